What follows belongs to an exercise in optimizing a design on an open flow for small area; a production flow would make more cautious choices. At most, simulation tests tie the RTL to the original design; equivalence was not proved. Order is by start time. A run may have started before the one above it ended, and the first run may already hold edits. Not every run is shown, and edits may drop behaviour that the tests do not exercise. Only the layout flow was run in runs 3, 9 and 19; the RTL was not checked for function there. No driver is modelled on the clock port, so clocking that relies on it looks cheaper here than on a real chip. No activity file was given, so power comes from the tool's default toggle rates.

==> flow/design.v <==
`default_nettype none
module controlUnit (
    input  logic [32-1:0] instr,
    output logic [3:0]             flagW,
    output logic                   pcs,
    output logic                   regW,
    output logic                   noWrite,
    output logic                   aluSrc,
    output logic [3:0]             aluCtl,
    output logic [1:0]             instClass
);
    logic [1:0] op;
    logic [5:0] funct;
    logic [3:0] rd;
    logic       branch;
    logic       dpOp;
    assign op        = instr[27:26];
    assign funct     = instr[25:20];
    assign rd        = instr[15:12];
    assign instClass = op;
    always_comb begin
        branch = 1'b0;
        regW   = 1'b0;
        aluSrc = 1'b0;
        dpOp   = 1'b0;
        case (op)
            2'b00: begin
                aluSrc = funct[5];
                if (!funct[5] && instr[7:4] == 4'b1001 && instr[24:21] == 4'b0000) begin
                    regW = 1'b0;     
                end else begin
                    regW = 1'b1;
                    dpOp = 1'b1;
                end
            end
            2'b01: begin
                aluSrc = ~funct[5];
                regW = funct[0] && !(funct == 6'b111111 && instr[7:4] == 4'b1111);
            end
            2'b10: begin
                branch = 1'b1;
                aluSrc = 1'b1;
            end
            default: aluSrc = 1'b0;     
        endcase
    end
    always_comb begin
        aluCtl  = 4'd4;
        flagW   = 4'b0000;
        noWrite = 1'b0;
        if (dpOp) begin
            aluCtl  = funct[4:1];
            noWrite = funct[4:3] == 2'b10;     
            if (funct[0]) begin
                flagW = ((funct[4:1]) == 4'd0 || (funct[4:1]) == 4'd1 || (funct[4:1]) == 4'd8 || 
                         (funct[4:1]) == 4'd9 || (funct[4:1]) == 4'd12 || (funct[4:1]) == 4'd13 || 
                         (funct[4:1]) == 4'd14 || (funct[4:1]) == 4'd15) ? 4'b1110 : 4'b1111;
            end
        end else if (op == 2'b01) begin
            aluCtl = funct[3] ? 4'd4 : 4'd2;     
        end
    end
    assign pcs = branch || (rd == 4'd15 && regW);
endmodule
`default_nettype wire
`default_nettype none
module aluCore (
    input  logic [32-1:0]  a,
    input  logic [32-1:0]  b,
    input  logic [3:0] op,
    input  logic   cIn,
    output logic [32-1:0]  y,
    output logic [3:0]  flags
);
    logic [32-1:0]              addX;
    logic [32-1:0]              addY;
    logic               addC;
    logic [32:0] sum;
    logic               overflow;
    logic               logicOp;
    always_comb begin
        addX = a;
        addY = b;
        addC = 1'b0;
        case (op)
            4'd2, 4'd10: begin
                addY = ~b;
                addC = 1'b1;
            end
            4'd3: begin
                addX = b;
                addY = ~a;
                addC = 1'b1;
            end
            4'd5: addC = cIn;
            4'd6: begin
                addY = ~b;
                addC = cIn;
            end
            4'd7: begin
                addX = b;
                addY = ~a;
                addC = cIn;
            end
            default: addC = 1'b0;     
        endcase
    end
    assign sum      = {1'b0, addX} + {1'b0, addY} + {{32{1'b0}}, addC};
    assign overflow = (addX[32-1] == addY[32-1]) &&
                      (sum[32-1] != addX[32-1]);
    assign logicOp  = ((op) == 4'd0 || (op) == 4'd1 || (op) == 4'd8 || 
                         (op) == 4'd9 || (op) == 4'd12 || (op) == 4'd13 || 
                         (op) == 4'd14 || (op) == 4'd15);
    always_comb begin
        case (op)
            4'd0, 4'd8: y = a & b;
            4'd1, 4'd9: y = a ^ b;
            4'd12:          y = a | b;
            4'd13:          y = b;
            4'd14:          y = a & ~b;
            4'd15:          y = ~b;
            default:          y = sum[32-1:0];
        endcase
    end
    assign flags = {y[32-1], y == '0,
                    logicOp ? cIn : sum[32],
                    logicOp ? 1'b0 : overflow};
endmodule
`default_nettype wire
`default_nettype none
module execLane (
    input  logic    clk,
    input  logic    rstN,
    input  logic    issue,
    input  logic [32-1:0]   instr,
    input  logic [32-1:0]   opA,
    input  logic [32-1:0]   opB,
    output logic    resValid,
    output logic [32-1:0]   result,
    output logic [16-1:0] status
);
    logic [3:0]      flags;
    logic [3:0]      flagW;
    logic [3:0]      aluFlags;
    logic [3:0]      flagMask;
    logic [3:0]      nextFlags;
    logic       n;
    logic       z;
    logic       c;
    logic       v;
    logic       pcs;
    logic       regW;
    logic       noWrite;
    logic       aluSrc;
    logic [3:0]     aluCtl;
    logic [1:0] instClass;
    logic [3:0]      cond;
    logic       condPass;
    logic       doExec;
    logic       doWrite;
    logic [32-1:0]      immVal;
    logic [32-1:0]      operand2;
    logic [32-1:0]      aluY;
    logic [32-1:0]      nextResult;
    logic [2*32-1:0] immRot;
    controlUnit uControlUnit (
        .instr     (instr),
        .flagW     (flagW),
        .pcs       (pcs),
        .regW      (regW),
        .noWrite   (noWrite),
        .aluSrc    (aluSrc),
        .aluCtl    (aluCtl),
        .instClass (instClass)
    );
    aluCore uAluCore (
        .a     (opA),
        .b     (operand2),
        .op    (aluCtl),
        .cIn   (c),
        .y     (aluY),
        .flags (aluFlags)
    );
    assign {n, z, c, v} = flags;
    assign cond = instr[31:28];
    always_comb begin
        case (cond)
            4'h0:    condPass = z;
            4'h1:    condPass = !z;
            4'h2:    condPass = c;
            4'h3:    condPass = !c;
            4'h4:    condPass = n;
            4'h5:    condPass = !n;
            4'h6:    condPass = v;
            4'h7:    condPass = !v;
            4'h8:    condPass = c && !z;
            4'h9:    condPass = !c || z;
            4'hA:    condPass = n == v;
            4'hB:    condPass = n != v;
            4'hC:    condPass = !z && (n == v);
            4'hD:    condPass = z || (n != v);
            default: condPass = 1'b1;     
        endcase
    end
    assign immRot   = {2{{(32-8){1'b0}}, instr[7:0]}} >> {instr[11:8], 1'b0};
    assign immVal   = immRot[32-1:0];
    assign operand2 = aluSrc ? immVal : opB;
    assign doExec     = condPass && instClass == 2'd0 && regW;
    assign doWrite    = doExec && !noWrite;
    assign flagMask   = doExec ? flagW : 4'b0000;
    assign nextFlags  = (flags & ~flagMask) | (aluFlags & flagMask);
    assign nextResult = doWrite ? aluY : result;
    always_ff @(posedge clk) begin
        if (!rstN) begin
            resValid <= 1'b0;
            flags    <= '0;
            result   <= '0;
        end else begin
            resValid <= issue;
            if (issue) begin
                flags  <= nextFlags;
                result <= nextResult;
            end
        end
    end
    always_ff @(posedge clk) begin
        if (issue) begin
            status <= {nextResult == '0, doExec, instr[15:12], instClass, nextFlags,
                       flagMask != 4'b0000, pcs, doWrite, 1'b1};
        end
    end
endmodule
`default_nettype wire
`default_nettype none
module issueDispatcher (
    input  logic                  clk,
    input  logic                  rstN,
    input  logic                  wbCyc,
    input  logic                  wbStb,
    input  logic                  wbWe,
    input  logic [3:0]            wbAdr,
    input  logic [32-1:0]                 wbDatW,
    output logic                  wbAck,
    output logic [32-1:0]                 wbDatR,
    output logic [4-1:0] issue,
    output logic [32-1:0]                 instr,
    output logic [32-1:0]                 opA,
    output logic [32-1:0]                 opB,
    output logic [$clog2(4)-1:0]              rdLane,
    output logic                  rdStatus,
    output logic                  clrDone,
    input  logic [32-1:0]                 rdData
);
    localparam logic [4-1:0] LANE0 = 1;
    logic                   state;
    logic                   request;
    logic                   isInstr;
    logic [3:0]             wrOff;
    logic [$clog2(4)-1:0] wrLane;
    assign request  = state == 1'b0 && wbCyc && wbStb;
    assign isInstr  = wbAdr >= 4'd2 && wbAdr <= 4'd5;
    assign wrOff    = wbAdr - 4'd2;
    assign wrLane   = wrOff[$clog2(4)-1:0];
    assign rdLane   = wbAdr[$clog2(4)-1:0];
    assign rdStatus = wbAdr[2];
    assign clrDone  = request && !wbWe && wbAdr[3:2] == 2'b11;
    always_ff @(posedge clk) begin
        if (!rstN) begin
            state <= 1'b0;
            wbAck <= 1'b0;
            issue <= '0;
        end else begin
            wbAck <= 1'b0;
            issue <= '0;
            case (state)
                1'b0: begin
                    if (request) begin
                        state <= 1'b1;
                        wbAck <= 1'b1;
                        if (wbWe && isInstr) begin
                            issue <= LANE0 << wrLane;     
                        end
                    end
                end
                1'b1: state <= 1'b0;     
            endcase
        end
    end
    always_ff @(posedge clk) begin
        if (request && wbWe) begin
            if (wbAdr == 4'd0) begin
                opA <= wbDatW;
            end
            if (wbAdr == 4'd1) begin
                opB <= wbDatW;
            end
            if (isInstr) begin
                instr <= wbDatW;
            end
        end
        if (request && !wbWe) begin
            wbDatR <= wbAdr[3] ? rdData : '0;
        end
    end
endmodule
`default_nettype wire
`default_nettype none
module resultCollector (
    input  logic                                   clk,
    input  logic                                   rstN,
    input  logic [4-1:0]                  resValid,
    input  logic [4*32-1:0]      result,
    input  logic [4*16-1:0]  status,
    input  logic [$clog2(4)-1:0]                               rdLane,
    input  logic                                   rdStatus,
    input  logic                                   clrDone,
    output logic [32-1:0]                                  rdData
);
    localparam int SW = 16;
    logic [32-1:0]   resReg  [4];
    logic [16-1:0] statReg [4];
    logic [32-1:0]   selRes;
    logic [16-1:0] selStat;
    always_ff @(posedge clk) begin
        if (!rstN) begin
            for (int i = 0; i < 4; i++) begin
                resReg[i]  <= '0;
                statReg[i] <= '0;
            end
        end else begin
            for (int i = 0; i < 4; i++) begin
                if (resValid[i]) begin
                    resReg[i]  <= result[i*32 +: 32];
                    statReg[i] <= status[i*SW +: SW];     
                end
                if (clrDone && int'(rdLane) == i) begin
                    statReg[i][0] <= 1'b0;
                end
            end
        end
    end
    always_comb begin
        if (resValid[rdLane]) begin
            selRes  = result[rdLane*32 +: 32];
            selStat = status[rdLane*SW +: SW];
        end else begin
            selRes  = resReg[rdLane];
            selStat = statReg[rdLane];
        end
        rdData = rdStatus ? {{(32-16){1'b0}}, selStat} : selRes;
    end
endmodule
`default_nettype wire
`default_nettype none
module dpCluster (
    input  logic       clk,
    input  logic       rstN,
    input  logic       wbCyc,
    input  logic       wbStb,
    input  logic       wbWe,
    input  logic [3:0] wbAdr,
    input  logic [32-1:0]      wbDatW,
    output logic [32-1:0]      wbDatR,
    output logic       wbAck
);
    localparam int SW = 16;
    logic [4-1:0]             issue;
    logic [4-1:0]             resValid;
    logic [32-1:0]                             instr;
    logic [32-1:0]                             opA;
    logic [32-1:0]                             opB;
    logic [4*32-1:0] laneResult;
    logic [4*SW-1:0]          laneStatus;
    logic [$clog2(4)-1:0]                          rdLane;
    logic                              rdStatus;
    logic                              clrDone;
    logic [32-1:0]                             rdData;
    issueDispatcher uDispatcher (
        .clk      (clk),
        .rstN     (rstN),
        .wbCyc    (wbCyc),
        .wbStb    (wbStb),
        .wbWe     (wbWe),
        .wbAdr    (wbAdr),
        .wbDatW   (wbDatW),
        .wbAck    (wbAck),
        .wbDatR   (wbDatR),
        .issue    (issue),
        .instr    (instr),
        .opA      (opA),
        .opB      (opB),
        .rdLane   (rdLane),
        .rdStatus (rdStatus),
        .clrDone  (clrDone),
        .rdData   (rdData)
    );
    for (genvar i = 0; i < 4; i++) begin : gLane
        execLane uLane (
            .clk      (clk),
            .rstN     (rstN),
            .issue    (issue[i]),
            .instr    (instr),
            .opA      (opA),
            .opB      (opB),
            .resValid (resValid[i]),
            .result   (laneResult[i*32 +: 32]),
            .status   (laneStatus[i*SW +: SW])
        );
    end
    resultCollector uCollector (
        .clk      (clk),
        .rstN     (rstN),
        .resValid (resValid),
        .result   (laneResult),
        .status   (laneStatus),
        .rdLane   (rdLane),
        .rdStatus (rdStatus),
        .clrDone  (clrDone),
        .rdData   (rdData)
    );
endmodule
`default_nettype wire
==> flow/run.sh <==
#!/bin/bash
# synth_recipe.tcl (not shown) runs the flow's synth.tcl, then flattens the netlist and writes it again
# the make line also repeats each setting of config.mk as NAME=value (left out here)
make -C /OpenROAD-flow-scripts/flow DESIGN_CONFIG=/design/flow/config.mk WORK_HOME=/design/flow/orfs CLKGATE_MAP_FILE= SYNTH_SCRIPT=/design/flow/synth_recipe.tcl finish
==> flow/config.mk <==
export PLATFORM = sky130hd
export DESIGN_NAME = dpCluster
export DESIGN_NICKNAME = dpCluster
export VERILOG_FILES = /design/flow/design.v
export SDC_FILE = /design/flow/constraint.sdc
export NUM_CORES = 4
export LEC_CHECK = 0
export CAP_MARGIN = 20
export CORE_MARGIN = 2
export CORE_UTILIZATION = 40
export SLEW_MARGIN = 20
==> flow/constraint.sdc <==
create_clock -name core_clock -period 10.0 [get_ports {clk}]
set_input_delay 2.0000 -clock core_clock [delete_from_list [all_inputs] [get_ports {clk}]]
set_output_delay 2.0000 -clock core_clock [all_outputs]
set_load 0.01 [all_outputs]
==> results.toml, run 1 <==
[outcome]
status = "complete, no violations"

[clocking]
cts_root_buf = "clkbuf_16"
cts_hold_buf = 0
cts_max_level = 2
cts_sinks = 529
post_cts_resized = 0
clkSlewWorstSetupHoldPaths_ps = 60
clockBufferDepth = 3
cts_tree = "built"
cts_setup_buffers = 0
clkLatencyLatePin_ps = 660
cts_buffers = 58

[timing]
slew-limit-headroom = 0.1882
hold_violations = 0
fin_crit_sh = 0.8653
finalClockSkew_ps = 71.74
setup_ws_ps = 1347
rsz0062_at_grt = "no"
fin_setup_tns_ps = 0
tightestPinTransition_ps = 1207
finalSetupViolCount = 0
fmax_ghz = 0.1156
fin_crit_ps = 8653
slew_viol_final = 0

[power]
cellLeakagePower_uw = 0.01313
pwr_density_cell_nw_per_um2 = 127.7
ir_drop_uv = 134.7

[synthesis]
seq_area_frac_synth = 0.3630
synth-edff-count = 184
synth_top_area_share = 0.2017
yosys-top-cells-area = "dfxtp_1, edfxtp_1, mux2i_1, mux4_2, nor2_1"
syn_nets = 3919
synth_cell_types = 98
synth_area_um2 = 34250
synthArstFlopShare = 0
synth_cells = 3741
ys_ff_latch = 529
yosysTopAreaCell = "dfxtp_1"
synthFlopType = "dfxtp_1"
ys_warn_count = 7
synth_area_per_cell_um2 = 9.155

[detailed_routing]
vias = 31337
wl_per_cell_um = 29.51
drtAntennaViolNets = 0
drc = 0
drt-initial-drc-count = 3758
routed_via_density = 6.410
dr.pass1.iters = 7
finalWirelength_um = 144300

[hold_path]
holdPathStages = 2
hp-start = "uCollector.statReg[2][6]"
hold_path.class = "reg2reg"

[worst_setup_path]
start_kind = "flip-flop"
r2r_start = "uDispatcher.instr[27]"
reg2reg_depth = 18
crit_end = "gLane[0].uLane.status[15]"
crit_path_cell_trace = "o21a_1 -> nor2_1 -> mux2i_1 -> inv_1 -> nor2_1 -> o22ai_1 -> ha_1 -> o211ai_1 -> o21a_1 -> xnor2_1 -> nand3_1 -> nor4_1 -> nand3_1 -> o31ai_1 -> a21o_1 -> a31oi_1 -> or4_1 -> nor4_1"
rr_endpoint = "gLane[0].uLane.status[15]"
end_kind = "flip-flop"
r2r_slack_ps = 1350
path_max_fanout = 20
crit_slowest_cell = "nor4_1"
arrival_ps = 9090
required_ps = 10430
worstSetupStartpoint = "uDispatcher.instr[27]"
max_stage_delay_ps = 1150
crit_type = "reg2reg"

[global_routing]
grt_max_degree = 191
grt_remaining_overflow = 0
grt_use_total = 0.3220
grt_pass1_wl_um = 207100
grt_pass1_vias = 28700
antenna_found_initial = 4

[die]
die_w_um = 296.6
core_um2 = 85010
io_pins = 74
row_count = 107
start_util = 0.4029
dieArea_um2 = 87980
die_height_um = 296.6

[placed_design]
place_area_um2 = 36220
dp_hpwl_um = 109500
io_buffer_count = 73
place_ws_ps = 1679
gp_congestion = 1.017

[final_layout]
fin_area_um2 = 38280
syn_to_final_growth_pct = 11.78
seqCellArea_um2 = 12450
fin_nets = 3871
fillers = 8269
drive_gt1_frac = 0.1114
multi_input_area_um2 = 20520

[run]
cap_violations = 0
[layout make-up]
cell class                      count  share of cell area
Antenna cell                        3           0.0001961
Sequential cell                   529              0.3252
Clock inverter                     34             0.01088
Inverter                          102             0.01020
Multi-Input combinational cell   2835              0.5359
Clock buffer                       75             0.04219
Timing Repair Buffer              167             0.03801
Tap cell                         1144             0.03739
[registers in the layout, indices dropped and copies added (netlist names)]
register / count
uDispatcher.opA: 32
gLane.uLane.status: 60
uDispatcher.wbAck: 1
uCollector.resReg: 128
uDispatcher.wbDatR: 32
uCollector.statReg: 64
uDispatcher.instr: 28
uDispatcher.issue: 4
uDispatcher.opB: 32
gLane.uLane.resValid: 4
gLane.uLane.result: 128
gLane.uLane.flags: 16
[where the power goes]
| part | total (uW) | internal [uW] | switching [uW] | leakage [uW] |
|---|---|---|---|---|
| Clock | 2240 | 1290 | 948 | 0.000993 |
| Sequential | 2230 | 2220 | 7.53 | 0.00445 |
| Combinational | 416 | 127 | 289 | 0.00769 |
| Total | 4890 | 3640 | 1240 | 0.0131 |
[worst max-delay path: cells and delay by family (launching register included)]
family,cells,cell delay (ps)
xor gates and xnor gates,1,820
adders and majority gates,1,440
AOI/OAI and AO/OA,7,1710
DFF,1,670
muxes,1,460
buffers and inverters,1,120
and+or+nand+nor,7,4220
[worst min path at each step]
stage / endpoint / slack [ps]
finish: uCollector.statReg[2][6] / 490
global route: uCollector.resReg[2][29] / 510
CTS: uCollector.statReg[0][1] / 480
detailed placement: uCollector.resReg[2][29] / 480
global placement: uCollector.resReg[3][18] / 470
floorplan: gLane[1].uLane.result[2] / 450
[per-stage QoR]
step,hold slack (ps),total power (uW),utilization,cells
2_1_floorplan,453.9,2515,-,3741
3_3_place_gp,467.8,2682,0.4260,4776
3_5_place_dp,475.3,2679,0.4260,4776
4_1_cts,483.2,4905,0.4499,4885
5_1_grt,510.3,5020,0.4502,4886
6_report,489.5,4887,0.4503,4889
[cell usage after synthesis, types with 10 or more instances]
library cell,count
nor2_1,514
nand4_1,66
nor2b_1,17
nor3_1,109
a21oi_1,141
or2_2,18
inv_1,99
nor4_1,80
a41oi_1,10
and2_1,37
edfxtp_1,184
a22oi_1,34
a211o_1,12
nand3_1,89
mux2i_1,300
buf_1,38
a211oi_1,65
buf_2,13
and4_1,15
o211ai_1,34
xnor2_1,78
o21a_1,29
ha_1,136
xor2_1,18
or3_1,30
dfxtp_1,345
a21o_1,15
o211a_1,16
a221oi_1,14
o31a_1,12
o21ba_2,12
or4_1,30
a31oi_1,51
nand2b_1,17
and3_1,28
o21ai_0,212
mux4_2,112
clkbuf_1,222
o2111ai_1,17
o22ai_1,27
o31ai_1,24
mux2_2,12
nand2_1,235
[cells by family (layout without fill, tap and decap cells)]
| family | count (synthesis) | in the layout | share of synthesized area |
|---|---|---|---|
| muxes | 424 | 424 | 0.1653 |
| adders and majority gates | 137 | 137 | 0.05027 |
| and+or+nand+nor | 1339 | 1339 | 0.1898 |
| DFF | 529 | 529 | 0.3630 |
| other | 0 | 3 | 0 |
| buffers and inverters | 377 | 378 | 0.04205 |
| xor gates and xnor gates | 96 | 96 | 0.02455 |
| AOI/OAI and AO/OA | 839 | 839 | 0.1651 |
[per-layer routing]
metal / GRT usage / vias to the layer above / wire length, um / share of wire
met5: 0 / - / 10 / 0.000069
li1: - / 13936 / - / -
met4: 0.1500 / 2 / 7901 / 0.055
met2: 0.4939 / 1616 / 63710 / 0.44
met3: 0.04879 / 346 / 11700 / 0.081
met1: 0.4458 / 15437 / 60950 / 0.42
[cells in the final DEF, fill, tap and decap left out, types with 77 or more instances in the layout]
master | Yosys | final
edfxtp_1 | 184 | 184
ha_1 | 136 | 136
buf_4 | 0 | 93
o21ai_0 | 212 | 210
dfxtp_1 | 345 | 337
xnor2_1 | 78 | 78
nor3_1 | 109 | 102
nand2_1 | 235 | 235
nor2_1 | 514 | 504
mux4_2 | 112 | 112
a21oi_1 | 141 | 141
mux2i_1 | 300 | 299
nor4_1 | 80 | 77
inv_1 | 99 | 99
nand3_1 | 89 | 88
==> run 2: changes to the inputs <==
==> flow/design.v (replaced) <==
`default_nettype none
module dpCluster (
    input  logic       clk,
    input  logic       rstN,
    input  logic       wbCyc,
    input  logic       wbStb,
    input  logic       wbWe,
    input  logic [3:0] wbAdr,
    input  logic [32-1:0]      wbDatW,
    output logic [32-1:0]      wbDatR,
    output logic       wbAck
);
    localparam int W = 32;
    localparam int L = 4;
    logic [W-1:0] opA;
    logic [W-1:0] opB;
    logic [W-1:0] res   [L];
    logic [3:0]   flg   [L];
    logic [3:0]   rdS   [L];
    logic [3:0]   enc   [L];     
    logic [L-1:0] zS;            
    logic [L-1:0] done;
    logic [L-1:0] valid;         
    logic       take;
    logic [3:0] adrR;
    logic       weR;
    assign take = !wbAck && wbCyc && wbStb;
    always_ff @(posedge clk) begin
        wbAck <= rstN && take;
        adrR  <= wbAdr;
        weR   <= wbWe;
    end
    always_ff @(posedge clk) begin
        if (take && wbWe && wbAdr == 4'd0) opA <= wbDatW;
        if (take && wbWe && wbAdr == 4'd1) opB <= wbDatW;
    end
    logic [W-1:0] ins;
    logic [1:0]   iLane;
    logic         isIssue;
    logic [3:0]   fl;
    logic         zOld;
    logic         n, z, c, v;
    assign ins     = wbDatW;
    assign iLane   = {wbAdr[2], wbAdr[0]};
    assign isIssue = take && wbWe && wbAdr[3:1] != 3'b000 && wbAdr[3:1] != 3'b011 && !wbAdr[3];
    assign fl      = valid[iLane] ? flg[iLane] : 4'b0000;
    assign zOld    = !valid[iLane] || zS[iLane];
    assign {n, z, c, v} = fl;
    logic [3:0] cond;
    logic       condPass;
    logic [1:0] cls;
    logic [3:0] opc;
    logic       mul;
    logic       dp;
    logic       regW;
    logic       exec;
    logic       noWrite;
    logic       doWrite;
    logic       logicOp;
    assign cond = ins[31:28];
    assign cls  = ins[27:26];
    assign opc  = ins[24:21];
    always_comb begin
        case (cond)
            4'h0:    condPass = z;
            4'h1:    condPass = !z;
            4'h2:    condPass = c;
            4'h3:    condPass = !c;
            4'h4:    condPass = n;
            4'h5:    condPass = !n;
            4'h6:    condPass = v;
            4'h7:    condPass = !v;
            4'h8:    condPass = c && !z;
            4'h9:    condPass = !c || z;
            4'hA:    condPass = n == v;
            4'hB:    condPass = n != v;
            4'hC:    condPass = !z && (n == v);
            4'hD:    condPass = z || (n != v);
            default: condPass = 1'b1;
        endcase
    end
    assign mul     = !ins[25] && ins[7:4] == 4'b1001 && opc == 4'b0000;
    assign dp      = cls == 2'd0 && !mul;
    assign regW    = cls == 2'd0 ? !mul :
                     cls == 2'd1 ? ins[20] && !(ins[25:20] == 6'b111111 && ins[7:4] == 4'b1111) :
                     1'b0;
    assign exec    = dp && condPass;
    assign noWrite = opc[3:2] == 2'b10;
    assign doWrite = exec && !noWrite;
    assign logicOp = ((opc) == 4'd0 || (opc) == 4'd1 || (opc) == 4'd8 || 
                         (opc) == 4'd9 || (opc) == 4'd12 || (opc) == 4'd13 || 
                         (opc) == 4'd14 || (opc) == 4'd15);
    logic [2*W-1:0] immRot;
    logic [W-1:0]   op2;
    assign immRot = {2{{(W-8){1'b0}}, ins[7:0]}} >> {ins[11:8], 1'b0};
    assign op2    = ins[25] ? immRot[W-1:0] : opB;
    logic         invB;
    logic         revS;
    logic         cin;
    logic [W-1:0] y2;
    logic [W:0]   sum;
    logic [W-1:0] aluY;
    logic         cOut;
    logic         ovf;
    always_comb begin
        invB = 1'b0;
        revS = 1'b0;
        cin  = 1'b0;
        case (opc)
            4'd2, 4'd10: begin invB = 1'b1; cin = 1'b1; end
            4'd3:           begin invB = 1'b1; revS = 1'b1; end
            4'd5:           cin = c;
            4'd6:           begin invB = 1'b1; cin = c; end
            4'd7:           begin invB = 1'b1; revS = 1'b1; cin = !c; end
            4'd14, 4'd15: invB = 1'b1;
            default:            ;
        endcase
    end
    assign y2   = op2 ^ {W{invB}};
    logic [W:0] cy;
    assign cy[0] = cin;
    for (genvar i = 0; i < W; i++) begin : gAdd
        assign cy[i+1] = (opA[i] & y2[i]) | (cy[i] & (opA[i] ^ y2[i]));
        assign sum[i]  = opA[i] ^ y2[i] ^ cy[i];
    end
    assign sum[W] = cy[W];
    assign cOut = sum[W] ^ revS;
    assign ovf  = (opA[W-1] == y2[W-1]) && (sum[W-1] != opA[W-1]);
    always_comb begin
        case (opc)
            4'd0, 4'd8, 4'd14: aluY = opA & y2;
            4'd1, 4'd9:          aluY = opA ^ y2;
            4'd12:                    aluY = opA | y2;
            4'd13, 4'd15:          aluY = y2;
            default:                     aluY = sum[W-1:0] ^ {W{revS}};
        endcase
    end
    logic [3:0] aluFlags;
    logic [3:0] mask;
    logic [3:0] newFlags;
    logic       aluZ;
    assign aluZ     = aluY == '0;
    assign aluFlags = {aluY[W-1], aluZ, logicOp ? c : cOut, ovf};
    assign mask     = (exec && ins[20]) ? (logicOp ? 4'b1110 : 4'b1111) : 4'b0000;
    assign newFlags = (fl & ~mask) | (aluFlags & mask);
    logic [3:0] newEnc;
    logic       clrSel;
    assign newEnc = {exec, exec ? {ins[20], !noWrite} : cls, regW};
    assign clrSel = wbAck && !weR && adrR[3:2] == 2'b11;
    for (genvar i = 0; i < L; i++) begin : gLane
        logic iss;
        assign iss = isIssue && iLane == i;
        always_ff @(posedge clk) begin
            if (iss) begin
                flg[i]  <= newFlags;
                rdS[i]  <= ins[15:12];
                enc[i]  <= newEnc;
                zS[i]   <= doWrite ? aluZ : zOld;
            end
            if (iss && doWrite) res[i] <= aluY;
            if (iss) begin
                done[i] <= 1'b1;
            end else if (clrSel && adrR[1:0] == i) begin
                done[i] <= 1'b0;
            end
            if (!rstN) begin
                valid[i] <= 1'b0;
            end else if (iss) begin
                valid[i] <= 1'b1;
            end
        end
    end
    logic [1:0]  rLane;
    logic        rValid;
    logic [3:0]  rEnc;
    logic [3:0]  rRd;
    logic [15:0] rStat;
    logic        rPcs;
    assign rLane  = adrR[1:0];
    assign rValid = valid[rLane];
    assign rEnc   = enc[rLane];
    assign rRd    = rdS[rLane];
    assign rPcs   = (rRd == 4'd15 && rEnc[0]) || (!rEnc[3] && rEnc[2:1] == 2'd2);
    assign rStat  = {zS[rLane], rEnc[3], rRd, rEnc[3] ? 2'b00 : rEnc[2:1], flg[rLane],
                     rEnc[3] && rEnc[2], rPcs, rEnc[3] && rEnc[1], done[rLane]};
    always_comb begin
        wbDatR = '0;
        if (adrR[3] && rValid) begin
            if (adrR[2]) begin
                wbDatR = {{(W-16){1'b0}}, rStat};
            end else if (!zS[rLane]) begin
                wbDatR = res[rLane];
            end
        end
    end
endmodule
`default_nettype wire
==> results.toml, run 2 <==
[final_layout]
n_antenna_cell = 0
fillers = 3333
final_cell_mix = "edfxtp_1, buf_4, inv_1"
largest_reg_flops = 128
fin_nets = 1561
top_register = "res"
fin_area_um2 = 19130
final_common_cell = "edfxtp_1"
drive_gt1_frac = 0.2739
top_regs = "res x128, opA x32, opB x32"
syn_to_final_growth_pct = 24.37

[die]
core_um2 = 37760
dieArea_um2 = 40050
die_height_um = 200.1
start_util = 0.4075
row_count = 71
io_pins = 74
die_w_um = 200.1

[timing]
fin_hold_ws_ps = 452.1
fin_crit_ps = 15790
tightestPinTransition_ps = 1331
finalClockSkew_ps = 23.28
fmax_ghz = 0.06332
slew_viol_final = 0
finalSetupViolCount = 80
fin_setup_tns_ps = -283210
slew-limit-headroom = 0.1106
setup_ws_ps = -5794
hold_violations = 0
rsz0062_at_grt = "yes"
fin_crit_sh = 1.579

[placed_design]
io_buffer_count = 73
gp_congestion = 0.9503
dp_hpwl_um = 32970
place_area_um2 = 17810

[clocking]
cts_root_buf = "clkbuf_16"
cts_hold_buf = 0
cts_max_level = 1
cts_sinks = 258
clkSlewWorstSetupHoldPaths_ps = 60
clkLatencyLatePin_ps = 590
cts_buffers = 28
cts_tree = "built"
clockBufferDepth = 3

[worst_setup_path]
crit_type = "in2reg"
required_ps = 10410
path_max_fanout = 4
arrival_ps = 16200
reg2reg_depth = 47
start_kind = "input port"
max_stage_delay_ps = 540
critPathMostFrequentCell = "fa_2"
end_kind = "flip-flop"
crit_slowest_cell = "mux4_2"

[global_routing]
grt_max_degree = 64
grt_use_total = 0.2296
antenna_found_initial = 1
grt_pass1_wl_um = 69830
grt_remaining_overflow = 0
grt_pass1_vias = 10961

[synthesis]
seq_area_frac_synth = 0.4945
yosys-top-cells-count = "edfxtp_1, inv_1, ha_1, o21ai_0, nand2_1"
synth_cells = 1237
yosysTopAreaCell = "edfxtp_1"
synthArstFlopShare = 0
syn_nets = 1374
ys_warn_count = 5
synth_area_per_cell_um2 = 12.44
yosys-top-cells-area = "edfxtp_1, mux4_2, ha_1, fa_1, xnor2_1"
synthFlopType = "edfxtp_1"
ys_ff_latch = 258
synth-edff-count = 244
synth_cell_types = 84
synth_area_um2 = 15380
synth.most_common_cell = "edfxtp_1"
synth_top_area_share = 0.4763

[power]
switching_share = 0.2652
pwr_density_cell_nw_per_um2 = 153.7
cellLeakagePower_uw = 0.006985
seqPwrFrac = 0.414
p_sw_uw = 779.9
internal_power_uw = 2161
ir_drop_uv = 119.7
pwr-share-clk = 0.383
p_total_uw = 2941
combPwrFrac = 0.203

[hold_path]
holdPathStages = 2
hold_path.class = "reg2reg"

[detailed_routing]
drtAntennaViolNets = 0
wl_per_cell_um = 23.70
dr.pass1.iters = 5
routed_via_density = 5.721
vias = 11196
drc = 0
drt-initial-drc-count = 1075
finalWirelength_um = 46380

[run]
cap_violations = 0

[outcome]
status = "complete, but fails checks"
so_faults = "negative setup slack"
-- run 2: cell types whose count changed after synthesis, moves of 74 or more --
cell	change
o21ai_0	-155
nor3_1	-98
nor4_1	-74
nand2_1	-180
a21oi_1	-99
mux2i_1	-271
nor2_1	-465
clkbuf_1	-169
dfxtp_1	-331
-- run 2: power by group through the flow --
stage,combinational (uW),clock (uW),sequential [uW]
2_1_floorplan,322,0,1240
4_1_cts,576,1140,1220
3_3_place_gp,542,0,1240
5_1_grt,643,1180,1220
3_5_place_dp,553,0,1240
6_report,596,1130,1220
-- run 2: critical path, delay by kind of cell --
kind | cells | cell delay (ps)
buffers and inverters | 4 | 250
AND/OR/NAND/NOR | 4 | 600
AO/OA/AOI/OAI | 7 | 1060
adder cells (fa/ha/maj) | 32 | 11730
multiplexers | 1 | 540
-- run 2: through the flow --
step,setup slack [ps],cells,util
after floorplan,-6149,1237,-
after global placement,-7153,1900,0.4711
after detailed placement,-7267,1901,0.4718
after CTS,-5864,1957,0.5036
after global routing,-6212,1957,0.5068
final,-5794,1957,0.5068
-- run 2: layout make-up --
| type | instances | area (um^2) | share of cell area |
|---|---|---|---|
| inverters | 88 | 330.3 | 0.01726 |
| well taps | 511 | 639.4 | 0.03341 |
| clock buffers | 35 | 747.0 | 0.03904 |
| repair buffers | 245 | 2039 | 0.1066 |
| clock inverters | 17 | 264.0 | 0.01380 |
| multi-input cells | 803 | 7502 | 0.3921 |
| flip-flops and latches | 258 | 7612 | 0.3978 |
-- run 2: kinds of logic (layout without fill, tap and decap cells) --
| kind of cell | Yosys count | after routing | synth area share |
|---|---|---|---|
| compound gates | 274 | 274 | 0.1270 |
| mux | 87 | 87 | 0.1026 |
| flops | 258 | 258 | 0.4945 |
| xor+xnor | 49 | 49 | 0.02790 |
| buf+inv | 176 | 385 | 0.04603 |
| fa+ha+maj | 96 | 96 | 0.09369 |
| simple gates | 297 | 297 | 0.1083 |
-- run 2: per-layer routing --
layer,share of wire,GRT usage,vias up
met1,0.44,0.3290,5560
met2,0.46,0.3562,442
met4,0.033,0.07436,0
met3,0.066,0.03872,82
li1,-,-,5112
met5,0,0,-
-- run 2: final timing paths --
path	start	to	slack, ps
worst max-delay path	wbAdr[2]	zS[2]	-5790
worst min-delay path	done[1]	done[1]	450
worst max register to register	flg[1][1]	zS[2]	-4690
worst min register to register	done[1]	done[1]	450
-- run 2: repair_timing --
action                                 in CTS  in global routing
gates resized for setup                    61                 34
pin swaps                                  34                 13
endpoints found under the hold margin       0                  0
setup endpoints to repair                  88                 84
setup buffers                               9                  5
==> run 3: changes to the inputs <==
--- a/flow/design.v
+++ b/flow/design.v
@@ -92,14 +92,19 @@
                          (opc) == 4'd14 || (opc) == 4'd15);
-    logic [2*W-1:0] immRot;
-    logic [W-1:0]   op2;
-    assign immRot = {2{{(W-8){1'b0}}, ins[7:0]}} >> {ins[11:8], 1'b0};
-    assign op2    = ins[25] ? immRot[W-1:0] : opB;
-    logic         invB;
-    logic         revS;
-    logic         cin;
-    logic [W-1:0] y2;
-    logic [W:0]   sum;
-    logic [W-1:0] aluY;
-    logic         cOut;
-    logic         ovf;
+    logic [15:0]  rotDec;
+    logic [W-1:0] immVal;
+    logic [W-1:0] op2;
+    always_comb begin
+        rotDec = '0;
+        rotDec[ins[11:8]] = 1'b1;
+        for (int j = 0; j < W; j++) begin
+            immVal[j] = 1'b0;
+            for (int r = 0; r < 16; r++) begin
+                if (((j + 2*r) % W) < 8) immVal[j] = immVal[j] | (rotDec[r] & ins[(j + 2*r) % W]);
+            end
+        end
+    end
+    assign op2 = ins[25] ? immVal : opB;
+    logic invB;
+    logic revS;
+    logic cin;
     always_comb begin
@@ -118,21 +123,39 @@
     end
-    assign y2   = op2 ^ {W{invB}};
-    logic [W:0] cy;
-    assign cy[0] = cin;
-    for (genvar i = 0; i < W; i++) begin : gAdd
-        assign cy[i+1] = (opA[i] & y2[i]) | (cy[i] & (opA[i] ^ y2[i]));
-        assign sum[i]  = opA[i] ^ y2[i] ^ cy[i];
-    end
-    assign sum[W] = cy[W];
-    assign cOut = sum[W] ^ revS;
-    assign ovf  = (opA[W-1] == y2[W-1]) && (sum[W-1] != opA[W-1]);
+    logic [3:0] lut;
     always_comb begin
         case (opc)
-            4'd0, 4'd8, 4'd14: aluY = opA & y2;
-            4'd1, 4'd9:          aluY = opA ^ y2;
-            4'd12:                    aluY = opA | y2;
-            4'd13, 4'd15:          aluY = y2;
-            default:                     aluY = sum[W-1:0] ^ {W{revS}};
+            4'd0, 4'd8, 4'd14: lut = 4'b1000;
+            4'd1, 4'd9:          lut = 4'b0110;
+            4'd12:                    lut = 4'b1110;
+            4'd13, 4'd15:          lut = 4'b1010;
+            default:                     lut = revS ? 4'b1001 : 4'b0110;
         endcase
     end
+    localparam int H = W / 2;
+    logic [W-1:0] y2;
+    logic [H:0]   cLo;
+    logic [H:0]   cHi0;
+    logic [H:0]   cHi1;
+    logic [W-1:0] cy;
+    logic         cTop;
+    logic [W-1:0] aluY;
+    assign y2 = op2 ^ {W{invB}};
+    assign cLo[0]  = cin;
+    assign cHi0[0] = 1'b0;
+    assign cHi1[0] = 1'b1;
+    for (genvar i = 0; i < H; i++) begin : gCarry
+        assign cLo[i+1]  = (opA[i] & y2[i]) | (cLo[i] & (opA[i] | y2[i]));
+        assign cHi0[i+1] = (opA[H+i] & y2[H+i]) | (cHi0[i] & (opA[H+i] | y2[H+i]));
+        assign cHi1[i+1] = (opA[H+i] & y2[H+i]) | (cHi1[i] & (opA[H+i] | y2[H+i]));
+        assign cy[i]     = cLo[i];
+        assign cy[H+i]   = cLo[H] ? cHi1[i] : cHi0[i];
+    end
+    assign cTop = cLo[H] ? cHi1[H] : cHi0[H];
+    for (genvar i = 0; i < W; i++) begin : gBit
+        assign aluY[i] = lut[{opA[i], y2[i] ^ (!logicOp && cy[i])}];
+    end
+    logic cOut;
+    logic ovf;
+    assign cOut = cTop ^ revS;
+    assign ovf  = cTop ^ cy[W-1];
     logic [3:0] aluFlags;
==> flow/flow/run.sh (new file) <==
#!/bin/bash
# The standard layout with three changes: ABC maps with the area script
# in area.abc, ports are buffered with buf_1 and CTS adds no dummy loads.
# Everything else, the synthesis passes and the register names included, is
# the standard flow's.
set -euo pipefail
HERE=$(pwd)
F=$HERE/flow

# ORFS synthesis, with abc_args pointed at our script (the -D period stays)
sed "/^read_checkpoint /a set abc_args [lreplace \$abc_args 1 1 $F/area.abc]" \
    "$FLOW_HOME/scripts/synth.tcl" > "$HERE/my_synth.tcl"
grep -q "area.abc" "$HERE/my_synth.tcl"
sed "s#\$::env(SCRIPTS_DIR)/synth.tcl#$HERE/my_synth.tcl#" synth_recipe.tcl > "$HERE/my_synth_recipe.tcl"
grep -q "my_synth.tcl" "$HERE/my_synth_recipe.tcl"

bash standard.sh \
    "SYNTH_SCRIPT=$HERE/my_synth_recipe.tcl" \
    "BUFFER_PORTS_ARGS=-buffer_cell sky130_fd_sc_hd__buf_1" \
    "CTS_ARGS=-sink_clustering_enable -repair_clock_nets -dont_use_dummy_load" \
    finish > "$HERE/flow.log" 2>&1
==> flow/flow/area.abc (new file) <==
strash
&get -n
&fraig -x
&put
scorr
dc2
strash
&get -n
&dch -f
&nf
&put
==> flow/standard.sh (new file) <==
#!/bin/bash
# synth_recipe.tcl (not shown) runs the flow's synth.tcl, then flattens the netlist and writes it again
# the make line also repeats each setting of config.mk as NAME=value (left out here)
make -C /OpenROAD-flow-scripts/flow DESIGN_CONFIG=/design/flow/config.mk WORK_HOME=/design/flow/orfs CLKGATE_MAP_FILE= SYNTH_SCRIPT=/design/flow/synth_recipe.tcl "${@:-finish}"
removed: flow/run.sh
==> results.toml, run 3 <==
[timing]
tightestPinTransition_ps = 910.2
hold_violations = 0
slew_viol_final = 0
rsz0062_at_grt = "no"
slew-limit-headroom = 0.3917
fin_crit_ps = 9419
finalSetupViolCount = 0
fin_setup_tns_ps = 0
setup_ws_ps = 581.4
fin_hold_ws_ps = 467.1
fmax_ghz = 0.1062
finalClockSkew_ps = 37.15
fin_crit_sh = 0.9419

[outcome]
status = "complete, no violations"

[clocking]
cts_sinks = 258
cts_root_buf = "clkbuf_16"
clkSlewWorstSetupHoldPaths_ps = 50
cts_max_level = 1
cts_setup_buffers = 0
clockBufferDepth = 3
cts_tree = "built"
cts_buffers = 29
cts_hold_buf = 0
clkLatencyLatePin_ps = 560

[detailed_routing]
routed_via_density = 6.024
finalWirelength_um = 36810
drc = 0
drtAntennaViolNets = 0
drt-initial-drc-count = 1016
vias = 10175
dr.pass1.iters = 9
wl_per_cell_um = 21.79

[worst_setup_path]
end_kind = "flip-flop"
arrival_ps = 9820
required_ps = 10400
max_stage_delay_ps = 620
path_buf_inv = 5
path_delay_family = "compound AO/OA/AOI/OAI gates"
crit_slowest_cell = "or4_1"
start_kind = "input port"
crit_cells = 31
reg2reg_depth = 28
crit_type = "in2reg"
path_max_fanout = 7
r2r_slack_ps = 2000

[final_layout]
multi_input_area_um2 = 5229
final_cell_mix = "edfxtp_1, nand2_1, nor2_1"
syn_to_final_growth_pct = 18.71
final_common_cell = "edfxtp_1"
n_antenna_cell = 0
top_register = "res"
drive_gt1_frac = 0.1103
fin_nets = 1334
largest_reg_flops = 128
fillers = 2854
seqCellArea_um2 = 7607
top_regs = "res x128, opA x32, opB x32"

[die]
die_w_um = 182.6
io_pins = 74
die_height_um = 182.6
core_um2 = 31470
dieArea_um2 = 33350
start_util = 0.4055
row_count = 65

[power]
p_total_uw = 2576
cellLeakagePower_uw = 0.004881
ir_drop_uv = 138.7
pwr_density_cell_nw_per_um2 = 170.0

[global_routing]
grt_remaining_overflow = 0
grt_pass1_wl_um = 55720
grt_pass1_vias = 9737
antenna_found_initial = 1
grt_max_degree = 44
grt_use_total = 0.2163

[synthesis]
synth_comb_area_leader = "compound AO/OA/AOI/OAI gates"
synth_top_area_share = 0.5741
synthMuxAreaShare = 0.01637
yosys-top-cells-area = "edfxtp_1, a22oi_1, nand2_1, a21oi_1, nor2_1"
synth_cell_types = 52
synth_cells = 1096
ys_warn_count = 5
synth_compound_area_frac = 0.1959
synth-edff-count = 244
yosysTopAreaCell = "edfxtp_1"
synth_xor_area_frac = 0.04461
syn_nets = 1141
synth_area_um2 = 12760
ys_ff_latch = 258
synth.most_common_cell = "edfxtp_1"
synthSimpleGateAreaFrac = 0.1374
synthFlopType = "edfxtp_1"
seq_area_frac_synth = 0.5961
synthAdderAreaFrac = 0.004706
yosys-top-cells-count = "edfxtp_1, nand2_1, nor2_1, a21oi_1, a22oi_1"
synthArstFlopShare = 0
synth_area_per_cell_um2 = 11.64

[run]
cap_violations = 0

[hold_path]
holdPathStages = 2
hold_path.class = "reg2reg"

[placed_design]
dp_hpwl_um = 24520
io_buffer_count = 73
gp_congestion = 0.8660
place_ws_ps = -354.2
==> run 3: cell types whose count changed in the layout (fill, tap and decap cells not counted), moves of 43 or more <==
cell | previous run | this run
inv_1 | 83 | 0
buf_1 | 0 | 72
a22oi_1 | 4 | 76
clkdlybuf4s50_1 | 60 | 0
ha_1 | 64 | 4
mux4_2 | 53 | 3
buf_4 | 163 | 84
nor2_1 | 45 | 88
nand2_1 | 51 | 111
==> run 3: metal layers <==
layer  track usage  wire length (um)  vias up
met5             0                 0        -
met4       0.06129               957        0
met3       0.02674              2497       57
met2        0.3571             17070      380
met1        0.3013             16280     4960
li1              -                 -     4778
==> run 3: worst min-delay path, stage by stage (launching register included) <==
cell	delay, ps
dfxtp_1	300
o21ai_0	70
nand2_1	50
==> run 3: cells by family (layout without fill, tap and decap cells) <==
kind of cell | Yosys count | count (layout)
buffers and inverters | 17 | 208
adder cells (fa/ha/maj) | 5 | 5
AND/OR/NAND/NOR | 366 | 366
multiplexers | 17 | 17
XOR/XNOR | 65 | 65
flip-flops | 258 | 258
AO/OA/AOI/OAI | 368 | 368
==> run 3: timing repair <==
action / CTS / global route
hold endpoints to repair: 0 / 0
setup endpoints to repair: 0 / 24
gates resized for setup: 0 / 8
==> run 3: worst paths after layout <==
path / startpoint / to
max: wbDatW[10] / flg[1][2]
min: done[3] / done[3]
max reg2reg: valid[0] / flg[1][2]
min reg2reg: done[3] / done[3]
==> run 3: where the power goes <==
part / internal [uW] / total [uW] / switching [uW]
combinational: 172 / 466 / 294
clock: 503 / 889 / 386
sequential: 1220 / 1220 / 3.97
total: 1890 / 2580 / 683
==> run 3: through the flow <==
| stage | area [um^2] | util | instances |
|---|---|---|---|
| 2_1_floorplan | 12770 | - | 1096 |
| 3_3_place_gp | 14280 | 0.4536 | 1655 |
| 3_5_place_dp | 14300 | 0.4543 | 1656 |
| 4_1_cts | 15020 | 0.4773 | 1685 |
| 5_1_grt | 15150 | 0.4813 | 1689 |
| 6_report | 15150 | 0.4813 | 1689 |
==> run 3: cell type report <==
type                            instances  area share
Clock buffer                           29     0.04790
Inverter                               17    0.004212
Multi-Input combinational cell        821      0.3451
Sequential cell                       258      0.5021
Tap cell                              402     0.03320
Timing Repair Buffer                  162     0.06739
==> run 4: changes to the inputs <==
==> flow/design.v (replaced) <==
`default_nettype none
module aluCore (
    input  logic [32-1:0] ins,
    input  logic [32-1:0] opA,
    input  logic [32-1:0] opB,
    input  logic [3:0]             fl,
    input  logic                   zOld,
    output logic [32-1:0] aluY,
    output logic [3:0]             newFlags,
    output logic [3:0]             newEnc,
    output logic                   doWrite,
    output logic                   zNew
);
    localparam int W = 32;
    logic n, z, c, v;
    assign {n, z, c, v} = fl;
    logic [3:0] cond;
    logic       condPass;
    logic [1:0] cls;
    logic [3:0] opc;
    logic       mul;
    logic       dp;
    logic       regW;
    logic       exec;
    logic       noWrite;
    logic       logicOp;
    assign cond = ins[31:28];
    assign cls  = ins[27:26];
    assign opc  = ins[24:21];
    always_comb begin
        case (cond)
            4'h0:    condPass = z;
            4'h1:    condPass = !z;
            4'h2:    condPass = c;
            4'h3:    condPass = !c;
            4'h4:    condPass = n;
            4'h5:    condPass = !n;
            4'h6:    condPass = v;
            4'h7:    condPass = !v;
            4'h8:    condPass = c && !z;
            4'h9:    condPass = !c || z;
            4'hA:    condPass = n == v;
            4'hB:    condPass = n != v;
            4'hC:    condPass = !z && (n == v);
            4'hD:    condPass = z || (n != v);
            default: condPass = 1'b1;
        endcase
    end
    assign mul     = !ins[25] && ins[7:4] == 4'b1001 && opc == 4'b0000;
    assign dp      = cls == 2'd0 && !mul;
    assign regW    = cls == 2'd0 ? !mul :
                     cls == 2'd1 ? ins[20] && !(ins[25:20] == 6'b111111 && ins[7:4] == 4'b1111) :
                     1'b0;
    assign exec    = dp && condPass;
    assign noWrite = opc[3:2] == 2'b10;
    assign doWrite = exec && !noWrite;
    assign logicOp = ((opc) == 4'd0 || (opc) == 4'd1 || (opc) == 4'd8 || 
                         (opc) == 4'd9 || (opc) == 4'd12 || (opc) == 4'd13 || 
                         (opc) == 4'd14 || (opc) == 4'd15);
    logic [15:0]  rotDec;
    logic [W-1:0] immVal;
    logic [W-1:0] op2;
    logic [13:0] rotA;
    logic [W-1:0] rotB;
    always_comb begin
        for (int k = 0; k < 14; k++) begin
            rotA[k] = 1'b0;
            for (int s2 = 0; s2 < 4; s2++) begin
                if ((((k + 26) % 32 + 2*s2) % 32) < 8)
                    rotA[k] = rotA[k] | (ins[9:8] == s2 && ins[(((k + 26) % 32) + 2*s2) % 32]);
            end
        end
        for (int j = 0; j < W; j++) begin
            immVal[j] = 1'b0;
            for (int q = 0; q < 4; q++) begin
                if (((((j + 8*q) % 32) + 6) % 32) < 14)
                    immVal[j] = immVal[j] | (ins[11:10] == q && rotA[(((j + 8*q) % 32) + 6) % 32]);
            end
        end
    end
    assign op2 = ins[25] ? immVal : opB;
    logic invB;
    logic revS;
    logic cin;
    always_comb begin
        invB = 1'b0;
        revS = 1'b0;
        cin  = 1'b0;
        case (opc)
            4'd2, 4'd10: begin invB = 1'b1; cin = 1'b1; end
            4'd3:           begin invB = 1'b1; revS = 1'b1; end
            4'd5:           cin = c;
            4'd6:           begin invB = 1'b1; cin = c; end
            4'd7:           begin invB = 1'b1; revS = 1'b1; cin = !c; end
            4'd14, 4'd15: invB = 1'b1;
            default:            ;
        endcase
    end
    logic [3:0] lut;
    always_comb begin
        case (opc)
            4'd0, 4'd8, 4'd14: lut = 4'b1000;
            4'd1, 4'd9:          lut = 4'b0110;
            4'd12:                    lut = 4'b1110;
            4'd13, 4'd15:          lut = 4'b1010;
            default:                     lut = revS ? 4'b1001 : 4'b0110;
        endcase
    end
    localparam int H = W / 2;
    logic [W-1:0] y2;
    logic [H:0]   cLo;
    logic [H:0]   cHi0;
    logic [H:0]   cHi1;
    logic [W-1:0] cy;
    logic         cTop;
    assign y2 = op2 ^ {W{invB}};
    assign cLo[0]  = cin;
    assign cHi0[0] = 1'b0;
    assign cHi1[0] = 1'b1;
    for (genvar i = 0; i < H; i++) begin : gCarry
        assign cLo[i+1]  = (opA[i] & y2[i]) | (cLo[i] & (opA[i] | y2[i]));
        assign cHi0[i+1] = (opA[H+i] & y2[H+i]) | (cHi0[i] & (opA[H+i] | y2[H+i]));
        assign cHi1[i+1] = (opA[H+i] & y2[H+i]) | (cHi1[i] & (opA[H+i] | y2[H+i]));
        assign cy[i]     = cLo[i];
        assign cy[H+i]   = cLo[H] ? cHi1[i] : cHi0[i];
    end
    assign cTop = cLo[H] ? cHi1[H] : cHi0[H];
    for (genvar i = 0; i < W; i++) begin : gBit
        assign aluY[i] = lut[{opA[i], y2[i] ^ (!logicOp && cy[i])}];
    end
    logic cOut;
    logic ovf;
    assign cOut = cTop ^ revS;
    assign ovf  = cTop ^ cy[W-1];
    logic [3:0] aluFlags;
    logic [3:0] mask;
    logic       aluZ;
    assign aluZ     = aluY == '0;
    assign aluFlags = {aluY[W-1], aluZ, logicOp ? c : cOut, ovf};
    assign mask     = (exec && ins[20]) ? (logicOp ? 4'b1110 : 4'b1111) : 4'b0000;
    assign newFlags = (fl & ~mask) | (aluFlags & mask);
    assign newEnc = {exec, exec ? {ins[20], !noWrite} : cls, regW};
    assign zNew   = doWrite ? aluZ : zOld;
endmodule
`default_nettype wire
`default_nettype none
module dpCluster (
    input  logic       clk,
    input  logic       rstN,
    input  logic       wbCyc,
    input  logic       wbStb,
    input  logic       wbWe,
    input  logic [3:0] wbAdr,
    input  logic [32-1:0]      wbDatW,
    output logic [32-1:0]      wbDatR,
    output logic       wbAck
);
    localparam int W = 32;
    localparam int L = 4;
    logic [W-1:0] opA;
    logic [W-1:0] opB;
    logic [W-1:0] res   [L];
    logic [3:0]   flg   [L];
    logic [3:0]   rdS   [L];
    logic [3:0]   enc   [L];     
    logic [L-1:0] zS;            
    logic [L-1:0] done;
    logic [L-1:0] valid;         
    logic       take;
    logic [3:0] adrR;
    logic       weR;
    assign take = !wbAck && wbCyc && wbStb;
    always_ff @(posedge clk) begin
        wbAck <= rstN && take;
        adrR  <= wbAdr;
        weR   <= wbWe;
    end
    always_ff @(posedge clk) begin
        if (take && wbWe && wbAdr == 4'd0) opA <= wbDatW;
        if (take && wbWe && wbAdr == 4'd1) opB <= wbDatW;
    end
    logic [W-1:0] ins;
    logic [1:0]   iLane;
    logic         isIssue;
    logic [3:0]   fl;
    logic         zOld;
    assign ins     = wbDatW;
    assign iLane   = {wbAdr[2], wbAdr[0]};
    assign isIssue = take && wbWe && wbAdr[3:1] != 3'b000 && wbAdr[3:1] != 3'b011 && !wbAdr[3];
    assign fl      = valid[iLane] ? flg[iLane] : 4'b0000;
    assign zOld    = !valid[iLane] || zS[iLane];
    logic [W-1:0] aluY;
    logic [3:0]   newFlags;
    logic [3:0]   newEnc;
    logic         doWrite;
    logic         zNew;
    aluCore uAlu (
        .ins      (ins),
        .opA      (opA),
        .opB      (opB),
        .fl       (fl),
        .zOld     (zOld),
        .aluY     (aluY),
        .newFlags (newFlags),
        .newEnc   (newEnc),
        .doWrite  (doWrite),
        .zNew     (zNew)
    );
    logic       clrSel;
    assign clrSel = wbAck && !weR && adrR[3:2] == 2'b11;
    for (genvar i = 0; i < L; i++) begin : gLane
        logic iss;
        assign iss = isIssue && iLane == i;
        always_ff @(posedge clk) begin
            if (iss) begin
                flg[i]  <= newFlags;
                rdS[i]  <= ins[15:12];
                enc[i]  <= newEnc;
                zS[i]   <= zNew;
            end
            if (iss && doWrite) res[i] <= aluY;
            if (iss) begin
                done[i] <= 1'b1;
            end else if (clrSel && adrR[1:0] == i) begin
                done[i] <= 1'b0;
            end
            if (!rstN) begin
                valid[i] <= 1'b0;
            end else if (iss) begin
                valid[i] <= 1'b1;
            end
        end
    end
    logic [1:0]  rLane;
    logic        rValid;
    logic [3:0]  rEnc;
    logic [3:0]  rRd;
    logic [15:0] rStat;
    logic        rPcs;
    assign rLane  = adrR[1:0];
    assign rValid = valid[rLane];
    assign rEnc   = enc[rLane];
    assign rRd    = rdS[rLane];
    assign rPcs   = (rRd == 4'd15 && rEnc[0]) || (!rEnc[3] && rEnc[2:1] == 2'd2);
    assign rStat  = {zS[rLane], rEnc[3], rRd, rEnc[3] ? 2'b00 : rEnc[2:1], flg[rLane],
                     rEnc[3] && rEnc[2], rPcs, rEnc[3] && rEnc[1], done[rLane]};
    always_comb begin
        wbDatR = '0;
        if (adrR[3] && rValid) begin
            if (adrR[2]) begin
                wbDatR = {{(W-16){1'b0}}, rStat};
            end else if (!zS[rLane]) begin
                wbDatR = res[rLane];
            end
        end
    end
endmodule
`default_nettype wire
==> results.toml, run 4 <==
[final_layout]
n_antenna_cell = 0
syn_to_final_growth_pct = 17.89
fin_area_um2 = 14350
multi_input_area_um2 = 4576
fin_nets = 1138
final_common_cell = "edfxtp_1"
final_cell_mix = "edfxtp_1, nand2_1, buf_4"
largest_reg_flops = 128
fillers = 2655
top_register = "res"
drive_gt1_frac = 0.1388
seqCellArea_um2 = 7607
fin_cells = 1485
top_regs = "res x128, opA x32, opB x32"

[detailed_routing]
drtAntennaViolNets = 0
dr.pass1.iters = 6
drc = 0
routed_via_density = 5.985
wl_per_cell_um = 22.64
drt-initial-drc-count = 933
finalWirelength_um = 33620
vias = 8887

[clocking]
clockBufferDepth = 3
clkSlewWorstSetupHoldPaths_ps = 50
cts_buffers = 28
cts_max_level = 1
cts_root_buf = "clkbuf_16"
cts_tree = "built"
clkLatencyLatePin_ps = 550
cts_sinks = 258

[power]
cellLeakagePower_uw = 0.004645
ir_drop_uv = 122.5
pwr_density_cell_nw_per_um2 = 169.2

[global_routing]
antenna_found_initial = 0
grt_max_degree = 46
grt_use_total = 0.2111
grt_pass1_vias = 8366
grt_pass1_wl_um = 50760
grt_remaining_overflow = 0

[placed_design]
dp_hpwl_um = 22330
place_area_um2 = 13570
dp_cells = 1454
place_ws_ps = -249.6
io_buffer_count = 73
gp_congestion = 0.8595

[worst_setup_path]
path_max_fanout = 9
crit_type = "in2reg"
required_ps = 10290
arrival_ps = 9710
end_kind = "flip-flop"
reg2reg_depth = 25
start_kind = "input port"

[timing]
fin_crit_sh = 0.9416
fmax_ghz = 0.1062
rsz0062_at_grt = "no"
finalSetupViolCount = 0
fin_hold_ws_ps = 465.4
hold_violations = 0
slew-limit-headroom = 0.3798
slew_viol_final = 0
setup_ws_ps = 584.3
tightestPinTransition_ps = 926.9
finalClockSkew_ps = 50.13
fin_crit_ps = 9416

[synthesis]
synth_area_um2 = 12170
ys_warn_count = 6
synth_cells = 917
synth_area_per_cell_um2 = 13.27
syn_nets = 958
synth_compound_area_frac = 0.1460
yosys-top-cells-count = "edfxtp_1, nand2_1, a21oi_1, nor2_1, xor2_1"
yosys-top-cells-area = "edfxtp_1, mux4_2, a222oi_1, nand2_1, xor2_1"
yosysTopAreaCell = "edfxtp_1"
synthFlopType = "edfxtp_1"
synthAdderAreaFrac = 0.0008225
ys_ff_latch = 258
synthMuxAreaShare = 0.05922
synth_xor_area_frac = 0.04894
synth-edff-count = 244
synthSimpleGateAreaFrac = 0.1129
synth_comb_area_leader = "compound AO/OA/AOI/OAI gates"
synthArstFlopShare = 0
synth.most_common_cell = "edfxtp_1"
seq_area_frac_synth = 0.6251
synth_cell_types = 48
synth_top_area_share = 0.6020

[die]
dieArea_um2 = 31840
die_w_um = 178.4
start_util = 0.4085
io_pins = 74
row_count = 63
die_height_um = 178.4
core_um2 = 29800

[outcome]
status = "complete, no violations"

[run]
cap_violations = 0

[hold_path]
hold_path.class = "reg2reg"
holdPathStages = 2
run 4: changes by cell type in the layout (fill, tap and decap cells not counted), moves of 20 or more:
| cell | delta |
|---|---|
| a22oi_1 | -45 |
| nor2_1 | -32 |
| xor2_1 | +20 |
| mux4_2 | +29 |
| o21ai_0 | -41 |
run 4: power by group:
group          internal (uW)  switching [uW]
clock                    487             369
sequential              1210            4.02
combinational            145             209
total                   1850             583
run 4: final cells by class:
class | instances | area share
flip-flops and latches | 258 | 0.5302
clock buffers | 28 | 0.04884
multi-input cells | 636 | 0.3189
inverters | 23 | 0.006017
repair buffers | 150 | 0.06200
well taps | 390 | 0.03401
run 4: final timing paths:
kind / end / startpoint / slack [ps]
setup / recovery: flg[0][2] / wbAdr[2] / 580
hold / removal: done[2] / done[2] / 470
setup reg to reg: flg[0][2] / valid[2] / 2010
hold reg to reg: done[2] / done[2] / 470
run 4: routing by layer:
layer	GRT usage	wire length, um	up-vias
li1	-	-	4053
met1	0.3048	15040	4429
met2	0.3361	15510	358
met3	0.02728	2237	47
met4	0.05793	835	0
met5	0	0	-
run 4: worst max-delay path, cell delays in order:
cell	delay [ps]
buf_1	110
buf_4	170
or2_0	240
a41o_1	240
o31ai_1	220
a31oi_1	180
maj3_1	390
o211a_1	250
nor3_1	140
o311ai_0	130
buf_4	160
a311oi_1	330
o311ai_0	160
buf_4	170
a311oi_1	340
buf_4	170
o21ai_0	90
xnor2_1	200
mux4_2	570
or4_1	500
or4_1	420
or4_1	410
or4_1	430
or4_1	410
or4_1	430
or4_1	510
o31ai_2	350
run 4: stage by stage:
stage	util	setup TNS, ps	total power [uW]
after global placement	0.4548	-286.8	1584
final	0.4815	0	2428
after CTS	0.4790	0	2442
after detailed placement	0.4555	-1943	1589
after floorplan	-	0	1452
after global routing	0.4815	0	2520
run 4: logic make-up (layout without fill, tap and decap cells):
logic type / Yosys count / in the layout
AND/OR/NAND/NOR: 291 / 291
flip-flops: 258 / 258
AO/OA/AOI/OAI: 244 / 244
XOR/XNOR: 68 / 68
multiplexers: 32 / 32
buffers and inverters: 23 / 201
adder cells (fa/ha/maj): 1 / 1
run 4: timing repair:
item                                    4_1_cts  5_1_grt
endpoints found under the hold margin         0        0
endpoints found under the setup margin        0       12
setup buffers                                 0        1
resized for setup                             0        6
hold buffers                                  0        0
==> run 5: changes to the inputs <==
--- a/flow/flow/run.sh
+++ b/flow/flow/run.sh
@@ -2,3 +2,4 @@
 # The standard layout with three changes: ABC maps with the area script
-# in area.abc, ports are buffered with buf_1 and CTS adds no dummy loads.
+# in area.abc, ports are buffered with buf_1, and CTS builds the tree from
+# small clock buffers without dummy loads.
 # Everything else, the synthesis passes and the register names included, is
@@ -19,3 +20,3 @@
     "BUFFER_PORTS_ARGS=-buffer_cell sky130_fd_sc_hd__buf_1" \
-    "CTS_ARGS=-sink_clustering_enable -repair_clock_nets -dont_use_dummy_load" \
+    "CTS_ARGS=-sink_clustering_enable -repair_clock_nets -dont_use_dummy_load -buf_list {sky130_fd_sc_hd__clkbuf_4 sky130_fd_sc_hd__clkbuf_8} -sink_clustering_size 16 -sink_clustering_max_diameter 60" \
     finish > "$HERE/flow.log" 2>&1
--- a/flow/config.mk
+++ b/flow/config.mk
@@ -10,2 +10,3 @@
 export CORE_UTILIZATION = 40
+export GPL_TIMING_DRIVEN = 0
 export SLEW_MARGIN = 20
==> results.toml, run 5 <==
[timing]
slew-limit-headroom = 0.2167
fmax_ghz = 0.1027
hold_violations = 0
tightestPinTransition_ps = 1167
fin_crit_sh = 0.9738
fin_hold_ws_ps = 471.6
fin_crit_ps = 9738
finalClockSkew_ps = 94.97
fin_setup_tns_ps = 0
setup_ws_ps = 262.1
finalSetupViolCount = 0
slew_viol_final = 0

[power]
p_sw_uw = 547.6
ir_drop_uv = 85.74
pwr-share-clk = 0.262
cellLeakagePower_uw = 0.004300
internal_power_uw = 1550
seqPwrFrac = 0.580
combPwrFrac = 0.158
pwr_density_cell_nw_per_um2 = 152.6
switching_share = 0.2611

[synthesis]
synth_area_um2 = 12170
yosys-top-cells-count = "edfxtp_1, nand2_1, a21oi_1, nor2_1, xor2_1"
syn_nets = 958
synth_area_per_cell_um2 = 13.27
synth.most_common_cell = "edfxtp_1"
ys_ff_latch = 258
synthArstFlopShare = 0
yosysTopAreaCell = "edfxtp_1"
synth_top_area_share = 0.6020
seq_area_frac_synth = 0.6251
synth_cell_types = 48
ys_warn_count = 6
synth-edff-count = 244
synth_cells = 917
yosys-top-cells-area = "edfxtp_1, mux4_2, a222oi_1, nand2_1, xor2_1"
synthFlopType = "edfxtp_1"

[final_layout]
final_cell_mix = "edfxtp_1, nand2_1, buf_1"
fillers = 2698
fin_cells = 1429
multi_input_area_um2 = 4636
final_common_cell = "edfxtp_1"
syn_to_final_growth_pct = 12.93
final_util = 0.4613
n_antenna_cell = 0
largest_reg_flops = 128
top_register = "res"
fin_nets = 1082
top_regs = "res x128, opA x32, opB x32"
seqCellArea_um2 = 7607
drive_gt1_frac = 0.1097

[detailed_routing]
drc = 0
dr.pass1.iters = 7
finalWirelength_um = 32430
drt-initial-drc-count = 1136
drtAntennaViolNets = 0
routed_via_density = 5.978
wl_per_cell_um = 22.70
vias = 8543

[global_routing]
grt_pass1_wl_um = 48510
grt_pass1_vias = 8099
grt_use_total = 0.2021
antenna_found_initial = 0
grt_remaining_overflow = 0
grt_max_degree = 36

[die]
core_um2 = 29800
row_count = 63
io_pins = 74
die_w_um = 178.4
dieArea_um2 = 31840
start_util = 0.4085
die_height_um = 178.4

[worst_setup_path]
start_kind = "input port"
crit_cells = 25
crit_type = "in2reg"
worstSetupStartpoint = "wbDatW[24]"
crit_slowest_cell = "or4_1"
path_max_fanout = 17
reg2reg_depth = 25
path_buf_inv = 1
max_stage_delay_ps = 690
end_kind = "flip-flop"
r2r_start = "valid[2]"
required_ps = 10330
arrival_ps = 10060
path_delay_family = "compound AO/OA/AOI/OAI gates"

[placed_design]
dp_cells = 1402
dp_hpwl_um = 22020
place_ws_ps = -3063
gp_congestion = 0.8333
io_buffer_count = 73

[clocking]
cts_sinks = 258
cts_root_buf = "clkbuf_8"
cts_max_level = 1
clkLatencyLatePin_ps = 590
clockBufferDepth = 3
cts_hold_buf = 0
clkSlewWorstSetupHoldPaths_ps = 90
cts_tree = "built"
cts_buffers = 24

[run]
cap_violations = 0

[hold_path]
hold_path.class = "reg2reg"
holdPathStages = 2
hp-start = "done[2]"

[outcome]
status = "complete, no violations"
## run 5: cell counts after synthesis
No cell type changed its count.
## run 5: stage by stage
step,instance area (um^2),power (uW)
6_report,13740,2097
5_1_grt,13740,2175
4_1_cts,13700,2105
3_5_place_dp,13300,1563
3_3_place_gp,12940,1549
2_1_floorplan,12180,1452
## run 5: worst paths after layout
check | endpoint | slack [ps]
max | zS[1] | 260
min | done[2] | 470
max reg2reg | zS[1] | 1690
min reg2reg | done[2] | 470
## run 5: kinds of logic after synthesis
family / count (synthesis) / share of synthesized area
flip-flops: 258 / 0.6251
multiplexers: 32 / 0.05922
AO/OA/AOI/OAI: 244 / 0.1460
buffers and inverters: 23 / 0.007093
adder cells (fa/ha/maj): 1 / 0.0008225
AND/OR/NAND/NOR: 291 / 0.1129
XOR/XNOR: 68 / 0.04894
## run 5: area by class of cell
class / count / share of cell area
clock buffers: 24 / 0.02403
well taps: 390 / 0.03550
inverters: 23 / 0.006645
repair buffers: 98 / 0.04306
multi-input cells: 636 / 0.3373
flip-flops and latches: 258 / 0.5535
## run 5: timing repair
item	in CTS	in global routing
pin swaps	1	1
setup endpoints to repair	56	15
gates resized for setup	19	8
setup buffers	3	0
## run 5: power by group through the flow
stage	logic [uW]	clock network, uW	registers (uW)
floorplan	214	0	1240
global placement	309	0	1240
detailed placement	322	0	1240
CTS	327	562	1220
global route	358	600	1220
finish	332	549	1220
## run 5: metal layers
metal / up-vias / wire, um / share of wire / track usage
met5: - / 0 / 0 / 0
met4: 0 / 516 / 0.016 / 0.04336
met3: 40 / 2011 / 0.062 / 0.02408
met2: 297 / 15320 / 0.47 / 0.3277
met1: 4270 / 14590 / 0.45 / 0.2932
li1: 3936 / - / - / -
## run 5: worst min-delay path, cell delays in order (launching register included)
cell	delay, ps
dfxtp_1	310
o21ai_0	70
nand2_1	50
==> run 6: changes to the inputs <==
--- a/flow/design.v
+++ b/flow/design.v
@@ -184,2 +184,4 @@
     logic         isIssue;
+    logic [1:0]   sLane;
+    logic         sValid;
     logic [3:0]   fl;
@@ -188,5 +190,7 @@
     assign iLane   = {wbAdr[2], wbAdr[0]};
+    assign sLane   = wbAck ? adrR[1:0] : iLane;
+    assign sValid  = valid[sLane];
     assign isIssue = take && wbWe && wbAdr[3:1] != 3'b000 && wbAdr[3:1] != 3'b011 && !wbAdr[3];
-    assign fl      = valid[iLane] ? flg[iLane] : 4'b0000;
-    assign zOld    = !valid[iLane] || zS[iLane];
+    assign fl      = sValid ? flg[sLane] : 4'b0000;
+    assign zOld    = !sValid || zS[sLane];
     logic [W-1:0] aluY;
@@ -212,3 +216,4 @@
         logic iss;
-        assign iss = isIssue && iLane == i;
+        assign iss      = isIssue && iLane == i;
+        assign valid[i] = !enc[i][3] || enc[i][0];
         always_ff @(posedge clk) begin
@@ -217,4 +222,8 @@
                 rdS[i]  <= ins[15:12];
+                zS[i]   <= zNew;
+            end
+            if (!rstN) begin
+                enc[i]  <= 4'b1000;
+            end else if (iss) begin
                 enc[i]  <= newEnc;
-                zS[i]   <= zNew;
             end
@@ -226,11 +235,4 @@
             end
-            if (!rstN) begin
-                valid[i] <= 1'b0;
-            end else if (iss) begin
-                valid[i] <= 1'b1;
-            end
-        end
-    end
-    logic [1:0]  rLane;
-    logic        rValid;
+        end
+    end
     logic [3:0]  rEnc;
@@ -239,16 +241,14 @@
     logic        rPcs;
-    assign rLane  = adrR[1:0];
-    assign rValid = valid[rLane];
-    assign rEnc   = enc[rLane];
-    assign rRd    = rdS[rLane];
+    assign rEnc   = enc[sLane];
+    assign rRd    = rdS[sLane];
     assign rPcs   = (rRd == 4'd15 && rEnc[0]) || (!rEnc[3] && rEnc[2:1] == 2'd2);
-    assign rStat  = {zS[rLane], rEnc[3], rRd, rEnc[3] ? 2'b00 : rEnc[2:1], flg[rLane],
-                     rEnc[3] && rEnc[2], rPcs, rEnc[3] && rEnc[1], done[rLane]};
+    assign rStat  = {zS[sLane], rEnc[3], rRd, rEnc[3] ? 2'b00 : rEnc[2:1], flg[sLane],
+                     rEnc[3] && rEnc[2], rPcs, rEnc[3] && rEnc[1], done[sLane]};
     always_comb begin
         wbDatR = '0;
-        if (adrR[3] && rValid) begin
+        if (adrR[3] && sValid) begin
             if (adrR[2]) begin
                 wbDatR = {{(W-16){1'b0}}, rStat};
-            end else if (!zS[rLane]) begin
-                wbDatR = res[rLane];
+            end else if (!zS[sLane]) begin
+                wbDatR = res[sLane];
             end
--- a/flow/flow/run.sh
+++ b/flow/flow/run.sh
@@ -20,3 +20,3 @@
     "BUFFER_PORTS_ARGS=-buffer_cell sky130_fd_sc_hd__buf_1" \
-    "CTS_ARGS=-sink_clustering_enable -repair_clock_nets -dont_use_dummy_load -buf_list {sky130_fd_sc_hd__clkbuf_4 sky130_fd_sc_hd__clkbuf_8} -sink_clustering_size 16 -sink_clustering_max_diameter 60" \
+    "CTS_ARGS=-sink_clustering_enable -repair_clock_nets -dont_use_dummy_load -buf_list {sky130_fd_sc_hd__clkbuf_8} -sink_clustering_size 18 -sink_clustering_max_diameter 60" \
     finish > "$HERE/flow.log" 2>&1
==> flow/flow/area.abc (replaced) <==
strash
&get -n
&fraig -x
&put
scorr
dc2
strash
&get -n
&dch -f
&nf -R 15
&put
--- a/flow/config.mk
+++ b/flow/config.mk
@@ -7,6 +7,6 @@
 export LEC_CHECK = 0
-export CAP_MARGIN = 20
+export CAP_MARGIN = 0
 export CORE_MARGIN = 2
-export CORE_UTILIZATION = 40
+export CORE_UTILIZATION = 55
 export GPL_TIMING_DRIVEN = 0
-export SLEW_MARGIN = 20
+export SLEW_MARGIN = 0
==> results.toml, run 6 <==
[outcome]
status = "complete, no violations"

[worst_setup_path]
worstSetupStartpoint = "wbAdr[0]"
r2r_start = "wbAck"
crit_type = "in2reg"
arrival_ps = 9890
required_ps = 10220
critPathMostFrequentCell = "o311a_1"
path_max_fanout = 9
crit_slowest_cell = "mux4_2"
reg2reg_depth = 29
max_stage_delay_ps = 600
rr_endpoint = "zS[2]"
end_kind = "flip-flop"
r2r_slack_ps = 1240
start_kind = "input port"

[global_routing]
grtUsageMet3 = 0.04641
grt_pass1_wl_um = 47640
antenna_found_initial = 0
grt_max_degree = 34
grt_use_total = 0.2817
use_met1 = 0.4049
busiest_layer = "met2"
grt_remaining_overflow = 0
grtUsageMet2 = 0.4452
grt_pass1_vias = 8076

[timing]
tightestPinTransition_ps = 1111
rsz0062_at_grt = "no"
slew_viol_final = 0
slew-limit-headroom = 0.2528
finalClockSkew_ps = 70.58
fin_crit_sh = 0.9672
hold_violations = 0
setup_ws_ps = 327.8
fin_crit_ps = 9672
finalSetupViolCount = 0
fmax_ghz = 0.1034

[die]
start_util = 0.5653
core_um2 = 21150
row_count = 53
dieArea_um2 = 22940
die_height_um = 151.5
io_pins = 74
die_w_um = 151.5

[synthesis]
synth_cell_types = 51
synth_area_um2 = 11960
synth_top_area_share = 0.5725
synth_area_per_cell_um2 = 12.41
yosysTopAreaCell = "edfxtp_1"
yosys-top-cells-count = "edfxtp_1, nand2_1, nor2_1, a21oi_1, xor2_1"
synth_cells = 964
ys_warn_count = 6
synth-edff-count = 228
yosys-top-cells-area = "edfxtp_1, mux4_2, nand2_1, dfxtp_1, a21oi_1"
ys_ff_latch = 254
syn_nets = 1005
synthFlopType = "edfxtp_1"
synthArstFlopShare = 0
synth.most_common_cell = "edfxtp_1"
seq_area_frac_synth = 0.6160

[detailed_routing]
wl_per_cell_um = 23.75
drtAntennaViolNets = 0
vias = 8712
drt-initial-drc-count = 992
finalWirelength_um = 32250
drc = 0
dr.pass1.iters = 6
routed_via_density = 6.415

[final_layout]
largest_reg_flops = 128
fillers = 1650
multi_input_area_um2 = 4787
top_register = "res"
drive_gt1_frac = 0.1025
final_common_cell = "edfxtp_1"
fin_nets = 1126
seqCellArea_um2 = 7367
fin_cells = 1358
final_cell_mix = "edfxtp_1, nand2_1, a21oi_1"
syn_to_final_growth_pct = 12.92
n_antenna_cell = 0
fin_area_um2 = 13500
top_regs = "res x128, opA x32, opB x32"

[power]
ir_drop_uv = 123.2
pwr_density_cell_nw_per_um2 = 157.1
cellLeakagePower_uw = 0.004275

[clocking]
clockBufferDepth = 3
cts_max_level = 1
clkSlewWorstSetupHoldPaths_ps = 100
cts_buffers = 21
cts_tree = "built"
cts_root_buf = "clkbuf_8"
clkLatencyLatePin_ps = 570
cts_sinks = 254

[hold_path]
holdPathStages = 2
hold_path.class = "reg2reg"
hp-start = "done[3]"
min_to = "done[3]"

[placed_design]
dp_cells = 1325
io_buffer_count = 73
gp_congestion = 0.8962
place_ws_ps = -2891
place_area_um2 = 12970
dp_hpwl_um = 22040

[run]
cap_violations = 0
==> run 6: cell count changes after synthesis, sizes merged, moves of 6 or more <==
cell	before	now
or4	10	3
edfxtp	244	228
nand2b	8	0
mux4	32	25
nor2	61	101
nand2	117	141
clkinv	23	13
and2	20	12
a221oi	5	11
a22oi	31	12
dfxtp	14	26
a21oi	62	96
nor2b	12	4
==> run 6: final cells by class <==
type | instances | share of cell area
Clock buffer | 21 | 0.02140
Inverter | 13 | 0.003984
Multi-Input combinational cell | 697 | 0.3545
Sequential cell | 254 | 0.5455
Tap cell | 275 | 0.02548
Timing Repair Buffer | 98 | 0.04911
==> run 6: critical path, delay by kind of cell <==
| kind | cells | cell delay, ps |
|---|---|---|
| fa+ha+maj | 2 | 700 |
| buf+inv | 1 | 170 |
| xor+xnor | 1 | 210 |
| compound gates | 22 | 5450 |
| mux | 2 | 980 |
| simple gates | 2 | 330 |
==> run 6: what timing repair did <==
item	in CTS	in global routing
hold buffers	0	0
endpoints found under the setup margin	48	16
setup buffers	8	3
resized for setup	20	15
pin swaps	1	2
==> run 6: logic make-up (layout without fill, tap and decap cells) <==
logic type | after synthesis | in the layout | synth area share
AND/OR/NAND/NOR | 331 | 331 | 0.1232
AO/OA/AOI/OAI | 265 | 265 | 0.1529
flip-flops | 254 | 254 | 0.6160
XOR/XNOR | 68 | 68 | 0.04980
multiplexers | 31 | 31 | 0.05231
buffers and inverters | 13 | 132 | 0.004081
adder cells (fa/ha/maj) | 2 | 2 | 0.001674
==> run 6: through the flow <==
step | util | setup TNS (ps) | power [uW] | hold WS, ps
after floorplan | - | 0 | 1478 | 422.7
after global placement | 0.5947 | -246450 | 1596 | 434.0
after detailed placement | 0.6132 | -93670 | 1616 | 449.5
after CTS | 0.6332 | 0 | 2115 | 464.1
after global routing | 0.6384 | 0 | 2200 | 490.4
final | 0.6384 | 0 | 2122 | 465.2
==> run 6: worst max-delay path by stage <==
stage / end
floorplan: zS[0]
finish: zS[2]
global route: zS[2]
detailed placement: flg[0][2]
CTS: zS[0]
global placement: flg[0][2]
==> run 6: metal layers <==
metal  wire (um)  vias up
met1       13430     4221
met5           0        -
met4         820        0
met2       15170      391
li1            -     4050
met3        2821       50
==> run 6: power breakdown <==
| group | total, uW | internal, uW | switching [uW] |
|---|---|---|---|
| Sequential | 1200 | 1190 | 5.32 |
| Clock | 505 | 188 | 317 |
| Combinational | 421 | 155 | 266 |
| Total | 2120 | 1530 | 588 |
==> run 7: changes to the inputs <==
--- a/flow/flow/run.sh
+++ b/flow/flow/run.sh
@@ -1,5 +1,6 @@
 #!/bin/bash
-# The standard layout with three changes: ABC maps with the area script
-# in area.abc, ports are buffered with buf_1, and CTS builds the tree from
-# small clock buffers without dummy loads.
+# The standard layout with four changes: ABC maps with the area script
+# in area.abc, ports are buffered with buf_1, CTS builds the tree from small
+# clock buffers without dummy loads, and the resizer may not use the largest
+# buffers (on top of the platform's don't-use cells).
 # Everything else, the synthesis passes and the register names included, is
@@ -17,6 +18,13 @@
 
+# The platform's don't-use list, plus the largest buffers
+DU=$(make -s -C "$FLOW_HOME" DESIGN_CONFIG="$FLOW_CONFIG" print-DONT_USE_CELLS | sed 's/^DONT_USE_CELLS *[:=] *//')
+echo "$DU" | grep -q "sky130_fd_sc_hd__probe_p_8"
+DU="$DU sky130_fd_sc_hd__buf_8 sky130_fd_sc_hd__buf_12 sky130_fd_sc_hd__buf_16 sky130_fd_sc_hd__bufbuf_8 sky130_fd_sc_hd__bufbuf_16"
+echo "$DU" > "$HERE/dont_use.txt"
+
 bash standard.sh \
     "SYNTH_SCRIPT=$HERE/my_synth_recipe.tcl" \
+    "DONT_USE_CELLS=$DU" \
     "BUFFER_PORTS_ARGS=-buffer_cell sky130_fd_sc_hd__buf_1" \
-    "CTS_ARGS=-sink_clustering_enable -repair_clock_nets -dont_use_dummy_load -buf_list {sky130_fd_sc_hd__clkbuf_8} -sink_clustering_size 18 -sink_clustering_max_diameter 60" \
+    "CTS_ARGS=-sink_clustering_enable -repair_clock_nets -dont_use_dummy_load -buf_list {sky130_fd_sc_hd__clkbuf_4} -sink_clustering_size 10 -sink_clustering_max_diameter 40" \
     finish > "$HERE/flow.log" 2>&1
--- a/flow/config.mk
+++ b/flow/config.mk
@@ -9,3 +9,3 @@
 export CORE_MARGIN = 2
-export CORE_UTILIZATION = 55
+export CORE_UTILIZATION = 65
 export GPL_TIMING_DRIVEN = 0
==> results.toml, run 7 <==
[die]
io_pins = 74
row_count = 49
die_height_um = 139.6
core_um2 = 18020
start_util = 0.6635
dieArea_um2 = 19500
die_w_um = 139.6

[global_routing]
antenna_found_initial = 0
grt_use_total = 0.3197
grt_max_degree = 35
grt_pass1_wl_um = 47930
grt_remaining_overflow = 0
grt_pass1_vias = 8545

[synthesis]
synth_cell_types = 51
syn_nets = 1005
synth_cells = 964
ys_warn_count = 6
yosysTopAreaCell = "edfxtp_1"
synth_top_area_share = 0.5725
yosys-top-cells-count = "edfxtp_1, nand2_1, nor2_1, a21oi_1, xor2_1"
synthArstFlopShare = 0
yosys-top-cells-area = "edfxtp_1, mux4_2, nand2_1, dfxtp_1, a21oi_1"
synthFlopType = "edfxtp_1"
synth.most_common_cell = "edfxtp_1"
synth_area_um2 = 11960
synth_area_per_cell_um2 = 12.41
seq_area_frac_synth = 0.6160
ys_ff_latch = 254
synth-edff-count = 228

[worst_setup_path]
r2r_start = "wbAck"
path_max_fanout = 33
worstSetupStartpoint = "wbDatW[25]"
r2r_slack_ps = 1180
start_kind = "input port"
max_stage_delay_ps = 600
path_delay_family = "compound AO/OA/AOI/OAI gates"
arrival_ps = 10020
critPathMostFrequentCell = "o311a_1"
crit_slowest_cell = "mux4_2"
path_buf_inv = 2
end_kind = "flip-flop"
required_ps = 10350
crit_type = "in2reg"

[clocking]
cts_tree = "built"
cts_max_level = 2
cts_sinks = 254
clkSlewWorstSetupHoldPaths_ps = 100
clkLatencyLatePin_ps = 650
cts_hold_buf = 0
cts_buffers = 37
clockBufferDepth = 3
cts_root_buf = "clkbuf_4"

[run]
cap_violations = 0

[power]
ir_drop_uv = 103.2
cellLeakagePower_uw = 0.004224
pwr_density_cell_nw_per_um2 = 158.2

[final_layout]
final_util = 0.7346
largest_reg_flops = 128
n_antenna_cell = 0
fin_nets = 1139
top_register = "res"
final_cell_mix = "edfxtp_1, nand2_1, a21oi_1"
top_regs = "res x128, opA x32, opB x32"
final_common_cell = "edfxtp_1"
syn_to_final_growth_pct = 10.71
drive_gt1_frac = 0.1168

[timing]
hold_violations = 0
fin_setup_tns_ps = 0
slew_viol_final = 0
fin_crit_ps = 9666
fin_crit_sh = 0.9666
tightestPinTransition_ps = 1122
finalClockSkew_ps = 87.68
fin_hold_ws_ps = 471.2
finalSetupViolCount = 0
slew-limit-headroom = 0.2451
fmax_ghz = 0.1035

[detailed_routing]
finalWirelength_um = 31300
dr.pass1.iters = 8
routed_via_density = 6.896
wl_per_cell_um = 23.62
drc = 0
drtAntennaViolNets = 0
vias = 9137
drt-initial-drc-count = 1394

[hold_path]
hold_path.class = "reg2reg"
hp-start = "done[3]"

[placed_design]
gp_congestion = 0.9381
dp_hpwl_um = 21190
io_buffer_count = 73

[outcome]
status = "complete, no violations"
## run 7: repair_timing
action	CTS	global route
setup buffers	3	7
gates cloned	0	0
gates resized for setup	21	17
pin swaps	0	2
endpoints found under the setup margin	48	16
## run 7: area by class of cell
type                            count  area (um^2)
Timing Repair Buffer               95        467.9
Sequential cell                   254         7367
Fill cell                        1253         4785
Tap cell                          229        286.5
Clock buffer                       37        277.8
Inverter                           13        53.80
Multi-Input combinational cell    697         4787
## run 7: worst paths after layout
check,endpoint,cells past startpoint
worst min register to register,done[3],2
worst max-delay path,flg[0][2],29
worst min-delay path,done[3],2
worst max register to register,flg[0][2],30
## run 7: per-stage QoR
step                instance area, um^2  total power, uW  worst slack [ps]  cells
CTS                               13120             2079             19.66   1318
finish                            13240             2094             333.6   1325
global route                      13240             2169            -42.53   1325
global placement                  12520             1588             -2800   1266
floorplan                         11960             1478             161.3    964
detailed placement                12750             1604             -2840   1278
## run 7: cells by family (layout without fill, tap and decap cells)
kind of cell,Yosys count,in the layout,share of synthesized area
DFF,254,254,0.6160
buffers and inverters,13,145,0.004081
AOI/OAI and AO/OA,265,265,0.1529
xor gates and xnor gates,68,68,0.04980
and+or+nand+nor,331,331,0.1232
muxes,31,31,0.05231
adders and majority gates,2,2,0.001674
## run 7: worst min-delay path: cells and delay by family, from the launching register on
family	cells	cell delay [ps]
AND/OR/NAND/NOR	2	110
flip-flops	1	330
## run 7: layer usage
metal	global-route usage	vias to the layer above	wire length [um]
met5	0	-	0
met4	0.1242	0	1033
li1	-	4096	-
met3	0.06194	78	3477
met2	0.4910	628	14660
met1	0.4600	4335	12130
## run 7: power by group
group / total (uW) / leakage (uW) / internal [uW] / switching (uW)
Sequential: 1200 / 0.00227 / 1190 / 5.36
Combinational: 411 / 0.00179 / 146 / 265
Clock: 488 / 0.000170 / 170 / 318
Total: 2090 / 0.00422 / 1510 / 588
==> run 8: changes to the inputs <==
--- a/flow/flow/run.sh
+++ b/flow/flow/run.sh
@@ -27,2 +27,3 @@
     "DONT_USE_CELLS=$DU" \
+    "RECOVER_POWER=100" \
     "BUFFER_PORTS_ARGS=-buffer_cell sky130_fd_sc_hd__buf_1" \
==> results.toml, run 8 <==
[outcome]
status = "complete, but fails checks"
so_faults = "max-capacitance violations, max-slew violations"

[timing]
hold_violations = 0
finalSetupViolCount = 0
fmax_ghz = 0.1035
tightestPinTransition_ps = 1894
fin_crit_ps = 9666
fin_crit_sh = 0.9666
setup_ws_ps = 334.4
fin_hold_ws_ps = 473.3
finalClockSkew_ps = 92.22
slew_viol_final = 94
slew-limit-headroom = -0.2628

[global_routing]
antenna_found_initial = 0
grt_pass1_wl_um = 47930
grt_pass1_vias = 8545
grt_remaining_overflow = 0
grt_max_degree = 35
grt_use_total = 0.3197

[die]
die_height_um = 139.6
io_pins = 74
row_count = 49
die_w_um = 139.6
core_um2 = 18020
start_util = 0.6635
dieArea_um2 = 19500

[detailed_routing]
drtAntennaViolNets = 0
drt-initial-drc-count = 1402
vias = 9172
finalWirelength_um = 31240
topRoutingLayerUsed = "met4"
wl_met2_um = 14500
wl_met1_um = 12130
dr.pass1.iters = 7
drc = 0
dr_wl_met3_um = 3523
wl_per_cell_um = 23.58
routed_via_density = 6.922

[placed_design]
place_ws_ps = -2840
dp_cells = 1278
io_buffer_count = 73
gp_congestion = 0.9381
dp_hpwl_um = 21190

[synthesis]
synthArstFlopShare = 0
synthFlopType = "edfxtp_1"
yosysTopAreaCell = "edfxtp_1"
yosys-top-cells-count = "edfxtp_1, nand2_1, nor2_1, a21oi_1, xor2_1"
syn_nets = 1005
synth_area_per_cell_um2 = 12.41
seq_area_frac_synth = 0.6160
synth_top_area_share = 0.5725
synth_cells = 964
ys_warn_count = 6
yosys-top-cells-area = "edfxtp_1, mux4_2, nand2_1, dfxtp_1, a21oi_1"
synth_area_um2 = 11960
synth-edff-count = 228
synth.most_common_cell = "edfxtp_1"
synth_cell_types = 51
ys_ff_latch = 254

[power]
ir_drop_uv = 103.1
p_total_uw = 2090
pwr_density_cell_nw_per_um2 = 159.2
cellLeakagePower_uw = 0.004184

[worst_setup_path]
end_kind = "flip-flop"
required_ps = 10350
crit_slowest_cell = "mux4_2"
path_delay_family = "compound AO/OA/AOI/OAI gates"
crit_type = "in2reg"
path_max_fanout = 33
critPathMostFrequentCell = "o311a_1"
r2r_start = "wbAck"
arrival_ps = 10020
max_stage_delay_ps = 600
worstSetupStartpoint = "wbDatW[25]"
path_buf_inv = 2
start_kind = "input port"

[final_layout]
syn_to_final_growth_pct = 9.814
final_common_cell = "edfxtp_1"
n_antenna_cell = 0
final_cell_mix = "edfxtp_1, nand2_1, nor2_1"
drive_gt1_frac = 0.1004
fin_nets = 1139
fillers = 1275
largest_reg_flops = 128
top_regs = "res x128, opA x32, opB x32"
top_register = "res"
final_util = 0.7286
fin_cells = 1325

[hold_path]
hold_path.class = "reg2reg"
hp-start = "done[3]"

[clocking]
cts_hold_buf = 0
clockBufferDepth = 3
cts_root_buf = "clkbuf_4"
cts_max_level = 2
cts_sinks = 254
cts_tree = "built"
clkSlewWorstSetupHoldPaths_ps = 90
clkLatencyLatePin_ps = 660
cts_buffers = 37

[run]
cap_violations = 4
-- run 8: cell counts after synthesis --
No cell type changed its count.
-- run 8: repair_timing --
item                                    in CTS  in global routing
pin swaps                                    0                  2
setup buffers                                3                  7
resized for setup                           21                 17
endpoints found under the hold margin        0                  0
endpoints found under the setup margin      48                 16
-- run 8: cells by family (layout without fill, tap and decap cells) --
kind of cell             count (synthesis)  in the layout  share of synthesized area
adder cells (fa/ha/maj)                  2              2                   0.001674
AND/OR/NAND/NOR                        331            331                     0.1232
multiplexers                            31             31                    0.05231
buffers and inverters                   13            145                   0.004081
flip-flops                             254            254                     0.6160
XOR/XNOR                                68             68                    0.04980
AO/OA/AOI/OAI                          265            265                     0.1529
-- run 8: per-layer routing --
layer	global-route usage	vias to the layer above
met3	0.06194	77
met2	0.4910	629
li1	-	4097
met1	0.4600	4369
met5	0	-
met4	0.1242	0
-- run 8: path summary, 6_finish.rpt --
check | end | slack, ps | cells after the start
setup / recovery | flg[0][2] | 330 | 29
hold reg to reg | done[3] | 470 | 2
setup reg to reg | flg[0][2] | 1190 | 30
hold / removal | done[3] | 470 | 2
-- run 8: final cells by class --
cell class / count / area, um^2 / area share
inverters: 13 / 53.80 / 0.004097
well taps: 229 / 286.5 / 0.02182
repair buffers: 95 / 414.1 / 0.03154
flip-flops and latches: 254 / 7367 / 0.5610
multi-input cells: 697 / 4733 / 0.3604
clock buffers: 37 / 277.8 / 0.02115
-- run 8: report_power, final --
part / switching (uW) / internal, uW / total (uW)
clock network: 318 / 170 / 488
registers: 5.24 / 1190 / 1200
logic: 263 / 144 / 407
total: 586 / 1500 / 2090
-- run 8: worst min-delay path: stages (launching register included) --
cell	delay [ps]
dfxtp_1	330
nand2_1	60
nand2_1	50
-- run 8: stage by stage --
stage,instance area [um^2],setup TNS (ps)
after global routing,13130,-95.61
after CTS,13120,0
after global placement,12520,-210140
after floorplan,11960,0
final,13130,0
after detailed placement,12750,-92300
==> run 9: changes to the inputs <==
--- a/flow/design.v
+++ b/flow/design.v
@@ -184,4 +184,2 @@
     logic         isIssue;
-    logic [1:0]   sLane;
-    logic         sValid;
     logic [3:0]   fl;
@@ -190,7 +188,5 @@
     assign iLane   = {wbAdr[2], wbAdr[0]};
-    assign sLane   = wbAck ? adrR[1:0] : iLane;
-    assign sValid  = valid[sLane];
     assign isIssue = take && wbWe && wbAdr[3:1] != 3'b000 && wbAdr[3:1] != 3'b011 && !wbAdr[3];
-    assign fl      = sValid ? flg[sLane] : 4'b0000;
-    assign zOld    = !sValid || zS[sLane];
+    assign fl      = valid[iLane] ? flg[iLane] : 4'b0000;
+    assign zOld    = !valid[iLane] || zS[iLane];
     logic [W-1:0] aluY;
@@ -237,2 +233,4 @@
     end
+    logic [1:0]  rLane;
+    logic        rValid;
     logic [3:0]  rEnc;
@@ -241,14 +239,16 @@
     logic        rPcs;
-    assign rEnc   = enc[sLane];
-    assign rRd    = rdS[sLane];
+    assign rLane  = adrR[1:0];
+    assign rValid = valid[rLane];
+    assign rEnc   = enc[rLane];
+    assign rRd    = rdS[rLane];
     assign rPcs   = (rRd == 4'd15 && rEnc[0]) || (!rEnc[3] && rEnc[2:1] == 2'd2);
-    assign rStat  = {zS[sLane], rEnc[3], rRd, rEnc[3] ? 2'b00 : rEnc[2:1], flg[sLane],
-                     rEnc[3] && rEnc[2], rPcs, rEnc[3] && rEnc[1], done[sLane]};
+    assign rStat  = {zS[rLane], rEnc[3], rRd, rEnc[3] ? 2'b00 : rEnc[2:1], flg[rLane],
+                     rEnc[3] && rEnc[2], rPcs, rEnc[3] && rEnc[1], done[rLane]};
     always_comb begin
         wbDatR = '0;
-        if (adrR[3] && sValid) begin
+        if (adrR[3] && rValid) begin
             if (adrR[2]) begin
                 wbDatR = {{(W-16){1'b0}}, rStat};
-            end else if (!zS[sLane]) begin
-                wbDatR = res[sLane];
+            end else if (!zS[rLane]) begin
+                wbDatR = res[rLane];
             end
--- a/flow/flow/run.sh
+++ b/flow/flow/run.sh
@@ -27,3 +27,2 @@
     "DONT_USE_CELLS=$DU" \
-    "RECOVER_POWER=100" \
     "BUFFER_PORTS_ARGS=-buffer_cell sky130_fd_sc_hd__buf_1" \
==> results.toml, run 9 <==
[worst_setup_path]
reg2reg_depth = 29
crit_slowest_cell = "mux4_2"
required_ps = 10460
start_kind = "input port"
end_kind = "flip-flop"
r2r_start = "enc[0][0]"
arrival_ps = 10200
max_stage_delay_ps = 610
path_max_fanout = 18
rr_endpoint = "flg[1][2]"
r2r_slack_ps = 1430
crit_type = "in2reg"

[clocking]
clkLatencyLatePin_ps = 660
cts_sinks = 254
cts_hold_buf = 0
clockBufferDepth = 3
cts_root_buf = "clkbuf_4"
cts_tree = "built"
cts_buffers = 36
clkSlewWorstSetupHoldPaths_ps = 100
cts_max_level = 2

[global_routing]
grt_pass1_wl_um = 48200
grt_max_degree = 36
grt_pass1_vias = 8583
antenna_found_initial = 0
grt_use_total = 0.3193
grt_remaining_overflow = 0

[synthesis]
synth_area_um2 = 12130
synthArstFlopShare = 0
synth_area_per_cell_um2 = 12.41
yosysTopAreaCell = "edfxtp_1"
synth-edff-count = 228
seq_area_frac_synth = 0.6072
yosys-top-cells-count = "edfxtp_1, nand2_1, a21oi_1, nor2_1, xor2_1"
synth_cells = 978
syn_nets = 1019
synthFlopType = "edfxtp_1"
synth.most_common_cell = "edfxtp_1"
synth_cell_types = 51
synth_top_area_share = 0.5643
yosys-top-cells-area = "edfxtp_1, mux4_2, dfxtp_1, a21oi_1, nand2_1"
ys_warn_count = 6
ys_ff_latch = 254

[final_layout]
final_common_cell = "edfxtp_1"
n_antenna_cell = 0
final_cell_mix = "edfxtp_1, nand2_1, a21oi_1"
fin_cells = 1337
largest_reg_flops = 128
multi_input_area_um2 = 4892
drive_gt1_frac = 0.1101
top_regs = "res x128, opA x32, opB x32"
syn_to_final_growth_pct = 10.49
fillers = 1283
top_register = "res"
seqCellArea_um2 = 7367
fin_nets = 1151

[placed_design]
dp_hpwl_um = 21180
io_buffer_count = 73
gp_congestion = 0.9266
dp_cells = 1294

[die]
dieArea_um2 = 19780
die_height_um = 140.6
row_count = 49
io_pins = 74
die_w_um = 140.6
core_um2 = 18150
start_util = 0.6686

[hold_path]
hold_path.class = "reg2reg"
hp-start = "done[2]"
min_to = "done[2]"
holdPathStages = 2

[detailed_routing]
vias = 9235
drtAntennaViolNets = 0
drc = 0
routed_via_density = 6.907
dr.pass1.iters = 8
finalWirelength_um = 31790
drt-initial-drc-count = 979
wl_per_cell_um = 23.77

[timing]
fin_crit_ps = 9738
hold_violations = 0
tightestPinTransition_ps = 1333
fin_setup_tns_ps = 0
slew_viol_final = 0
finalClockSkew_ps = 115.0
fmax_ghz = 0.1027
fin_crit_sh = 0.9738
slew-limit-headroom = 0.1057
finalSetupViolCount = 0

[power]
pwr_density_cell_nw_per_um2 = 152.5
cellLeakagePower_uw = 0.004288
ir_drop_uv = 103.3
p_total_uw = 2045

[outcome]
status = "complete, no violations"

[run]
cap_violations = 0
==> run 9: cell types whose count changed in the layout (fill, tap and decap cells not counted), sizes merged, moves of 10 or more <==
cell and change:
a22oi +12, buf +29, nor2 -23, clkbuf -31, clkinv +13, nand2 -14
nor2b +10, o211ai +10
==> run 9: cell families after synthesis <==
kind of cell | share of synthesized area
buffers and inverters | 0.008043
and+or+nand+nor | 0.1234
adders and majority gates | 0.001650
DFF | 0.6072
xor gates and xnor gates | 0.04764
AOI/OAI and AO/OA | 0.1605
muxes | 0.05156
==> run 9: layout make-up <==
cell class	count	share of cell area
Sequential cell	254	0.5496
Timing Repair Buffer	94	0.03631
Tap cell	229	0.02137
Multi-Input combinational cell	698	0.3649
Clock buffer	36	0.02016
Inverter	26	0.007653
==> run 9: per-stage QoR <==
stage               utilization  cell area, um^2  worst slack (ps)  hold slack (ps)
detailed placement       0.7128            12940             -3185            457.3
global route             0.7387            13410            -27.73            506.1
CTS                      0.7358            13350             16.46            472.1
global placement         0.6995            12690             -3066            451.6
floorplan                     -            12130             66.66            439.9
finish                   0.7387            13410             261.7            473.3
==> run 9: worst max path at each step <==
stage,slack (ps),depth (start not counted),startpoint,to
6_report,260,30,wbAdr[2],flg[1][2]
5_1_grt,-30,30,wbAdr[2],zS[3]
4_1_cts,20,30,wbAdr[2],zS[3]
3_5_place_dp,-3190,29,wbDatW[25],zS[0]
3_3_place_gp,-3070,29,wbDatW[25],zS[1]
2_1_floorplan,70,28,wbDatW[25],zS[0]
==> run 9: routing by layer <==
| metal | wire [um] | vias to the layer above | GRT usage |
|---|---|---|---|
| met4 | 966 | 0 | 0.1079 |
| met1 | 12830 | 4496 | 0.4547 |
| li1 | - | 4140 | - |
| met2 | 14710 | 522 | 0.4953 |
| met3 | 3282 | 77 | 0.07303 |
| met5 | 0 | - | 0 |
==> run 9: timing repair <==
action / in CTS / in global routing
endpoints found under the setup margin: 60 / 16
gates resized for setup: 29 / 8
pin swaps: 4 / 3
cloned: 0 / 0
setup buffers: 6 / 1
==> run 9: worst max-delay path: cells and delay by family <==
kind / cells / cell delay (ps)
multiplexers: 2 / 870
buffers and inverters: 2 / 360
AO/OA/AOI/OAI: 18 / 4920
XOR/XNOR: 1 / 230
adder cells (fa/ha/maj): 2 / 670
AND/OR/NAND/NOR: 5 / 1120
==> run 9: power breakdown <==
part | internal [uW] | leakage, uW | switching, uW
combinational | 131 | 0.00185 | 234
clock | 166 | 0.000166 | 323
sequential | 1190 | 0.00227 | 5.76
==> run 10: changes to the inputs <==
--- a/flow/design.v
+++ b/flow/design.v
@@ -184,2 +184,4 @@
     logic         isIssue;
+    logic [1:0]   sLane;
+    logic         sValid;
     logic [3:0]   fl;
@@ -188,5 +190,7 @@
     assign iLane   = {wbAdr[2], wbAdr[0]};
+    assign sLane   = wbAck ? adrR[1:0] : iLane;
+    assign sValid  = valid[sLane];
     assign isIssue = take && wbWe && wbAdr[3:1] != 3'b000 && wbAdr[3:1] != 3'b011 && !wbAdr[3];
-    assign fl      = valid[iLane] ? flg[iLane] : 4'b0000;
-    assign zOld    = !valid[iLane] || zS[iLane];
+    assign fl      = sValid ? flg[sLane] : 4'b0000;
+    assign zOld    = !sValid || zS[sLane];
     logic [W-1:0] aluY;
@@ -233,4 +237,2 @@
     end
-    logic [1:0]  rLane;
-    logic        rValid;
     logic [3:0]  rEnc;
@@ -239,16 +241,14 @@
     logic        rPcs;
-    assign rLane  = adrR[1:0];
-    assign rValid = valid[rLane];
-    assign rEnc   = enc[rLane];
-    assign rRd    = rdS[rLane];
+    assign rEnc   = enc[sLane];
+    assign rRd    = rdS[sLane];
     assign rPcs   = (rRd == 4'd15 && rEnc[0]) || (!rEnc[3] && rEnc[2:1] == 2'd2);
-    assign rStat  = {zS[rLane], rEnc[3], rRd, rEnc[3] ? 2'b00 : rEnc[2:1], flg[rLane],
-                     rEnc[3] && rEnc[2], rPcs, rEnc[3] && rEnc[1], done[rLane]};
+    assign rStat  = {zS[sLane], rEnc[3], rRd, rEnc[3] ? 2'b00 : rEnc[2:1], flg[sLane],
+                     rEnc[3] && rEnc[2], rPcs, rEnc[3] && rEnc[1], done[sLane]};
     always_comb begin
         wbDatR = '0;
-        if (adrR[3] && rValid) begin
+        if (adrR[3] && sValid) begin
             if (adrR[2]) begin
                 wbDatR = {{(W-16){1'b0}}, rStat};
-            end else if (!zS[rLane]) begin
-                wbDatR = res[rLane];
+            end else if (!zS[sLane]) begin
+                wbDatR = res[sLane];
             end
--- a/flow/flow/run.sh
+++ b/flow/flow/run.sh
@@ -27,2 +27,3 @@
     "DONT_USE_CELLS=$DU" \
+    "POST_CTS_TCL=$F/post_cts.tcl" \
     "BUFFER_PORTS_ARGS=-buffer_cell sky130_fd_sc_hd__buf_1" \
==> flow/flow/post_cts.tcl (new file) <==
# After CTS: downsize cells that have slack, then repair slew, capacitance and
# setup again, and legalize.
estimate_parasitics -placement
repair_timing -recover_power 100 -verbose
repair_design -slew_margin 0 -cap_margin 0 -verbose
repair_timing -setup -verbose
detailed_placement
check_placement -verbose
==> results.toml, run 10 <==
[placed_design]
dp_hpwl_um = 21190
gp_congestion = 0.9381
io_buffer_count = 73

[power]
cellLeakagePower_uw = 0.004195
p_total_uw = 2090
ir_drop_uv = 102.8
pwr_density_cell_nw_per_um2 = 159.0

[detailed_routing]
drt-initial-drc-count = 1416
wl_per_cell_um = 23.49
topRoutingLayerUsed = "met4"
routed_via_density = 6.878
dr_wl_met3_um = 3334
dr.pass1.iters = 8
drtAntennaViolNets = 0
wl_met1_um = 12210
vias = 9114
drc = 0
finalWirelength_um = 31130
wl_met2_um = 14490

[global_routing]
grt_remaining_overflow = 0
grt_use_total = 0.3197
grt_max_degree = 35
grt_pass1_wl_um = 47950
grt_pass1_vias = 8565
antenna_found_initial = 0

[worst_setup_path]
rr_endpoint = "flg[0][2]"
worstSetupStartpoint = "wbDatW[25]"
end_kind = "flip-flop"
crit_slowest_cell = "mux4_2"
r2r_start = "wbAck"
arrival_ps = 10020
required_ps = 10350
reg2reg_depth = 30
crit_type = "in2reg"
r2r_slack_ps = 1200
max_stage_delay_ps = 600
path_max_fanout = 33
crit_end = "flg[0][2]"
start_kind = "input port"
critPathMostFrequentCell = "o311a_1"

[synthesis]
seq_area_frac_synth = 0.6160
synth_area_um2 = 11960
syn_nets = 1005
ys_ff_latch = 254
ys_warn_count = 6
synth.most_common_cell = "edfxtp_1"
yosysTopAreaCell = "edfxtp_1"
synth_cells = 964
synth-edff-count = 228
yosys-top-cells-area = "edfxtp_1, mux4_2, nand2_1, dfxtp_1, a21oi_1"
synthArstFlopShare = 0
synth_area_per_cell_um2 = 12.41
synth_top_area_share = 0.5725
synth_cell_types = 51
yosys-top-cells-count = "edfxtp_1, nand2_1, nor2_1, a21oi_1, xor2_1"
synthFlopType = "edfxtp_1"

[timing]
tightestPinTransition_ps = 1341
hold_violations = 0
finalSetupViolCount = 0
fmax_ghz = 0.1034
finalClockSkew_ps = 86.52
slew_viol_final = 0
fin_crit_sh = 0.9667
slew-limit-headroom = 0.1060
fin_crit_ps = 9667
rsz0062_at_grt = "no"

[final_layout]
fillers = 1275
largest_reg_flops = 128
syn_to_final_growth_pct = 9.887
final_util = 0.7291
multi_input_area_um2 = 4735
top_regs = "res x128, opA x32, opB x32"
drive_gt1_frac = 0.1068
n_antenna_cell = 0
top_register = "res"
seqCellArea_um2 = 7367
fin_nets = 1139
final_common_cell = "edfxtp_1"
final_cell_mix = "edfxtp_1, nand2_1, nor2_1"

[die]
start_util = 0.6635
dieArea_um2 = 19500
io_pins = 74
die_w_um = 139.6
row_count = 49
core_um2 = 18020
die_height_um = 139.6

[clocking]
clkLatencyLatePin_ps = 650
cts_sinks = 254
cts_tree = "built"
clkSlewWorstSetupHoldPaths_ps = 100

[outcome]
status = "complete, no violations"

[hold_path]
holdPathStages = 2
hold_path.class = "reg2reg"

[run]
cap_violations = 0
## run 10: cell count changes after synthesis, moves of 6 or more
cell,before,now
o211ai_1,16,6
nor2_1,78,101
a221oi_1,5,11
nand3b_1,9,1
or2_0,11,19
nor2b_1,14,4
a22oi_1,24,12
clkinv_1,26,13
o22ai_1,4,12
nand2b_1,8,0
nand2_1,127,141
## run 10: area by class of cell
type,count,area share
sequential,254,0.5606
multi-input combinational,697,0.3603
timing repair buffer,95,0.03209
tap,229,0.02180
clock buffer,37,0.02114
inverter,13,0.004094
## run 10: worst max-delay path: cells and delay by family
kind / cells / cell delay [ps]
AO/OA/AOI/OAI: 20 / 5100
multiplexers: 1 / 600
AND/OR/NAND/NOR: 2 / 550
buffers and inverters: 2 / 550
adder cells (fa/ha/maj): 2 / 720
XOR/XNOR: 2 / 460
## run 10: power by group
part           internal [uW]  switching, uW
Combinational            145            263
Sequential              1190           5.18
Clock                    170            317
## run 10: worst min path at each step
| stage | startpoint | endpoint | slack (ps) |
|---|---|---|---|
| 3_5_place_dp | done[2] | done[2] | 450 |
| 2_1_floorplan | done[3] | done[3] | 420 |
| 3_3_place_gp | done[2] | done[2] | 430 |
| 5_1_grt | done[2] | done[2] | 470 |
| 6_report | done[3] | done[3] | 470 |
## run 10: stage by stage
| stage | setup WS, ps | instance area, um^2 | hold slack [ps] | TNS (ps) | instances |
|---|---|---|---|---|---|
| after global placement | -2800 | 12520 | 434.1 | -210140 | 1266 |
| final | 332.8 | 13140 | 468.5 | 0 | 1325 |
| after global routing | 6.139 | 13140 | 473.0 | 0 | 1325 |
| after detailed placement | -2840 | 12750 | 453.9 | -92300 | 1278 |
| after floorplan | 161.3 | 11960 | 422.7 | 0 | 964 |
## run 10: cell families after synthesis
| logic type | synth area share |
|---|---|
| flops | 0.6160 |
| fa+ha+maj | 0.001674 |
| xor+xnor | 0.04980 |
| simple gates | 0.1232 |
| buf+inv | 0.004081 |
| mux | 0.05231 |
| compound gates | 0.1529 |
## run 10: routing by layer
| metal | GRT usage | up-vias |
|---|---|---|
| met5 | 0 | - |
| met4 | 0.1242 | 0 |
| met3 | 0.06297 | 80 |
| met2 | 0.4923 | 605 |
| met1 | 0.4581 | 4330 |
| li1 | - | 4099 |
==> run 11: changes to the inputs <==
--- a/flow/config.mk
+++ b/flow/config.mk
@@ -9,3 +9,3 @@
 export CORE_MARGIN = 2
-export CORE_UTILIZATION = 65
+export CORE_UTILIZATION = 75
 export GPL_TIMING_DRIVEN = 0
==> results.toml, run 11 <==
[global_routing]
grt_max_degree = 36
grt_pass1_vias = 8606
grt_use_total = 0.3722
grt_remaining_overflow = 0
grt_pass1_wl_um = 46780
antenna_found_initial = 1

[timing]
fin_setup_tns_ps = 0
fin_hold_ws_ps = 487.4
slew_viol_final = 0
fin_crit_sh = 0.9686
finalClockSkew_ps = 59.67
finalSetupViolCount = 0
hold_violations = 0
fmax_ghz = 0.1032
setup_ws_ps = 313.5
fin_crit_ps = 9686
tightestPinTransition_ps = 1265
slew-limit-headroom = 0.1568

[placed_design]
io_buffer_count = 73
place_area_um2 = 12740
place_ws_ps = -2676
dp_hpwl_um = 20890
gp_congestion = 0.9598

[die]
die_w_um = 130.3
die_height_um = 130.3
dieArea_um2 = 16970
io_pins = 74
start_util = 0.7611
core_um2 = 15710
row_count = 46

[hold_path]
hold_path.class = "reg2reg"

[clocking]
cts_tree = "built"
clkSlewWorstSetupHoldPaths_ps = 100
clkLatencyLatePin_ps = 640
cts_sinks = 254

[synthesis]
synthAdderAreaFrac = 0.001674
synth.most_common_cell = "edfxtp_1"
synthSimpleGateAreaFrac = 0.1232
synth_cell_types = 51
yosysTopAreaCell = "edfxtp_1"
yosys-top-cells-count = "edfxtp_1, nand2_1, nor2_1, a21oi_1, xor2_1"
synth_xor_area_frac = 0.04980
synth_comb_area_leader = "compound AO/OA/AOI/OAI gates"
synth_top_area_share = 0.5725
yosys-top-cells-area = "edfxtp_1, mux4_2, nand2_1, dfxtp_1, a21oi_1"
synth_compound_area_frac = 0.1529
ys_warn_count = 6
synthMuxAreaShare = 0.05231
seq_area_frac_synth = 0.6160
synth_area_um2 = 11960
synth_cells = 964
synthArstFlopShare = 0
synth_area_per_cell_um2 = 12.41
ys_ff_latch = 254
syn_nets = 1005
synthFlopType = "edfxtp_1"
synth-edff-count = 228

[detailed_routing]
dr.pass1.iters = 9
wl_per_cell_um = 23.90
drtAntennaViolNets = 0
vias = 9306
drt-initial-drc-count = 1626
routed_via_density = 7.109
drc = 0
finalWirelength_um = 31280

[worst_setup_path]
critPathMostFrequentCell = "o311a_1"
crit_slowest_cell = "mux4_2"
arrival_ps = 9980
start_kind = "input port"
max_stage_delay_ps = 590
required_ps = 10300
path_max_fanout = 9
crit_type = "in2reg"
end_kind = "flip-flop"

[final_layout]
largest_reg_flops = 128
fin_area_um2 = 13160
fin_nets = 1135
top_register = "res"
final_common_cell = "edfxtp_1"
drive_gt1_frac = 0.1071
final_util = 0.8373
final_cell_mix = "edfxtp_1, nand2_1, a21oi_1"
top_regs = "res x128, opA x32, opB x32"
syn_to_final_growth_pct = 10.01

[power]
seqPwrFrac = 0.576
internal_power_uw = 1496
combPwrFrac = 0.196
p_sw_uw = 581.2
pwr-share-clk = 0.228
ir_drop_uv = 144.0
cellLeakagePower_uw = 0.004191
switching_share = 0.2798
pwr_density_cell_nw_per_um2 = 157.9

[outcome]
status = "complete, no violations"

[run]
cap_violations = 0
[run 11: path summary, 6_finish.rpt]
check / from / to / slack (ps) / cells after the start
min: done[3] / done[3] / 490 / 2
min reg2reg: done[3] / done[3] / 490 / 2
max: wbAdr[0] / zS[3] / 310 / 30
max reg2reg: wbAck / zS[3] / 1150 / 29
[run 11: through the flow]
stage | power [uW] | instances
after global placement | 1582 | 1253
after detailed placement | 1601 | 1265
after floorplan | 1478 | 964
after global routing | 2142 | 1309
final | 2077 | 1309
[run 11: power by group through the flow]
stage	clock [uW]	combinational, uW	sequential (uW)
finish	474	407	1200
detailed placement	0	382	1220
global route	509	437	1200
global placement	0	364	1220
floorplan	0	260	1220
[run 11: cells by family (layout without fill, tap and decap cells)]
kind of cell / after synthesis / count (layout)
fa+ha+maj: 2 / 2
simple gates: 331 / 331
mux: 31 / 31
other cells: 0 / 1
xor+xnor: 68 / 68
buf+inv: 13 / 141
compound gates: 265 / 265
flops: 254 / 254
[run 11: cell type report]
| class | count | area [um^2] |
|---|---|---|
| fillers | 884 | 2556 |
| diodes | 1 | 2.502 |
| flip-flops and latches | 254 | 7367 |
| clock buffers | 35 | 262.8 |
| well taps | 216 | 270.3 |
| inverters | 13 | 53.80 |
| repair buffers | 93 | 425.4 |
| multi-input cells | 697 | 4775 |
[run 11: layer usage]
metal	up-vias	track usage	part of all wire	wire, um
met4	0	0.1543	0.042	1299
met2	754	0.5889	0.47	14610
met3	118	0.08487	0.13	4167
li1	4084	-	-	-
met5	-	0	0	0
met1	4350	0.5087	0.36	11200
[run 11: worst max-delay path, delay by kind of cell]
kind / cells / cell delay [ps]
and+or+nand+nor: 2 / 340
adders and majority gates: 2 / 710
xor gates and xnor gates: 1 / 220
AOI/OAI and AO/OA: 22 / 5530
buffers and inverters: 1 / 170
muxes: 2 / 980
==> run 12: changes to the inputs <==
--- a/flow/flow/run.sh
+++ b/flow/flow/run.sh
@@ -27,2 +27,3 @@
     "DONT_USE_CELLS=$DU" \
+    "REMOVE_ABC_BUFFERS=1" \
     "POST_CTS_TCL=$F/post_cts.tcl" \
--- a/flow/config.mk
+++ b/flow/config.mk
@@ -9,3 +9,3 @@
 export CORE_MARGIN = 2
-export CORE_UTILIZATION = 75
+export CORE_UTILIZATION = 65
 export GPL_TIMING_DRIVEN = 0
==> results.toml, run 12 <==
[power]
pwr_density_cell_nw_per_um2 = 159.2
pwr-share-clk = 0.234
internal_power_uw = 1496
ir_drop_uv = 127.6
p_sw_uw = 581.8
cellLeakagePower_uw = 0.004151
switching_share = 0.2799
p_total_uw = 2078
combPwrFrac = 0.191
seqPwrFrac = 0.575

[synthesis]
ys_warn_count = 6
synth-edff-count = 228
synth.most_common_cell = "edfxtp_1"
seq_area_frac_synth = 0.6160
yosys-top-cells-area = "edfxtp_1, mux4_2, nand2_1, dfxtp_1, a21oi_1"
synthSimpleGateAreaFrac = 0.1232
synth_area_per_cell_um2 = 12.41
synth_cell_types = 51
synth_comb_area_leader = "compound AO/OA/AOI/OAI gates"
synth_top_area_share = 0.5725
yosys-top-cells-count = "edfxtp_1, nand2_1, nor2_1, a21oi_1, xor2_1"
synthFlopType = "edfxtp_1"
synthArstFlopShare = 0
ys_ff_latch = 254
synthAdderAreaFrac = 0.001674
synth_cells = 964
synthMuxAreaShare = 0.05231
synth_area_um2 = 11960
yosysTopAreaCell = "edfxtp_1"
synth_compound_area_frac = 0.1529
synth_xor_area_frac = 0.04980

[placed_design]
dp_hpwl_um = 20810
place_ws_ps = -2759
io_buffer_count = 73
gp_congestion = 0.9499

[worst_setup_path]
arrival_ps = 9890
critPathMostFrequentCell = "o311a_1"
path_max_fanout = 9
max_stage_delay_ps = 620
crit_slowest_cell = "mux4_2"
reg2reg_depth = 29
crit_type = "in2reg"
end_kind = "flip-flop"
start_kind = "input port"
required_ps = 10310

[final_layout]
top_register = "res"
final_cell_mix = "edfxtp_1, nand2_1, nor2_1"
largest_reg_flops = 128
fin_nets = 1132
multi_input_area_um2 = 4688
syn_to_final_growth_pct = 9.176
final_common_cell = "edfxtp_1"
fillers = 1266
seqCellArea_um2 = 7367
drive_gt1_frac = 0.09091
final_util = 0.7244
top_regs = "res x128, opA x32, opB x32"

[timing]
fin_hold_ws_ps = 456.2
fin_setup_tns_ps = 0
finalSetupViolCount = 0
setup_ws_ps = 414.9
finalClockSkew_ps = 80.06
slew-limit-headroom = 0.08444
fin_crit_ps = 9585
fin_crit_sh = 0.9585
tightestPinTransition_ps = 1373
fmax_ghz = 0.1043
hold_violations = 0
slew_viol_final = 0

[clocking]
clkSlewWorstSetupHoldPaths_ps = 70
cts_tree = "built"
cts_sinks = 254
clkLatencyLatePin_ps = 650

[detailed_routing]
drc = 0
drt-initial-drc-count = 1249
drtAntennaViolNets = 0
vias = 8995
dr.pass1.iters = 9
wl_per_cell_um = 23.20
finalWirelength_um = 30600
routed_via_density = 6.820

[die]
core_um2 = 18020
die_w_um = 139.6
dieArea_um2 = 19500
io_pins = 74
row_count = 49
die_height_um = 139.6
start_util = 0.6635

[global_routing]
antenna_found_initial = 1
grt_pass1_wl_um = 47530
grt_max_degree = 35
grt_remaining_overflow = 0
grt_pass1_vias = 8433
grt_use_total = 0.3162

[run]
cap_violations = 0

[outcome]
status = "complete, no violations"

[hold_path]
holdPathStages = 2
hold_path.class = "reg2reg"
-- run 12: cell families after synthesis --
family                     Yosys count
AOI/OAI and AO/OA                  265
xor gates and xnor gates            68
adders and majority gates            2
and+or+nand+nor                    331
DFF                                254
muxes                               31
buffers and inverters               13
-- run 12: critical path: cells and delay by family --
kind / cells / cell delay, ps
AO/OA/AOI/OAI: 22 / 5430
XOR/XNOR: 1 / 230
buffers and inverters: 1 / 160
AND/OR/NAND/NOR: 2 / 340
multiplexers: 2 / 1000
adder cells (fa/ha/maj): 2 / 700
-- run 12: worst paths after layout --
| path | start | to | slack (ps) |
|---|---|---|---|
| min | done[3] | done[3] | 460 |
| min reg2reg | done[3] | done[3] | 460 |
| max reg2reg | wbAck | zS[0] | 1190 |
| max | wbAdr[0] | zS[0] | 410 |
-- run 12: metal layers --
metal	vias up	share of wire	global-route usage
met5	-	0	0
met1	4313	0.41	0.4629
met3	75	0.098	0.05919
met4	0	0.034	0.1200
met2	535	0.46	0.4796
li1	4072	-	-
-- run 12: final cells by class --
| type | instances | area share |
|---|---|---|
| Multi-Input combinational cell | 697 | 0.3591 |
| Sequential cell | 254 | 0.5643 |
| Inverter | 13 | 0.004121 |
| Clock buffer | 36 | 0.02070 |
| Tap cell | 229 | 0.02195 |
| Timing Repair Buffer | 89 | 0.02971 |
| Antenna cell | 1 | 0.0001917 |
-- run 12: stage by stage --
stage	instances	area, um^2
floorplan	964	11960
global placement	1266	12520
detailed placement	1278	12750
global route	1319	13060
finish	1319	13060
-- run 12: power by group through the flow --
stage	Clock (uW)	Sequential, uW	Combinational (uW)
floorplan	0	1220	260
global placement	0	1220	370
detailed placement	0	1220	383
global route	530	1200	429
finish	487	1200	396
==> run 13: changes to the inputs <==
==> flow/flow/area.abc (replaced) <==
strash
&get -n
&fraig -x
&put
scorr
dc2
strash
&get -n
&dch -f
&nf -R 22
&put
==> results.toml, run 13 <==
[synthesis]
synth_top_area_share = 0.5732
ys_ff_latch = 254
synth-edff-count = 228
yosys-top-cells-area = "edfxtp_1, mux4_2, nand2_1, dfxtp_1, a21oi_1"
yosysTopAreaCell = "edfxtp_1"
synth_cell_types = 51
ys_warn_count = 6
yosys-top-cells-count = "edfxtp_1, nand2_1, a21oi_1, nor2_1, a222oi_1"
seq_area_frac_synth = 0.6168
synth_area_per_cell_um2 = 12.47
synthFlopType = "edfxtp_1"
synthArstFlopShare = 0
synth_area_um2 = 11940
synth_cells = 958
synth.most_common_cell = "edfxtp_1"

[global_routing]
antenna_found_initial = 0
grt_pass1_vias = 8578
grt_pass1_wl_um = 48280
grt_remaining_overflow = 0
grt_max_degree = 35
grt_use_total = 0.3243

[timing]
slew_viol_final = 0
fin_hold_ws_ps = 474.6
finalSetupViolCount = 0
slew-limit-headroom = 0.1789
fin_crit_ps = 9858
finalClockSkew_ps = 81.62
tightestPinTransition_ps = 1232
hold_violations = 0
fin_crit_sh = 0.9858
fmax_ghz = 0.1014

[die]
io_pins = 74
core_um2 = 18020
start_util = 0.6626
row_count = 49
die_w_um = 139.6
die_height_um = 139.6
dieArea_um2 = 19480

[hold_path]
hold_path.class = "reg2reg"
hp-start = "done[2]"

[worst_setup_path]
max_stage_delay_ps = 630
arrival_ps = 10330
crit_slowest_cell = "mux4_2"
crit_type = "in2reg"
end_kind = "flip-flop"
path_buf_inv = 1
start_kind = "input port"
path_delay_family = "compound AO/OA/AOI/OAI gates"
r2r_start = "wbAck"
required_ps = 10470
path_max_fanout = 9
worstSetupStartpoint = "wbAdr[2]"

[final_layout]
syn_to_final_growth_pct = 11.50
n_antenna_cell = 0
fin_cells = 1337
final_cell_mix = "edfxtp_1, nand2_1, a21oi_1"
largest_reg_flops = 128
top_register = "res"
fin_nets = 1151
final_common_cell = "edfxtp_1"
top_regs = "res x128, opA x32, opB x32"
fillers = 1269
final_util = 0.7389
drive_gt1_frac = 0.1363

[power]
pwr_density_cell_nw_per_um2 = 157.0
cellLeakagePower_uw = 0.004278
ir_drop_uv = 125.2
p_total_uw = 2091

[detailed_routing]
drt-initial-drc-count = 1422
routed_via_density = 6.865
wl_per_cell_um = 23.91
finalWirelength_um = 31970
drtAntennaViolNets = 0
vias = 9178
dr.pass1.iters = 7
drc = 0

[clocking]
cts_tree = "built"
clkSlewWorstSetupHoldPaths_ps = 100
clkLatencyLatePin_ps = 650
cts_sinks = 254

[placed_design]
io_buffer_count = 73
dp_cells = 1273
dp_hpwl_um = 21240
gp_congestion = 0.9085

[outcome]
status = "complete, no violations"

[run]
cap_violations = 0
[run 13: cell types whose count changed in the layout (fill, tap and decap cells not counted), sizes merged, moves of 3 or more]
cell    change
buf        +25
clkinv      +5
maj3        +5
nand2       +3
nor2       -11
o21ai       +5
o311a       -3
or2         -4
xnor2       +5
xor2        -5
[run 13: final cells by class]
| type | count | area, um^2 | area share |
|---|---|---|---|
| multi-input combinational | 685 | 4790 | 0.3596 |
| inverter | 19 | 78.83 | 0.005919 |
| sequential | 254 | 7367 | 0.5532 |
| tap | 229 | 286.5 | 0.02151 |
| clock buffer | 35 | 262.8 | 0.01973 |
| timing repair buffer | 115 | 533.0 | 0.04002 |
[run 13: per-stage QoR]
stage	setup slack (ps)	instance area [um^2]	TNS [ps]
5_1_grt	-25.08	13320	-53.44
3_3_place_gp	-4183	12500	-283010
2_1_floorplan	-1561	11940	-40670
3_5_place_dp	-3323	12740	-114090
6_report	141.6	13320	0
[run 13: kinds of logic after synthesis]
| kind of cell | after synthesis | share of synthesized area |
|---|---|---|
| AO/OA/AOI/OAI | 263 | 0.1512 |
| XOR/XNOR | 68 | 0.04986 |
| adder cells (fa/ha/maj) | 7 | 0.005867 |
| buffers and inverters | 19 | 0.005971 |
| flip-flops | 254 | 0.6168 |
| multiplexers | 31 | 0.05238 |
| AND/OR/NAND/NOR | 316 | 0.1180 |
[run 13: per-layer routing]
| metal | routed length, um | part of all wire | global-route usage |
|---|---|---|---|
| met4 | 1122 | 0.035 | 0.1237 |
| met2 | 15130 | 0.47 | 0.5054 |
| met1 | 12410 | 0.39 | 0.4666 |
| met5 | 0 | 0 | 0 |
| met3 | 3309 | 0.10 | 0.05506 |
[run 13: worst paths after layout]
check | end | slack [ps] | cells past startpoint
hold reg to reg | done[2] | 470 | 2
setup reg to reg | flg[1][2] | 900 | 30
hold / removal | done[2] | 470 | 2
setup / recovery | flg[1][2] | 140 | 31
[run 13: report_power, final]
group	switching (uW)	internal (uW)
combinational	267	153
sequential	5.08	1190
clock	315	162
total	587	1500
[run 13: worst register-to-register path: cells and delay by family, from the launching register on]
family	cells	cell delay [ps]
simple gates	3	660
mux	2	1040
flops	1	660
xor+xnor	1	200
compound gates	18	4280
fa+ha+maj	6	2080
==> run 14: changes to the inputs <==
==> flow/flow/area.abc (replaced) <==
strash
&get -n
&fraig -x
&put
scorr
dc2
strash
&get -n
&dch -f
&nf -R 8
&put
==> results.toml, run 14 <==
[outcome]
status = "complete, no violations"

[clocking]
cts_sinks = 254
clkLatencyLatePin_ps = 640
clkSlewWorstSetupHoldPaths_ps = 100
cts_tree = "built"

[power]
cellLeakagePower_uw = 0.004236
ir_drop_uv = 121.1
pwr_density_cell_nw_per_um2 = 157.1

[timing]
slew-limit-headroom = 0.1935
rsz0062_at_grt = "no"
fin_crit_sh = 0.9639
finalClockSkew_ps = 75.41
finalSetupViolCount = 0
tightestPinTransition_ps = 1205
hold_violations = 0
fmax_ghz = 0.1037
fin_hold_ws_ps = 459.4
slew_viol_final = 0
fin_crit_ps = 9639

[placed_design]
gp_congestion = 0.9279
place_area_um2 = 12810
io_buffer_count = 73
dp_hpwl_um = 21040

[detailed_routing]
routed_via_density = 6.791
dr.pass1.iters = 7
finalWirelength_um = 31000
vias = 9073
wl_per_cell_um = 23.20
drtAntennaViolNets = 0
drc = 0
drt-initial-drc-count = 1333

[synthesis]
synthArstFlopShare = 0
synth-edff-count = 228
ys_ff_latch = 254
synth_cell_types = 52
yosysTopAreaCell = "edfxtp_1"
synth_cells = 970
synth_top_area_share = 0.5696
yosys-top-cells-area = "edfxtp_1, mux4_2, dfxtp_1, nand2_1, a21oi_1"
ys_warn_count = 6
yosys-top-cells-count = "edfxtp_1, nand2_1, nor2_1, a21oi_1, xor2_1"
seq_area_frac_synth = 0.6129
synth_area_um2 = 12020
synth.most_common_cell = "edfxtp_1"
synthFlopType = "edfxtp_1"
synth_area_per_cell_um2 = 12.39

[global_routing]
grt_use_total = 0.3195
grt_remaining_overflow = 0
grt_pass1_vias = 8707
grt_pass1_wl_um = 47980
antenna_found_initial = 1
grt_max_degree = 35

[die]
row_count = 49
io_pins = 74
start_util = 0.6669
dieArea_um2 = 19600
die_w_um = 140.0
core_um2 = 18020
die_height_um = 140.0

[worst_setup_path]
path_max_fanout = 9
crit_type = "in2reg"
end_kind = "flip-flop"
arrival_ps = 10040
reg2reg_depth = 27
required_ps = 10410
start_kind = "input port"

[final_layout]
fillers = 1301
top_regs = "res x128, opA x32, opB x32"
largest_reg_flops = 128
syn_to_final_growth_pct = 9.868
final_util = 0.7327
final_cell_mix = "edfxtp_1, nand2_1, nor2_1"
fin_nets = 1149
drive_gt1_frac = 0.1076
final_common_cell = "edfxtp_1"
top_register = "res"
fin_area_um2 = 13210

[run]
cap_violations = 0

[hold_path]
hold_path.class = "reg2reg"
holdPathStages = 2
==> run 14: cell types whose count changed in the layout (fill, tap and decap cells not counted), sizes merged, moves of 6 or more <==
| cell | delta |
|---|---|
| xor2 | +6 |
| nor2 | +11 |
| clkinv | +9 |
| nand2 | -13 |
| xnor2 | -6 |
| buf | -9 |
==> run 14: worst max-delay path, stage by stage <==
cell	delay, ps
buf_2	160
mux2i_4	370
nand2_1	120
a31oi_2	440
a311o_1	250
a2bb2oi_1	270
maj3_1	270
o211a_1	180
o311ai_1	130
a311oi_2	450
o311ai_2	180
a311oi_2	420
o311ai_2	150
a311oi_1	440
o311ai_2	200
a311o_1	430
a311oi_2	370
o311ai_2	150
a311o_1	400
a31oi_1	310
a21o_1	200
nor2_1	60
xor2_1	180
mux4_2	610
or4_1	570
nor3_1	250
nand3_1	180
mux2i_2	290
==> run 14: layout make-up <==
class	count	area (um^2)	area share
well taps	229	286.5	0.02170
flip-flops and latches	254	7367	0.5578
inverters	27	106.4	0.008053
diodes	1	2.502	0.0001895
repair buffers	100	454.2	0.03439
multi-input cells	689	4720	0.3574
clock buffers	36	270.3	0.02046
==> run 14: logic make-up after synthesis <==
family / Yosys count / share of synthesized area
and+or+nand+nor: 323 / 0.1214
AOI/OAI and AO/OA: 264 / 0.1532
DFF: 254 / 0.6129
xor gates and xnor gates: 68 / 0.04955
muxes: 32 / 0.05288
buffers and inverters: 27 / 0.008432
adders and majority gates: 2 / 0.001666
==> run 14: worst paths after layout <==
kind	from	endpoint	slack, ps
hold reg to reg	done[2]	done[2]	460
setup reg to reg	wbAck	flg[2][2]	1130
hold / removal	done[2]	done[2]	460
setup / recovery	wbAdr[2]	flg[2][2]	360
==> run 14: per-stage QoR <==
step	setup WS (ps)	std cells	setup TNS, ps	power (uW)
after floorplan	-1030	970	-20130	1475
after global placement	-3970	1272	-329600	1580
after detailed placement	-3081	1284	-131510	1596
after global routing	18.85	1336	0	2152
final	361.0	1336	0	2075
==> run 14: power breakdown <==
group | switching, uW | internal [uW] | total, uW
Combinational | 253 | 142 | 395
Clock | 318 | 166 | 484
Sequential | 5.28 | 1190 | 1200
Total | 576 | 1500 | 2070
==> run 14: layer usage <==
layer / GRT usage / share of wire / routed length [um] / vias up
met5: 0 / 0 / 0 / -
met4: 0.1316 / 0.038 / 1186 / 0
met3: 0.07658 / 0.11 / 3451 / 83
met2: 0.4863 / 0.46 / 14110 / 585
met1: 0.4502 / 0.40 / 12250 / 4286
li1: - / - / - / 4119
==> run 15: changes to the inputs <==
--- a/flow/flow/run.sh
+++ b/flow/flow/run.sh
@@ -1,8 +1,14 @@
 #!/bin/bash
-# The standard layout with four changes: ABC maps with the area script
-# in area.abc, ports are buffered with buf_1, CTS builds the tree from small
-# clock buffers without dummy loads, and the resizer may not use the largest
-# buffers (on top of the platform's don't-use cells).
-# Everything else, the synthesis passes and the register names included, is
-# the standard flow's.
+# The standard layout with these changes:
+#  - ABC maps with the script in area.abc; the synthesis passes, and so the
+#    register names and cell types, are the standard synthesis's;
+#  - the floorplan removes ABC's buffers instead of sizing cells for timing
+#    on ideal wires;
+#  - ports are buffered with buf_1;
+#  - CTS builds the tree from clkbuf_4 in small clusters, without dummy loads;
+#  - the resizer may not use the largest buffers (on top of the platform's
+#    don't-use cells);
+#  - after CTS, post_cts.tcl downsizes cells that have slack, then repairs
+#    slew, capacitance and setup again.
+# Make's output goes to flow.log; each ORFS step logs to orfs/logs/.
 set -euo pipefail
==> flow/flow/area.abc (replaced) <==
strash
&get -n
&fraig -x
&put
scorr
dc2
strash
&get -n
&dch -f
&nf -R 15
&put
==> results.toml, run 15 <==
[outcome]
status = "complete, no violations"

[detailed_routing]
dr.pass1.iters = 9
drtAntennaViolNets = 0
vias = 8995
drc = 0
wl_per_cell_um = 23.20
routed_via_density = 6.820
finalWirelength_um = 30600
drt-initial-drc-count = 1249

[power]
pwr_density_cell_nw_per_um2 = 159.2
ir_drop_uv = 127.6
p_sw_uw = 581.8
internal_power_uw = 1496
combPwrFrac = 0.191
seqPwrFrac = 0.575
pwr-share-clk = 0.234
cellLeakagePower_uw = 0.004151
switching_share = 0.2799

[synthesis]
synth-edff-count = 228
synth_cells = 964
synth_cell_types = 51
synth_area_per_cell_um2 = 12.41
yosys-top-cells-count = "edfxtp_1, nand2_1, nor2_1, a21oi_1, xor2_1"
synth_top_area_share = 0.5725
synth.most_common_cell = "edfxtp_1"
seq_area_frac_synth = 0.6160
synthFlopType = "edfxtp_1"
yosysTopAreaCell = "edfxtp_1"
ys_warn_count = 6
synthArstFlopShare = 0
yosys-top-cells-area = "edfxtp_1, mux4_2, nand2_1, dfxtp_1, a21oi_1"
ys_ff_latch = 254
synth_area_um2 = 11960

[final_layout]
final_util = 0.7244
top_regs = "res x128, opA x32, opB x32"
fin_nets = 1132
top_register = "res"
largest_reg_flops = 128
drive_gt1_frac = 0.09091
syn_to_final_growth_pct = 9.176
final_cell_mix = "edfxtp_1, nand2_1, nor2_1"
final_common_cell = "edfxtp_1"
seqCellArea_um2 = 7367
fin_area_um2 = 13060
fillers = 1266
fin_cells = 1319
multi_input_area_um2 = 4688

[placed_design]
place_area_um2 = 12750
dp_hpwl_um = 20810
dp_cells = 1278
gp_congestion = 0.9499
io_buffer_count = 73

[worst_setup_path]
start_kind = "input port"
max_stage_delay_ps = 620
path_delay_family = "compound AO/OA/AOI/OAI gates"
crit_type = "in2reg"
end_kind = "flip-flop"
path_max_fanout = 9
path_buf_inv = 1
arrival_ps = 9890
critPathMostFrequentCell = "o311a_1"
crit_slowest_cell = "mux4_2"
required_ps = 10310

[hold_path]
hold_path.class = "reg2reg"

[die]
dieArea_um2 = 19500
start_util = 0.6635
row_count = 49
die_height_um = 139.6
io_pins = 74
die_w_um = 139.6
core_um2 = 18020

[timing]
fin_crit_sh = 0.9585
fin_crit_ps = 9585
fmax_ghz = 0.1043
finalClockSkew_ps = 80.06
slew_viol_final = 0
finalSetupViolCount = 0
tightestPinTransition_ps = 1373
fin_hold_ws_ps = 456.2
hold_violations = 0
slew-limit-headroom = 0.08444

[clocking]
clkSlewWorstSetupHoldPaths_ps = 70
clkLatencyLatePin_ps = 650
cts_tree = "built"
cts_sinks = 254

[global_routing]
grt_use_total = 0.3162
grt_remaining_overflow = 0
grt_pass1_wl_um = 47530
grt_max_degree = 35
antenna_found_initial = 1
grt_pass1_vias = 8433

[run]
cap_violations = 0
==> run 15: cell count changes in the layout (fill, tap and decap cells not counted), moves of 4 or more <==
cell	delta
nor2_1	+5
or4_1	-6
buf_1	-5
a21oi_1	+5
clkbuf_1	+6
o311a_1	+4
clkinv_1	-14
or2_0	+5
buf_2	-12
nor2_2	-4
nand2_1	+11
==> run 15: area by class of cell <==
cell class | count | share of cell area
antenna | 1 | 0.0001917
clock buffer | 36 | 0.02070
inverter | 13 | 0.004121
multi-input combinational | 697 | 0.3591
sequential | 254 | 0.5643
tap | 229 | 0.02195
timing repair buffer | 89 | 0.02971
==> run 15: worst paths after layout <==
kind	cells past startpoint	slack [ps]	from	end
max	30	410	wbAdr[0]	zS[0]
min	2	460	done[3]	done[3]
max reg2reg	29	1190	wbAck	zS[0]
min reg2reg	2	460	done[3]	done[3]
==> run 15: stage by stage <==
stage / setup TNS, ps / worst slack, ps / power, uW
after floorplan: -15820 / -877.3 / 1478
after global placement: -258210 / -3566 / 1588
after detailed placement: -88100 / -2759 / 1602
after global routing: -73.12 / -20.97 / 2155
final: 0 / 414.9 / 2078
==> run 15: kinds of logic (layout without fill, tap and decap cells) <==
family	count (synthesis)	after routing	share of synthesized area
xor+xnor	68	68	0.04980
buf+inv	13	138	0.004081
mux	31	31	0.05231
flops	254	254	0.6160
other cells	0	1	0
compound gates	265	265	0.1529
fa+ha+maj	2	2	0.001674
simple gates	331	331	0.1232
==> run 15: power groups by stage <==
stage | clock network (uW) | logic [uW] | registers [uW]
after global routing | 530 | 429 | 1200
final | 487 | 396 | 1200
after global placement | 0 | 370 | 1220
after detailed placement | 0 | 383 | 1220
after floorplan | 0 | 260 | 1220
==> run 15: layer usage <==
| metal | track usage | share of wire | up-vias |
|---|---|---|---|
| li1 | - | - | 4072 |
| met1 | 0.4629 | 0.41 | 4313 |
| met2 | 0.4796 | 0.46 | 535 |
| met3 | 0.05919 | 0.098 | 75 |
| met4 | 0.1200 | 0.034 | 0 |
| met5 | 0 | 0 | - |
==> run 15: worst reg2reg max path: cells and delay by family (launching register included) <==
family	cells	cell delay, ps
AO/OA/AOI/OAI	22	5450
XOR/XNOR	1	230
adder cells (fa/ha/maj)	2	700
flip-flops	1	630
multiplexers	2	1130
AND/OR/NAND/NOR	2	340
==> run 16: changes to the inputs <==
--- a/flow/config.mk
+++ b/flow/config.mk
@@ -9,3 +9,3 @@
 export CORE_MARGIN = 2
-export CORE_UTILIZATION = 65
+export CORE_UTILIZATION = 70
 export GPL_TIMING_DRIVEN = 0
==> results.toml, run 16 <==
[outcome]
status = "complete, no violations"

[synthesis]
ys_warn_count = 6
synthFlopType = "edfxtp_1"
synth_cells = 964
ys_ff_latch = 254
synth.most_common_cell = "edfxtp_1"
yosys-top-cells-count = "edfxtp_1, nand2_1, nor2_1, a21oi_1, xor2_1"
synth_top_area_share = 0.5725
synth-edff-count = 228
yosys-top-cells-area = "edfxtp_1, mux4_2, nand2_1, dfxtp_1, a21oi_1"
seq_area_frac_synth = 0.6160
synth_cell_types = 51
synth_area_um2 = 11960
yosysTopAreaCell = "edfxtp_1"
synthArstFlopShare = 0
synth_area_per_cell_um2 = 12.41

[power]
cellLeakagePower_uw = 0.004230
pwr_density_cell_nw_per_um2 = 157.7
ir_drop_uv = 115.9

[detailed_routing]
drtAntennaViolNets = 0
vias = 9189
wl_per_cell_um = 23.34
dr.pass1.iters = 7
routed_via_density = 6.961
drt-initial-drc-count = 1525
finalWirelength_um = 30810
drc = 0

[timing]
slew-limit-headroom = 0.1065
fin_crit_sh = 0.9755
slew_viol_final = 0
hold_violations = 0
rsz0062_at_grt = "no"
fmax_ghz = 0.1025
finalSetupViolCount = 0
fin_hold_ws_ps = 454.8
finalClockSkew_ps = 70.24
fin_crit_ps = 9755
tightestPinTransition_ps = 1328

[worst_setup_path]
crit_type = "in2reg"
end_kind = "flip-flop"
path_max_fanout = 9
critPathMostFrequentCell = "o311a_1"
arrival_ps = 10030
crit_slowest_cell = "mux4_2"
max_stage_delay_ps = 580
required_ps = 10270
start_kind = "input port"

[global_routing]
grt_remaining_overflow = 0
grt_max_degree = 35
antenna_found_initial = 1
grt_pass1_wl_um = 46260
grt_use_total = 0.3399
grt_pass1_vias = 8485

[placed_design]
gp_congestion = 0.9463
dp_hpwl_um = 21080
io_buffer_count = 73

[hold_path]
hold_path.class = "reg2reg"

[die]
die_height_um = 134.7
core_um2 = 16640
row_count = 47
die_w_um = 134.7
io_pins = 74
start_util = 0.7186
dieArea_um2 = 18150

[final_layout]
final_common_cell = "edfxtp_1"
fin_nets = 1142
top_regs = "res x128, opA x32, opB x32"
final_util = 0.7938
top_register = "res"
drive_gt1_frac = 0.1128
syn_to_final_growth_pct = 10.46
largest_reg_flops = 128
final_cell_mix = "edfxtp_1, nand2_1, a21oi_1"

[clocking]
clkLatencyLatePin_ps = 650
cts_tree = "built"
cts_sinks = 254
clkSlewWorstSetupHoldPaths_ps = 90

[run]
cap_violations = 0
[run 16: cell counts after synthesis]
Identical to the previous run, type by type.
[run 16: critical path: cells and delay by family]
family / cells / cell delay (ps)
and+or+nand+nor: 2 / 360
buffers and inverters: 1 / 160
AOI/OAI and AO/OA: 22 / 5600
adders and majority gates: 2 / 710
muxes: 2 / 950
xor gates and xnor gates: 1 / 230
[run 16: logic make-up (layout without fill, tap and decap cells)]
group,count (synthesis),after routing,share of synthesized area
AND/OR/NAND/NOR,331,331,0.1232
flip-flops,254,254,0.6160
other,0,1,0
AO/OA/AOI/OAI,265,265,0.1529
XOR/XNOR,68,68,0.04980
adder cells (fa/ha/maj),2,2,0.001674
buffers and inverters,13,148,0.004081
multiplexers,31,31,0.05231
[run 16: final cells by class]
type                    count  area, um^2
multi-input cells         697        4760
diodes                      1       2.502
fillers                  1049        3432
repair buffers             99       481.7
clock buffers              36       270.3
well taps                 220       275.3
inverters                  13       53.80
flip-flops and latches    254        7367
[run 16: final timing paths]
kind,startpoint,end,slack [ps],cells after the start
worst max-delay path,wbAdr[0],zS[2],250,30
worst min-delay path,done[3],done[3],450,2
worst min register to register,done[3],done[3],450,2
worst max register to register,wbAck,zS[2],1000,29
[run 16: per-layer routing]
metal,track usage,part of all wire,up-vias
met2,0.5443,0.48,642
met5,0,0,-
met3,0.05443,0.11,95
li1,-,-,4112
met1,0.4708,0.38,4340
met4,0.1450,0.039,0
[run 16: metrics by stage]
step	cells	setup WS (ps)	instance area, um^2	setup TNS [ps]	power [uW]
floorplan	964	-877.3	11960	-15820	1478
global placement	1257	-3375	12510	-228690	1583
detailed placement	1269	-2675	12740	-78220	1602
global route	1320	10.99	13210	0	2152
finish	1320	245.1	13210	0	2083
[run 16: power by group]
| part | internal, uW | switching (uW) | leakage (uW) | total (uW) |
|---|---|---|---|---|
| clock network | 166 | 314 | 0.000166 | 481 |
| registers | 1190 | 5.39 | 0.00227 | 1200 |
| logic | 146 | 262 | 0.00180 | 407 |
| total | 1500 | 581 | 0.00423 | 2080 |
==> run 17: changes to the inputs <==
--- a/flow/config.mk
+++ b/flow/config.mk
@@ -9,3 +9,3 @@
 export CORE_MARGIN = 2
-export CORE_UTILIZATION = 70
+export CORE_UTILIZATION = 60
 export GPL_TIMING_DRIVEN = 0
==> results.toml, run 17 <==
[outcome]
status = "complete, no violations"

[timing]
fin_crit_ps = 9638
slew_viol_final = 0
tightestPinTransition_ps = 1293
fin_crit_sh = 0.9638
hold_violations = 0
setup_ws_ps = 362.1
slew-limit-headroom = 0.1379
finalSetupViolCount = 0
finalClockSkew_ps = 91.49
fin_hold_ws_ps = 457.6
rsz0062_at_grt = "no"
fmax_ghz = 0.1038

[power]
cellLeakagePower_uw = 0.004201
pwr-share-clk = 0.235
ir_drop_uv = 145.0
combPwrFrac = 0.193
internal_power_uw = 1513
switching_share = 0.2771
seqPwrFrac = 0.571
p_sw_uw = 579.9
pwr_density_cell_nw_per_um2 = 158.7

[die]
core_um2 = 19530
row_count = 51
dieArea_um2 = 21080
die_w_um = 145.2
io_pins = 74
start_util = 0.6125
die_height_um = 145.2

[synthesis]
synth_top_area_share = 0.5725
yosys-top-cells-count = "edfxtp_1, nand2_1, nor2_1, a21oi_1, xor2_1"
synth_cells = 964
synth.most_common_cell = "edfxtp_1"
yosys-top-cells-area = "edfxtp_1, mux4_2, nand2_1, dfxtp_1, a21oi_1"
synth_area_um2 = 11960
synth_area_per_cell_um2 = 12.41
seq_area_frac_synth = 0.6160
ys_ff_latch = 254
yosysTopAreaCell = "edfxtp_1"
synth-edff-count = 228
synthArstFlopShare = 0
ys_warn_count = 6
synth_cell_types = 51
synthFlopType = "edfxtp_1"

[global_routing]
grt_pass1_vias = 8366
grt_use_total = 0.2993
grt_pass1_wl_um = 48220
grt_remaining_overflow = 0
antenna_found_initial = 1
grt_max_degree = 35

[detailed_routing]
wl_per_cell_um = 23.07
drtAntennaViolNets = 0
drt-initial-drc-count = 1214
vias = 8990
routed_via_density = 6.591
finalWirelength_um = 31470
drc = 0
dr.pass1.iters = 8

[clocking]
cts_sinks = 254
cts_tree = "built"
clkSlewWorstSetupHoldPaths_ps = 90
clkLatencyLatePin_ps = 650

[run]
cap_violations = 0

[placed_design]
dp_hpwl_um = 21230
place_area_um2 = 12800
io_buffer_count = 73
place_ws_ps = -2857
gp_congestion = 0.8901

[final_layout]
syn_to_final_growth_pct = 10.27
fin_area_um2 = 13190
top_regs = "res x128, opA x32, opB x32"
top_register = "res"
largest_reg_flops = 128
fillers = 1563
fin_nets = 1141
drive_gt1_frac = 0.1029
final_cell_mix = "edfxtp_1, nand2_1, nor2_1"
final_common_cell = "edfxtp_1"

[worst_setup_path]
crit_slowest_cell = "mux4_2"
rr_endpoint = "flg[0][2]"
max_stage_delay_ps = 620
path_max_fanout = 9
r2r_slack_ps = 1140
crit_type = "in2reg"
required_ps = 10360
start_kind = "input port"
r2r_start = "wbAck"
end_kind = "flip-flop"
critPathMostFrequentCell = "o311a_1"
reg2reg_depth = 29
arrival_ps = 10000

[hold_path]
hp-start = "done[2]"
hold_path.class = "reg2reg"
holdPathStages = 2
min_to = "done[2]"
run 17: cell count changes in the layout (fill, tap and decap cells not counted), sizes merged:
cell,change
buf,-12
clkbuf,+11
run 17: cell families (layout without fill, tap and decap cells):
logic type / count (synthesis) / after routing / share of synthesized area
flip-flops: 254 / 254 / 0.6160
adder cells (fa/ha/maj): 2 / 2 / 0.001674
other: 0 / 1 / 0
AO/OA/AOI/OAI: 265 / 265 / 0.1529
multiplexers: 31 / 31 / 0.05231
XOR/XNOR: 68 / 68 / 0.04980
buffers and inverters: 13 / 147 / 0.004081
AND/OR/NAND/NOR: 331 / 331 / 0.1232
run 17: worst max-delay path, delay by kind of cell:
kind	cells	cell delay, ps
buffers and inverters	1	160
AO/OA/AOI/OAI	22	5530
multiplexers	2	1000
XOR/XNOR	1	230
adder cells (fa/ha/maj)	2	710
AND/OR/NAND/NOR	2	330
run 17: final cells by class:
type / count / area, um^2 / area share
multi-input combinational: 697 / 4717 / 0.3577
inverter: 13 / 53.80 / 0.004080
antenna: 1 / 2.502 / 0.0001898
tap: 265 / 331.6 / 0.02514
timing repair buffer: 95 / 422.9 / 0.03207
sequential: 254 / 7367 / 0.5586
clock buffer: 39 / 292.8 / 0.02220
run 17: metal layers:
metal / vias to the layer above / part of all wire / track usage
li1: 4086 / - / -
met1: 4392 / 0.42 / 0.4415
met2: 449 / 0.47 / 0.4614
met3: 63 / 0.082 / 0.04088
met4: 0 / 0.032 / 0.1098
met5: - / 0 / 0
run 17: worst max-delay path by stage:
stage / startpoint / endpoint / slack, ps / depth (start not counted)
finish: wbAdr[0] / flg[0][2] / 360 / 30
global route: wbAdr[0] / flg[1][3] / 30 / 29
floorplan: wbDatW[23] / zS[0] / -880 / 28
global placement: wbDatW[24] / flg[2][2] / -3740 / 27
detailed placement: wbDatW[25] / flg[2][2] / -2860 / 28
run 17: through the flow:
stage          TNS, ps  instances  utilization  total power (uW)
2_1_floorplan   -15820        964            -              1478
3_3_place_gp   -291500       1302       0.6435              1593
6_report             0       1364       0.6754              2092
3_5_place_dp    -90040       1314       0.6555              1606
5_1_grt              0       1364       0.6754              2177
run 17: power by group through the flow:
stage / clock, uW / combinational, uW / sequential [uW]
after global placement: 0 / 374 / 1220
after global routing: 543 / 438 / 1200
after detailed placement: 0 / 387 / 1220
after floorplan: 0 / 260 / 1220
final: 493 / 404 / 1200
==> run 18: changes to the inputs <==
--- a/flow/flow/run.sh
+++ b/flow/flow/run.sh
@@ -36,3 +36,3 @@
     "BUFFER_PORTS_ARGS=-buffer_cell sky130_fd_sc_hd__buf_1" \
-    "CTS_ARGS=-sink_clustering_enable -repair_clock_nets -dont_use_dummy_load -buf_list {sky130_fd_sc_hd__clkbuf_4} -sink_clustering_size 10 -sink_clustering_max_diameter 40" \
+    "CTS_ARGS=-sink_clustering_enable -repair_clock_nets -dont_use_dummy_load -buf_list {sky130_fd_sc_hd__clkbuf_4} -sink_clustering_size 11 -sink_clustering_max_diameter 45" \
     finish > "$HERE/flow.log" 2>&1
--- a/flow/config.mk
+++ b/flow/config.mk
@@ -9,3 +9,3 @@
 export CORE_MARGIN = 2
-export CORE_UTILIZATION = 60
+export CORE_UTILIZATION = 65
 export GPL_TIMING_DRIVEN = 0
==> results.toml, run 18 <==
[hold_path]
hold_path.class = "reg2reg"

[power]
ir_drop_uv = 105.8
pwr_density_cell_nw_per_um2 = 156.6
cellLeakagePower_uw = 0.004122
p_total_uw = 2036

[synthesis]
ys_ff_latch = 254
synth_cell_types = 51
seq_area_frac_synth = 0.6160
synth.most_common_cell = "edfxtp_1"
synth_area_per_cell_um2 = 12.41
yosys-top-cells-count = "edfxtp_1, nand2_1, nor2_1, a21oi_1, xor2_1"
yosys-top-cells-area = "edfxtp_1, mux4_2, nand2_1, dfxtp_1, a21oi_1"
synthArstFlopShare = 0
synthFlopType = "edfxtp_1"
synth_area_um2 = 11960
synth_cells = 964
yosysTopAreaCell = "edfxtp_1"
ys_warn_count = 6
synth-edff-count = 228
synth_top_area_share = 0.5725

[placed_design]
place_area_um2 = 12750
dp_hpwl_um = 20810
io_buffer_count = 73
gp_congestion = 0.9499

[timing]
finalClockSkew_ps = 66.70
slew-limit-headroom = 0.1020
finalSetupViolCount = 0
tightestPinTransition_ps = 1347
hold_violations = 0
slew_viol_final = 0
fin_crit_ps = 9634
fin_crit_sh = 0.9634
fmax_ghz = 0.1038

[final_layout]
syn_to_final_growth_pct = 8.684
drive_gt1_frac = 0.08310
fin_area_um2 = 13000
final_common_cell = "edfxtp_1"
top_regs = "res x128, opA x32, opB x32"
final_cell_mix = "edfxtp_1, nand2_1, nor2_1"
fin_nets = 1126
final_util = 0.7211
largest_reg_flops = 128
top_register = "res"

[die]
row_count = 49
io_pins = 74
die_w_um = 139.6
start_util = 0.6635
die_height_um = 139.6
dieArea_um2 = 19500
core_um2 = 18020

[global_routing]
grt_pass1_vias = 8418
antenna_found_initial = 1
grt_use_total = 0.3135
grt_remaining_overflow = 0
grt_max_degree = 35
grt_pass1_wl_um = 47470

[worst_setup_path]
end_kind = "flip-flop"
max_stage_delay_ps = 630
start_kind = "input port"
crit_type = "in2reg"
path_max_fanout = 9
crit_slowest_cell = "mux4_2"
required_ps = 10330
arrival_ps = 9970

[clocking]
clkLatencyLatePin_ps = 690
cts_tree = "built"
cts_sinks = 254
clkSlewWorstSetupHoldPaths_ps = 120

[detailed_routing]
drt-initial-drc-count = 1410
drc = 0
vias = 8984
wl_per_cell_um = 23.16
routed_via_density = 6.842
dr.pass1.iters = 9
finalWirelength_um = 30400
drtAntennaViolNets = 0

[run]
cap_violations = 0

[outcome]
status = "complete, no violations"
==> run 18: cell counts after synthesis <==
Identical to the previous run, type by type.
==> run 18: final cells by class <==
cell class	instances	area (um^2)
sequential	254	7367
fill	1252	5027
multi-input combinational	697	4674
timing repair buffer	89	387.9
tap	229	286.5
clock buffer	30	225.2
inverter	13	53.80
antenna	1	2.502
==> run 18: worst paths after layout <==
check	endpoint	start	slack [ps]	cells after the start
setup / recovery	zS[0]	wbAdr[2]	370	30
hold / removal	done[3]	done[3]	470	2
setup reg to reg	zS[0]	wbAck	1080	29
hold reg to reg	done[3]	done[3]	470	2
==> run 18: cell families (layout without fill, tap and decap cells) <==
family	count (synthesis)	after routing	synth area share
mux	31	31	0.05231
other cells	0	1	0
flops	254	254	0.6160
fa+ha+maj	2	2	0.001674
buf+inv	13	132	0.004081
compound gates	265	265	0.1529
simple gates	331	331	0.1232
xor+xnor	68	68	0.04980
==> run 18: critical path, delay by kind of cell <==
kind            cells  cell delay [ps]
mux                 2              880
buf+inv             1              190
compound gates     22             5720
simple gates        2              220
xor+xnor            1              230
fa+ha+maj           2              700
==> run 18: power breakdown <==
| group | switching, uW | internal, uW | leakage, uW |
|---|---|---|---|
| Clock | 309 | 137 | 0.000138 |
| Sequential | 5.24 | 1190 | 0.00227 |
| Combinational | 255 | 140 | 0.00172 |
==> run 18: metrics by stage <==
| step | worst slack (ps) | TNS (ps) | std cells | hold WS, ps |
|---|---|---|---|---|
| final | 366.4 | 0 | 1313 | 471.5 |
| after global routing | -66.47 | -272.7 | 1313 | 473.7 |
| after detailed placement | -2759 | -88100 | 1278 | 456.0 |
| after global placement | -3566 | -258210 | 1266 | 433.1 |
| after floorplan | -877.3 | -15820 | 964 | 422.7 |
==> run 18: per-layer routing <==
metal,global-route usage,vias up,part of all wire
met5,0,-,0
met4,0.1063,0,0.033
met3,0.04646,75,0.10
met2,0.4830,545,0.47
met1,0.4663,4299,0.40
li1,-,4065,-
==> run 19: changes to the inputs <==
--- a/flow/design.v
+++ b/flow/design.v
@@ -6,2 +6,3 @@
     input  logic [3:0]             fl,
+    input  logic                   cIn,          
     input  logic                   zOld,
@@ -91,5 +92,5 @@
             4'd3:           begin invB = 1'b1; revS = 1'b1; end
-            4'd5:           cin = c;
-            4'd6:           begin invB = 1'b1; cin = c; end
-            4'd7:           begin invB = 1'b1; revS = 1'b1; cin = !c; end
+            4'd5:           cin = cIn;
+            4'd6:           begin invB = 1'b1; cin = cIn; end
+            4'd7:           begin invB = 1'b1; revS = 1'b1; cin = !cIn; end
             4'd14, 4'd15: invB = 1'b1;
@@ -205,2 +206,3 @@
         .fl       (fl),
+        .cIn      (valid[iLane] && flg[iLane][1]),
         .zOld     (zOld),
--- a/flow/flow/run.sh
+++ b/flow/flow/run.sh
@@ -36,3 +36,3 @@
     "BUFFER_PORTS_ARGS=-buffer_cell sky130_fd_sc_hd__buf_1" \
-    "CTS_ARGS=-sink_clustering_enable -repair_clock_nets -dont_use_dummy_load -buf_list {sky130_fd_sc_hd__clkbuf_4} -sink_clustering_size 11 -sink_clustering_max_diameter 45" \
+    "CTS_ARGS=-sink_clustering_enable -repair_clock_nets -dont_use_dummy_load -buf_list {sky130_fd_sc_hd__clkbuf_4} -sink_clustering_size 10 -sink_clustering_max_diameter 40" \
     finish > "$HERE/flow.log" 2>&1
==> results.toml, run 19 <==
[final_layout]
top_regs = "res x128, opA x32, opB x32"
fin_area_um2 = 13220
fillers = 1258
drive_gt1_frac = 0.09355
final_common_cell = "edfxtp_1"
largest_reg_flops = 128
syn_to_final_growth_pct = 9.095
top_register = "res"
multi_input_area_um2 = 4726
final_cell_mix = "edfxtp_1, nand2_1, a21oi_1"
fin_nets = 1144
seqCellArea_um2 = 7367

[timing]
rsz0062_at_grt = "no"
fmax_ghz = 0.1035
slew_viol_final = 0
slew-limit-headroom = 0.09061
finalSetupViolCount = 0
fin_crit_ps = 9661
fin_crit_sh = 0.9661
setup_ws_ps = 338.6
hold_violations = 0
finalClockSkew_ps = 76.65
tightestPinTransition_ps = 1364

[die]
start_util = 0.6678
io_pins = 74
core_um2 = 18150
row_count = 49
dieArea_um2 = 19750
die_height_um = 140.5
die_w_um = 140.5

[worst_setup_path]
r2r_start = "enc[2][0]"
r2r_slack_ps = 1710
path_delay_family = "compound AO/OA/AOI/OAI gates"
crit_cells = 28
start_kind = "input port"
rr_endpoint = "zS[3]"
max_stage_delay_ps = 620
crit_slowest_cell = "mux4_2"
critPathMostFrequentCell = "o311a_1"
arrival_ps = 10090
crit_type = "in2reg"
crit_end = "zS[3]"
path_buf_inv = 1
path_max_fanout = 6
reg2reg_depth = 27
worstSetupStartpoint = "wbDatW[0]"
end_kind = "flip-flop"
required_ps = 10430

[synthesis]
yosys-top-cells-count = "edfxtp_1, nand2_1, a21oi_1, nor2_1, a222oi_1"
synthMuxAreaShare = 0.05544
ys_warn_count = 6
synth_area_per_cell_um2 = 12.47
synth_top_area_share = 0.5649
synth_area_um2 = 12120
synth_compound_area_frac = 0.1546
ys_ff_latch = 254
synth_comb_area_leader = "compound AO/OA/AOI/OAI gates"
synthArstFlopShare = 0
synth_cells = 972
synthAdderAreaFrac = 0.003304
seq_area_frac_synth = 0.6079
synth_cell_types = 54
yosysTopAreaCell = "edfxtp_1"
synth-edff-count = 228
synth.most_common_cell = "edfxtp_1"
synth_xor_area_frac = 0.04842
synthSimpleGateAreaFrac = 0.1196
synthFlopType = "edfxtp_1"
yosys-top-cells-area = "edfxtp_1, mux4_2, dfxtp_1, nand2_1, a21oi_1"

[detailed_routing]
drtAntennaViolNets = 0
vias = 8961
routed_via_density = 6.733
drt-initial-drc-count = 1185
drc = 0
wl_per_cell_um = 22.95
finalWirelength_um = 30540
dr.pass1.iters = 8

[global_routing]
grt_pass1_wl_um = 46950
grt_max_degree = 45
antenna_found_initial = 1
grt_remaining_overflow = 0
grt_pass1_vias = 8440
grt_use_total = 0.3134

[power]
p_sw_uw = 565.2
cellLeakagePower_uw = 0.004236
switching_share = 0.2732
pwr_density_cell_nw_per_um2 = 156.5
combPwrFrac = 0.193
pwr-share-clk = 0.230
seqPwrFrac = 0.577
ir_drop_uv = 115.4
internal_power_uw = 1504

[placed_design]
place_area_um2 = 12960
place_ws_ps = -1544
dp_hpwl_um = 21300
gp_congestion = 0.9447
io_buffer_count = 73

[clocking]
cts_sinks = 254
clkSlewWorstSetupHoldPaths_ps = 90
clkLatencyLatePin_ps = 640
cts_tree = "built"

[run]
cap_violations = 0

[outcome]
status = "complete, no violations"

[hold_path]
hold_path.class = "reg2reg"
-- run 19: kinds of logic after synthesis --
| logic type | count (synthesis) |
|---|---|
| adders and majority gates | 4 |
| buffers and inverters | 35 |
| and+or+nand+nor | 307 |
| DFF | 254 |
| AOI/OAI and AO/OA | 273 |
| xor gates and xnor gates | 67 |
| muxes | 32 |
-- run 19: routing by layer --
layer,vias to the layer above,GRT usage,part of all wire
li1,4105,-,-
met1,4264,0.4518,0.40
met2,529,0.4907,0.46
met3,63,0.05949,0.10
met4,0,0.1037,0.029
met5,-,0,0
-- run 19: stage by stage --
step | cells | util | TNS (ps) | hold WS [ps] | total power (uW)
finish | 1331 | 0.7286 | 0 | 452.3 | 2069
global route | 1331 | 0.7286 | 0 | 485.1 | 2156
detailed placement | 1292 | 0.7143 | -24820 | 436.8 | 1606
global placement | 1274 | 0.6987 | -342490 | 435.3 | 1589
floorplan | 972 | - | -29190 | 423.2 | 1479
-- run 19: how the worst min path moves through the flow --
| stage | from | to | slack, ps | cells after the start |
|---|---|---|---|---|
| 2_1_floorplan | done[2] | done[2] | 420 | 2 |
| 3_3_place_gp | done[3] | done[3] | 440 | 2 |
| 3_5_place_dp | done[3] | done[3] | 440 | 2 |
| 5_1_grt | done[2] | done[2] | 490 | 2 |
| 6_report | done[3] | done[3] | 450 | 2 |
-- run 19: layout make-up --
| type | instances | share of cell area |
|---|---|---|
| Sequential cell | 254 | 0.5572 |
| Multi-Input combinational cell | 683 | 0.3574 |
| Timing Repair Buffer | 93 | 0.03312 |
| Tap cell | 229 | 0.02167 |
| Clock buffer | 36 | 0.02044 |
| Inverter | 35 | 0.009937 |
| Antenna cell | 1 | 0.0001893 |
-- run 19: power groups by stage --
stage | clock [uW] | combinational [uW] | sequential (uW)
global route | 529 | 431 | 1200
global placement | 0 | 371 | 1220
detailed placement | 0 | 388 | 1220
floorplan | 0 | 262 | 1220
finish | 476 | 399 | 1190
-- run 19: worst min-delay path, stage by stage (launching register included) --
cell,delay [ps]
dfxtp_1,310
nand2_1,60
nand2_1,40
==> run 20: changes to the inputs <==
--- a/flow/design.v
+++ b/flow/design.v
@@ -6,3 +6,2 @@
     input  logic [3:0]             fl,
-    input  logic                   cIn,          
     input  logic                   zOld,
@@ -92,5 +91,5 @@
             4'd3:           begin invB = 1'b1; revS = 1'b1; end
-            4'd5:           cin = cIn;
-            4'd6:           begin invB = 1'b1; cin = cIn; end
-            4'd7:           begin invB = 1'b1; revS = 1'b1; cin = !cIn; end
+            4'd5:           cin = c;
+            4'd6:           begin invB = 1'b1; cin = c; end
+            4'd7:           begin invB = 1'b1; revS = 1'b1; cin = !c; end
             4'd14, 4'd15: invB = 1'b1;
@@ -206,3 +205,2 @@
         .fl       (fl),
-        .cIn      (valid[iLane] && flg[iLane][1]),
         .zOld     (zOld),
--- a/flow/config.mk
+++ b/flow/config.mk
@@ -11,2 +11,3 @@
 export GPL_TIMING_DRIVEN = 0
+export PLACE_DENSITY = 0.85
 export SLEW_MARGIN = 0
==> results.toml, run 20 <==
[placed_design]
dp_hpwl_um = 21950
gp_congestion = 1.015
dp_cells = 1278
io_buffer_count = 73
place_ws_ps = -2672

[die]
core_um2 = 18020
io_pins = 74
row_count = 49
start_util = 0.6635
dieArea_um2 = 19500
die_w_um = 139.6
die_height_um = 139.6

[worst_setup_path]
start_kind = "input port"
end_kind = "flip-flop"
critPathMostFrequentCell = "o311a_1"
arrival_ps = 10120
path_max_fanout = 9
crit_slowest_cell = "mux4_2"
worstSetupStartpoint = "wbAdr[0]"
r2r_start = "wbAck"
max_stage_delay_ps = 630
crit_type = "in2reg"
required_ps = 10330

[detailed_routing]
routed_via_density = 7.187
drt-initial-drc-count = 1927
vias = 9501
wl_per_cell_um = 24.72
dr.pass1.iters = 10
finalWirelength_um = 32680
drc = 0
drtAntennaViolNets = 0

[final_layout]
final_cell_mix = "edfxtp_1, nand2_1, nor2_1"
fillers = 1227
final_common_cell = "edfxtp_1"
fin_cells = 1322
largest_reg_flops = 128
syn_to_final_growth_pct = 9.395
top_regs = "res x128, opA x32, opB x32"
drive_gt1_frac = 0.09615
fin_nets = 1135
top_register = "res"

[clocking]
cts_sinks = 254
clkSlewWorstSetupHoldPaths_ps = 100
clkLatencyLatePin_ps = 650
cts_tree = "built"

[timing]
fin_crit_sh = 0.9790
finalSetupViolCount = 0
hold_violations = 0
setup_ws_ps = 209.8
slew-limit-headroom = 0.08227
fin_crit_ps = 9790
finalClockSkew_ps = 83.34
tightestPinTransition_ps = 1377
slew_viol_final = 0
fmax_ghz = 0.1021

[global_routing]
grt_use_total = 0.3362
grt_pass1_wl_um = 50570
antenna_found_initial = 1
grt_pass1_vias = 9034
grt_remaining_overflow = 0
grt_max_degree = 37

[synthesis]
synthFlopType = "edfxtp_1"
synth_area_per_cell_um2 = 12.41
ys_warn_count = 6
synth-edff-count = 228
synth_cells = 964
synthArstFlopShare = 0
synth_top_area_share = 0.5725
yosys-top-cells-area = "edfxtp_1, mux4_2, nand2_1, dfxtp_1, a21oi_1"
yosys-top-cells-count = "edfxtp_1, nand2_1, nor2_1, a21oi_1, xor2_1"
synth.most_common_cell = "edfxtp_1"
ys_ff_latch = 254
seq_area_frac_synth = 0.6160
yosysTopAreaCell = "edfxtp_1"
synth_cell_types = 51
synth_area_um2 = 11960

[run]
cap_violations = 0

[power]
cellLeakagePower_uw = 0.004167
pwr_density_cell_nw_per_um2 = 159.8
ir_drop_uv = 112.6

[hold_path]
hold_path.class = "reg2reg"
hp-start = "done[3]"

[outcome]
status = "complete, no violations"
## run 20: layout make-up
| cell class | count | area [um^2] | area share |
|---|---|---|---|
| clock buffer | 35 | 262.8 | 0.02008 |
| multi-input combinational | 697 | 4697 | 0.3590 |
| timing repair buffer | 93 | 412.9 | 0.03156 |
| inverter | 13 | 53.80 | 0.004112 |
| tap | 229 | 286.5 | 0.02190 |
| antenna | 1 | 2.502 | 0.0001913 |
| sequential | 254 | 7367 | 0.5631 |
## run 20: logic make-up (layout without fill, tap and decap cells)
kind of cell / Yosys count / after routing / synth area share
XOR/XNOR: 68 / 68 / 0.04980
buffers and inverters: 13 / 141 / 0.004081
AO/OA/AOI/OAI: 265 / 265 / 0.1529
AND/OR/NAND/NOR: 331 / 331 / 0.1232
multiplexers: 31 / 31 / 0.05231
other: 0 / 1 / 0
flip-flops: 254 / 254 / 0.6160
adder cells (fa/ha/maj): 2 / 2 / 0.001674
## run 20: through the flow
step / util / instance area [um^2] / hold WS, ps / TNS [ps] / power, uW
6_report: 0.7258 / 13080 / 477.9 / 0 / 2090
5_1_grt: 0.7258 / 13080 / 487.7 / -437.0 / 2163
3_5_place_dp: 0.7076 / 12750 / 460.6 / -86800 / 1605
3_3_place_gp: 0.6946 / 12520 / 439.3 / -217530 / 1580
2_1_floorplan: - / 11960 / 422.7 / -15820 / 1478
## run 20: power breakdown
| part | switching, uW | total [uW] | internal (uW) |
|---|---|---|---|
| Clock | 325 | 487 | 162 |
| Sequential | 5.96 | 1200 | 1190 |
| Combinational | 266 | 407 | 142 |
| Total | 596 | 2090 | 1490 |
## run 20: worst paths after layout
kind,cells past startpoint,end,slack (ps)
max,30,zS[3],210
min,2,done[3],480
max reg2reg,29,zS[3],980
min reg2reg,2,done[3],480
## run 20: layer usage
metal  vias up  track usage  wire (um)
met1      4498       0.4723      11960
met2       786       0.5253      15280
met5         -            0          0
met4         0       0.1432       1508
li1       4078            -          -
met3       139      0.06160       3942
## run 20: worst max-delay path: cells and delay by family
kind / cells / cell delay [ps]
xor+xnor: 1 / 250
mux: 2 / 1020
simple gates: 2 / 350
compound gates: 22 / 5610
buf+inv: 1 / 180
fa+ha+maj: 2 / 690

static timing again, ports no longer ideal:
Ports are ideal in the flow. The routed layouts listed here were re-timed in OpenROAD.
Step 1 (the two cells are an assumption about what drives the block):
set clk [get_ports {clk}]
set_driving_cell -lib_cell sky130_fd_sc_hd__clkbuf_16 $clk
set_driving_cell -lib_cell sky130_fd_sc_hd__buf_2 [delete_from_list [all_inputs] $clk]
Step 2, shift: input delay + t, output delay - t, t = (earliest + latest rising clock arrival at the registers) / 2. This alone moves slack from input paths to output paths.
Slacks: no drivers / after step 1 / after step 2; pairs: no drivers / after step 1.
run	t (ns)	setup WS [ns]	worst setup path at the end	slew at the worst register clock pin (ns)	worst slew at a driven data input, ns
run 1	0.699	1.347 / 1.347 / 1.347	register to register	0.07 / 0.07	0.05
run 2	0.633	-5.794 / -5.791 / -6.424	input to register	0.07 / 0.07	0.05
run 3	0.585	0.581 / 0.606 / 0.021	input to register	0.06 / 0.06	0.05
run 4	0.569	0.584 / 0.611 / 0.042	input to register	0.06 / 0.06	0.04
run 5	0.584	0.262 / 0.281 / -0.302	input to register	0.10 / 0.10	0.04
run 6	0.581	0.328 / 0.350 / -0.231	input to register	0.11 / 0.11	0.05
run 7	0.646	0.334 / 0.351 / -0.296	input to register	0.11 / 0.11	0.06
run 8	0.651	0.334 / 0.352 / -0.300	input to register	0.11 / 0.11	0.06
run 9	0.639	0.262 / 0.271 / -0.369	input to register	0.11 / 0.11	0.03
run 10	0.649	0.333 / 0.349 / -0.300	input to register	0.11 / 0.11	0.06
run 11	0.645	0.314 / 0.331 / -0.314	input to register	0.12 / 0.12	0.06
run 12	0.656	0.415 / 0.436 / -0.220	input to register	0.11 / 0.11	0.05
run 13	0.651	0.142 / 0.157 / -0.494	input to register	0.11 / 0.11	0.05
run 14	0.647	0.361 / 0.381 / -0.265	input to register	0.11 / 0.11	0.03
run 15	0.656	0.415 / 0.436 / -0.220	input to register	0.11 / 0.11	0.05
run 16	0.650	0.245 / 0.262 / -0.388	input to register	0.11 / 0.11	0.04
run 17	0.648	0.362 / 0.378 / -0.270	input to register	0.11 / 0.11	0.05
run 18	0.704	0.366 / 0.379 / -0.325	input to register	0.12 / 0.12	0.05
run 19	0.641	0.339 / 0.350 / -0.291	input to register	0.11 / 0.11	0.03
run 20	0.643	0.210 / 0.225 / -0.419	input to register	0.11 / 0.11	0.06
For run 18, which loses most, drivers alone change the setup slack by +0.013 ns; drivers and shift together by -0.691 ns.
